Background: an optimization exercise with open tools, aiming at small area and a short achievable clock period. Do not read the settings as production practice.
At most, simulation tests tie the RTL to the original design; equivalence was not proved.
Order is by start time. A run may have started before the one above it ended, and the first run may already hold edits.
The series may have gaps, and a smaller design here may also do less where the tests do not look.
Only the layout flow was run in runs 2 to 16; the RTL was not checked for function there.
Power and IR drop assume default switching activity.

[design.v]
module arp_cache #(
  parameter int DEPTH     = 16,
  parameter int AGE_W     = 8,
  parameter int AGE_LIMIT = 200,
  parameter int TICK_DIV  = 16
) (
  input  logic                     i_clk,
  input  logic                     i_rst,
  input  logic                     i_upd_valid,
  input  logic [31:0]              i_upd_ip,
  input  logic [47:0]              i_upd_mac,
  input  logic                     i_seek_valid,
  input  logic [31:0]              i_seek_ip,
  input  logic                     i_flush,
  output logic                     o_seek_valid,
  output logic                     o_seek_hit,
  output logic [47:0]              o_seek_mac,
  output logic [$clog2(DEPTH):0]   o_count
);
  localparam int IDX_W = $clog2(DEPTH);
  localparam int CNT_W = $clog2(TICK_DIV + 1);
  localparam logic [AGE_W-1:0] AGE_MAX = '1;
  localparam logic [AGE_W-1:0] AGE_LIM = AGE_W'(AGE_LIMIT);
  logic flush;
  assign flush = i_flush;
  logic [31:0]      tbl_ip  [DEPTH];
  logic [47:0]      tbl_mac [DEPTH];
  logic [AGE_W-1:0] tbl_age [DEPTH];
  logic [AGE_W-1:0] age_inc [DEPTH];
  logic [DEPTH-1:0] tbl_valid;
  logic             s1_valid, s1_hit;
  logic [IDX_W-1:0] s1_idx;
  logic [31:0]      s1_ip;
  logic [47:0]      s1_mac;
  logic             match_hit, free_found, wr_en, bypass, tick, seek_hit_c;
  logic [IDX_W-1:0] match_idx, free_idx, wr_idx, victim;
  logic [CNT_W-1:0] tick_cnt;
  logic [47:0]      seek_mac_c;
  logic [IDX_W:0]   cnt_c;
  always_comb begin
    match_hit = 1'b0;
    match_idx = '0;
    for (int i = 0; i < DEPTH; i++) begin
      if (tbl_valid[i] && tbl_ip[i] == i_upd_ip) begin
        match_hit = 1'b1;
        match_idx = IDX_W'(i);
      end
    end
  end
  always_comb begin
    free_found = 1'b0;
    free_idx   = '0;
    for (int i = DEPTH - 1; i >= 0; i--) begin
      if (!tbl_valid[i]) begin
        free_found = 1'b1;
        free_idx   = IDX_W'(i);
      end
    end
    wr_en = s1_valid & ~flush;
    if (s1_hit)          wr_idx = s1_idx;
    else if (free_found) wr_idx = free_idx;
    else                 wr_idx = victim;
  end
  assign bypass = s1_valid && (s1_ip == i_upd_ip);
  assign tick   = (tick_cnt == CNT_W'(TICK_DIV - 1));
  always_comb begin
    for (int i = 0; i < DEPTH; i++) begin
      age_inc[i] = (tbl_age[i] == AGE_MAX) ? AGE_MAX : tbl_age[i] + AGE_W'(1);
    end
  end
  always_comb begin
    seek_hit_c = 1'b0;
    seek_mac_c = '1;
    cnt_c      = '0;
    for (int i = 0; i < DEPTH; i++) begin
      if (tbl_valid[i] && tbl_ip[i] == i_seek_ip) begin
        seek_hit_c = 1'b1;
        seek_mac_c = tbl_mac[i];
      end
      cnt_c = cnt_c + (IDX_W + 1)'(tbl_valid[i]);
    end
  end
  always_ff @(posedge i_clk or posedge i_rst) begin
    if (i_rst) begin
      s1_valid <= 1'b0;
      s1_hit   <= 1'b0;
      s1_idx   <= '0;
      s1_ip    <= '0;
      s1_mac   <= '0;
    end else begin
      s1_valid <= i_upd_valid && (i_upd_ip != 32'd0) && !flush;
      s1_hit   <= bypass || match_hit;
      s1_idx   <= bypass ? wr_idx : match_idx;
      s1_ip    <= i_upd_ip;
      s1_mac   <= i_upd_mac;
    end
  end
  always_ff @(posedge i_clk) begin
    if (wr_en) begin
      tbl_ip[wr_idx]  <= s1_ip;
      tbl_mac[wr_idx] <= s1_mac;
    end
  end
  always_ff @(posedge i_clk or posedge i_rst) begin
    if (i_rst) begin
      tbl_valid <= '0;
      for (int i = 0; i < DEPTH; i++) tbl_age[i] <= '0;
    end else if (flush) begin
      tbl_valid <= '0;
      for (int i = 0; i < DEPTH; i++) tbl_age[i] <= '0;
    end else begin
      for (int i = 0; i < DEPTH; i++) begin
        if (wr_en && wr_idx == IDX_W'(i)) begin
          tbl_valid[i] <= 1'b1;
          tbl_age[i]   <= '0;
        end else if (tick && tbl_valid[i]) begin
          tbl_age[i] <= age_inc[i];
          if (age_inc[i] >= AGE_LIM) tbl_valid[i] <= 1'b0;
        end
      end
    end
  end
  always_ff @(posedge i_clk or posedge i_rst) begin
    if (i_rst) begin
      victim       <= '0;
      tick_cnt     <= '0;
      o_seek_valid <= 1'b0;
      o_seek_hit   <= 1'b0;
      o_seek_mac   <= '1;
      o_count      <= '0;
    end else begin
      if (flush)
        victim <= '0;
      else if (wr_en && !s1_hit && !free_found)
        victim <= victim + IDX_W'(1);
      tick_cnt     <= tick ? '0 : tick_cnt + CNT_W'(1);
      o_seek_valid <= i_seek_valid;
      o_seek_hit   <= i_seek_valid && seek_hit_c;
      o_seek_mac   <= (i_seek_valid && seek_hit_c) ? seek_mac_c : '1;
      o_count      <= cnt_c;
    end
  end
endmodule
[run.sh]
#!/bin/bash
# synth_recipe.tcl (not shown) runs the flow's synth.tcl, then flattens the netlist and writes it again
# the make line also repeats each setting of config.mk as NAME=value (left out here)
make -C /OpenROAD-flow-scripts/flow DESIGN_CONFIG=/design/flow/config.mk WORK_HOME=/design/flow/orfs CLKGATE_MAP_FILE= SYNTH_SCRIPT=/design/flow/synth_recipe.tcl finish
[config.mk]
export PLATFORM = sky130hd
export DESIGN_NAME = arp_cache
export DESIGN_NICKNAME = arp_cache
export VERILOG_FILES = /design/flow/design.v
export SDC_FILE = /design/flow/constraint.sdc
export NUM_CORES = 4
export LEC_CHECK = 0
export CAP_MARGIN = 20
export CORE_MARGIN = 2
export CORE_UTILIZATION = 40
export SLEW_MARGIN = 20
[constraint.sdc]
create_clock -name core_clock -period 6.0 [get_ports {i_clk}]
set_input_delay 1.2000 -clock core_clock [delete_from_list [all_inputs] [get_ports {i_clk}]]
set_output_delay 1.2000 -clock core_clock [all_outputs]
set_load 0.01 [all_outputs]
==> results.cfg, run 1 <==
[outcome]
status = timing/DRC/antenna clean

[layout]
fin_util = 0.4605
drive_above_1_share = 0.1227
final.fill_count = 15987
layout-area-overhead-vs-synth_pct = 14.63
final_area_um2 = 83150
multiInputGateArea_um2 = 24880
seq_area_um2 = 45870
fin_cells = 8281
nNetsFinal = 5913

[floorplanning]
start_util = 0.4018
row_count = 156
io_pins = 172
core_um2 = 180500
die_w_um = 429.8
die-area_um2 = 184800
chipHeight_um = 429.8

[route]
drc_errors = 0
drtAntennaViolNets = 0
wl_per_cell_um = 30.58
drt_iter0_drc = 7231
via_count = 49537
drt_wl_total_um = 253200
viasPerCell = 5.982
dr.pass1.iters = 7

[cts]
cts-root-buf = clkbuf_16
clk_latency_ns = 0.83
cts_sinks = 1574
cts_hold_repair.buffers = 0
htreeDepth = 4
ctsResizeCount = 0
cts_setup_buffers = 0
cts_buffers = 167
clk_pin_slew_worst_paths_ns = 0.06
cts_tree = done
clockBufferDepth = 3

[placement]
placedInstanceArea_um2 = 77700
port_buffers = 171
dp_hpwl_um = 154100
gp_congestion = 0.9555
place_inst = 7964

[sta]
rsz0062_at_grt = false
worst_pin_slew_ns = 1.109
timing.final.crit_share = 0.7719
tns_ns = 0
finalHoldViolCount = 0
finClkSkew_ns = 0.02932
slew_headroom = 0.2607
setup_viol = 0
timing.fmax_mhz = 215.9
drv_slew = 0
fin_crit_ns = 4.631

[synth]
yosysSeqAreaShare = 0.6322
synth_top_area_frac = 0.5299
synth_top_area_cell = edfxtp_1
synth_top_flop_cell = edfxtp_1
synth_area_leaders = edfxtp_1 (53%), dfrtp_1 (8.5%), xnor2_1 (8.4%)
synth_comb_area_leader = XOR/XNOR gates
yosysWarnings = 3
synth_compound_area_frac = 0.08199
synth.mux.area_fraction = 0.02151
synthAdderAreaFrac = 0.006727
synth-edff-count = 1280
netlist_instances = 5538
ys_ff_latch = 1574
synth_cell_types = 75
synthXorXnorAreaFrac = 0.1286
syn_area_per_cell_um2 = 13.10
synth-simple-area-share = 0.1014
synth-async-reset-ratio = 0.1868
synthesis.nets = 5688
synth_area_um2 = 72540

[global_route]
antenna_found_initial = 20
grt_pass1_wl_um = 355000
grt_pass1_vias = 47764
grtUsageTotal = 0.2691
grt_overflow = 0
grt_max_degree = 134

[power_and_ir_drop]
p_leak_nw = 28.32
powerDensity_nw_per_um2 = 283.1
power.total_mw = 23.54
ir_drop_mv = 0.2156

[critical_path]
crit_chain = o21ai_0 -> a21boi_0 -> o21ai_0 -> a211oi_1 -> o21ai_0 -> a311oi_2 -> and3_4 -> buf_4
crit_path_end_kind = register
path_delay_family = compound AO/OA/AOI/OAI gates
critPathKind = reg2reg
critPathArrivalTime_ns = 5.10
cpMaxStageDelayCell = a311oi_2
worst_setup_path_start_kind = register
path_buf_inv = 1
critPathMaxStageDelay_ns = 0.92
cpMostUsedCell = o21ai_0
required_ns = 6.47
path_max_fanout = 32

[worst_hold_path]
hold_path_class = reg2reg

[flow_run]
max_cap_viol_count = 0
## layout by cell type, fill, tap and decap left out, types with 138 or more instances in the layout
master,n
xnor2_1,695
buf_4,185
nand2_1,163
clkdlybuf4s50_1,145
edfxtp_1,1280
nor3_1,138
xor2_1,370
o21ai_0,250
nand3_1,161
mux2i_1,148
clkbuf_16,170
a21oi_1,319
dfrtp_1,230
nand4_1,203
nor2_1,348
## cell type report
cell class	count	area share
flip-flops and latches	1574	0.5517
multi-input cells	3539	0.2992
clock buffers	225	0.05581
repair buffers	390	0.04391
well taps	2370	0.03566
clock inverters	90	0.009540
inverters	91	0.004168
diodes	2	0.00006019
## cells in the mapped netlist (58+ instances only)
| library cell | number |
|---|---|
| edfxtp_1 | 1280 |
| xnor2_1 | 695 |
| xor2_1 | 370 |
| nor2_1 | 353 |
| a21oi_1 | 319 |
| o21ai_0 | 250 |
| dfrtp_1 | 246 |
| nand4_1 | 203 |
| clkbuf_1 | 185 |
| nand2_1 | 163 |
| nand3_1 | 162 |
| mux2i_1 | 148 |
| nor3_1 | 141 |
| nor4_1 | 132 |
| nor3b_1 | 95 |
| inv_1 | 89 |
| buf_2 | 77 |
| and3_1 | 58 |
## cell families after synthesis
| group | Yosys count |
|---|---|
| flip-flops | 1574 |
| AND/OR/NAND/NOR | 1410 |
| XOR/XNOR | 1065 |
| AO/OA/AOI/OAI | 876 |
| buffers and inverters | 425 |
| multiplexers | 155 |
| adder cells (fa/ha/maj) | 33 |
## worst register-to-register path, stage by stage, from the launching register on
cell	delay, ns
dfrtp_1	0.87
o21ai_0	0.21
a21boi_0	0.20
o21ai_0	0.09
a211oi_1	0.35
o21ai_0	0.21
a311oi_2	0.92
and3_4	0.85
buf_4	0.56
## where the power goes
part | leakage (nW) | switching, mW | internal [mW] | total, mW
registers | 15.2 | 0.164 | 11.9 | 12.0
logic | 10.4 | 0.816 | 0.366 | 1.18
clock network | 2.65 | 4.53 | 5.78 | 10.3
## per-stage QoR
stage               hold WS (ns)  setup WS (ns)
finish                    0.4905          1.369
global route              0.5095          1.111
CTS                       0.4859          1.431
detailed placement        0.4741         0.6683
global placement          0.4467         0.6201
floorplan                 0.4329         0.1834
## metal layers
| metal | wire length, um | vias to the layer above | GRT usage |
|---|---|---|---|
| li1 | - | 20961 | - |
| met1 | 100800 | 24999 | 0.3618 |
| met2 | 111400 | 2896 | 0.4075 |
| met3 | 27860 | 673 | 0.07041 |
| met4 | 13170 | 8 | 0.1243 |
| met5 | 58 | - | 0 |
## flip-flops by register name, summed over array words and instances, names as in the netlist
name          flops
tbl_mac         768
s1_hit            1
s1_valid          1
o_count           5
tbl_ip          512
s1_mac           48
victim            4
o_seek_mac       48
o_seek_hit        1
tick_cnt          5
s1_ip            32
tbl_valid        16
s1_idx            4
tbl_age         128
o_seek_valid      1
## final timing paths
path / start / endpoint / slack, ns / cells past startpoint
min in group asynchronous: i_rst / s1_mac[36]$_DFF_PP0_ / 0.64 / 2
max in group asynchronous: i_rst / s1_ip[0]$_DFF_PP0_ / 4.09 / 3
hold / removal: tbl_mac[15][45]$_DFFE_PP_ / o_seek_mac[45]$_DFF_PP1_ / 0.49 / 2
setup reg to reg: tbl_valid[12]$_DFFE_PP0P_ / tbl_mac[13][13]$_DFFE_PP_ / 1.37 / 8
setup / recovery: tbl_valid[12]$_DFFE_PP0P_ / tbl_mac[13][13]$_DFFE_PP_ / 1.37 / 8
hold reg to reg: tbl_mac[15][45]$_DFFE_PP_ / o_seek_mac[45]$_DFF_PP1_ / 0.49 / 2
==> run 2, diff against run 1 <==
==> design.v (replaced) <==
module arp_cache #(
  parameter int DEPTH     = 16,
  parameter int AGE_W     = 8,
  parameter int AGE_LIMIT = 200,
  parameter int TICK_DIV  = 16
) (
  input  logic                     i_clk,
  input  logic                     i_rst,
  input  logic                     i_upd_valid,
  input  logic [31:0]              i_upd_ip,
  input  logic [47:0]              i_upd_mac,
  input  logic                     i_seek_valid,
  input  logic [31:0]              i_seek_ip,
  input  logic                     i_flush,
  output logic                     o_seek_valid,
  output logic                     o_seek_hit,
  output logic [47:0]              o_seek_mac,
  output logic [$clog2(DEPTH):0]   o_count
);
  localparam int IDX_W = $clog2(DEPTH);
  localparam int TCK_W = $clog2(TICK_DIV);
  logic flush;
  assign flush = i_flush;
  logic [31:0]      tbl_ip  [DEPTH];
  logic [47:0]      tbl_mac [DEPTH];
  logic [AGE_W-1:0] tbl_exp [DEPTH];
  logic [DEPTH-1:0] tbl_valid;
  logic             s1_valid, s1_adv;
  logic [DEPTH-1:0] s1_sel;
  logic [31:0]      s1_ip;
  logic [47:0]      s1_mac;
  logic [TCK_W-1:0] tick_cnt;
  logic [AGE_W-1:0] gtick;
  logic [IDX_W-1:0] victim;
  logic             tick, wr_en;
  logic [AGE_W-1:0] exp_new;
  logic [DEPTH-1:0] we, expire, upd_m, seek_m, vnext, free_oh, vict_oh, sel_next;
  logic             upd_any, any_free, bypass, seek_hit_c;
  logic [IDX_W-1:0] victim_n;
  logic [47:0]      seek_mac_c;
  logic [IDX_W:0]   cnt_c;
  assign tick  = &tick_cnt;
  assign wr_en = s1_valid & ~flush;
  assign exp_new = gtick + AGE_W'(AGE_LIMIT - 1) + AGE_W'(tick);
  always_comb begin
    for (int i = 0; i < DEPTH; i++) begin
      we[i]     = wr_en & s1_sel[i];
      expire[i] = tick & tbl_valid[i] & (tbl_exp[i] == gtick);
      upd_m[i]  = tbl_valid[i] & (tbl_ip[i] == i_upd_ip);
      seek_m[i] = tbl_valid[i] & (tbl_ip[i] == i_seek_ip);
      vnext[i]  = (s1_valid & s1_sel[i]) | (tbl_valid[i] & ~expire[i]);
    end
  end
  always_comb begin
    upd_any  = |upd_m;
    any_free = ~&vnext;
    bypass   = s1_valid & (s1_ip == i_upd_ip);
    victim_n = (s1_valid & s1_adv) ? victim + IDX_W'(1) : victim;
    for (int i = 0; i < DEPTH; i++) begin
      free_oh[i] = ~vnext[i];
      for (int j = 0; j < i; j++) free_oh[i] = free_oh[i] & vnext[j];
      vict_oh[i] = (victim_n == IDX_W'(i));
    end
    for (int i = 0; i < DEPTH; i++)
      sel_next[i] = bypass ? s1_sel[i]
                  : (upd_m[i] | (~upd_any & (any_free ? free_oh[i] : vict_oh[i])));
  end
  always_comb begin
    seek_hit_c = |seek_m;
    seek_mac_c = '0;
    cnt_c      = '0;
    for (int i = 0; i < DEPTH; i++) begin
      seek_mac_c = seek_mac_c | ({48{seek_m[i]}} & tbl_mac[i]);
      cnt_c      = cnt_c + (IDX_W + 1)'(tbl_valid[i]);
    end
  end
  always_ff @(posedge i_clk or posedge i_rst) begin
    if (i_rst) s1_valid <= 1'b0;
    else       s1_valid <= i_upd_valid && (i_upd_ip != 32'd0) && !flush;
  end
  always_ff @(posedge i_clk) begin
    s1_adv <= ~bypass & ~upd_any & ~any_free;
    s1_sel <= sel_next;
    s1_ip  <= i_upd_ip;
    s1_mac <= i_upd_mac;
  end
  for (genvar i = 0; i < DEPTH; i++) begin : g_ent
    always_ff @(posedge i_clk) begin
      if (we[i]) begin
        tbl_ip[i]  <= s1_ip;
        tbl_mac[i] <= s1_mac;
        tbl_exp[i] <= exp_new;
      end
    end
  end
  always_ff @(posedge i_clk or posedge i_rst) begin
    if (i_rst)      tbl_valid <= '0;
    else if (flush) tbl_valid <= '0;
    else            tbl_valid <= we | (tbl_valid & ~expire);
  end
  always_ff @(posedge i_clk or posedge i_rst) begin
    if (i_rst) begin
      victim       <= '0;
      tick_cnt     <= '0;
      gtick        <= '0;
      o_seek_valid <= 1'b0;
      o_seek_hit   <= 1'b0;
      o_seek_mac   <= '1;
      o_count      <= '0;
    end else begin
      if (flush)
        victim <= '0;
      else if (wr_en && s1_adv)
        victim <= victim + IDX_W'(1);
      tick_cnt     <= tick_cnt + TCK_W'(1);
      if (tick) gtick <= gtick + AGE_W'(1);
      o_seek_valid <= i_seek_valid;
      o_seek_hit   <= i_seek_valid && seek_hit_c;
      o_seek_mac   <= (i_seek_valid && seek_hit_c) ? seek_mac_c : '1;
      o_count      <= cnt_c;
    end
  end
endmodule
==> run 2 against run 1 <==
Compared with the run above: still clean on timing, DRC and antenna; synthesized cell count is 24% lower; sequential power barely moved; sequential share of layout area grew 5.2 points; routed wire length is 4.8% lower; first-iteration DRC count fell by 10%; hold slack worse by 0.036 ns; die area fell by 8.1%; clock power hardly changed; global-route usage increased by 1.1 points; critical path type is now in2reg.
==> results.cfg, run 2 <==
[sta]
setup_viol = 0
timing.fmax_mhz = 221.7
timing.final.crit_share = 0.7519
worst_pin_slew_ns = 1.337
finalHoldViolCount = 0
finClkSkew_ns = 0.06040
rsz0062_at_grt = false
drv_slew = 0
fin_crit_ns = 4.512
holdWs_ns = 0.4545
slew_headroom = 0.1019
tns_ns = 0

[floorplanning]
core_um2 = 165200
die-area_um2 = 169800
row_count = 149
die_w_um = 412.1
io_pins = 172
start_util = 0.4033
chipHeight_um = 412.1

[synth]
yosysWarnings = 4
synth.top_cells.by_count = edfxtp_1 (1,424), xor2_1 (829), xnor2_1 (371)
ys_ff_latch = 1593
syn_area_per_cell_um2 = 15.81
synth_cell_types = 63
synth_top_flop_cell = edfxtp_1
yosysSeqAreaShare = 0.7002
yosysMostFrequentCell = edfxtp_1
synth-edff-count = 1424
synth_area_um2 = 66620
synth-async-reset-ratio = 0.05524
netlist_instances = 4213
synth_area_leaders = edfxtp_1 (64%), xor2_1 (11%), xnor2_1 (4.9%)
synthesis.nets = 4350
synth_top_area_cell = edfxtp_1
synth_top_area_frac = 0.6419

[critical_path]
cpMaxStageDelayCell = clkdlybuf4s50_1
crit_path_end_kind = register
critPathArrivalTime_ns = 5.23
path_max_fanout = 37
crit_chain = clkdlybuf4s50_1 -> buf_4 -> buf_4 -> xor2_1 -> nor4_1 -> nand3_1 -> nor3_2 -> buf_4 -> nor4_1 -> a41oi_4 -> buf_12 -> nand4_1
critPathKind = in2reg
worst_setup_path_start_kind = input port
required_ns = 6.72
critPathMaxStageDelay_ns = 0.95
cpMostUsedCell = buf_4
reg2reg_slack_ns = 2.08

[global_route]
grt_pass1_wl_um = 328700
grtUsageTotal = 0.2804
antenna_found_initial = 19
grt_overflow = 0
grt_pass1_vias = 40217
grt_max_degree = 80

[layout]
regMostFlops = tbl_mac
final.fill_count = 14256
drive_above_1_share = 0.1279
final_cell_mix = edfxtp_1 (1,424), xor2_1 (826), xnor2_1 (370)
reg.largest.list = tbl_mac x768, tbl_ip x512, tbl_exp x128
layout-area-overhead-vs-synth_pct = 16.04
nNetsFinal = 4647
largest_reg_flops = 768
final_common_cell = edfxtp_1
fin_util = 0.4680

[cts]
cts_setup_buffers = 0
clk_pin_slew_worst_paths_ns = 0.06
cts_tree = done
cts_buffers = 163
htreeDepth = 4
ctsResizeCount = 0
cts-root-buf = clkbuf_16
cts_hold_repair.buffers = 0
cts_sinks = 1593
clockBufferDepth = 3
clk_latency_ns = 0.84

[route]
drtAntennaViolNets = 0
drt_wl_total_um = 241100
via_count = 41485
wl_per_cell_um = 35.23
drt_iter0_drc = 6481
drc_errors = 0
viasPerCell = 6.062
dr.pass1.iters = 5

[power_and_ir_drop]
p_leak_nw = 25.20
powerDensity_nw_per_um2 = 310.3
power.total_mw = 23.99
ir_drop_mv = 0.3242

[worst_hold_path]
hold_path_class = reg2reg

[placement]
dp_hpwl_um = 139400
port_buffers = 171
gp_congestion = 0.9595

[flow_run]
max_cap_viol_count = 0

[outcome]
status = timing/DRC/antenna clean
-- run 2: cell type report --
type / instances / area [um^2] / area share
diodes: 3 / 7.507 / 0.00009711
multi-input cells: 2338 / 18690 / 0.2417
clock buffers: 233 / 4624 / 0.05982
clock inverters: 74 / 985.9 / 0.01275
repair buffers: 376 / 3452 / 0.04465
inverters: 38 / 145.1 / 0.001877
well taps: 2189 / 2739 / 0.03543
flip-flops and latches: 1593 / 46660 / 0.6036
-- run 2: kinds of logic (layout without fill, tap and decap cells) --
kind of cell | Yosys count | count (layout) | share of synthesized area
xor gates and xnor gates | 1200 | 1200 | 0.1578
buffers and inverters | 282 | 721 | 0.02197
AOI/OAI and AO/OA | 469 | 469 | 0.05753
muxes | 2 | 2 | 0.0003380
and+or+nand+nor | 647 | 647 | 0.05734
other | 0 | 3 | 0
adders and majority gates | 20 | 20 | 0.004883
DFF | 1593 | 1593 | 0.7002
-- run 2: critical path: cells and delay by family --
family / cells / cell delay [ns]
buf+inv: 5 / 2.35
simple gates: 5 / 1.23
compound gates: 1 / 0.25
xor+xnor: 1 / 0.15
-- run 2: path summary, 6_finish.rpt --
check                                       start                  endpoint  cells after the start
hold reg to reg             tick_cnt[0]$_DFF_PP0_     tick_cnt[0]$_DFF_PP0_                      1
hold / removal              tick_cnt[0]$_DFF_PP0_     tick_cnt[0]$_DFF_PP0_                      1
min in group asynchronous                   i_rst      gtick[4]$_DFFE_PP0N_                      2
setup reg to reg           tbl_valid[7]$_DFF_PP0_      o_count[4]$_DFF_PP0_                     11
setup / recovery                    i_seek_ip[31]  o_seek_mac[32]$_DFF_PP1_                     12
max in group asynchronous                   i_rst  o_seek_mac[28]$_DFF_PP1_                      3
-- run 2: power breakdown --
group / leakage (nW) / switching, mW / internal [mW] / total [mW]
sequential: 14.6 / 0.138 / 12.1 / 12.3
clock: 2.73 / 4.50 / 6.11 / 10.6
combinational: 7.90 / 0.782 / 0.324 / 1.11
-- run 2: metrics by stage --
step           setup WS (ns)  area [um^2]  cells
2_1_floorplan          1.814        66620   4213
3_3_place_gp          0.8505        71680   6533
3_5_place_dp          0.8531        71690   6534
4_1_cts                1.721        77300   6841
5_1_grt                1.595        77300   6841
6_report               1.488        77310   6844
-- run 2: per-layer routing --
metal  routed length, um  track usage  vias to the layer above  part of all wire
met1               94500       0.3842                    21302              0.39
met3               28570      0.07053                      569              0.12
met4               11250       0.1195                        8             0.047
met5                  57            0                        -           0.00024
li1                    -            -                    16628                 -
met2              106700       0.4239                     2978              0.44
==> run 3, diff against run 2 <==
--- a/config.mk
+++ b/config.mk
@@ -9,3 +9,4 @@
 export CORE_MARGIN = 2
 export CORE_UTILIZATION = 40
+export SETUP_SLACK_MARGIN = 2.0
 export SLEW_MARGIN = 20
==> run 3 against run 2 <==
Compared with the run above: design area down 0.11%; register-to-register slack better by 0.14 ns; core utilization down 0.050 points; synthesized area unchanged; sequential power about the same; via count up 0.59%; global-route usage down 0.41 points; worst setup slack better by 0.48 ns; routed wire length down 0.30%.
==> results.cfg, run 3 <==
[critical_path]
required_ns = 6.71
critPathKind = in2reg
worstReg2RegStart = tbl_valid[15]$_DFF_PP0_
crit_path_end_kind = register
r2r_end = o_count[4]$_DFF_PP0_
reg2reg_depth = 11
worst_setup_path_start_kind = input port
path_max_fanout = 30
critPathArrivalTime_ns = 4.74
reg2reg_slack_ns = 2.22

[outcome]
status = timing/DRC/antenna clean

[floorplanning]
start_util = 0.4033
chipHeight_um = 412.1
io_pins = 172
die_w_um = 412.1
die-area_um2 = 169800
core_um2 = 165200
row_count = 149

[synth]
yosysSeqAreaShare = 0.7002
synth_compound_area_frac = 0.05753
yosysMostFrequentCell = edfxtp_1
syn_area_per_cell_um2 = 15.81
synth-simple-area-share = 0.05734
synth-edff-count = 1424
synth_top_flop_cell = edfxtp_1
synth_area_leaders = edfxtp_1 (64%), xor2_1 (11%), xnor2_1 (4.9%)
netlist_instances = 4213
synth_top_area_cell = edfxtp_1
synth_area_um2 = 66620
synthXorXnorAreaFrac = 0.1578
synth-async-reset-ratio = 0.05524
yosysWarnings = 4
synth.top_cells.by_count = edfxtp_1 (1,424), xor2_1 (829), xnor2_1 (371)
synth.mux.area_fraction = 0.0003381
synthAdderAreaFrac = 0.004883
ys_ff_latch = 1593
synth_top_area_frac = 0.6419
synth_comb_area_leader = XOR/XNOR gates
synth_cell_types = 63
synthesis.nets = 4350

[global_route]
grt_overflow = 0
grt_max_degree = 89
grt_pass1_vias = 39956
grtUsageTotal = 0.2763
antenna_found_initial = 21
grt_pass1_wl_um = 324400

[sta]
setup_viol = 0
worst_pin_slew_ns = 1.184
slew_headroom = 0.2107
finalHoldViolCount = 0
rsz0062_at_grt = true
drv_slew = 0
finClkSkew_ns = 0.04562
timing.fmax_mhz = 248.2
fin_crit_ns = 4.029
tns_ns = 0
timing.final.crit_share = 0.6715

[power_and_ir_drop]
p_leak_nw = 25.26
ir_drop_mv = 0.3143
powerDensity_nw_per_um2 = 305.8

[cts]
cts_buffers = 163
cts_hold_repair.buffers = 0
htreeDepth = 4
cts_tree = done
cts_sinks = 1593
cts-root-buf = clkbuf_16
clk_latency_ns = 0.82
clk_pin_slew_worst_paths_ns = 0.06
clockBufferDepth = 3

[placement]
port_buffers = 171
place_inst = 6532
dp_hpwl_um = 137300
gp_congestion = 0.9425

[route]
drc_errors = 0
viasPerCell = 6.094
drt_iter0_drc = 6918
drtAntennaViolNets = 0
dr.pass1.iters = 6
via_count = 41728
wl_per_cell_um = 35.11
drt_wl_total_um = 240400

[layout]
final_common_cell = edfxtp_1
regMostFlops = tbl_mac
final.fill_count = 14305
multiInputGateArea_um2 = 18710
reg.largest.list = tbl_mac x768, tbl_ip x512, tbl_exp x128
fin_cells = 6847
seq_area_um2 = 46660
final_cell_mix = edfxtp_1 (1,424), xor2_1 (827), xnor2_1 (370)
largest_reg_flops = 768
nNetsFinal = 4650
drive_above_1_share = 0.1285
layout-area-overhead-vs-synth_pct = 15.92

[worst_hold_path]
hold_path_class = reg2reg
min_from = tick_cnt[0]$_DFF_PP0_
holdPathEnd = tick_cnt[0]$_DFF_PP0_
min_path_cells = 1

[flow_run]
max_cap_viol_count = 0
## run 3: kinds of logic (layout without fill, tap and decap cells)
logic type | Yosys count | after routing
DFF | 1593 | 1593
xor gates and xnor gates | 1200 | 1200
and+or+nand+nor | 647 | 647
AOI/OAI and AO/OA | 469 | 469
buffers and inverters | 282 | 722
adders and majority gates | 20 | 20
muxes | 2 | 2
other | 0 | 5
## run 3: power breakdown
part           internal, mW  leakage [nW]  switching, mW  total, mW
Clock                  5.80          2.61           4.44       10.2
Combinational         0.329          8.09          0.765       1.09
Sequential             12.1          14.6          0.152       12.3
Total                  18.3          25.3           5.36       23.6
## run 3: per-layer routing
| metal | part of all wire | vias up | global-route usage |
|---|---|---|---|
| met5 | 0.00023 | - | 0 |
| met4 | 0.049 | 8 | 0.1194 |
| met3 | 0.12 | 630 | 0.06805 |
| met2 | 0.44 | 2972 | 0.4166 |
| met1 | 0.39 | 21459 | 0.3799 |
| li1 | - | 16659 | - |
## run 3: timing repair
action | CTS | global route
cloned | 0 | 3
hold endpoints to repair | 0 | 0
setup buffers | 0 | 2
gates resized for setup | 14 | 49
setup endpoints to repair | 49 | 55
pin swaps | 0 | 2
## run 3: worst max-delay path by stage
stage                                    end  slack (ns)           from  cells past startpoint
CTS                 o_seek_mac[36]$_DFF_PP1_        2.01  i_seek_ip[28]                     12
global placement    o_seek_mac[26]$_DFF_PP1_        0.70   i_seek_ip[9]                     12
floorplan           tbl_exp[14][0]$_DFFE_PP_        2.03        i_flush                      2
detailed placement  o_seek_mac[26]$_DFF_PP1_        0.76   i_seek_ip[9]                     12
finish               o_seek_mac[8]$_DFF_PP1_        1.97  i_seek_ip[28]                     12
global route             s1_sel[9]$_DFFE_PN_        2.01   i_upd_ip[16]                      9
## run 3: metrics by stage
step / util / setup WS [ns] / hold slack [ns] / cell area, um^2 / power (mW)
2_1_floorplan: - / 2.027 / 0.4214 / 66630 / 12.94
3_3_place_gp: 0.4340 / 0.6994 / 0.4462 / 71680 / 13.55
3_5_place_dp: 0.4340 / 0.7594 / 0.4467 / 71680 / 13.55
4_1_cts: 0.4665 / 2.008 / 0.4543 / 77050 / 23.64
5_1_grt: 0.4674 / 2.010 / 0.4743 / 77210 / 24.11
6_report: 0.4675 / 1.971 / 0.4498 / 77220 / 23.62
## run 3: worst max-delay path: stages
cell	delay, ns
clkdlybuf4s50_1	0.48
buf_6	0.28
buf_6	0.30
xor2_1	0.10
nor4_1	0.42
nand4_1	0.16
nor3_2	0.39
buf_12	0.30
nor4_1	0.13
a41oi_4	0.35
clkbuf_16	0.35
nand4_1	0.13
## run 3: final cells by class
class	instances	share of cell area
clock inverters	85	0.01149
diodes	5	0.0001620
flip-flops and latches	1593	0.6043
clock buffers	220	0.05797
multi-input cells	2338	0.2422
repair buffers	379	0.04652
well taps	2189	0.03547
inverters	38	0.001879
==> run 4, diff against run 3 <==
--- a/config.mk
+++ b/config.mk
@@ -9,4 +9,4 @@
 export CORE_MARGIN = 2
 export CORE_UTILIZATION = 40
-export SETUP_SLACK_MARGIN = 2.0
+export SETUP_SLACK_MARGIN = 3.0
 export SLEW_MARGIN = 20
==> run 4 against run 3 <==
Compared with the run above: cell count increased by 2.8%; critical path depth decreased by 2; worst setup slack improved by 0.42 ns; count of clock-buffer cells in the layout increased by 28; combinational power increased by 23%; clock skew increased by 0.012 ns; register-to-register slack improved by 0.17 ns; synthesized cell count unchanged; routed wire length increased by 10%; critical path type is now reg2reg; largest cell class unchanged.
==> results.cfg, run 4 <==
[sta]
tns_ns = 0
setup_ws_ns = 2.389
finalHoldViolCount = 0
worst_pin_slew_ns = 1.157
slew_headroom = 0.2284
timing.fmax_mhz = 276.9
setup_viol = 0
drv_slew = 0
timing.final.crit_share = 0.6019
holdWs_ns = 0.4559
fin_crit_ns = 3.611
finClkSkew_ns = 0.05808
rsz0062_at_grt = true

[layout]
final_area_um2 = 82150
largest_reg_flops = 768
fin_util = 0.4974
final_common_cell = edfxtp_1
nNetsFinal = 4844
final.fill_count = 13812
reg.largest.list = tbl_mac x768, tbl_ip x512, tbl_exp x128
layout-area-overhead-vs-synth_pct = 23.32
drive_above_1_share = 0.1963
regMostFlops = tbl_mac
fin_cells = 7041
final_cell_mix = edfxtp_1 (1,424), xor2_1 (818), xnor2_1 (365)

[floorplanning]
io_pins = 172
start_util = 0.4033
die-area_um2 = 169800
row_count = 149
die_w_um = 412.1
core_um2 = 165200
chipHeight_um = 412.1

[synth]
synth_cell_types = 63
synthXorXnorAreaFrac = 0.1578
synth.top_cells.by_count = edfxtp_1 (1,424), xor2_1 (829), xnor2_1 (371)
synth_area_um2 = 66620
yosysMostFrequentCell = edfxtp_1
synth-async-reset-ratio = 0.05524
synth_top_area_frac = 0.6419
synth_area_leaders = edfxtp_1 (64%), xor2_1 (11%), xnor2_1 (4.9%)
yosysSeqAreaShare = 0.7002
synthAdderAreaFrac = 0.004883
synth.mux.area_fraction = 0.0003381
synth_top_flop_cell = edfxtp_1
synth_compound_area_frac = 0.05753
yosysWarnings = 4
syn_area_per_cell_um2 = 15.81
ys_ff_latch = 1593
synth-edff-count = 1424
synth-simple-area-share = 0.05734
synthesis.nets = 4350
netlist_instances = 4213
synth_top_area_cell = edfxtp_1
synth_comb_area_leader = XOR/XNOR gates

[cts]
clk_pin_slew_worst_paths_ns = 0.06
cts_buffers = 167
clk_latency_ns = 0.82
cts_sinks = 1593
cts_tree = done
htreeDepth = 4
clockBufferDepth = 3
cts-root-buf = clkbuf_16

[critical_path]
path_buf_inv = 4
critPathKind = reg2reg
required_ns = 6.66
worst_setup_path_start_kind = register
path_delay_family = adder cells
path_max_fanout = 2
crit_path_end_kind = register
critPathArrivalTime_ns = 4.27
reg2reg_depth = 10
reg2reg_slack_ns = 2.39
crit_chain = clkinvlp_4 -> fa_1 -> fa_1 -> fa_1 -> fa_1 -> inv_2 -> ha_4 -> inv_2 -> fa_2 -> inv_2
cpMostUsedCell = fa_1
critPathMaxStageDelay_ns = 0.59
worstReg2RegStart = tbl_valid[5]$_DFF_PP0_
cpMaxStageDelayCell = fa_1
r2r_end = o_count[1]$_DFF_PP0_

[route]
dr.pass1.iters = 6
viasPerCell = 6.202
drt_iter0_drc = 7555
drtAntennaViolNets = 0
via_count = 43668
wl_per_cell_um = 37.57
drc_errors = 0
drt_wl_total_um = 264500

[global_route]
grt_overflow = 0
grt_pass1_vias = 41285
grt_max_degree = 89
use_met3 = 0.07450
antenna_found_initial = 16
grt.busiest_layer = met2
grt_pass1_wl_um = 347100
met1_usage = 0.3909
grtUsageTotal = 0.2989
met2_usage = 0.4567

[power_and_ir_drop]
power.total_mw = 23.78
ir_drop_mv = 0.2864
p_leak_nw = 27.37
powerDensity_nw_per_um2 = 289.4

[worst_hold_path]
holdPathEnd = tick_cnt[0]$_DFF_PP0_
min_path_cells = 1
min_from = tick_cnt[0]$_DFF_PP0_
hold_path_class = reg2reg

[placement]
place_inst = 6484
pre_cts_ws_ns = 0.8345
dp_hpwl_um = 128700
gp_congestion = 0.9382
port_buffers = 171
placedInstanceArea_um2 = 71520

[outcome]
status = timing/DRC/antenna clean

[flow_run]
max_cap_viol_count = 0
[run 4: cell counts after synthesis]
Identical to the previous run, type by type.
[run 4: worst max path at each step]
stage	from	endpoint	slack, ns	cells after the start
final	tbl_valid[5]$_DFF_PP0_	o_count[1]$_DFF_PP0_	2.39	10
after global routing	tbl_valid[5]$_DFF_PP0_	o_count[1]$_DFF_PP0_	2.36	10
after CTS	tbl_valid[5]$_DFF_PP0_	o_count[1]$_DFF_PP0_	2.45	10
after detailed placement	i_seek_ip[20]	o_seek_mac[23]$_DFF_PP1_	0.83	10
after global placement	i_seek_ip[20]	o_seek_mac[47]$_DFF_PP1_	0.83	10
after floorplan	tbl_valid[15]$_DFF_PP0_	o_count[1]$_DFF_PP0_	2.78	10
[run 4: routing by layer]
metal | wire length, um | up-vias
li1 | - | 17090
met4 | 19070 | 8
met5 | 115 | -
met1 | 96730 | 22198
met2 | 116000 | 3496
met3 | 32570 | 876
[run 4: what timing repair did]
| action | in CTS | in global routing |
|---|---|---|
| hold endpoints to repair | 0 | 0 |
| cloned | 29 | 20 |
| pin swaps | 76 | 84 |
| endpoints found under the setup margin | 250 | 679 |
| setup buffers | 116 | 78 |
| resized for setup | 473 | 152 |
| hold buffers | 0 | 0 |
[run 4: logic make-up (layout without fill, tap and decap cells)]
logic type,Yosys count,in the layout
compound gates,469,469
fa+ha+maj,20,20
other cells,0,3
flops,1593,1593
mux,2,2
simple gates,647,664
buf+inv,282,901
xor+xnor,1200,1200
[run 4: area by class of cell]
class                           count  area, um^2  share of cell area
Clock buffer                      248        4820             0.05867
Clock inverter                     63       540.5            0.006579
Tap cell                         2189        2739             0.03334
Sequential cell                  1593       46680              0.5682
Inverter                           38       152.6            0.001858
Multi-Input combinational cell   2355       19950              0.2428
Timing Repair Buffer              552        7263             0.08841
Antenna cell                        3       7.507          0.00009138
[run 4: power breakdown]
part	leakage, nW	internal, mW	switching, mW	total (mW)
registers	14.5	12.1	0.140	12.3
logic	10.2	0.484	0.857	1.34
clock network	2.62	5.76	4.41	10.2
==> run 5, diff against run 4 <==
--- a/design.v
+++ b/design.v
@@ -33,5 +33,5 @@
   logic [AGE_W-1:0] gtick;
   logic [IDX_W-1:0] victim;
-  logic             tick, wr_en;
+  logic             tick, upd_acc;
   logic [AGE_W-1:0] exp_new;
   logic [DEPTH-1:0] we, expire, upd_m, seek_m, vnext, free_oh, vict_oh, sel_next;
@@ -41,13 +41,13 @@
   logic [IDX_W:0]   cnt_c;
   assign tick  = &tick_cnt;
-  assign wr_en = s1_valid & ~flush;
+  assign upd_acc = i_upd_valid && (i_upd_ip != 32'd0) && !flush;
   assign exp_new = gtick + AGE_W'(AGE_LIMIT - 1) + AGE_W'(tick);
   always_comb begin
     for (int i = 0; i < DEPTH; i++) begin
-      we[i]     = wr_en & s1_sel[i];
+      we[i]     = s1_sel[i];
       expire[i] = tick & tbl_valid[i] & (tbl_exp[i] == gtick);
       upd_m[i]  = tbl_valid[i] & (tbl_ip[i] == i_upd_ip);
       seek_m[i] = tbl_valid[i] & (tbl_ip[i] == i_seek_ip);
-      vnext[i]  = (s1_valid & s1_sel[i]) | (tbl_valid[i] & ~expire[i]);
+      vnext[i]  = s1_sel[i] | (tbl_valid[i] & ~expire[i]);
     end
   end
@@ -63,19 +63,25 @@
     end
     for (int i = 0; i < DEPTH; i++)
-      sel_next[i] = bypass ? s1_sel[i]
-                  : (upd_m[i] | (~upd_any & (any_free ? free_oh[i] : vict_oh[i])));
+      sel_next[i] = upd_acc & (bypass ? s1_sel[i]
+                  : (upd_m[i] | (~upd_any & (any_free ? free_oh[i] : vict_oh[i]))));
   end
   always_comb begin
     seek_hit_c = |seek_m;
     seek_mac_c = '0;
-    cnt_c      = '0;
-    for (int i = 0; i < DEPTH; i++) begin
+    for (int i = 0; i < DEPTH; i++)
       seek_mac_c = seek_mac_c | ({48{seek_m[i]}} & tbl_mac[i]);
-      cnt_c      = cnt_c + (IDX_W + 1)'(tbl_valid[i]);
-    end
+  end
+  logic [1:0] cnt2 [8];
+  logic [2:0] cnt4 [4];
+  logic [3:0] cnt8 [2];
+  always_comb begin
+    for (int i = 0; i < 8; i++) cnt2[i] = 2'(tbl_valid[2*i]) + 2'(tbl_valid[2*i+1]);
+    for (int i = 0; i < 4; i++) cnt4[i] = 3'(cnt2[2*i]) + 3'(cnt2[2*i+1]);
+    for (int i = 0; i < 2; i++) cnt8[i] = 4'(cnt4[2*i]) + 4'(cnt4[2*i+1]);
+    cnt_c = 5'(cnt8[0]) + 5'(cnt8[1]);
   end
   always_ff @(posedge i_clk or posedge i_rst) begin
     if (i_rst) s1_valid <= 1'b0;
-    else       s1_valid <= i_upd_valid && (i_upd_ip != 32'd0) && !flush;
+    else       s1_valid <= upd_acc;
   end
   always_ff @(posedge i_clk) begin
@@ -111,5 +117,5 @@
       if (flush)
         victim <= '0;
-      else if (wr_en && s1_adv)
+      else if (s1_valid && s1_adv)
         victim <= victim + IDX_W'(1);
       tick_cnt     <= tick_cnt + TCK_W'(1);
==> run 5 against run 4 <==
Compared with the run above: still clean; hold slack got worse by 0.0033 ns; critical endpoint unchanged; sequential share of layout area rose by 0.91 points; die area increased by 0.25%; combinational power fell by 7%; clock power is 8% higher; design area is 1.8% lower; total power grew 3.2%.
==> results.cfg, run 5 <==
[critical_path]
reg2reg_slack_ns = 2.14
required_ns = 6.72
worst_setup_path_start_kind = register
crit_path_end_kind = register
critPathMaxStageDelay_ns = 0.66
r2r_end = o_count[1]$_DFF_PP0_
critPathArrivalTime_ns = 4.57
critPathKind = reg2reg
path_max_fanout = 2
cpMaxStageDelayCell = fa_2
crit_chain = clkinvlp_4 -> fa_2 -> fa_2 -> fa_2 -> fa_1 -> inv_2 -> ha_4 -> inv_2 -> fa_2 -> inv_2
worstReg2RegStart = tbl_valid[5]$_DFF_PP0_
reg2reg_depth = 10
cpMostUsedCell = fa_2

[floorplanning]
chipHeight_um = 412.6
io_pins = 172
die-area_um2 = 170300
start_util = 0.4039
core_um2 = 165400
row_count = 149
die_w_um = 412.6

[cts]
cts_sinks = 1593
clk_latency_ns = 0.85
htreeDepth = 4
cts_buffers = 167
clockBufferDepth = 3
cts-root-buf = clkbuf_16
cts_hold_repair.buffers = 0
clk_pin_slew_worst_paths_ns = 0.06
cts_tree = done

[placement]
placedInstanceArea_um2 = 71720
port_buffers = 171
dp_hpwl_um = 135900
gp_congestion = 0.9827

[sta]
timing.final.crit_share = 0.6429
fin_crit_ns = 3.857
worst_pin_slew_ns = 1.189
finClkSkew_ns = 0.09681
timing.fmax_mhz = 259.3
finalHoldViolCount = 0
tns_ns = 0
drv_slew = 0
slew_headroom = 0.2076
rsz0062_at_grt = true
setup_viol = 0

[synth]
synth_cell_types = 66
synth_top_area_cell = edfxtp_1
synth-edff-count = 1408
synthesis.nets = 4447
synth_area_leaders = edfxtp_1 (63%), xor2_1 (11%), xnor2_1 (4.6%)
synth.top_cells.by_count = edfxtp_1 (1,408), xor2_1 (847), xnor2_1 (348)
synth_top_area_frac = 0.6331
yosysSeqAreaShare = 0.6960
syn_area_per_cell_um2 = 15.50
yosysMostFrequentCell = edfxtp_1
ys_ff_latch = 1593
synth_top_flop_cell = edfxtp_1
yosysWarnings = 7
synth_area_um2 = 66790
netlist_instances = 4310
synth-async-reset-ratio = 0.05524

[layout]
regMostFlops = tbl_mac
final_common_cell = edfxtp_1
layout-area-overhead-vs-synth_pct = 20.76
reg.largest.list = tbl_mac x768, tbl_ip x512, tbl_exp x128
seq_area_um2 = 46570
final_cell_mix = edfxtp_1 (1,408), xor2_1 (843), xnor2_1 (347)
final.fill_count = 13859
final_area_um2 = 80650
multiInputGateArea_um2 = 19700
drive_above_1_share = 0.1673
largest_reg_flops = 768
nNetsFinal = 4850

[global_route]
grt_pass1_vias = 41607
grtUsageTotal = 0.2986
grt_max_degree = 89
antenna_found_initial = 21
grt_overflow = 0
grt_pass1_wl_um = 347100

[route]
drt_iter0_drc = 8094
dr.pass1.iters = 8
drt_wl_total_um = 260700
drtAntennaViolNets = 0
viasPerCell = 6.234
drc_errors = 0
wl_per_cell_um = 36.95
via_count = 43984

[power_and_ir_drop]
powerDensity_nw_per_um2 = 304.1
ir_drop_mv = 0.3010
p_leak_nw = 26.76

[worst_hold_path]
min_path_cells = 1
hold_path_class = reg2reg
min_from = tick_cnt[0]$_DFF_PP0_
holdPathEnd = tick_cnt[0]$_DFF_PP0_

[flow_run]
max_cap_viol_count = 0

[outcome]
status = timing/DRC/antenna clean
run 5: cell count changes after synthesis, sizes merged, moves of 11 or more:
| cell | change |
|---|---|
| nor2 | +33 |
| and2 | -13 |
| xor2 | +18 |
| nand2b | +12 |
| or4 | +11 |
| xnor2 | -23 |
| nor4 | +13 |
| nand2 | +17 |
| dfxtp | +16 |
| edfxtp | -16 |
run 5: worst max path at each step:
stage                                     endpoint  cells after the start                    from  slack, ns
after floorplan                 s1_sel[14]$_DFF_P_                     10            i_upd_ip[12]       2.60
after detailed placement   o_seek_mac[2]$_DFF_PP1_                     10            i_seek_ip[0]       0.87
after CTS                     o_count[1]$_DFF_PP0_                     10  tbl_valid[5]$_DFF_PP0_       2.20
after global routing          o_count[4]$_DFF_PP0_                     11  tbl_valid[5]$_DFF_PP0_       2.14
final                         o_count[1]$_DFF_PP0_                     10  tbl_valid[5]$_DFF_PP0_       2.14
after global placement    o_seek_mac[14]$_DFF_PP1_                     10           i_seek_ip[19]       0.86
run 5: logic make-up after synthesis:
group,Yosys count,synth area share
multiplexers,6,0.0009367
AND/OR/NAND/NOR,740,0.06416
AO/OA/AOI/OAI,468,0.05701
buffers and inverters,288,0.02031
XOR/XNOR,1195,0.1567
flip-flops,1593,0.6960
adder cells (fa/ha/maj),20,0.004871
run 5: per-layer routing:
layer | global-route usage | routed length (um)
met1 | 0.4008 | 97910
met3 | 0.07806 | 33800
met5 | 0 | 65
met2 | 0.4459 | 113500
met4 | 0.1544 | 15430
run 5: cell type report:
type / instances / share of cell area
antenna: 13 / 0.0004033
clock buffer: 216 / 0.05636
clock inverter: 93 / 0.01585
inverter: 46 / 0.002265
multi-input combinational: 2429 / 0.2442
sequential: 1593 / 0.5774
tap: 2189 / 0.03396
timing repair buffer: 476 / 0.06961
run 5: worst max-delay path: cells and delay by family (launching register included):
kind / cells / cell delay, ns
DFF: 1 / 0.52
buffers and inverters: 4 / 0.47
adders and majority gates: 6 / 2.75
run 5: power breakdown:
group | switching, mW | internal [mW] | total (mW)
clock network | 4.60 | 6.36 | 11.0
logic | 0.838 | 0.410 | 1.25
registers | 0.186 | 12.1 | 12.3
total | 5.62 | 18.9 | 24.5
run 5: timing repair:
action                                  in CTS  in global routing
setup buffers                               78                 29
endpoints found under the setup margin     174                107
resized for setup                          274                 98
gates cloned                                23                  9
pin swaps                                   53                 71
run 5: stage by stage:
stage	hold WS [ns]	utilization	power, mW	setup WS (ns)	instances
finish	0.4526	0.4877	24.53	2.143	7055
global route	0.4874	0.4876	25.02	2.145	7047
CTS	0.4552	0.4825	24.51	2.200	7004
detailed placement	0.4465	0.4337	13.61	0.8692	6594
global placement	0.4346	0.4337	13.61	0.8560	6594
floorplan	0.4214	-	13.03	2.602	4310
==> run 6, diff against run 5 <==
--- a/config.mk
+++ b/config.mk
@@ -9,4 +9,4 @@
 export CORE_MARGIN = 2
 export CORE_UTILIZATION = 40
-export SETUP_SLACK_MARGIN = 3.0
+export SETUP_SLACK_MARGIN = 3.5
 export SLEW_MARGIN = 20
==> run 6 against run 5 <==
Compared with the run above: still clean on timing, DRC and antenna; global-route usage grew 2.4 points; sequential cell count is the same; synthesized cell count is the same; clock skew shrank 0.019 ns; cell count grew 3.3%; sequential share of layout area shrank 3.7 points; die area is the same; critical path depth grew 1; worst setup slack gained 0.092 ns; core utilization grew 3.4 points; critical endpoint is now o_count[4]$_DFF_PP0_; largest power group unchanged.
==> results.cfg, run 6 <==
[critical_path]
reg2reg_depth = 11
worstReg2RegStart = tbl_valid[5]$_DFF_PP0_
path_buf_inv = 3
cpMaxStageDelayCell = fa_2
worst_setup_path_start_kind = register
reg2reg_slack_ns = 2.23
path_delay_family = adder cells
critPathArrivalTime_ns = 4.48
path_max_fanout = 2
crit_path_end_kind = register
setup.worst_path.start = tbl_valid[5]$_DFF_PP0_
required_ns = 6.71
critPathKind = reg2reg
r2r_end = o_count[4]$_DFF_PP0_
endpoint = o_count[4]$_DFF_PP0_
crit_cells = 11
crit_chain = clkinvlp_4 -> fa_2 -> fa_2 -> fa_2 -> fa_1 -> inv_2 -> ha_4 -> inv_2 -> fa_2 -> nor2b_1 -> o21a_1
cpMostUsedCell = fa_2
critPathMaxStageDelay_ns = 0.65

[placement]
gp_congestion = 0.9624
port_buffers = 171
pre_cts_ws_ns = 0.9294
placedInstanceArea_um2 = 71640
place_inst = 6569
dp_hpwl_um = 135000

[route]
viasPerCell = 6.298
route.met3.wl_um = 40190
met2_length_um = 119500
drc_errors = 0
drt_wl_total_um = 280300
drtAntennaViolNets = 0
wl_per_cell_um = 38.45
via_count = 45909
maxUsedRoutingLayer = met5
wl_met1_um = 99830
drt_iter0_drc = 8042
dr.pass1.iters = 6

[power_and_ir_drop]
power.total_mw = 24.30
p_leak_nw = 29.13
ir_drop_mv = 0.2908
powerDensity_nw_per_um2 = 281.8

[synth]
synth_top_area_frac = 0.6331
synth-edff-count = 1408
yosysMostFrequentCell = edfxtp_1
ys_ff_latch = 1593
synth_top_area_cell = edfxtp_1
synth_top_flop_cell = edfxtp_1
yosysWarnings = 7
synth_cell_types = 66
yosysSeqAreaShare = 0.6960
syn_area_per_cell_um2 = 15.50
synth_area_um2 = 66790
netlist_instances = 4310
synth-async-reset-ratio = 0.05524
synth.top_cells.by_count = edfxtp_1 (1,408), xor2_1 (847), xnor2_1 (348)
synth_area_leaders = edfxtp_1 (63%), xor2_1 (11%), xnor2_1 (4.6%)
synthesis.nets = 4447

[layout]
final_area_um2 = 86250
layout-area-overhead-vs-synth_pct = 29.14
reg.largest.list = tbl_mac x768, tbl_ip x512, tbl_exp x128
final.fill_count = 13331
final_cell_mix = edfxtp_1 (1,408), xor2_1 (810), xnor2_1 (339)
regMostFlops = tbl_mac
nNetsFinal = 5084
drive_above_1_share = 0.2454
final_common_cell = edfxtp_1
largest_reg_flops = 768
fin_util = 0.5216
fin_cells = 7290

[cts]
clk_pin_slew_worst_paths_ns = 0.06
cts_hold_repair.buffers = 0
clk_latency_ns = 0.84
clockBufferDepth = 3
htreeDepth = 4
cts-root-buf = clkbuf_16
cts_tree = done
cts_sinks = 1593
cts_buffers = 167

[global_route]
grt_pass1_vias = 43262
antenna_found_initial = 15
grtUsageTotal = 0.3227
grt_overflow = 0
grt_pass1_wl_um = 370800
grt_max_degree = 59

[sta]
setup_viol = 0
finClkSkew_ns = 0.07750
worst_pin_slew_ns = 1.090
setup_ws_ns = 2.234
timing.fmax_mhz = 265.6
tns_ns = 0
holdWs_ns = 0.4794
slew_headroom = 0.2733
timing.final.crit_share = 0.6276
rsz0062_at_grt = true
fin_crit_ns = 3.766
finalHoldViolCount = 0
drv_slew = 0

[worst_hold_path]
hold_path_class = reg2reg
min_path_cells = 1

[floorplanning]
start_util = 0.4039
core_um2 = 165400
io_pins = 172
chipHeight_um = 412.6
die-area_um2 = 170300
row_count = 149
die_w_um = 412.6

[outcome]
status = timing/DRC/antenna clean

[flow_run]
max_cap_viol_count = 0
run 6: layout make-up:
cell class | count | area (um^2) | area share
Sequential cell | 1593 | 46620 | 0.5406
Multi-Input combinational cell | 2431 | 20860 | 0.2418
Timing Repair Buffer | 708 | 10260 | 0.1190
Clock buffer | 221 | 4564 | 0.05292
Tap cell | 2189 | 2739 | 0.03175
Clock inverter | 91 | 980.9 | 0.01137
Inverter | 46 | 196.4 | 0.002278
Antenna cell | 11 | 27.53 | 0.0003191
run 6: how the worst min path moves through the flow:
stage | from | to | slack (ns)
final | tick_cnt[3]$_DFF_PP0_ | tick_cnt[3]$_DFF_PP0_ | 0.48
after global placement | tick_cnt[0]$_DFF_PP0_ | tick_cnt[0]$_DFF_PP0_ | 0.44
after floorplan | tick_cnt[0]$_DFF_PP0_ | tick_cnt[0]$_DFF_PP0_ | 0.42
after CTS | tick_cnt[3]$_DFF_PP0_ | tick_cnt[3]$_DFF_PP0_ | 0.48
after global routing | tick_cnt[2]$_DFF_PP0_ | tick_cnt[2]$_DFF_PP0_ | 0.51
after detailed placement | tick_cnt[0]$_DFF_PP0_ | tick_cnt[0]$_DFF_PP0_ | 0.44
run 6: cells by family after synthesis:
group                    after synthesis  synth area share
AO/OA/AOI/OAI                        468           0.05701
XOR/XNOR                            1195            0.1567
adder cells (fa/ha/maj)               20          0.004871
buffers and inverters                288           0.02031
flip-flops                          1593            0.6960
multiplexers                           6         0.0009367
AND/OR/NAND/NOR                      740           0.06416
run 6: where the power goes:
group | internal, mW | total, mW | switching (mW)
Clock | 5.89 | 10.5 | 4.60
Sequential | 12.1 | 12.3 | 0.141
Combinational | 0.590 | 1.54 | 0.953
run 6: metal layers:
metal	vias to the layer above	global-route usage
met5	-	0
met4	6	0.2015
met3	942	0.09804
met2	3877	0.4689
met1	23347	0.4218
li1	17737	-
run 6: timing repair:
item	4_1_cts	5_1_grt
setup buffers	275	48
cloned	71	4
endpoints found under the setup margin	228	183
resized for setup	1139	107
pin swaps	195	89
==> run 7, diff against run 6 <==
--- a/design.v
+++ b/design.v
@@ -72,12 +72,18 @@
       seek_mac_c = seek_mac_c | ({48{seek_m[i]}} & tbl_mac[i]);
   end
-  logic [1:0] cnt2 [8];
-  logic [2:0] cnt4 [4];
-  logic [3:0] cnt8 [2];
+  logic [2:0] grp_cnt [4];
   always_comb begin
-    for (int i = 0; i < 8; i++) cnt2[i] = 2'(tbl_valid[2*i]) + 2'(tbl_valid[2*i+1]);
-    for (int i = 0; i < 4; i++) cnt4[i] = 3'(cnt2[2*i]) + 3'(cnt2[2*i+1]);
-    for (int i = 0; i < 2; i++) cnt8[i] = 4'(cnt4[2*i]) + 4'(cnt4[2*i+1]);
-    cnt_c = 5'(cnt8[0]) + 5'(cnt8[1]);
+    cnt_c = '0;
+    for (int g = 0; g < 4; g++) cnt_c = cnt_c + (IDX_W + 1)'(grp_cnt[g]);
+  end
+  always_ff @(posedge i_clk or posedge i_rst) begin
+    if (i_rst) begin
+      for (int g = 0; g < 4; g++) grp_cnt[g] <= '0;
+    end else if (flush) begin
+      for (int g = 0; g < 4; g++) grp_cnt[g] <= '0;
+    end else begin
+      for (int g = 0; g < 4; g++)
+        grp_cnt[g] <= 3'(vnext[4*g]) + 3'(vnext[4*g+1]) + 3'(vnext[4*g+2]) + 3'(vnext[4*g+3]);
+    end
   end
   always_ff @(posedge i_clk or posedge i_rst) begin
@@ -103,5 +109,5 @@
     if (i_rst)      tbl_valid <= '0;
     else if (flush) tbl_valid <= '0;
-    else            tbl_valid <= we | (tbl_valid & ~expire);
+    else            tbl_valid <= vnext;
   end
   always_ff @(posedge i_clk or posedge i_rst) begin
--- a/config.mk
+++ b/config.mk
@@ -9,4 +9,4 @@
 export CORE_MARGIN = 2
 export CORE_UTILIZATION = 40
-export SETUP_SLACK_MARGIN = 3.5
+export SETUP_SLACK_MARGIN = 3.0
 export SLEW_MARGIN = 20
==> run 7 against run 6 <==
Compared with the run above: critical path type unchanged; design area fell by 2.8%; synthesized area rose by 2.7%; clock power barely moved; sequential cell count rose by 12; first-iteration DRC count rose by 2.6%; sequential share of layout area rose by 1.9 points; clock skew fell by 0.019 ns; highest routed layer unchanged; die area rose by 2.7%; cell count rose by 0.52%; synthesized cell count rose by 4.5%.
==> results.cfg, run 7 <==
[global_route]
antenna_found_initial = 21
grt_max_degree = 101
grtUsageTotal = 0.3105
grt_pass1_wl_um = 371100
grt_pass1_vias = 43788
grt_overflow = 0

[power_and_ir_drop]
pwr-share-seq = 0.507
p_sw_frac = 0.2362
cellInternalPower_mw = 18.62
p_clk_frac = 0.436
powerDensity_nw_per_um2 = 290.8
net-switching-power_mw = 5.756
ir_drop_mv = 0.2784
p_comb_frac = 0.057
p_leak_nw = 28.31

[sta]
worst_pin_slew_ns = 1.143
rsz0062_at_grt = true
finClkSkew_ns = 0.05879
finalHoldViolCount = 0
timing.fmax_mhz = 310.2
fin_crit_ns = 3.224
drv_slew = 0
setup_viol = 0
slew_headroom = 0.2383
timing.final.crit_share = 0.5374
holdWs_ns = 0.4738
tns_ns = 0

[layout]
final_common_cell = edfxtp_1
final_area_um2 = 83830
layout-area-overhead-vs-synth_pct = 22.19
largest_reg_flops = 768
final_cell_mix = edfxtp_1 (1,408), xor2_1 (1,018), nor4_1 (252)
reg.largest.list = tbl_mac x768, tbl_ip x512, tbl_exp x128
fin_util = 0.4935
nNetsFinal = 5109
regMostFlops = tbl_mac
drive_above_1_share = 0.1881

[synth]
synth.top_cells.by_count = edfxtp_1 (1,408), xor2_1 (1,056), nor4_1 (331)
synth-async-reset-ratio = 0.06231
synth_cell_types = 68
yosysSeqAreaShare = 0.6820
synthesis.nets = 4654
synth-edff-count = 1408
synth_area_um2 = 68600
synth_top_area_frac = 0.6163
yosysWarnings = 5
syn_area_per_cell_um2 = 15.23
synth_top_area_cell = edfxtp_1
netlist_instances = 4505
synth_top_flop_cell = edfxtp_1
yosysMostFrequentCell = edfxtp_1
synth_area_leaders = edfxtp_1 (62%), xor2_1 (13%), nor4_1 (3.0%)
ys_ff_latch = 1605

[critical_path]
crit_path_end_kind = register
reg2reg_slack_ns = 2.78
reg2reg_depth = 16
worstReg2RegStart = gtick[5]$_DFFE_PP0N_
critPathArrivalTime_ns = 3.97
path_max_fanout = 4
critPathKind = reg2reg
required_ns = 6.75
r2r_end = s1_sel[14]$_DFF_P_
worst_setup_path_start_kind = register

[floorplanning]
die_w_um = 418.1
core_um2 = 169800
io_pins = 172
row_count = 151
die-area_um2 = 174800
start_util = 0.4039
chipHeight_um = 418.1

[placement]
port_buffers = 171
dp_hpwl_um = 147600
placedInstanceArea_um2 = 73360
gp_congestion = 0.9995

[cts]
cts_tree = done
htreeDepth = 4
cts_hold_repair.buffers = 0
cts_buffers = 170
cts_sinks = 1605
clk_latency_ns = 0.86
cts-root-buf = clkbuf_16
clockBufferDepth = 3
clk_pin_slew_worst_paths_ns = 0.06

[route]
via_count = 46533
drt_wl_total_um = 281500
drt_iter0_drc = 8249
dr.pass1.iters = 6
drtAntennaViolNets = 0
viasPerCell = 6.350
wl_per_cell_um = 38.41
drc_errors = 0

[worst_hold_path]
min_path_cells = 1
hold_path_class = reg2reg
min_from = tick_cnt[3]$_DFF_PP0_
holdPathEnd = tick_cnt[3]$_DFF_PP0_

[flow_run]
max_cap_viol_count = 0

[outcome]
status = timing/DRC/antenna clean
run 7: logic make-up (layout without fill, tap and decap cells):
group	count (synthesis)	count (layout)	synth area share
compound gates	468	468	0.05501
other cells	0	6	0
simple gates	922	922	0.07999
xor+xnor	1199	1199	0.1531
buf+inv	276	875	0.02254
fa+ha+maj	32	32	0.006931
mux	3	3	0.0004742
flops	1605	1605	0.6820
run 7: power by group through the flow:
stage	registers (mW)	clock network [mW]	logic [mW]
CTS	12.4	10.7	1.29
global placement	12.6	0	1.19
detailed placement	12.6	0	1.17
floorplan	12.6	0	0.599
global route	12.4	11.1	1.39
finish	12.4	10.6	1.39
run 7: worst max path at each step:
| stage | from | endpoint | slack, ns |
|---|---|---|---|
| 2_1_floorplan | i_upd_ip[25] | s1_sel[10]$_DFF_P_ | 2.71 |
| 3_3_place_gp | i_seek_ip[17] | o_seek_mac[34]$_DFF_PP1_ | 1.04 |
| 3_5_place_dp | i_seek_ip[17] | o_seek_mac[12]$_DFF_PP1_ | 1.14 |
| 4_1_cts | gtick[5]$_DFFE_PP0N_ | s1_sel[12]$_DFF_P_ | 2.86 |
| 5_1_grt | gtick[6]$_DFFE_PP0N_ | s1_sel[14]$_DFF_P_ | 2.69 |
| 6_report | gtick[5]$_DFFE_PP0N_ | s1_sel[14]$_DFF_P_ | 2.78 |
run 7: repair_timing:
action,CTS,global route
gates resized for setup,408,205
setup endpoints to repair,158,88
setup buffers,103,54
gates cloned,32,12
pin swaps,76,66
run 7: stage by stage:
step                      power [mW]  std cells  setup slack [ns]
final                          24.37       7328             2.776
after global routing           24.85       7323             2.687
after CTS                      24.31       7256             2.856
after detailed placement       13.76       6805             1.138
after global placement         13.77       6804             1.038
after floorplan                13.16       4505             2.709
run 7: critical path, stage by stage, from the launching register on:
cell,delay [ns]
dfrtp_4,0.51
buf_12,0.15
xor2_2,0.14
nor4_2,0.30
nand3_2,0.21
a21oi_4,0.19
inv_1,0.06
ha_2,0.16
and4_1,0.16
o21ai_1,0.07
a31oi_1,0.06
and4b_2,0.32
nand4bb_4,0.26
buf_4,0.19
nor4_2,0.13
a21oi_1,0.08
o21ai_1,0.15
run 7: cell type report:
type / count / area (um^2)
well taps: 2218 / 2775
flip-flops and latches: 1605 / 46890
diodes: 6 / 15.01
clock buffers: 235 / 4629
clock inverters: 81 / 970.9
repair inverters: 1 / 8.758
fillers: 14198 / 86020
repair buffers: 528 / 6653
inverters: 30 / 131.4
multi-input cells: 2624 / 21760
run 7: layer usage:
metal	GRT usage	part of all wire
met5	0	0.000092
met4	0.1645	0.063
met1	0.4082	0.37
met2	0.4763	0.44
met3	0.07515	0.12
==> run 8, diff against run 7 <==
--- a/config.mk
+++ b/config.mk
@@ -9,4 +9,6 @@
 export CORE_MARGIN = 2
 export CORE_UTILIZATION = 40
+export CTS_BUF_LIST = sky130_fd_sc_hd__clkbuf_4 sky130_fd_sc_hd__clkbuf_8
+export CTS_CLUSTER_SIZE = 30
 export SETUP_SLACK_MARGIN = 3.0
 export SLEW_MARGIN = 20
==> run 8 against run 7 <==
Compared with the run above: clock skew rose by 0.045 ns; routed wire length fell by 2.9%; total power fell by 0.59%; highest routed layer unchanged; design area fell by 2.0%; core utilization fell by 0.98 points; hold slack got worse by 0.048 ns; critical path depth fell by 1; count of clock-buffer cells in the layout rose by 175; still clean; fmax rose by 1.6%; critical endpoint unchanged; global-route usage fell by 1.1 points.
==> results.cfg, run 8 <==
[sta]
fin_crit_ns = 3.174
timing.fmax_mhz = 315.1
drv_slew = 0
setup_viol = 0
finClkSkew_ns = 0.1039
timing.final.crit_share = 0.5290
rsz0062_at_grt = true
tns_ns = 0
finalHoldViolCount = 0
holdWs_ns = 0.4258
worst_pin_slew_ns = 1.135
slew_headroom = 0.2434

[global_route]
antenna_found_initial = 22
met1_usage = 0.3954
grt_pass1_wl_um = 361700
use_met3 = 0.06950
met2_usage = 0.4628
grt_pass1_vias = 44317
grt.busiest_layer = met2
grtUsageTotal = 0.2996
grt_overflow = 0
grt_max_degree = 101

[synth]
netlist_instances = 4505
yosysWarnings = 5
synth-async-reset-ratio = 0.06231
ys_ff_latch = 1605
synth_top_area_cell = edfxtp_1
syn_area_per_cell_um2 = 15.23
synth_area_leaders = edfxtp_1 (62%), xor2_1 (13%), nor4_1 (3.0%)
yosysMostFrequentCell = edfxtp_1
synth_top_area_frac = 0.6163
synth_cell_types = 68
synth.top_cells.by_count = edfxtp_1 (1,408), xor2_1 (1,056), nor4_1 (331)
synth_top_flop_cell = edfxtp_1
synth_area_um2 = 68600
yosysSeqAreaShare = 0.6820
synthesis.nets = 4654
synth-edff-count = 1408

[placement]
place_inst = 6805
dp_hpwl_um = 147600
gp_congestion = 0.9995
port_buffers = 171

[route]
drtAntennaViolNets = 0
drt_wl_total_um = 273200
drc_errors = 0
dr.pass1.iters = 6
viasPerCell = 6.224
drt_iter0_drc = 7491
via_count = 46508
wl_per_cell_um = 36.56

[cts]
cts_hold_repair.buffers = 0
cts_buffers = 290
clk_latency_ns = 1.06
cts_sinks = 1605
cts-root-buf = clkbuf_8
clk_pin_slew_worst_paths_ns = 0.06
clockBufferDepth = 4
htreeDepth = 5
cts_tree = done

[layout]
layout-area-overhead-vs-synth_pct = 19.76
final.fill_count = 14425
fin_cells = 7472
fin_util = 0.4837
final_common_cell = edfxtp_1
nNetsFinal = 5175
final_cell_mix = edfxtp_1 (1,408), xor2_1 (1,042), clkbuf_8 (326)
multiInputGateArea_um2 = 21410
regMostFlops = tbl_mac
seq_area_um2 = 46890
largest_reg_flops = 768
drive_above_1_share = 0.2141
reg.largest.list = tbl_mac x768, tbl_ip x512, tbl_exp x128

[floorplanning]
die_w_um = 418.1
die-area_um2 = 174800
core_um2 = 169800
chipHeight_um = 418.1
row_count = 151
io_pins = 172
start_util = 0.4039

[outcome]
status = timing/DRC/antenna clean

[critical_path]
critPathMaxStageDelay_ns = 0.51
critPathKind = reg2reg
crit_path_end_kind = register
critPathArrivalTime_ns = 4.07
setup.worst_path.start = gtick[5]$_DFFE_PP0N_
worstReg2RegStart = gtick[5]$_DFFE_PP0N_
cpMaxStageDelayCell = dfrtp_4
path_max_fanout = 5
required_ns = 6.90
crit_chain = buf_8 -> xor2_2 -> nor4_2 -> nand3_2 -> a21oi_4 -> inv_1 -> ha_2 -> and4_1 -> o21ai_1 -> a31oi_1 -> and4b_2 -> nand4bb_4 -> nor4_1 -> a21oi_1 -> o21ai_0
worst_setup_path_start_kind = register

[power_and_ir_drop]
p_leak_nw = 28.10
powerDensity_nw_per_um2 = 294.9
ir_drop_mv = 0.1498

[worst_hold_path]
min_from = i_upd_ip[31]
hold_path_class = in2reg

[flow_run]
max_cap_viol_count = 0
==> run 8: cell counts after synthesis <==
No cell type changed its count.
==> run 8: logic make-up (layout without fill, tap and decap cells) <==
kind of cell | Yosys count | after routing | synth area share
buffers and inverters | 276 | 1014 | 0.02254
multiplexers | 3 | 3 | 0.0004742
flip-flops | 1605 | 1605 | 0.6820
other | 0 | 10 | 0
AO/OA/AOI/OAI | 468 | 468 | 0.05501
adder cells (fa/ha/maj) | 32 | 32 | 0.006931
XOR/XNOR | 1199 | 1199 | 0.1531
AND/OR/NAND/NOR | 922 | 923 | 0.07999
==> run 8: layer usage <==
metal / vias to the layer above / wire length [um]
met1: 23769 / 102500
met5: - / 59
met3: 808 / 32350
met4: 8 / 16390
li1: 18372 / -
met2: 3551 / 121900
==> run 8: report_power, final <==
group | total (mW) | internal, mW | switching [mW]
combinational | 1.34 | 0.375 | 0.960
clock | 10.5 | 5.88 | 4.66
sequential | 12.4 | 12.2 | 0.140
total | 24.2 | 18.5 | 5.76
==> run 8: final cells by class <==
| class | count | area share |
|---|---|---|
| Tap cell | 2218 | 0.03378 |
| Clock buffer | 410 | 0.06229 |
| Inverter | 30 | 0.001599 |
| Clock inverter | 100 | 0.008437 |
| Multi-Input combinational cell | 2625 | 0.2606 |
| Sequential cell | 1605 | 0.5707 |
| Antenna cell | 10 | 0.0003046 |
| Timing Repair Buffer | 474 | 0.06221 |
==> run 8: metrics by stage <==
| stage | worst slack, ns | area (um^2) | power (mW) |
|---|---|---|---|
| 6_report | 2.826 | 82160 | 24.23 |
| 5_1_grt | 2.733 | 82140 | 24.79 |
| 4_1_cts | 2.847 | 80820 | 24.21 |
| 3_5_place_dp | 1.138 | 73360 | 13.76 |
| 3_3_place_gp | 1.038 | 73340 | 13.77 |
| 2_1_floorplan | 2.709 | 69730 | 13.16 |
==> run 8: repair_timing <==
item | in CTS | in global routing
pin swaps | 44 | 61
endpoints found under the setup margin | 162 | 105
cloned | 6 | 14
setup buffers | 76 | 51
gates resized for setup | 443 | 129
==> run 8: worst max-delay path: cells and delay by family, from the launching register on <==
family,cells,cell delay (ns)
simple gates,6,1.44
compound gates,5,0.59
buf+inv,2,0.22
fa+ha+maj,1,0.16
xor+xnor,1,0.14
flops,1,0.51
==> run 8: final timing paths <==
kind / to / slack (ns) / depth (start not counted)
min in group asynchronous: grp_cnt[3][2]$_DFF_PP0_ / 0.64 / 3
max in group asynchronous: o_seek_valid$_DFF_PP0_ / 4.56 / 3
worst max register to register: s1_sel[14]$_DFF_P_ / 2.83 / 15
worst max-delay path: s1_sel[14]$_DFF_P_ / 2.83 / 15
worst min register to register: o_seek_mac[36]$_DFF_PP1_ / 0.44 / 2
worst min-delay path: s1_ip[31]$_DFF_P_ / 0.43 / 1
==> run 9, diff against run 8 <==
==> design.v (replaced) <==
module arp_cache #(
  parameter int DEPTH     = 16,
  parameter int AGE_W     = 8,
  parameter int AGE_LIMIT = 200,
  parameter int TICK_DIV  = 16
) (
  input  logic                     i_clk,
  input  logic                     i_rst,
  input  logic                     i_upd_valid,
  input  logic [31:0]              i_upd_ip,
  input  logic [47:0]              i_upd_mac,
  input  logic                     i_seek_valid,
  input  logic [31:0]              i_seek_ip,
  input  logic                     i_flush,
  output logic                     o_seek_valid,
  output logic                     o_seek_hit,
  output logic [47:0]              o_seek_mac,
  output logic [$clog2(DEPTH):0]   o_count
);
  localparam int IDX_W = $clog2(DEPTH);
  localparam int TCK_W = $clog2(TICK_DIV);
  logic flush;
  assign flush = i_flush;
  logic [31:0]      tbl_ip  [DEPTH];
  logic [47:0]      tbl_mac [DEPTH];
  logic [AGE_W-1:0] tbl_exp [DEPTH];
  logic [DEPTH-1:0] tbl_valid;
  logic             s1_valid;
  logic [DEPTH-1:0] s1_m;
  logic [31:0]      s1_ip;
  logic [47:0]      s1_mac;
  logic [TCK_W-1:0] tick_cnt;
  logic [AGE_W-1:0] gtick;
  logic [IDX_W-1:0] victim;
  logic [2:0]       grp_cnt [4];
  logic             tick, upd_acc, bypass, s1_hit, any_free, adv, seek_hit_c;
  logic [AGE_W-1:0] exp_new;
  logic [DEPTH-1:0] wsel, expire, upd_m, seek_m, vnext, free_oh, vict_oh;
  logic [47:0]      seek_mac_c;
  logic [IDX_W:0]   cnt_c;
  assign tick    = &tick_cnt;
  assign upd_acc = i_upd_valid && (i_upd_ip != 32'd0) && !flush;
  assign bypass  = s1_valid && (s1_ip == i_upd_ip);
  assign exp_new = gtick + AGE_W'(AGE_LIMIT - 1) + AGE_W'(tick);
  always_comb begin
    s1_hit   = |s1_m;
    any_free = ~&tbl_valid;
    for (int i = 0; i < DEPTH; i++) begin
      free_oh[i] = ~tbl_valid[i];
      for (int j = 0; j < i; j++) free_oh[i] = free_oh[i] & tbl_valid[j];
      vict_oh[i] = (victim == IDX_W'(i));
      wsel[i]    = s1_valid & (s1_hit ? s1_m[i] : (any_free ? free_oh[i] : vict_oh[i]));
    end
    adv = s1_valid & ~s1_hit & ~any_free;
  end
  always_comb begin
    for (int i = 0; i < DEPTH; i++) begin
      expire[i] = tick & tbl_valid[i] & (tbl_exp[i] == gtick);
      upd_m[i]  = tbl_valid[i] & (tbl_ip[i] == i_upd_ip);
      seek_m[i] = tbl_valid[i] & (tbl_ip[i] == i_seek_ip);
      vnext[i]  = wsel[i] | (tbl_valid[i] & ~expire[i]);
    end
  end
  always_comb begin
    seek_hit_c = |seek_m;
    seek_mac_c = '0;
    for (int i = 0; i < DEPTH; i++)
      seek_mac_c = seek_mac_c | ({48{seek_m[i]}} & tbl_mac[i]);
  end
  always_comb begin
    cnt_c = '0;
    for (int g = 0; g < 4; g++) cnt_c = cnt_c + (IDX_W + 1)'(grp_cnt[g]);
  end
  always_ff @(posedge i_clk or posedge i_rst) begin
    if (i_rst) s1_valid <= 1'b0;
    else       s1_valid <= upd_acc;
  end
  always_ff @(posedge i_clk) begin
    s1_m   <= bypass ? wsel : upd_m;
    s1_ip  <= i_upd_ip;
    s1_mac <= i_upd_mac;
  end
  for (genvar i = 0; i < DEPTH; i++) begin : g_ent
    always_ff @(posedge i_clk) begin
      if (wsel[i]) begin
        tbl_ip[i]  <= s1_ip;
        tbl_mac[i] <= s1_mac;
        tbl_exp[i] <= exp_new;
      end
    end
  end
  always_ff @(posedge i_clk or posedge i_rst) begin
    if (i_rst) begin
      tbl_valid <= '0;
      for (int g = 0; g < 4; g++) grp_cnt[g] <= '0;
    end else if (flush) begin
      tbl_valid <= '0;
      for (int g = 0; g < 4; g++) grp_cnt[g] <= '0;
    end else begin
      tbl_valid <= vnext;
      for (int g = 0; g < 4; g++)
        grp_cnt[g] <= 3'(vnext[4*g]) + 3'(vnext[4*g+1]) + 3'(vnext[4*g+2]) + 3'(vnext[4*g+3]);
    end
  end
  always_ff @(posedge i_clk or posedge i_rst) begin
    if (i_rst) begin
      victim       <= '0;
      tick_cnt     <= '0;
      gtick        <= '0;
      o_seek_valid <= 1'b0;
      o_seek_hit   <= 1'b0;
      o_seek_mac   <= '1;
      o_count      <= '0;
    end else begin
      if (flush)
        victim <= '0;
      else if (adv)
        victim <= victim + IDX_W'(1);
      tick_cnt     <= tick_cnt + TCK_W'(1);
      if (tick) gtick <= gtick + AGE_W'(1);
      o_seek_valid <= i_seek_valid;
      o_seek_hit   <= i_seek_valid && seek_hit_c;
      o_seek_mac   <= (i_seek_valid && seek_hit_c) ? seek_mac_c : '1;
      o_count      <= cnt_c;
    end
  end
endmodule
--- a/config.mk
+++ b/config.mk
@@ -11,4 +11,4 @@
 export CTS_BUF_LIST = sky130_fd_sc_hd__clkbuf_4 sky130_fd_sc_hd__clkbuf_8
 export CTS_CLUSTER_SIZE = 30
-export SETUP_SLACK_MARGIN = 3.0
+export SETUP_SLACK_MARGIN = 3.5
 export SLEW_MARGIN = 20
==> run 9 against run 8 <==
Compared with the run above: sequential power barely moved; cell count decreased by 0.17%; core utilization increased by 2.1 points; count of clock-buffer cells in the layout grew 19; non-clock buffer count up 144; clock skew shrank 0.011 ns; highest routed layer is now met4; synthesized cell count decreased by 2.6%; first-iteration DRC count down 3.2%; combinational power about the same; critical endpoint is now grp_cnt[2][1]$_DFF_PP0_; sequential cell count decreased by 1; hold slack gained 0.0068 ns.
==> results.cfg, run 9 <==
[layout]
regMostFlops = tbl_mac
largest_reg_flops = 768
final_common_cell = edfxtp_1
reg.largest.list = tbl_mac x768, tbl_ip x512, tbl_exp x128
fin_cells = 7459
layout-area-overhead-vs-synth_pct = 25.17
final_cell_mix = edfxtp_1 (1,408), xnor2_1 (624), xor2_1 (555)
drive_above_1_share = 0.2540
nNetsFinal = 5182

[power_and_ir_drop]
powerDensity_nw_per_um2 = 285.4
p_leak_nw = 28.38
ir_drop_mv = 0.2603

[global_route]
grt_max_degree = 60
grt_overflow = 0
antenna_found_initial = 21
grt_pass1_wl_um = 356700
grtUsageTotal = 0.2987
grt_pass1_vias = 43672

[cts]
cts-root-buf = clkbuf_8
htreeDepth = 5
cts_buffers = 291
cts_sinks = 1604
clk_latency_ns = 1.02
clockBufferDepth = 4
clk_pin_slew_worst_paths_ns = 0.06
cts_tree = done
cts_hold_repair.buffers = 0

[synth]
synth_top_flop_cell = edfxtp_1
netlist_instances = 4387
yosysWarnings = 5
synth_top_area_cell = edfxtp_1
synth-edff-count = 1408
ys_ff_latch = 1604
synth_top_area_frac = 0.6263
synth-async-reset-ratio = 0.06234
synth_area_leaders = edfxtp_1 (63%), xnor2_1 (8.2%), xor2_1 (7.3%)
synth_area_um2 = 67510
yosysSeqAreaShare = 0.6928
synth.top_cells.by_count = edfxtp_1 (1,408), xnor2_1 (634), xor2_1 (565)
synth_cell_types = 49
synthesis.nets = 4534
syn_area_per_cell_um2 = 15.39
yosysMostFrequentCell = edfxtp_1

[critical_path]
path_delay_family = flip-flops
critPathKind = reg2reg
crit_chain = o21ai_1 -> o21ai_2 -> fa_2 -> ha_4 -> ha_4 -> nor2b_1
reg2reg_slack_ns = 2.98
crit_path_end_kind = register
critPathMaxStageDelay_ns = 0.96
worst_setup_path_start_kind = register
cpMaxStageDelayCell = dfrtp_2
cpMostUsedCell = ha_4
path_buf_inv = 0
worstReg2RegStart = s1_valid$_DFF_PP0_
critPathArrivalTime_ns = 3.84
path_max_fanout = 25
r2r_end = grp_cnt[2][1]$_DFF_PP0_
required_ns = 6.82
reg2reg_depth = 6

[outcome]
status = timing/DRC/antenna clean

[floorplanning]
row_count = 150
die_w_um = 414.8
io_pins = 172
chipHeight_um = 414.8
core_um2 = 167400
start_util = 0.4032
die-area_um2 = 172100

[placement]
port_buffers = 171
place_inst = 6684
gp_congestion = 0.9840
dp_hpwl_um = 138400

[sta]
worst_pin_slew_ns = 0.9320
tns_ns = 0
rsz0062_at_grt = true
timing.final.crit_share = 0.5029
setup_viol = 0
timing.fmax_mhz = 331.4
fin_crit_ns = 3.017
holdWs_ns = 0.4326
finalHoldViolCount = 0
finClkSkew_ns = 0.09263
slew_headroom = 0.3787
drv_slew = 0

[route]
via_count = 45351
viasPerCell = 6.080
dr.pass1.iters = 6
route.met3.wl_um = 31850
drt_wl_total_um = 266700
drt_iter0_drc = 7250
maxUsedRoutingLayer = met4
wl_met1_um = 99040
drtAntennaViolNets = 0
met2_length_um = 118300
wl_per_cell_um = 35.76
drc_errors = 0

[worst_hold_path]
hold_path_class = reg2reg
min_from = tbl_mac[15][20]$_DFFE_PP_
min_path_cells = 2
holdPathEnd = o_seek_mac[20]$_DFF_PP1_

[flow_run]
max_cap_viol_count = 0
run 9: cell types whose count changed after synthesis, sizes merged, moves of 42 or more:
cell     previous run  this run
a221oi            145        96
a22o              144       192
a22oi              98         0
and3               55        13
buf               226       131
clkbuf             20       149
nand4             134       359
nor2               79        19
nor4              333       186
o2111ai             1        51
xnor2             143       634
xor2             1056       565
run 9: how the worst max path moves through the flow:
stage	startpoint	to	slack (ns)	cells after the start
finish	s1_valid$_DFF_PP0_	grp_cnt[2][1]$_DFF_PP0_	2.98	6
global route	gtick[2]$_DFFE_PP0P_	grp_cnt[0][1]$_DFF_PP0_	2.95	10
CTS	o_seek_mac[21]$_DFF_PP1_	o_seek_mac[21]	2.99	1
detailed placement	i_seek_ip[15]	o_seek_mac[33]$_DFF_PP1_	0.85	10
global placement	i_seek_ip[17]	o_seek_mac[4]$_DFF_PP1_	0.84	9
floorplan	tbl_valid[0]$_DFF_PP0_	grp_cnt[0][1]$_DFF_PP0_	2.13	12
run 9: worst reg2reg max path, cell delays in order (launching register included):
cell and delay, ns:
dfrtp_2 0.96, o21ai_1 0.51, o21ai_2 0.36, fa_2 0.53
ha_4 0.19, ha_4 0.20, nor2b_1 0.12
run 9: cell type report:
| cell class | instances | area [um^2] |
|---|---|---|
| diodes | 8 | 20.02 |
| clock buffers | 429 | 5223 |
| clock inverters | 76 | 556.8 |
| fillers | 13907 | 82910 |
| inverters | 70 | 347.8 |
| multi-input cells | 2446 | 20790 |
| flip-flops and latches | 1604 | 46840 |
| well taps | 2204 | 2758 |
| repair buffers | 618 | 7903 |
| repair inverters | 4 | 56.30 |
run 9: per-layer routing:
metal / vias to the layer above / GRT usage
met5: - / 0
met4: 0 / 0.1684
met3: 802 / 0.07428
met2: 3354 / 0.4516
met1: 23074 / 0.3931
li1: 18121 / -
run 9: cells by family (layout without fill, tap and decap cells):
logic type,Yosys count,in the layout,share of synthesized area
other,0,8,0
muxes,13,13,0.002150
AOI/OAI and AO/OA,413,420,0.05134
DFF,1604,1604,0.6928
and+or+nand+nor,778,784,0.06906
buffers and inverters,350,1197,0.02246
xor gates and xnor gates,1199,1199,0.1556
adders and majority gates,30,30,0.006672
run 9: where the power goes:
| group | switching, mW | leakage, nW | total, mW | internal (mW) |
|---|---|---|---|---|
| Sequential | 0.109 | 14.6 | 12.3 | 12.2 |
| Clock | 4.57 | 3.06 | 10.5 | 5.90 |
| Combinational | 0.879 | 10.7 | 1.35 | 0.468 |
run 9: repair_timing:
| item | 4_1_cts | 5_1_grt |
|---|---|---|
| setup endpoints to repair | 1684 | 734 |
| setup buffers | 158 | 32 |
| pin swaps | 121 | 31 |
| resized for setup | 921 | 108 |
| cloned | 58 | 14 |
run 9: stage by stage:
step / instance area [um^2] / setup slack, ns / util / power (mW)
2_1_floorplan: 67940 / 2.130 / - / 13.03
3_3_place_gp: 72800 / 0.8410 / 0.4349 / 13.63
3_5_place_dp: 72800 / 0.8451 / 0.4349 / 13.63
4_1_cts: 83510 / 2.993 / 0.4988 / 24.11
5_1_grt: 84490 / 2.949 / 0.5047 / 24.64
6_report: 84500 / 2.983 / 0.5047 / 24.11
==> run 10, diff against run 9 <==
--- a/config.mk
+++ b/config.mk
@@ -11,4 +11,4 @@
 export CTS_BUF_LIST = sky130_fd_sc_hd__clkbuf_4 sky130_fd_sc_hd__clkbuf_8
 export CTS_CLUSTER_SIZE = 30
-export SETUP_SLACK_MARGIN = 3.5
+export SETUP_SLACK_MARGIN = 3.0
 export SLEW_MARGIN = 20
==> run 10 against run 9 <==
Compared with the run above: fmax decreased by 1.6%; non-clock buffer count down 102; register-to-register slack lost 0.05 ns; clock power barely moved; die area stayed put; largest power group unchanged.
==> results.cfg, run 10 <==
[cts]
clk_pin_slew_worst_paths_ns = 0.06
htreeDepth = 5
cts_sinks = 1604
cts_hold_repair.buffers = 0
cts_tree = done
clk_latency_ns = 1.06
cts_buffers = 290
cts-root-buf = clkbuf_8
clockBufferDepth = 4

[sta]
worst_pin_slew_ns = 1.155
fin_crit_ns = 3.068
drv_slew = 0
slew_headroom = 0.2303
timing.fmax_mhz = 326.0
finClkSkew_ns = 0.1148
timing.final.crit_share = 0.5113
finalHoldViolCount = 0
tns_ns = 0
setup_viol = 0
holdWs_ns = 0.4401
setup_ws_ns = 2.932
rsz0062_at_grt = true

[synth]
synth_area_um2 = 67510
synth.top_cells.by_count = edfxtp_1 (1,408), xnor2_1 (634), xor2_1 (565)
synth_top_flop_cell = edfxtp_1
syn_area_per_cell_um2 = 15.39
netlist_instances = 4387
yosysSeqAreaShare = 0.6928
synth_top_area_cell = edfxtp_1
synth_top_area_frac = 0.6263
synthesis.nets = 4534
yosysMostFrequentCell = edfxtp_1
yosysWarnings = 5
ys_ff_latch = 1604
synth-async-reset-ratio = 0.06234
synth-edff-count = 1408
synth_area_leaders = edfxtp_1 (63%), xnor2_1 (8.2%), xor2_1 (7.3%)
synth_cell_types = 49

[critical_path]
crit_path_end_kind = register
worst_setup_path_start_kind = register
crit_chain = and4_4 -> nand3_4 -> nor2b_4 -> buf_12 -> a41oi_2 -> nor2b_4 -> a21o_1 -> fa_1 -> ha_2 -> ha_2 -> nor2b_1
critPathArrivalTime_ns = 3.94
cpMaxStageDelayCell = dfrtp_2
path_delay_family = simple AND/OR/NAND/NOR gates
required_ns = 6.87
path_max_fanout = 6
critPathKind = reg2reg
path_buf_inv = 1
critPathMaxStageDelay_ns = 0.49

[power_and_ir_drop]
p_leak_nw = 26.94
powerDensity_nw_per_um2 = 295.5
power.total_mw = 23.93
ir_drop_mv = 0.2450

[route]
wl_per_cell_um = 33.42
viasPerCell = 5.932
drc_errors = 0
drtAntennaViolNets = 0
drt_iter0_drc = 6320
dr.pass1.iters = 8
drt_wl_total_um = 245400
via_count = 43561

[layout]
fin_util = 0.4836
reg.largest.list = tbl_mac x768, tbl_ip x512, tbl_exp x128
drive_above_1_share = 0.2271
final_common_cell = edfxtp_1
nNetsFinal = 5070
final.fill_count = 14346
final_cell_mix = edfxtp_1 (1,408), xnor2_1 (632), xor2_1 (559)
layout-area-overhead-vs-synth_pct = 19.92
regMostFlops = tbl_mac
final_area_um2 = 80960
fin_cells = 7343
largest_reg_flops = 768

[placement]
port_buffers = 171
place_inst = 6683
pre_cts_ws_ns = 0.8940
dp_hpwl_um = 135900
placedInstanceArea_um2 = 72680
gp_congestion = 0.9311

[global_route]
grt_pass1_wl_um = 335800
grt_overflow = 0
antenna_found_initial = 18
grt_pass1_vias = 42455
grtUsageTotal = 0.2777
grt_max_degree = 90

[floorplanning]
chipHeight_um = 414.8
row_count = 150
start_util = 0.4032
die_w_um = 414.8
die-area_um2 = 172100
io_pins = 172
core_um2 = 167400

[flow_run]
max_cap_viol_count = 0

[worst_hold_path]
hold_path_class = reg2reg

[outcome]
status = timing/DRC/antenna clean
## run 10: cell counts after synthesis
No cell type changed its count.
## run 10: cell families after synthesis
family,after synthesis,share of synthesized area
XOR/XNOR,1199,0.1556
multiplexers,13,0.002150
AO/OA/AOI/OAI,413,0.05134
flip-flops,1604,0.6928
buffers and inverters,350,0.02246
adder cells (fa/ha/maj),30,0.006672
AND/OR/NAND/NOR,778,0.06906
## run 10: timing repair
item / CTS / global route
endpoints found under the hold margin: 0 / 0
gates resized for setup: 519 / 98
pin swaps: 63 / 46
gates cloned: 13 / 2
setup endpoints to repair: 1391 / 432
setup buffers: 95 / 42
## run 10: report_power, final
| group | internal (mW) | switching [mW] | leakage (nW) |
|---|---|---|---|
| clock network | 5.86 | 4.55 | 3.06 |
| registers | 12.2 | 0.116 | 14.6 |
| logic | 0.388 | 0.820 | 9.25 |
| total | 18.4 | 5.48 | 26.9 |
## run 10: cell type report
class,instances,area (um^2),share of cell area
clock inverter,66,445.4,0.005502
multi-input combinational,2440,20320,0.2510
inverter,70,296.5,0.003663
clock buffer,437,5295,0.06541
sequential,1604,46830,0.5785
tap,2204,2758,0.03406
antenna,5,12.51,0.0001546
timing repair buffer,516,4987,0.06160
timing repair inverter,1,5.005,0.00006182
## run 10: worst paths after layout
check | from | to | slack [ns] | cells after the start
worst max register to register | tbl_valid[2]$_DFF_PP0_ | grp_cnt[0][1]$_DFF_PP0_ | 2.93 | 11
worst min-delay path | s1_ip[24]$_DFF_P_ | tbl_ip[12][24]$_DFFE_PP_ | 0.44 | 0
min in group asynchronous | i_rst | o_seek_valid$_DFF_PP0_ | 0.58 | 2
max in group asynchronous | i_rst | gtick[4]$_DFFE_PP0P_ | 4.18 | 3
worst max-delay path | tbl_valid[2]$_DFF_PP0_ | grp_cnt[0][1]$_DFF_PP0_ | 2.93 | 11
worst min register to register | s1_ip[24]$_DFF_P_ | tbl_ip[12][24]$_DFFE_PP_ | 0.44 | 0
## run 10: routing by layer
metal / wire (um) / global-route usage / vias to the layer above
li1: - / - / 17825
met3: 27080 / 0.06885 / 783
met1: 94350 / 0.3678 / 22030
met2: 108300 / 0.4188 / 2921
met5: 13 / 0 / -
met4: 15670 / 0.1535 / 2
==> run 11, diff against run 10 <==
--- a/design.v
+++ b/design.v
@@ -36,5 +36,7 @@
   logic             tick, upd_acc, bypass, s1_hit, any_free, adv, seek_hit_c;
   logic [AGE_W-1:0] exp_new;
-  logic [DEPTH-1:0] wsel, expire, upd_m, seek_m, vnext, free_oh, vict_oh;
+  logic [DEPTH-1:0] wsel, expire, keep, upd_m, seek_m, vnext, free_oh, vict_oh;
+  logic [2:0]       keep_cnt [4];
+  logic [3:0]       grp_add;
   logic [47:0]      seek_mac_c;
   logic [IDX_W:0]   cnt_c;
@@ -59,5 +61,6 @@
       upd_m[i]  = tbl_valid[i] & (tbl_ip[i] == i_upd_ip);
       seek_m[i] = tbl_valid[i] & (tbl_ip[i] == i_seek_ip);
-      vnext[i]  = wsel[i] | (tbl_valid[i] & ~expire[i]);
+      keep[i]   = tbl_valid[i] & ~expire[i];
+      vnext[i]  = wsel[i] | keep[i];
     end
   end
@@ -67,4 +70,10 @@
     for (int i = 0; i < DEPTH; i++)
       seek_mac_c = seek_mac_c | ({48{seek_m[i]}} & tbl_mac[i]);
+  end
+  always_comb begin
+    for (int g = 0; g < 4; g++) begin
+      keep_cnt[g] = 3'(keep[4*g]) + 3'(keep[4*g+1]) + 3'(keep[4*g+2]) + 3'(keep[4*g+3]);
+      grp_add[g]  = |(wsel[4*g +: 4] & ~keep[4*g +: 4]);
+    end
   end
   always_comb begin
@@ -100,5 +109,5 @@
       tbl_valid <= vnext;
       for (int g = 0; g < 4; g++)
-        grp_cnt[g] <= 3'(vnext[4*g]) + 3'(vnext[4*g+1]) + 3'(vnext[4*g+2]) + 3'(vnext[4*g+3]);
+        grp_cnt[g] <= grp_add[g] ? keep_cnt[g] + 3'd1 : keep_cnt[g];
     end
   end
--- a/config.mk
+++ b/config.mk
@@ -8,7 +8,8 @@
 export CAP_MARGIN = 20
 export CORE_MARGIN = 2
-export CORE_UTILIZATION = 40
-export CTS_BUF_LIST = sky130_fd_sc_hd__clkbuf_4 sky130_fd_sc_hd__clkbuf_8
-export CTS_CLUSTER_SIZE = 30
+export CORE_UTILIZATION = 60
+export CTS_BUF_LIST = sky130_fd_sc_hd__clkbuf_8 sky130_fd_sc_hd__clkbuf_16
+export CTS_CLUSTER_DIAMETER = 100
+export CTS_CLUSTER_SIZE = 28
 export SETUP_SLACK_MARGIN = 3.0
 export SLEW_MARGIN = 20
==> run 11 against run 10 <==
Compared with the run above: design area decreased by 3.0%; still clean on timing, DRC and antenna; highest routed layer unchanged; core utilization increased by 21 points; count of clock-buffer cells in the layout decreased by 364; first-iteration DRC count increased by 25%.
==> results.cfg, run 11 <==
[cts]
cts_sinks = 1604
clockBufferDepth = 3
cts_buffers = 67
clk_pin_slew_worst_paths_ns = 0.11
cts-root-buf = clkbuf_16
clk_latency_ns = 0.71
htreeDepth = 3
cts_tree = done

[power_and_ir_drop]
powerDensity_nw_per_um2 = 246.1
power.total_mw = 19.32
ir_drop_mv = 0.2899
p_leak_nw = 24.99

[layout]
reg.largest.list = tbl_mac x768, tbl_ip x512, tbl_exp x128
final_cell_mix = edfxtp_1 (1,408), xnor2_1 (1,003), nand4_1 (543)
regMostFlops = tbl_mac
layout-area-overhead-vs-synth_pct = 15.22
final_common_cell = edfxtp_1
drive_above_1_share = 0.1735
nNetsFinal = 4989
final_area_um2 = 78530
final.fill_count = 7687
largest_reg_flops = 768

[synth]
synth-async-reset-ratio = 0.06234
syn_area_per_cell_um2 = 15.30
synth_area_leaders = edfxtp_1 (62%), xnor2_1 (13%), nand4_1 (5.0%)
synthAdderAreaFrac = 0.007784
synth_compound_area_frac = 0.04579
synth-simple-area-share = 0.08190
synth_area_um2 = 68150
synth-edff-count = 1408
synth_top_area_cell = edfxtp_1
yosysSeqAreaShare = 0.6862
ys_ff_latch = 1604
synth.top_cells.by_count = edfxtp_1 (1,408), xnor2_1 (1,044), nand4_1 (543)
yosysMostFrequentCell = edfxtp_1
yosysWarnings = 6
synthXorXnorAreaFrac = 0.1550
synth.mux.area_fraction = 0.001817
netlist_instances = 4455
synth_comb_area_leader = XOR/XNOR gates
synth_top_flop_cell = edfxtp_1
synth_cell_types = 52
synth_top_area_frac = 0.6204
synthesis.nets = 4606

[global_route]
grt.busiest_layer = met2
met1_usage = 0.5819
use_met3 = 0.09843
grt_pass1_vias = 42711
antenna_found_initial = 11
grtUsageTotal = 0.4322
met2_usage = 0.6451
grt_pass1_wl_um = 344100
grt_overflow = 0
grt_max_degree = 101

[floorplanning]
io_pins = 172
die-area_um2 = 116300
row_count = 123
core_um2 = 112700
chipHeight_um = 341.0
die_w_um = 341.0
start_util = 0.6050

[route]
drt_wl_total_um = 253900
dr.pass1.iters = 5
via_count = 45345
drtAntennaViolNets = 0
drc_errors = 0
viasPerCell = 7.094
wl_per_cell_um = 39.72
drt_iter0_drc = 7905

[sta]
worst_pin_slew_ns = 1.081
timing.fmax_mhz = 312.0
tns_ns = 0
slew_headroom = 0.2755
timing.final.crit_share = 0.5343
fin_crit_ns = 3.206
finClkSkew_ns = 0.04273
rsz0062_at_grt = true
drv_slew = 0
finalHoldViolCount = 0
setup_viol = 0

[placement]
gp_congestion = 0.9872
dp_hpwl_um = 147300
placedInstanceArea_um2 = 72750
port_buffers = 171

[critical_path]
critPathKind = reg2reg
required_ns = 6.57
crit_path_end_kind = register
critPathArrivalTime_ns = 3.78
path_max_fanout = 3
worst_setup_path_start_kind = register

[outcome]
status = timing/DRC/antenna clean

[worst_hold_path]
hold_path_class = reg2reg

[flow_run]
max_cap_viol_count = 0
-- run 11: changes by cell type after synthesis, sizes merged, moves of 11 or more --
cell	before	now
xnor2	634	1044
xor2	565	162
nand4	359	553
nor4	186	105
o2111ai	51	0
nor2b	33	4
nor2	19	47
inv	69	44
and3	13	30
nand3	57	42
nor3	66	77
-- run 11: worst max-delay path, stage by stage (launching register included) --
cell and delay [ns]:
dfrtp_4 0.56, buf_6 0.14, buf_4 0.14, xnor2_1 0.17, nand4_1 0.15, o31a_1 0.40
fa_1 0.52, ha_4 0.30, fa_2 0.45, mux2i_2 0.17, nor2_1 0.07
-- run 11: final timing paths --
kind,slack [ns],to,cells past startpoint,startpoint
worst max-delay path,2.79,grp_cnt[3][1]$_DFF_PP0_,10,gtick[6]$_DFFE_PP0P_
worst min register to register,0.49,o_count[0]$_DFF_PP0_,1,grp_cnt[3][0]$_DFF_PP0_
worst max register to register,2.79,grp_cnt[3][1]$_DFF_PP0_,10,gtick[6]$_DFFE_PP0P_
worst min-delay path,0.49,o_count[0]$_DFF_PP0_,1,grp_cnt[3][0]$_DFF_PP0_
max in group asynchronous,4.23,o_seek_valid$_DFF_PP0_,3,i_rst
min in group asynchronous,0.96,gtick[2]$_DFFE_PP0P_,3,i_rst
-- run 11: per-layer routing --
| metal | vias to the layer above | part of all wire |
|---|---|---|
| met2 | 4000 | 0.44 |
| li1 | 17708 | - |
| met5 | - | 0.00013 |
| met3 | 830 | 0.14 |
| met4 | 4 | 0.077 |
| met1 | 22803 | 0.35 |
-- run 11: area by class of cell --
class | instances | area [um^2] | area share
clock inverter | 46 | 224.0 | 0.002852
tap | 1500 | 1877 | 0.02390
timing repair inverter | 10 | 70.07 | 0.0008923
inverter | 44 | 255.2 | 0.003250
sequential | 1604 | 46830 | 0.5964
timing repair buffer | 577 | 6088 | 0.07753
antenna | 4 | 10.01 | 0.0001275
clock buffer | 73 | 1793 | 0.02283
multi-input combinational | 2534 | 21380 | 0.2723
-- run 11: power by group --
part | switching (mW) | total, mW | leakage (nW) | internal (mW)
logic | 0.845 | 1.31 | 9.09 | 0.464
registers | 0.143 | 12.3 | 14.8 | 12.2
clock network | 3.48 | 5.69 | 1.13 | 2.21
total | 4.47 | 19.3 | 25.0 | 14.9
-- run 11: cell families (layout without fill, tap and decap cells) --
logic type | count (synthesis) | in the layout
AOI/OAI and AO/OA | 379 | 379
other | 0 | 4
and+or+nand+nor | 900 | 903
xor gates and xnor gates | 1206 | 1206
muxes | 12 | 12
adders and majority gates | 34 | 34
DFF | 1604 | 1604
buffers and inverters | 320 | 750
-- run 11: through the flow --
stage                       util  cells  hold slack, ns  worst slack, ns
after global placement    0.6458   6082          0.4426           0.8134
after detailed placement  0.6458   6082          0.4483           0.8021
after floorplan                -   4455          0.4226            2.233
after global routing      0.6970   6388          0.5127            2.742
final                     0.6971   6392          0.4947            2.794
after CTS                 0.6880   6347          0.4983            2.778
-- run 11: repair_timing --
item / in CTS / in global routing
setup buffers: 124 / 39
pin swaps: 81 / 77
hold buffers: 0 / 0
gates cloned: 22 / 2
endpoints found under the hold margin: 0 / 0
gates resized for setup: 558 / 168
setup endpoints to repair: 1640 / 535
==> run 12, diff against run 11 <==
--- a/config.mk
+++ b/config.mk
@@ -10,6 +10,6 @@
 export CORE_UTILIZATION = 60
 export CTS_BUF_LIST = sky130_fd_sc_hd__clkbuf_8 sky130_fd_sc_hd__clkbuf_16
-export CTS_CLUSTER_DIAMETER = 100
-export CTS_CLUSTER_SIZE = 28
+export CTS_CLUSTER_DIAMETER = 80
+export CTS_CLUSTER_SIZE = 20
 export SETUP_SLACK_MARGIN = 3.0
 export SLEW_MARGIN = 20
==> run 12 against run 11 <==
Compared with the run above: hold slack got worse by 0.0086 ns; total power rose by 4.8%; global-route usage rose by 0.15 points; critical path depth fell by 2; worst setup slack got worse by 0.0053 ns; combinational power barely moved; synthesized area did not move; fmax fell by 0.16%.
==> results.cfg, run 12 <==
[sta]
tns_ns = 0
drv_slew = 0
worst_pin_slew_ns = 1.020
finClkSkew_ns = 0.02818
fin_crit_ns = 3.211
setup_viol = 0
finalHoldViolCount = 0
rsz0062_at_grt = true
timing.final.crit_share = 0.5351
timing.fmax_mhz = 311.4
slew_headroom = 0.3169
holdWs_ns = 0.4861

[global_route]
antenna_found_initial = 12
grt_pass1_wl_um = 344900
grt_overflow = 0
grtUsageTotal = 0.4338
grt_pass1_vias = 42758
grt_max_degree = 101

[route]
drtAntennaViolNets = 0
wl_per_cell_um = 39.54
via_count = 45269
drt_iter0_drc = 8026
drc_errors = 0
viasPerCell = 7.027
drt_wl_total_um = 254700
dr.pass1.iters = 5

[cts]
cts_hold_repair.buffers = 0
clockBufferDepth = 3
htreeDepth = 3
cts_tree = done
cts_buffers = 91
clk_latency_ns = 0.75
cts_sinks = 1604
cts-root-buf = clkbuf_16
clk_pin_slew_worst_paths_ns = 0.08

[placement]
gp_congestion = 0.9872
place_inst = 6082
dp_hpwl_um = 147300
port_buffers = 171

[layout]
reg.largest.list = tbl_mac x768, tbl_ip x512, tbl_exp x128
layout-area-overhead-vs-synth_pct = 16.36
largest_reg_flops = 768
regMostFlops = tbl_mac
final_common_cell = edfxtp_1
fin_cells = 6442
nNetsFinal = 5012
drive_above_1_share = 0.1742
final_cell_mix = edfxtp_1 (1,408), xnor2_1 (1,005), nand4_1 (543)

[power_and_ir_drop]
p_sw_frac = 0.2330
p_leak_nw = 25.42
net-switching-power_mw = 4.720
p_clk_frac = 0.327
pwr-share-seq = 0.608
ir_drop_mv = 0.3411
cellInternalPower_mw = 15.54
p_comb_frac = 0.065
powerDensity_nw_per_um2 = 255.4
power.total_mw = 20.26

[synth]
ys_ff_latch = 1604
synth-edff-count = 1408
synth_top_area_frac = 0.6204
synth_cell_types = 52
synthesis.nets = 4606
synth_top_flop_cell = edfxtp_1
synth-async-reset-ratio = 0.06234
yosysMostFrequentCell = edfxtp_1
synth.top_cells.by_count = edfxtp_1 (1,408), xnor2_1 (1,044), nand4_1 (543)
synth_area_um2 = 68150
yosysSeqAreaShare = 0.6862
synth_top_area_cell = edfxtp_1
syn_area_per_cell_um2 = 15.30
netlist_instances = 4455
synth_area_leaders = edfxtp_1 (62%), xnor2_1 (13%), nand4_1 (5.0%)
yosysWarnings = 6

[flow_run]
max_cap_viol_count = 0

[critical_path]
worst_setup_path_start_kind = input port
path_max_fanout = 8
crit_path_end_kind = register
required_ns = 6.63
critPathArrivalTime_ns = 3.84
critPathKind = in2reg

[worst_hold_path]
hold_path_class = reg2reg

[floorplanning]
die-area_um2 = 116300
row_count = 123
die_w_um = 341.0
chipHeight_um = 341.0
io_pins = 172
start_util = 0.6050
core_um2 = 112700

[outcome]
status = timing/DRC/antenna clean
run 12: cell families after synthesis:
kind of cell,after synthesis,synth area share
flip-flops,1604,0.6862
AO/OA/AOI/OAI,379,0.04579
adder cells (fa/ha/maj),34,0.007784
XOR/XNOR,1206,0.1550
multiplexers,12,0.001817
AND/OR/NAND/NOR,900,0.08190
buffers and inverters,320,0.02157
run 12: what timing repair did:
action,CTS,global route
pin swaps,84,84
endpoints found under the setup margin,1656,601
resized for setup,547,175
gates cloned,23,2
setup buffers,116,45
run 12: path summary, 6_finish.rpt:
check	from	slack (ns)	to	cells past startpoint
min in group asynchronous	i_rst	0.93	gtick[7]$_DFFE_PP0P_	3
worst min register to register	grp_cnt[3][0]$_DFF_PP0_	0.49	o_count[0]$_DFF_PP0_	1
worst max register to register	s1_ip[20]$_DFF_P_	2.87	s1_m[5]$_DFF_P_	8
worst max-delay path	i_upd_ip[0]	2.79	s1_m[5]$_DFF_P_	8
max in group asynchronous	i_rst	4.25	o_seek_valid$_DFF_PP0_	3
worst min-delay path	grp_cnt[3][0]$_DFF_PP0_	0.49	o_count[0]$_DFF_PP0_	1
run 12: layout make-up:
cell class                 count  area, um^2
sequential                  1604       46830
inverter                      44       252.7
timing repair buffer         576        6205
tap                         1500        1877
timing repair inverter        10       67.56
clock inverter                77       434.2
antenna                        4       10.01
clock buffer                  93        2316
fill                        7587       33350
multi-input combinational   2534       21320
run 12: through the flow:
| stage | setup slack [ns] | instance area (um^2) | util |
|---|---|---|---|
| global placement | 0.8134 | 72750 | 0.6458 |
| detailed placement | 0.8021 | 72750 | 0.6458 |
| finish | 2.789 | 79310 | 0.7040 |
| CTS | 2.799 | 78220 | 0.6943 |
| floorplan | 2.233 | 68310 | - |
| global route | 2.767 | 79300 | 0.7039 |
run 12: worst max-delay path, cell delays in order:
cell and delay, ns:
buf_12 0.11, xnor2_4 0.31, nand4_1 0.40, nor4_2 0.34, buf_4 0.16, nand4_1 0.20
or4_4 0.76, mux2_4 0.34
run 12: per-layer routing:
metal / up-vias / GRT usage / part of all wire
met2: 3882 / 0.6531 / 0.45
met5: - / 0 / 0.00011
li1: 17777 / - / -
met4: 4 / 0.2618 / 0.072
met1: 22801 / 0.5816 / 0.35
met3: 805 / 0.09743 / 0.13
run 12: power groups by stage:
stage	Combinational, mW	Clock, mW	Sequential (mW)
global placement	1.12	0	12.6
finish	1.32	6.62	12.3
detailed placement	1.12	0	12.6
global route	1.31	7.01	12.3
CTS	1.22	6.61	12.3
floorplan	0.563	0	12.5
==> run 13, diff against run 12 <==
--- a/design.v
+++ b/design.v
@@ -26,6 +26,6 @@
   logic [AGE_W-1:0] tbl_exp [DEPTH];
   logic [DEPTH-1:0] tbl_valid;
-  logic             s1_valid;
-  logic [DEPTH-1:0] s1_m;
+  logic             s1_valid, s1_byp;
+  logic [DEPTH-1:0] s1_m, last_wsel;
   logic [31:0]      s1_ip;
   logic [47:0]      s1_mac;
@@ -40,4 +40,5 @@
   logic [3:0]       grp_add;
   logic [47:0]      seek_mac_c;
+  logic [47:0]      seek_mac_n;   
   logic [IDX_W:0]   cnt_c;
   assign tick    = &tick_cnt;
@@ -46,5 +47,5 @@
   assign exp_new = gtick + AGE_W'(AGE_LIMIT - 1) + AGE_W'(tick);
   always_comb begin
-    s1_hit   = |s1_m;
+    s1_hit   = s1_byp | (|s1_m);
     any_free = ~&tbl_valid;
     for (int i = 0; i < DEPTH; i++) begin
@@ -52,5 +53,6 @@
       for (int j = 0; j < i; j++) free_oh[i] = free_oh[i] & tbl_valid[j];
       vict_oh[i] = (victim == IDX_W'(i));
-      wsel[i]    = s1_valid & (s1_hit ? s1_m[i] : (any_free ? free_oh[i] : vict_oh[i]));
+      wsel[i]    = s1_valid & (s1_m[i] | (s1_byp & last_wsel[i])
+                              | (~s1_hit & (any_free ? free_oh[i] : vict_oh[i])));
     end
     adv = s1_valid & ~s1_hit & ~any_free;
@@ -86,5 +88,7 @@
   end
   always_ff @(posedge i_clk) begin
-    s1_m   <= bypass ? wsel : upd_m;
+    s1_byp    <= bypass;
+    s1_m      <= upd_m;
+    last_wsel <= wsel;
     s1_ip  <= i_upd_ip;
     s1_mac <= i_upd_mac;
@@ -119,5 +123,5 @@
       o_seek_valid <= 1'b0;
       o_seek_hit   <= 1'b0;
-      o_seek_mac   <= '1;
+      seek_mac_n   <= '0;
       o_count      <= '0;
     end else begin
@@ -130,7 +134,8 @@
       o_seek_valid <= i_seek_valid;
       o_seek_hit   <= i_seek_valid && seek_hit_c;
-      o_seek_mac   <= (i_seek_valid && seek_hit_c) ? seek_mac_c : '1;
+      seek_mac_n   <= (i_seek_valid && seek_hit_c) ? ~seek_mac_c : '0;
       o_count      <= cnt_c;
     end
   end
+  assign o_seek_mac = ~seek_mac_n;
 endmodule
==> run 13 against run 12 <==
Compared with the run above: global-route usage rose by 1.3 points; core utilization grew 1.4 points; critical endpoint is now seek_mac_n[7]$_DFF_PP0_; clock skew increased by 0.013 ns; still clean; design area grew 3.2%; sequential cell count grew 17; largest power group unchanged; non-clock buffer count up 89.
==> results.cfg, run 13 <==
[cts]
clk_latency_ns = 0.73
clockBufferDepth = 3
cts_buffers = 92
cts_sinks = 1621
cts_hold_repair.buffers = 0
cts-root-buf = clkbuf_16
clk_pin_slew_worst_paths_ns = 0.08
htreeDepth = 3
cts_tree = done

[global_route]
grt_max_degree = 80
grt_overflow = 0
grt_pass1_vias = 43509
grt_pass1_wl_um = 355100
antenna_found_initial = 15
grtUsageTotal = 0.4466

[layout]
layout-area-overhead-vs-synth_pct = 19.10
final_common_cell = edfxtp_1
multiInputGateArea_um2 = 21570
final.fill_count = 7484
fin_util = 0.7177
nNetsFinal = 5166
regMostFlops = tbl_mac
drive_above_1_share = 0.1812
largest_reg_flops = 768
reg.largest.list = tbl_mac x768, tbl_ip x512, tbl_exp x128
final_cell_mix = edfxtp_1 (1,408), xnor2_1 (999), nand4_1 (399)
seq_area_um2 = 47110

[worst_hold_path]
hold_path_class = reg2reg

[power_and_ir_drop]
p_leak_nw = 27.09
ir_drop_mv = 0.3439
powerDensity_nw_per_um2 = 251.8

[route]
drc_errors = 0
drt_wl_total_um = 267600
drt_iter0_drc = 8474
dr.pass1.iters = 8
drtAntennaViolNets = 0
via_count = 46479
viasPerCell = 7.023
wl_per_cell_um = 40.44

[critical_path]
critPathMaxStageDelay_ns = 0.40
critPathArrivalTime_ns = 3.84
path_max_fanout = 9
worst_setup_path_start_kind = input port
critPathKind = in2reg
required_ns = 6.64
crit_path_end_kind = register
cpMaxStageDelayCell = nor3_2
cpMostUsedCell = buf_4
crit_chain = buf_4 -> buf_4 -> xnor2_1 -> nand4_1 -> nor3_2 -> and3_4 -> nor4_4 -> a41oi_4 -> buf_8 -> clkbuf_16 -> and4_1
path_delay_family = simple AND/OR/NAND/NOR gates
path_buf_inv = 4

[synth]
synth.top_cells.by_count = edfxtp_1 (1,408), xnor2_1 (1,050), nand4_1 (399)
synth-edff-count = 1408
yosysMostFrequentCell = edfxtp_1
synth_area_leaders = edfxtp_1 (62%), xnor2_1 (13%), dfrtp_1 (3.6%)
synth_top_area_frac = 0.6153
syn_area_per_cell_um2 = 15.24
yosysWarnings = 6
netlist_instances = 4509
synth_cell_types = 55
synth-async-reset-ratio = 0.06169
synth_area_um2 = 68710
yosysSeqAreaShare = 0.6847
synth_top_flop_cell = edfxtp_1
synthesis.nets = 4660
ys_ff_latch = 1621
synth_top_area_cell = edfxtp_1

[placement]
port_buffers = 171
gp_congestion = 0.9779
dp_hpwl_um = 146300

[floorplanning]
start_util = 0.6026
core_um2 = 114000
chipHeight_um = 342.4
row_count = 124
die-area_um2 = 117200
io_pins = 172
die_w_um = 342.4

[sta]
rsz0062_at_grt = true
finClkSkew_ns = 0.04142
timing.fmax_mhz = 312.9
finalHoldViolCount = 0
worst_pin_slew_ns = 1.057
setup_viol = 0
tns_ns = 0
timing.final.crit_share = 0.5327
fin_crit_ns = 3.196
slew_headroom = 0.2951
drv_slew = 0

[outcome]
status = timing/DRC/antenna clean

[flow_run]
max_cap_viol_count = 0
==> run 13: cell count changes after synthesis, sizes merged, moves of 12 or more <==
| cell | delta |
|---|---|
| dfstp | -48 |
| inv | +88 |
| o2111ai | +48 |
| o21ai | -17 |
| dfrtp | +48 |
| nand4 | -154 |
| buf | +12 |
| clkbuf | -22 |
| and4 | +51 |
| a21oi | +14 |
| dfxtp | +17 |
==> run 13: through the flow <==
stage | worst slack [ns] | power, mW | instance area [um^2] | instances | hold slack [ns]
2_1_floorplan | 1.717 | 13.19 | 68870 | 4509 | 0.4214
3_3_place_gp | 0.7560 | 13.80 | 73310 | 6147 | 0.4418
3_5_place_dp | 0.7076 | 13.80 | 73330 | 6148 | 0.4470
4_1_cts | 2.884 | 20.47 | 80820 | 6557 | 0.5047
5_1_grt | 2.795 | 20.94 | 81810 | 6607 | 0.5257
6_report | 2.804 | 20.61 | 81840 | 6618 | 0.5030
==> run 13: worst paths after layout <==
kind / slack (ns) / startpoint / endpoint / depth (start not counted)
worst max-delay path: 2.80 / i_seek_ip[5] / seek_mac_n[7]$_DFF_PP0_ / 11
worst min-delay path: 0.50 / tick_cnt[3]$_DFF_PP0_ / tick_cnt[3]$_DFF_PP0_ / 1
worst max register to register: 2.84 / gtick[7]$_DFFE_PP0P_ / grp_cnt[0][1]$_DFF_PP0_ / 10
worst min register to register: 0.50 / tick_cnt[3]$_DFF_PP0_ / tick_cnt[3]$_DFF_PP0_ / 1
max in group asynchronous: 3.88 / i_rst / seek_mac_n[9]$_DFF_PP0_ / 3
min in group asynchronous: 1.01 / i_rst / gtick[0]$_DFFE_PP0P_ / 2
==> run 13: logic make-up (layout without fill, tap and decap cells) <==
logic type      after synthesis  count (layout)  share of synthesized area
flops                      1621            1621                     0.6847
xor+xnor                   1203            1203                     0.1533
fa+ha+maj                    34              34                   0.007721
compound gates              424             428                    0.05146
simple gates                817             822                    0.07422
mux                          12              12                   0.001821
buf+inv                     398             975                    0.02679
other cells                   0              11                          0
==> run 13: layer usage <==
| layer | share of wire | vias to the layer above | global-route usage |
|---|---|---|---|
| met5 | 0.00030 | - | 0 |
| met4 | 0.079 | 12 | 0.2892 |
| li1 | - | 18040 | - |
| met2 | 0.43 | 4291 | 0.6495 |
| met1 | 0.34 | 23100 | 0.5976 |
| met3 | 0.15 | 1036 | 0.1194 |
==> run 13: cell type report <==
class,count,area share
Timing Repair Buffer,665,0.09545
Sequential cell,1621,0.5757
Tap cell,1512,0.02312
Timing Repair inverter,4,0.0003669
Antenna cell,11,0.0003363
Clock inverter,77,0.004739
Multi-Input combinational cell,2499,0.2636
Inverter,132,0.007216
Clock buffer,97,0.02952
==> run 13: repair_timing <==
item	CTS	global route
setup buffers	196	39
pin swaps	113	44
setup endpoints to repair	1394	703
resized for setup	525	87
gates cloned	39	11
==> run 13: report_power, final <==
group	internal, mW	switching (mW)	leakage [nW]	total (mW)
clock network	3.02	3.76	1.62	6.78
logic	0.515	0.854	10.4	1.37
registers	12.3	0.165	15.0	12.5
==> run 14, diff against run 13 <==
--- a/config.mk
+++ b/config.mk
@@ -6,5 +6,5 @@
 export NUM_CORES = 4
 export LEC_CHECK = 0
-export CAP_MARGIN = 20
+export CAP_MARGIN = 5
 export CORE_MARGIN = 2
 export CORE_UTILIZATION = 60
@@ -13,3 +13,3 @@
 export CTS_CLUSTER_SIZE = 20
 export SETUP_SLACK_MARGIN = 3.0
-export SLEW_MARGIN = 20
+export SLEW_MARGIN = 5
==> run 14 against run 13 <==
Compared with the run above: the layout now fails its checks (max-capacitance violations, max-slew violations); worst setup slack worse by 0.037 ns; sequential share of layout area down 0.16 points; non-clock buffer count up 15; routed wire length increased by 1.4%; largest power group unchanged.
==> results.cfg, run 14 <==
[flow_run]
max_cap_viol_count = 1

[synth]
ys_ff_latch = 1621
synthesis.nets = 4660
synthXorXnorAreaFrac = 0.1533
synth-simple-area-share = 0.07422
synth_top_area_frac = 0.6153
synth_cell_types = 55
synth_area_leaders = edfxtp_1 (62%), xnor2_1 (13%), dfrtp_1 (3.6%)
synth-edff-count = 1408
yosysMostFrequentCell = edfxtp_1
synth_compound_area_frac = 0.05146
synth_top_area_cell = edfxtp_1
yosysSeqAreaShare = 0.6847
synth.top_cells.by_count = edfxtp_1 (1,408), xnor2_1 (1,050), nand4_1 (399)
synthAdderAreaFrac = 0.007721
synth-async-reset-ratio = 0.06169
yosysWarnings = 6
synth_area_um2 = 68710
syn_area_per_cell_um2 = 15.24
synth.mux.area_fraction = 0.001821
synth_comb_area_leader = XOR/XNOR gates
synth_top_flop_cell = edfxtp_1
netlist_instances = 4509

[cts]
htreeDepth = 3
cts_tree = done
clockBufferDepth = 3
clk_latency_ns = 0.74
cts_hold_repair.buffers = 0
clk_pin_slew_worst_paths_ns = 0.08
cts_buffers = 92
cts-root-buf = clkbuf_16
cts_sinks = 1621

[floorplanning]
core_um2 = 114000
io_pins = 172
row_count = 124
chipHeight_um = 342.4
die_w_um = 342.4
start_util = 0.6026
die-area_um2 = 117200

[sta]
timing.fmax_mhz = 309.3
rsz0062_at_grt = true
finClkSkew_ns = 0.04069
tns_ns = 0
setup_viol = 0
drv_slew = 18
slew_headroom = -0.03638
finalHoldViolCount = 0
worst_pin_slew_ns = 1.552
fin_crit_ns = 3.233
timing.final.crit_share = 0.5389

[layout]
regMostFlops = tbl_mac
multiInputGateArea_um2 = 21670
final_common_cell = edfxtp_1
layout-area-overhead-vs-synth_pct = 19.44
largest_reg_flops = 768
final.fill_count = 7486
nNetsFinal = 5183
drive_above_1_share = 0.1869
seq_area_um2 = 47110
fin_cells = 6633
final_cell_mix = edfxtp_1 (1,408), xnor2_1 (994), nand4_1 (399)
reg.largest.list = tbl_mac x768, tbl_ip x512, tbl_exp x128

[route]
via_count = 46859
viasPerCell = 7.065
drt_iter0_drc = 8543
drt_wl_total_um = 271400
drtAntennaViolNets = 0
drc_errors = 0
wl_per_cell_um = 40.92
dr.pass1.iters = 6

[worst_hold_path]
hold_path_class = reg2reg
min_from = tick_cnt[2]$_DFF_PP0_

[global_route]
grtUsageTotal = 0.4571
grt_pass1_vias = 43873
antenna_found_initial = 13
grt_pass1_wl_um = 361800
grt_max_degree = 80
grt_overflow = 0

[critical_path]
endpoint = s1_m[15]$_DFF_P_
critPathKind = in2reg
setup.worst_path.start = i_upd_ip[15]
critPathArrivalTime_ns = 3.90
required_ns = 6.66
worstReg2RegStart = gtick[7]$_DFFE_PP0P_
r2r_end = grp_cnt[0][1]$_DFF_PP0_
reg2reg_slack_ns = 2.80
reg2reg_depth = 11
path_max_fanout = 7
crit_path_end_kind = register
worst_setup_path_start_kind = input port

[power_and_ir_drop]
p_leak_nw = 27.20
powerDensity_nw_per_um2 = 249.9
ir_drop_mv = 0.2983

[placement]
dp_hpwl_um = 146100
port_buffers = 171
gp_congestion = 0.9779
place_inst = 6147

[outcome]
status = failed layout checks
violatedChecks = max-capacitance violations, max-slew violations
run 14: cell counts after synthesis:
No cell type changed its count.
run 14: what timing repair did:
| item | CTS | global route |
|---|---|---|
| pin swaps | 90 | 72 |
| gates cloned | 50 | 6 |
| setup endpoints to repair | 1381 | 503 |
| resized for setup | 529 | 168 |
| setup buffers | 187 | 60 |
run 14: area by class of cell:
type                            instances  share of cell area
Tap cell                             1512             0.02305
Clock inverter                         81            0.005854
Multi-Input combinational cell       2499              0.2641
Clock buffer                           92             0.02805
Inverter                              132            0.007196
Timing Repair Buffer                  680             0.09690
Sequential cell                      1621              0.5741
Timing Repair inverter                  6           0.0005336
Antenna cell                           10           0.0003049
run 14: critical path, stage by stage:
cell	delay, ns
dlygate4sd2_1	0.78
buf_4	0.38
xnor2_1	0.15
nand4_1	0.13
nor4_1	0.45
nand4_1	0.17
nor4_1	0.40
buf_4	0.23
run 14: logic make-up (layout without fill, tap and decap cells):
logic type,after synthesis,count (layout)
and+or+nand+nor,817,822
muxes,12,12
other,0,10
AOI/OAI and AO/OA,424,428
xor gates and xnor gates,1203,1203
DFF,1621,1621
adders and majority gates,34,34
buffers and inverters,398,991
run 14: how the worst min path moves through the flow:
| stage | depth (start not counted) | end | slack [ns] |
|---|---|---|---|
| CTS | 1 | tick_cnt[2]$_DFF_PP0_ | 0.50 |
| detailed placement | 1 | tick_cnt[0]$_DFF_PP0_ | 0.45 |
| global route | 1 | tick_cnt[3]$_DFF_PP0_ | 0.53 |
| global placement | 1 | tick_cnt[0]$_DFF_PP0_ | 0.44 |
| finish | 1 | tick_cnt[2]$_DFF_PP0_ | 0.50 |
| floorplan | 1 | tick_cnt[0]$_DFF_PP0_ | 0.42 |
run 14: metal layers:
layer  global-route usage  vias up  wire, um
met5                    0        -        39
met4               0.2957        6     22740
met3               0.1346     1095     39720
met2               0.6663     4332    116100
met1               0.6014    23326     92830
li1                     -    18100         -
run 14: power by group:
part | leakage, nW | internal (mW) | total (mW) | switching [mW]
logic | 10.6 | 0.508 | 1.38 | 0.868
registers | 15.0 | 12.3 | 12.5 | 0.161
clock network | 1.60 | 2.89 | 6.68 | 3.79
run 14: through the flow:
stage          total power [mW]  instance area [um^2]    util  hold WS (ns)  setup slack [ns]
6_report                  20.51                 82070  0.7197        0.5014             2.767
4_1_cts                   20.37                 80760  0.7082        0.5044             2.855
3_5_place_dp              13.80                 73310  0.6429        0.4470            0.7170
3_3_place_gp              13.80                 73310  0.6429        0.4418            0.7560
5_1_grt                   20.85                 82050  0.7195        0.5258             2.766
2_1_floorplan             13.19                 68870       -        0.4214             1.717
==> run 15, diff against run 14 <==
==> config.mk (replaced) <==
export PLATFORM = sky130hd
export DESIGN_NAME = arp_cache
export DESIGN_NICKNAME = arp_cache
export VERILOG_FILES = /design/flow/design.v
export SDC_FILE = /design/flow/constraint.sdc
export NUM_CORES = 4
export LEC_CHECK = 0
export CAP_MARGIN = 20
export CORE_MARGIN = 2
export CORE_UTILIZATION = 60
export CTS_BUF_LIST = sky130_fd_sc_hd__clkbuf_4 sky130_fd_sc_hd__clkbuf_8
export CTS_CLUSTER_SIZE = 30
export SETUP_SLACK_MARGIN = 3.0
export SLEW_MARGIN = 20
==> run 15 against run 14 <==
Compared with the run above: now clean on timing, DRC and antenna; sequential power barely moved; critical endpoint is now s1_m[0]$_DFF_P_; first-iteration DRC count fell by 3.1%; hold slack got worse by 0.0055 ns; cell count rose by 4.3%; total power rose by 16%; sequential cell count did not move; largest cell class unchanged.
==> results.cfg, run 15 <==
[outcome]
status = timing/DRC/antenna clean

[sta]
timing.final.crit_share = 0.5481
tns_ns = 0
setup_viol = 0
slew_headroom = 0.2679
setup_ws_ns = 2.711
finalHoldViolCount = 0
rsz0062_at_grt = true
fin_crit_ns = 3.289
drv_slew = 0
finClkSkew_ns = 0.09516
timing.fmax_mhz = 304.1
worst_pin_slew_ns = 1.098

[synth]
synthesis.nets = 4660
synth-async-reset-ratio = 0.06169
synth-simple-area-share = 0.07422
syn_area_per_cell_um2 = 15.24
synth-edff-count = 1408
synth_top_area_cell = edfxtp_1
synth_top_area_frac = 0.6153
synth.top_cells.by_count = edfxtp_1 (1,408), xnor2_1 (1,050), nand4_1 (399)
yosysMostFrequentCell = edfxtp_1
synth_comb_area_leader = XOR/XNOR gates
netlist_instances = 4509
ys_ff_latch = 1621
yosysWarnings = 6
synthAdderAreaFrac = 0.007721
synth_area_leaders = edfxtp_1 (62%), xnor2_1 (13%), dfrtp_1 (3.6%)
synth_top_flop_cell = edfxtp_1
synth_cell_types = 55
synth_compound_area_frac = 0.05146
yosysSeqAreaShare = 0.6847
synth_area_um2 = 68710
synth.mux.area_fraction = 0.001821
synthXorXnorAreaFrac = 0.1533

[cts]
cts_buffers = 280
clk_pin_slew_worst_paths_ns = 0.06
cts_sinks = 1621
cts_tree = done
cts-root-buf = clkbuf_8
clockBufferDepth = 4
cts_hold_repair.buffers = 0
clk_latency_ns = 1.03
htreeDepth = 5

[global_route]
grt_max_degree = 91
antenna_found_initial = 20
grtUsageTotal = 0.4480
grt_pass1_wl_um = 356400
grt_pass1_vias = 44937
grt_overflow = 0

[worst_hold_path]
hold_path_class = reg2reg
holdPathEnd = tick_cnt[3]$_DFF_PP0_
min_path_cells = 1
min_from = tick_cnt[3]$_DFF_PP0_

[route]
viasPerCell = 6.852
drt_iter0_drc = 8282
via_count = 47388
dr.pass1.iters = 5
drt_wl_total_um = 266800
drc_errors = 0
drtAntennaViolNets = 0
wl_per_cell_um = 38.58

[critical_path]
reg2reg_depth = 10
required_ns = 6.87
critPathArrivalTime_ns = 4.16
r2r_end = grp_cnt[1][1]$_DFF_PP0_
worst_setup_path_start_kind = input port
critPathKind = in2reg
crit_path_end_kind = register
worstReg2RegStart = gtick[7]$_DFFE_PP0P_
reg2reg_slack_ns = 2.86
path_max_fanout = 11

[placement]
port_buffers = 171
dp_hpwl_um = 146300
gp_congestion = 0.9779
placedInstanceArea_um2 = 73330
pre_cts_ws_ns = 0.7076

[power_and_ir_drop]
powerDensity_nw_per_um2 = 284.1
p_leak_nw = 28.05
ir_drop_mv = 0.2473
power.total_mw = 23.77

[layout]
regMostFlops = tbl_mac
reg.largest.list = tbl_mac x768, tbl_ip x512, tbl_exp x128
multiInputGateArea_um2 = 21240
largest_reg_flops = 768
final_area_um2 = 83680
nNetsFinal = 5347
seq_area_um2 = 47120
drive_above_1_share = 0.2250
layout-area-overhead-vs-synth_pct = 21.78
final.fill_count = 7387
final_common_cell = edfxtp_1
final_cell_mix = edfxtp_1 (1,408), xnor2_1 (1,022), nand4_1 (399)

[floorplanning]
row_count = 124
die-area_um2 = 117200
chipHeight_um = 342.4
core_um2 = 114000
io_pins = 172
start_util = 0.6026
die_w_um = 342.4

[flow_run]
max_cap_viol_count = 0
==> run 15: cell counts after synthesis <==
Identical to the previous run, type by type.
==> run 15: worst max-delay path by stage <==
stage                      startpoint                        to  slack (ns)  cells past startpoint
3_3_place_gp            i_seek_ip[27]  seek_mac_n[37]$_DFF_PP0_        0.76                     10
4_1_cts          gtick[7]$_DFFE_PP0P_   grp_cnt[2][1]$_DFF_PP0_        2.90                     10
3_5_place_dp            i_seek_ip[27]  seek_mac_n[44]$_DFF_PP0_        0.71                     10
5_1_grt                  i_upd_ip[10]           s1_m[0]$_DFF_P_        2.80                      8
2_1_floorplan  tbl_valid[9]$_DFF_PP0_   grp_cnt[2][0]$_DFF_PP0_        1.72                      7
6_report                 i_upd_ip[26]           s1_m[0]$_DFF_P_        2.71                      8
==> run 15: cell families (layout without fill, tap and decap cells) <==
kind of cell    count (synthesis)  count (layout)
fa+ha+maj                      34              34
flops                        1621            1621
other cells                     0               9
simple gates                  817             822
xor+xnor                     1203            1203
mux                            12              12
buf+inv                       398            1275
compound gates                424             428
==> run 15: layout make-up <==
type | instances | area share
clock inverters | 47 | 0.002482
repair buffers | 660 | 0.08785
inverters | 132 | 0.007088
multi-input cells | 2499 | 0.2538
well taps | 1512 | 0.02261
repair inverters | 2 | 0.0001495
flip-flops and latches | 1621 | 0.5631
diodes | 9 | 0.0002692
clock buffers | 434 | 0.06271
==> run 15: power by group <==
group / switching [mW] / internal, mW / total, mW
logic: 0.839 / 0.492 / 1.33
clock network: 4.43 / 5.53 / 9.96
registers: 0.166 / 12.3 / 12.5
==> run 15: critical path: stages <==
cell     delay, ns
buf_2         0.45
buf_4         0.44
xnor2_1       0.17
nand4_1       0.70
nor4_2        0.40
nand4_1       0.16
nor4_2        0.39
buf_4         0.25
==> run 15: through the flow <==
step / hold WS [ns] / utilization / cells
2_1_floorplan: 0.4214 / - / 4509
3_3_place_gp: 0.4418 / 0.6429 / 6147
6_report: 0.4960 / 0.7338 / 6916
4_1_cts: 0.5006 / 0.7217 / 6829
3_5_place_dp: 0.4470 / 0.6430 / 6148
5_1_grt: 0.5237 / 0.7336 / 6908
==> run 15: metal layers <==
layer | up-vias | global-route usage | routed length [um]
met1 | 23452 | 0.5929 | 91770
li1 | 18507 | - | -
met4 | 12 | 0.2934 | 21220
met5 | - | 0 | 82
met3 | 1062 | 0.1282 | 39180
met2 | 4355 | 0.6506 | 114500
==> run 15: what timing repair did <==
action	4_1_cts	5_1_grt
endpoints found under the setup margin	1342	629
pin swaps	74	47
setup buffers	171	70
gates cloned	29	8
gates resized for setup	408	118
==> run 16, diff against run 15 <==
--- a/design.v
+++ b/design.v
@@ -26,6 +26,6 @@
   logic [AGE_W-1:0] tbl_exp [DEPTH];
   logic [DEPTH-1:0] tbl_valid;
-  logic             s1_valid, s1_byp;
-  logic [DEPTH-1:0] s1_m, last_wsel;
+  logic             s1_valid;
+  logic [DEPTH-1:0] s1_m;
   logic [31:0]      s1_ip;
   logic [47:0]      s1_mac;
@@ -40,5 +40,4 @@
   logic [3:0]       grp_add;
   logic [47:0]      seek_mac_c;
-  logic [47:0]      seek_mac_n;   
   logic [IDX_W:0]   cnt_c;
   assign tick    = &tick_cnt;
@@ -47,5 +46,5 @@
   assign exp_new = gtick + AGE_W'(AGE_LIMIT - 1) + AGE_W'(tick);
   always_comb begin
-    s1_hit   = s1_byp | (|s1_m);
+    s1_hit   = |s1_m;
     any_free = ~&tbl_valid;
     for (int i = 0; i < DEPTH; i++) begin
@@ -53,6 +52,5 @@
       for (int j = 0; j < i; j++) free_oh[i] = free_oh[i] & tbl_valid[j];
       vict_oh[i] = (victim == IDX_W'(i));
-      wsel[i]    = s1_valid & (s1_m[i] | (s1_byp & last_wsel[i])
-                              | (~s1_hit & (any_free ? free_oh[i] : vict_oh[i])));
+      wsel[i]    = s1_valid & (s1_hit ? s1_m[i] : (any_free ? free_oh[i] : vict_oh[i]));
     end
     adv = s1_valid & ~s1_hit & ~any_free;
@@ -88,7 +86,5 @@
   end
   always_ff @(posedge i_clk) begin
-    s1_byp    <= bypass;
-    s1_m      <= upd_m;
-    last_wsel <= wsel;
+    s1_m   <= bypass ? wsel : upd_m;
     s1_ip  <= i_upd_ip;
     s1_mac <= i_upd_mac;
@@ -123,5 +119,5 @@
       o_seek_valid <= 1'b0;
       o_seek_hit   <= 1'b0;
-      seek_mac_n   <= '0;
+      o_seek_mac   <= '1;
       o_count      <= '0;
     end else begin
@@ -134,8 +130,7 @@
       o_seek_valid <= i_seek_valid;
       o_seek_hit   <= i_seek_valid && seek_hit_c;
-      seek_mac_n   <= (i_seek_valid && seek_hit_c) ? ~seek_mac_c : '0;
+      o_seek_mac   <= (i_seek_valid && seek_hit_c) ? seek_mac_c : '1;
       o_count      <= cnt_c;
     end
   end
-  assign o_seek_mac = ~seek_mac_n;
 endmodule
==> run 16 against run 15 <==
Compared with the run above: critical path depth increased by 2; worst setup slack improved by 0.10 ns; clock power decreased by 2%.
==> results.cfg, run 16 <==
[critical_path]
worstReg2RegStart = gtick[5]$_DFFE_PP0P_
critPathArrivalTime_ns = 3.97
path_buf_inv = 2
cpMaxStageDelayCell = dfrtp_4
required_ns = 6.78
reg2reg_slack_ns = 2.81
critPathKind = reg2reg
crit_chain = buf_12 -> buf_4 -> xnor2_2 -> nand4_1 -> o31a_1 -> fa_1 -> ha_4 -> fa_2 -> mux2i_1 -> nor2_1
worst_setup_path_start_kind = register
reg2reg_depth = 10
crit_path_end_kind = register
critPathMaxStageDelay_ns = 0.54
path_max_fanout = 4
r2r_end = grp_cnt[0][1]$_DFF_PP0_
path_delay_family = adder cells

[cts]
cts_sinks = 1604
cts_hold_repair.buffers = 0
cts_tree = done
cts_buffers = 276
clk_latency_ns = 0.98
clk_pin_slew_worst_paths_ns = 0.06
htreeDepth = 5
clockBufferDepth = 4
cts-root-buf = clkbuf_8

[sta]
timing.fmax_mhz = 313.7
finClkSkew_ns = 0.08584
tns_ns = 0
setup_viol = 0
holdWs_ns = 0.4675
setup_ws_ns = 2.812
slew_headroom = 0.3534
drv_slew = 0
timing.final.crit_share = 0.5313
worst_pin_slew_ns = 0.9651
rsz0062_at_grt = true
finalHoldViolCount = 0
fin_crit_ns = 3.188

[synth]
synthesis.nets = 4606
yosysMostFrequentCell = edfxtp_1
synth_area_leaders = edfxtp_1 (62%), xnor2_1 (13%), nand4_1 (5.0%)
yosysSeqAreaShare = 0.6862
ys_ff_latch = 1604
syn_area_per_cell_um2 = 15.30
synth-async-reset-ratio = 0.06234
synth_top_flop_cell = edfxtp_1
synth.top_cells.by_count = edfxtp_1 (1,408), xnor2_1 (1,044), nand4_1 (543)
synth_area_um2 = 68150
synth_top_area_frac = 0.6204
yosysWarnings = 6
synth_cell_types = 52
synth_top_area_cell = edfxtp_1
netlist_instances = 4455
synth-edff-count = 1408

[layout]
drive_above_1_share = 0.2239
reg.largest.list = tbl_mac x768, tbl_ip x512, tbl_exp x128
final_cell_mix = edfxtp_1 (1,408), xnor2_1 (1,016), nand4_1 (543)
seq_area_um2 = 46830
final.fill_count = 7424
multiInputGateArea_um2 = 21070
final_common_cell = edfxtp_1
regMostFlops = tbl_mac
nNetsFinal = 5182
largest_reg_flops = 768
layout-area-overhead-vs-synth_pct = 19.09
fin_cells = 6732

[global_route]
grt_max_degree = 101
grtUsageTotal = 0.4395
grt_pass1_wl_um = 349800
antenna_found_initial = 13
grt_overflow = 0
grt_pass1_vias = 44538

[route]
drtAntennaViolNets = 0
drc_errors = 0
wl_per_cell_um = 38.39
drt_wl_total_um = 258400
via_count = 46394
drt_iter0_drc = 7956
dr.pass1.iters = 8
viasPerCell = 6.892

[placement]
pre_cts_ws_ns = 0.8021
dp_hpwl_um = 147300
place_inst = 6082
gp_congestion = 0.9872
port_buffers = 171

[power_and_ir_drop]
p_leak_nw = 26.55
ir_drop_mv = 0.2406
power.total_mw = 23.44
powerDensity_nw_per_um2 = 288.8

[floorplanning]
start_util = 0.6050
row_count = 123
core_um2 = 112700
chipHeight_um = 341.0
die_w_um = 341.0
die-area_um2 = 116300
io_pins = 172

[worst_hold_path]
hold_path_class = reg2reg
min_from = tbl_mac[13][47]$_DFFE_PP_
min_path_cells = 2
holdPathEnd = o_seek_mac[47]$_DFF_PP1_

[flow_run]
max_cap_viol_count = 0

[outcome]
status = timing/DRC/antenna clean
run 16: changes by cell type after synthesis, sizes merged, moves of 14 or more:
cell	delta
clkbuf	+22
dfstp	+48
dfrtp	-48
a21oi	-14
o21ai	+17
o2111ai	-48
dfxtp	-17
nand4	+154
and4	-51
inv	-88
run 16: tightest hold or removal path, delay by kind of cell, from the launching register on:
| kind | cells | cell delay, ns |
|---|---|---|
| AOI/OAI and AO/OA | 1 | 0.07 |
| DFF | 1 | 0.32 |
| and+or+nand+nor | 1 | 0.09 |
run 16: through the flow:
| step | cell area [um^2] | utilization |
|---|---|---|
| global placement | 72750 | 0.6458 |
| detailed placement | 72750 | 0.6458 |
| floorplan | 68310 | - |
| CTS | 80320 | 0.7130 |
| finish | 81160 | 0.7205 |
| global route | 81140 | 0.7203 |
run 16: metal layers:
metal,part of all wire,vias to the layer above,global-route usage
li1,-,18209,-
met1,0.35,22992,0.5899
met2,0.44,4261,0.6473
met3,0.14,928,0.1043
met4,0.078,4,0.2857
met5,0.00011,-,0
run 16: worst max-delay path by stage:
stage	from	end	slack (ns)	cells past startpoint
6_report	gtick[5]$_DFFE_PP0P_	grp_cnt[0][1]$_DFF_PP0_	2.81	10
5_1_grt	tick_cnt[0]$_DFF_PP0_	grp_cnt[0][1]$_DFF_PP0_	2.73	12
4_1_cts	gtick[5]$_DFFE_PP0P_	grp_cnt[0][1]$_DFF_PP0_	2.86	10
3_5_place_dp	i_upd_ip[3]	s1_m[5]$_DFF_P_	0.80	8
3_3_place_gp	i_upd_ip[3]	s1_m[5]$_DFF_P_	0.81	8
2_1_floorplan	tbl_valid[8]$_DFF_PP0_	grp_cnt[1][0]$_DFF_PP0_	2.23	7
run 16: area by class of cell:
cell class                      instances  share of cell area
Antenna cell                           10           0.0003083
Clock buffer                          407             0.06061
Clock inverter                         62            0.005411
Inverter                               44            0.003222
Multi-Input combinational cell       2533              0.2596
Sequential cell                      1604              0.5770
Tap cell                             1500             0.02312
Timing Repair Buffer                  562             0.06988
Timing Repair inverter                 10           0.0008633
run 16: timing repair:
item	in CTS	in global routing
pin swaps	69	44
endpoints found under the setup margin	1663	689
gates resized for setup	481	119
setup buffers	115	32
cloned	18	6
run 16: power by group:
| group | internal [mW] | switching [mW] | leakage, nW |
|---|---|---|---|
| clock | 5.41 | 4.40 | 2.83 |
| sequential | 12.2 | 0.138 | 14.8 |
| combinational | 0.445 | 0.847 | 8.95 |
run 16: cell families after synthesis:
group | count (synthesis) | share of synthesized area
AO/OA/AOI/OAI | 379 | 0.04579
flip-flops | 1604 | 0.6862
buffers and inverters | 320 | 0.02157
adder cells (fa/ha/maj) | 34 | 0.007784
multiplexers | 12 | 0.001817
XOR/XNOR | 1206 | 0.1550
AND/OR/NAND/NOR | 900 | 0.08190
==> run 17, diff against run 16 <==
--- a/design.v
+++ b/design.v
@@ -26,6 +26,6 @@
   logic [AGE_W-1:0] tbl_exp [DEPTH];
   logic [DEPTH-1:0] tbl_valid;
-  logic             s1_valid;
-  logic [DEPTH-1:0] s1_m;
+  logic             s1_valid, s1_byp;
+  logic [DEPTH-1:0] s1_m, last_wsel;
   logic [31:0]      s1_ip;
   logic [47:0]      s1_mac;
@@ -39,5 +39,6 @@
   logic [2:0]       keep_cnt [4];
   logic [3:0]       grp_add;
-  logic [47:0]      seek_mac_c;
+  logic [47:0]      seek_mac_c;   
+  logic [47:0]      seek_mac_n;   
   logic [IDX_W:0]   cnt_c;
   assign tick    = &tick_cnt;
@@ -46,5 +47,5 @@
   assign exp_new = gtick + AGE_W'(AGE_LIMIT - 1) + AGE_W'(tick);
   always_comb begin
-    s1_hit   = |s1_m;
+    s1_hit   = s1_byp | (|s1_m);
     any_free = ~&tbl_valid;
     for (int i = 0; i < DEPTH; i++) begin
@@ -52,5 +53,6 @@
       for (int j = 0; j < i; j++) free_oh[i] = free_oh[i] & tbl_valid[j];
       vict_oh[i] = (victim == IDX_W'(i));
-      wsel[i]    = s1_valid & (s1_hit ? s1_m[i] : (any_free ? free_oh[i] : vict_oh[i]));
+      wsel[i]    = s1_valid & (s1_m[i] | (s1_byp & last_wsel[i])
+                              | (~s1_hit & (any_free ? free_oh[i] : vict_oh[i])));
     end
     adv = s1_valid & ~s1_hit & ~any_free;
@@ -60,5 +62,5 @@
       expire[i] = tick & tbl_valid[i] & (tbl_exp[i] == gtick);
       upd_m[i]  = tbl_valid[i] & (tbl_ip[i] == i_upd_ip);
-      seek_m[i] = tbl_valid[i] & (tbl_ip[i] == i_seek_ip);
+      seek_m[i] = i_seek_valid & tbl_valid[i] & (tbl_ip[i] == i_seek_ip);
       keep[i]   = tbl_valid[i] & ~expire[i];
       vnext[i]  = wsel[i] | keep[i];
@@ -69,5 +71,5 @@
     seek_mac_c = '0;
     for (int i = 0; i < DEPTH; i++)
-      seek_mac_c = seek_mac_c | ({48{seek_m[i]}} & tbl_mac[i]);
+      seek_mac_c = seek_mac_c | ({48{seek_m[i]}} & ~tbl_mac[i]);
   end
   always_comb begin
@@ -86,5 +88,7 @@
   end
   always_ff @(posedge i_clk) begin
-    s1_m   <= bypass ? wsel : upd_m;
+    s1_byp    <= bypass;
+    s1_m      <= upd_m;
+    last_wsel <= wsel;
     s1_ip  <= i_upd_ip;
     s1_mac <= i_upd_mac;
@@ -119,5 +123,5 @@
       o_seek_valid <= 1'b0;
       o_seek_hit   <= 1'b0;
-      o_seek_mac   <= '1;
+      seek_mac_n   <= '0;
       o_count      <= '0;
     end else begin
@@ -129,8 +133,9 @@
       if (tick) gtick <= gtick + AGE_W'(1);
       o_seek_valid <= i_seek_valid;
-      o_seek_hit   <= i_seek_valid && seek_hit_c;
-      o_seek_mac   <= (i_seek_valid && seek_hit_c) ? seek_mac_c : '1;
+      o_seek_hit   <= seek_hit_c;
+      seek_mac_n   <= seek_mac_c;
       o_count      <= cnt_c;
     end
   end
+  assign o_seek_mac = ~seek_mac_n;
 endmodule
--- a/config.mk
+++ b/config.mk
@@ -9,6 +9,7 @@
 export CORE_MARGIN = 2
 export CORE_UTILIZATION = 60
-export CTS_BUF_LIST = sky130_fd_sc_hd__clkbuf_4 sky130_fd_sc_hd__clkbuf_8
-export CTS_CLUSTER_SIZE = 30
+export CTS_BUF_LIST = sky130_fd_sc_hd__clkbuf_8 sky130_fd_sc_hd__clkbuf_16
+export CTS_CLUSTER_DIAMETER = 80
+export CTS_CLUSTER_SIZE = 20
 export SETUP_SLACK_MARGIN = 3.0
 export SLEW_MARGIN = 20
==> run 17 against run 16 <==
Compared with the run above: first-iteration DRC count is 8.6% lower; non-clock buffer count shrank 15; routed wire length fell by 7.7%; sequential cell count grew 17; synthesized cell count rose by 0.74%; die area fell by 1.5%; sequential power barely moved; sequential share of layout area increased by 2.8 points; global-route usage fell by 3.3 points; combinational power barely moved; hold slack improved by 0.023 ns; count of clock-buffer cells in the layout is 311 lower; largest cell class unchanged; highest routed layer unchanged.
==> results.cfg, run 17 <==
[critical_path]
path_delay_family = adder cells
worst_setup_path_start_kind = register
cpMostUsedCell = fa_1
critPathKind = reg2reg
path_buf_inv = 2
critPathMaxStageDelay_ns = 0.57
critPathArrivalTime_ns = 3.84
crit_chain = buf_6 -> xnor2_2 -> nand4_1 -> o31ai_4 -> inv_1 -> fa_1 -> ha_4 -> fa_1 -> mux2i_1 -> nor2_1
cpMaxStageDelayCell = fa_1
required_ns = 6.60
path_max_fanout = 5
crit_path_end_kind = register

[sta]
holdWs_ns = 0.4908
timing.fmax_mhz = 308.5
setup_ws_ns = 2.759
fin_crit_ns = 3.241
tns_ns = 0
drv_slew = 0
worst_pin_slew_ns = 1.238
timing.final.crit_share = 0.5402
setup_viol = 0
rsz0062_at_grt = true
slew_headroom = 0.1737
finClkSkew_ns = 0.02658
finalHoldViolCount = 0

[synth]
synth_cell_types = 57
synth.top_cells.by_count = edfxtp_1 (1,408), xnor2_1 (1,000), o22ai_1 (382)
synth_top_area_cell = edfxtp_1
synth_area_leaders = edfxtp_1 (63%), xnor2_1 (13%), dfrtp_1 (3.7%)
yosysSeqAreaShare = 0.7013
yosysWarnings = 6
syn_area_per_cell_um2 = 14.95
synthesis.nets = 4639
synth_area_um2 = 67090
synth-edff-count = 1408
synth_top_area_frac = 0.6302
netlist_instances = 4488
yosysMostFrequentCell = edfxtp_1
synth_top_flop_cell = edfxtp_1
ys_ff_latch = 1621
synth-async-reset-ratio = 0.06169

[cts]
clk_latency_ns = 0.74
cts_sinks = 1621
cts_buffers = 91
cts_hold_repair.buffers = 0
clk_pin_slew_worst_paths_ns = 0.09
htreeDepth = 3
cts_tree = done
clockBufferDepth = 3
cts-root-buf = clkbuf_16

[outcome]
status = timing/DRC/antenna clean

[floorplanning]
core_um2 = 110800
chipHeight_um = 338.4
io_pins = 172
die_w_um = 338.4
die-area_um2 = 114500
start_util = 0.6053
row_count = 122

[layout]
largest_reg_flops = 768
drive_above_1_share = 0.1486
reg.largest.list = tbl_mac x768, tbl_ip x512, tbl_exp x128
final_area_um2 = 77860
final_common_cell = edfxtp_1
final_cell_mix = edfxtp_1 (1,408), xnor2_1 (983), o22ai_1 (363)
fin_util = 0.7026
layout-area-overhead-vs-synth_pct = 16.06
fin_cells = 6461
nNetsFinal = 5046
regMostFlops = tbl_mac

[global_route]
grt_pass1_vias = 41697
grtUsageTotal = 0.4066
antenna_found_initial = 7
grt_max_degree = 90
grt_overflow = 0
grt_pass1_wl_um = 323700

[placement]
port_buffers = 171
gp_congestion = 0.9714
placedInstanceArea_um2 = 71390
pre_cts_ws_ns = 1.225
dp_hpwl_um = 128100
place_inst = 6081

[power_and_ir_drop]
ir_drop_mv = 0.2738
p_leak_nw = 25.34
power.total_mw = 20.32
powerDensity_nw_per_um2 = 261.0

[route]
drt_wl_total_um = 238600
viasPerCell = 6.766
drc_errors = 0
drt_iter0_drc = 7275
via_count = 43714
dr.pass1.iters = 6
wl_per_cell_um = 36.93
drtAntennaViolNets = 0

[flow_run]
max_cap_viol_count = 0

[worst_hold_path]
hold_path_class = reg2reg
run 17: where the power goes:
group	total, mW	switching, mW	internal, mW	leakage (nW)
sequential	12.4	0.110	12.3	15.1
combinational	1.28	0.844	0.438	8.69
clock	6.64	3.70	2.93	1.59
run 17: path summary, 6_finish.rpt:
path	start	endpoint	slack, ns	cells past startpoint
worst max-delay path	gtick[4]$_DFFE_PP0P_	grp_cnt[1][1]$_DFF_PP0_	2.76	10
worst min-delay path	tick_cnt[3]$_DFF_PP0_	tick_cnt[3]$_DFF_PP0_	0.49	1
worst max register to register	gtick[4]$_DFFE_PP0P_	grp_cnt[1][1]$_DFF_PP0_	2.76	10
worst min register to register	tick_cnt[3]$_DFF_PP0_	tick_cnt[3]$_DFF_PP0_	0.49	1
max in group asynchronous	i_rst	seek_mac_n[38]$_DFF_PP0_	3.82	3
min in group asynchronous	i_rst	seek_mac_n[30]$_DFF_PP0_	1.05	2
run 17: cells by family (layout without fill, tap and decap cells):
logic type      count (synthesis)  in the layout  share of synthesized area
flops                        1621           1621                     0.7013
xor+xnor                     1195           1195                     0.1561
simple gates                  792            800                    0.06384
compound gates                486            489                    0.04691
buf+inv                       348            821                    0.02210
fa+ha+maj                      34             34                   0.007908
mux                            12             12                   0.001846
other cells                     0              1                          0
run 17: area by class of cell:
class                   instances  area, um^2
repair buffers                547        5603
inverters                     103       430.4
flip-flops and latches       1621       47100
clock inverters                74       395.4
clock buffers                  96        2369
diodes                          1       2.502
repair inverters                1       8.758
fillers                      7496       32960
well taps                    1488        1862
multi-input cells            2530       20090
run 17: timing repair:
item | CTS | global route
setup buffers | 140 | 47
pin swaps | 46 | 47
endpoints found under the setup margin | 1225 | 714
gates resized for setup | 334 | 105
gates cloned | 13 | 9
run 17: per-layer routing:
layer | global-route usage | vias up | part of all wire
li1 | - | 17486 | -
met1 | 0.5513 | 22010 | 0.36
met2 | 0.6087 | 3445 | 0.44
met3 | 0.09782 | 767 | 0.13
met4 | 0.2288 | 6 | 0.066
met5 | 0 | - | 0.00015
==> run 18, diff against run 17 <==
--- a/design.v
+++ b/design.v
@@ -31,8 +31,10 @@
   logic [47:0]      s1_mac;
   logic [TCK_W-1:0] tick_cnt;
-  logic [AGE_W-1:0] gtick;
+  logic [AGE_W-1:0] gtick, gtick_n;
+  logic             tick;
+  logic [DEPTH-1:0] exp_eq;
   logic [IDX_W-1:0] victim;
   logic [2:0]       grp_cnt [4];
-  logic             tick, upd_acc, bypass, s1_hit, any_free, adv, seek_hit_c;
+  logic             upd_acc, bypass, s1_hit, any_free, adv, seek_hit_c;
   logic [AGE_W-1:0] exp_new;
   logic [DEPTH-1:0] wsel, expire, keep, upd_m, seek_m, vnext, free_oh, vict_oh;
@@ -42,8 +44,8 @@
   logic [47:0]      seek_mac_n;   
   logic [IDX_W:0]   cnt_c;
-  assign tick    = &tick_cnt;
+  assign gtick_n = gtick + AGE_W'(tick);
   assign upd_acc = i_upd_valid && (i_upd_ip != 32'd0) && !flush;
   assign bypass  = s1_valid && (s1_ip == i_upd_ip);
-  assign exp_new = gtick + AGE_W'(AGE_LIMIT - 1) + AGE_W'(tick);
+  assign exp_new = gtick_n + AGE_W'(AGE_LIMIT - 1);
   always_comb begin
     s1_hit   = s1_byp | (|s1_m);
@@ -60,5 +62,5 @@
   always_comb begin
     for (int i = 0; i < DEPTH; i++) begin
-      expire[i] = tick & tbl_valid[i] & (tbl_exp[i] == gtick);
+      expire[i] = tick & tbl_valid[i] & exp_eq[i];
       upd_m[i]  = tbl_valid[i] & (tbl_ip[i] == i_upd_ip);
       seek_m[i] = i_seek_valid & tbl_valid[i] & (tbl_ip[i] == i_seek_ip);
@@ -91,4 +93,5 @@
     s1_m      <= upd_m;
     last_wsel <= wsel;
+    for (int i = 0; i < DEPTH; i++) exp_eq[i] <= ~wsel[i] & (tbl_exp[i] == gtick_n);
     s1_ip  <= i_upd_ip;
     s1_mac <= i_upd_mac;
@@ -120,4 +123,5 @@
       victim       <= '0;
       tick_cnt     <= '0;
+      tick         <= 1'b0;
       gtick        <= '0;
       o_seek_valid <= 1'b0;
@@ -131,5 +135,6 @@
         victim <= victim + IDX_W'(1);
       tick_cnt     <= tick_cnt + TCK_W'(1);
-      if (tick) gtick <= gtick + AGE_W'(1);
+      tick         <= (tick_cnt == TCK_W'(TICK_DIV - 2));
+      gtick        <= gtick_n;
       o_seek_valid <= i_seek_valid;
       o_seek_hit   <= seek_hit_c;
--- a/config.mk
+++ b/config.mk
@@ -8,8 +8,7 @@
 export CAP_MARGIN = 20
 export CORE_MARGIN = 2
-export CORE_UTILIZATION = 60
-export CTS_BUF_LIST = sky130_fd_sc_hd__clkbuf_8 sky130_fd_sc_hd__clkbuf_16
-export CTS_CLUSTER_DIAMETER = 80
-export CTS_CLUSTER_SIZE = 20
+export CORE_UTILIZATION = 40
+export CTS_BUF_LIST = sky130_fd_sc_hd__clkbuf_4 sky130_fd_sc_hd__clkbuf_8
+export CTS_CLUSTER_SIZE = 30
 export SETUP_SLACK_MARGIN = 3.0
 export SLEW_MARGIN = 20
==> run 18 against run 17 <==
Compared with the run above: core utilization decreased by 22 points; critical path type is now in2reg; sequential share of layout area down 4.8 points; design area is 9.5% higher; critical path depth decreased by 1; largest cell class unchanged; worst setup slack improved by 0.038 ns; fmax up 1.2%; first-iteration DRC count up 28%; via count rose by 19%; register-to-register slack improved by 0.14 ns; clock skew up 0.091 ns; synthesized area up 6.1%.
==> results.cfg, run 18 <==
[synth]
synth.top_cells.by_count = edfxtp_1 (1,408), xnor2_1 (768), nor4_1 (741)
synth_comb_area_leader = XOR/XNOR gates
synth_compound_area_frac = 0.03403
synthAdderAreaFrac = 0.007626
synth_top_area_cell = edfxtp_1
synth_cell_types = 69
synth_top_area_frac = 0.5937
syn_area_per_cell_um2 = 14.17
synth-async-reset-ratio = 0.06166
synthesis.nets = 5178
synthXorXnorAreaFrac = 0.1467
synth.mux.area_fraction = 0.001915
synth_top_flop_cell = edfxtp_1
synth_area_um2 = 71210
synth-edff-count = 1408
yosysWarnings = 6
synth-simple-area-share = 0.1067
yosysMostFrequentCell = edfxtp_1
yosysSeqAreaShare = 0.6655
ys_ff_latch = 1638
netlist_instances = 5026
synth_area_leaders = edfxtp_1 (59%), xnor2_1 (9.4%), nor4_1 (6.5%)

[cts]
cts_hold_repair.buffers = 0
clk_pin_slew_worst_paths_ns = 0.06
htreeDepth = 5
cts_buffers = 294
cts-root-buf = clkbuf_8
cts_tree = done
cts_sinks = 1638
clk_latency_ns = 1.09
clockBufferDepth = 4

[critical_path]
reg2reg_depth = 8
critPathKind = in2reg
worstReg2RegStart = s1_m[9]$_DFF_P_
reg2reg_slack_ns = 2.90
r2r_end = exp_eq[0]$_DFF_P_
crit_chain = clkdlybuf4s50_1 -> buf_8 -> xor2_1 -> nor4_1 -> nand4_1 -> buf_12 -> nor4_1 -> a2111oi_0 -> nand4_1
path_buf_inv = 3
critPathMaxStageDelay_ns = 0.52
cpMaxStageDelayCell = a2111oi_0
path_delay_family = buffers and inverters
path_max_fanout = 49
worst_setup_path_start_kind = input port
crit_path_end_kind = register
required_ns = 6.84
critPathArrivalTime_ns = 4.04

[route]
via_count = 51964
drt_wl_total_um = 305300
drt_iter0_drc = 9303
viasPerCell = 6.404
drtAntennaViolNets = 0
drc_errors = 0
wl_per_cell_um = 37.63
dr.pass1.iters = 7

[layout]
largest_reg_flops = 768
drive_above_1_share = 0.2059
layout-area-overhead-vs-synth_pct = 19.70
reg.largest.list = tbl_mac x768, tbl_ip x512, tbl_exp x128
fin_util = 0.4829
final_cell_mix = edfxtp_1 (1,408), xnor2_1 (754), nor4_1 (714)
regMostFlops = tbl_mac
final.fill_count = 15442
final_common_cell = edfxtp_1
nNetsFinal = 5705

[sta]
timing.final.crit_share = 0.5339
tns_ns = 0
setup_viol = 0
drv_slew = 0
rsz0062_at_grt = true
finalHoldViolCount = 0
timing.fmax_mhz = 312.2
finClkSkew_ns = 0.1174
fin_crit_ns = 3.204
worst_pin_slew_ns = 1.099
slew_headroom = 0.2602

[global_route]
grt_pass1_vias = 49503
grtUsageTotal = 0.3281
grt_max_degree = 92
antenna_found_initial = 11
grt_overflow = 0
grt_pass1_wl_um = 409500

[floorplanning]
die_w_um = 425.9
core_um2 = 176500
die-area_um2 = 181400
row_count = 154
start_util = 0.4035
io_pins = 172
chipHeight_um = 425.9

[placement]
gp_congestion = 0.9518
dp_hpwl_um = 170900
port_buffers = 171

[outcome]
status = timing/DRC/antenna clean

[power_and_ir_drop]
powerDensity_nw_per_um2 = 287.8
power.total_mw = 24.53
ir_drop_mv = 0.2433
p_leak_nw = 28.32

[worst_hold_path]
min_from = tick_cnt[3]$_DFF_PP0_
holdPathEnd = tick_cnt[3]$_DFF_PP0_
hold_path_class = reg2reg
min_path_cells = 1

[flow_run]
max_cap_viol_count = 0
## run 18: how the worst max path moves through the flow
stage	to	cells past startpoint	start
finish	seek_mac_n[23]$_DFF_PP0_	9	i_seek_ip[23]
global route	tbl_mac[13][5]$_DFFE_PP_	6	s1_m[9]$_DFF_P_
CTS	o_seek_mac[4]	2	seek_mac_n[4]$_DFF_PP0_
detailed placement	seek_mac_n[32]$_DFF_PP0_	9	i_seek_ip[18]
global placement	seek_mac_n[24]$_DFF_PP0_	9	i_seek_ip[4]
floorplan	grp_cnt[1][0]$_DFF_PP0_	7	s1_byp$_DFF_P_
## run 18: per-layer routing
layer / up-vias / wire length (um) / GRT usage
met2: 4642 / 131100 / 0.4811
li1: 20219 / - / -
met4: 6 / 21260 / 0.1936
met3: 1038 / 42450 / 0.1044
met5: - / 39 / 0
met1: 26059 / 110500 / 0.4257
## run 18: cell type report
type | count | area [um^2] | area share
Timing Repair Buffer | 565 | 5634 | 0.06610
Inverter | 279 | 1060 | 0.01243
Multi-Input combinational cell | 2775 | 22380 | 0.2625
Sequential cell | 1638 | 47440 | 0.5566
Antenna cell | 10 | 25.02 | 0.0002936
Clock inverter | 53 | 259.0 | 0.003039
Clock buffer | 454 | 5510 | 0.06465
Tap cell | 2340 | 2928 | 0.03435
## run 18: power by group
group	leakage, nW	internal, mW	switching (mW)	total (mW)
logic	10.1	0.414	0.949	1.36
registers	15.2	12.4	0.176	12.6
clock network	3.09	5.85	4.71	10.6
total	28.3	18.7	5.84	24.5
## run 18: stage by stage
step | setup WS (ns) | std cells | hold WS [ns] | area (um^2)
global placement | 0.9399 | 7473 | 0.4516 | 77190
finish | 2.796 | 8114 | 0.4704 | 85240
CTS | 2.927 | 8065 | 0.4339 | 84440
floorplan | 1.521 | 5026 | 0.4380 | 71270
global route | 2.939 | 8105 | 0.4463 | 85210
detailed placement | 0.9291 | 7473 | 0.4660 | 77200
## run 18: cells by family (layout without fill, tap and decap cells)
kind of cell	count (synthesis)	in the layout
multiplexers	12	12
other	0	10
flip-flops	1638	1638
AND/OR/NAND/NOR	1232	1249
AO/OA/AOI/OAI	290	290
buffers and inverters	630	1351
adder cells (fa/ha/maj)	35	35
XOR/XNOR	1189	1189
## run 18: what timing repair did
item                        CTS  global route
setup buffers                64            36
setup endpoints to repair  1197           437
resized for setup           397           127
gates cloned                 21             3
pin swaps                    38            21
## run 18: worst reg2reg max path: stages, from the launching register on
cell and delay (ns):
dfxtp_1 0.53, nor4_1 0.15, and4b_2 0.33, buf_4 0.17, nand4_1 0.08, buf_4 0.20
buf_4 0.20, nand3_2 0.64, nor4_1 0.60
==> run 19, diff against run 18 <==
==> flow/run.sh (new file) <==
#!/bin/bash
# Standard synthesis and layout; the only change from the standard flow's own layout is that the port
# buffers are sky130_fd_sc_hd__buf_4 instead of the cell buffer_ports picks by default.
set -euo pipefail
bash standard.sh synth > synth.log 2>&1
bash standard.sh "BUFFER_PORTS_ARGS=-buffer_cell sky130_fd_sc_hd__buf_4" finish > layout.log 2>&1
==> standard.sh (new file) <==
#!/bin/bash
# synth_recipe.tcl (not shown) runs the flow's synth.tcl, then flattens the netlist and writes it again
# the make line also repeats each setting of config.mk as NAME=value (left out here)
make -C /OpenROAD-flow-scripts/flow DESIGN_CONFIG=/design/flow/config.mk WORK_HOME=/design/flow/orfs CLKGATE_MAP_FILE= SYNTH_SCRIPT=/design/flow/synth_recipe.tcl "${@:-finish}"
removed: run.sh
==> run 19 against run 18 <==
Compared with the run above: largest power group unchanged; first-iteration DRC count fell by 1.2%; count of clock-buffer cells in the layout is 4 higher; clock skew grew 0.019 ns; worst setup slack improved by 0.010 ns; largest cell class unchanged; register-to-register slack improved by 0.04 ns; non-clock buffer count is 197 lower; still clean.
==> results.cfg, run 19 <==
[outcome]
status = timing/DRC/antenna clean

[route]
via_count = 50841
viasPerCell = 6.421
drt_wl_total_um = 295200
dr.pass1.iters = 6
wl_per_cell_um = 37.28
drc_errors = 0
drt_iter0_drc = 9194
drtAntennaViolNets = 0

[power_and_ir_drop]
ir_drop_mv = 0.2135
p_clk_frac = 0.443
p_comb_frac = 0.049
power.total_mw = 24.78
pwr-share-seq = 0.508
p_sw_frac = 0.2343
net-switching-power_mw = 5.806
powerDensity_nw_per_um2 = 299.3
cellInternalPower_mw = 18.97
p_leak_nw = 27.17

[synth]
synth_comb_area_leader = XOR/XNOR gates
synthesis.nets = 5178
syn_area_per_cell_um2 = 14.17
synth_compound_area_frac = 0.03403
synth_top_area_frac = 0.5937
synth_top_flop_cell = edfxtp_1
synth_area_um2 = 71210
synth.mux.area_fraction = 0.001915
synth_area_leaders = edfxtp_1 (59%), xnor2_1 (9.4%), nor4_1 (6.5%)
synth-simple-area-share = 0.1067
yosysSeqAreaShare = 0.6655
synth.top_cells.by_count = edfxtp_1 (1,408), xnor2_1 (768), nor4_1 (741)
synthAdderAreaFrac = 0.007626
synth-async-reset-ratio = 0.06166
synth_cell_types = 69
synth-edff-count = 1408
yosysWarnings = 6
ys_ff_latch = 1638
netlist_instances = 5026
yosysMostFrequentCell = edfxtp_1
synth_top_area_cell = edfxtp_1
synthXorXnorAreaFrac = 0.1467

[floorplanning]
core_um2 = 176500
die_w_um = 425.9
start_util = 0.4035
row_count = 154
io_pins = 172
die-area_um2 = 181400
chipHeight_um = 425.9

[global_route]
grt_max_degree = 92
grt_pass1_wl_um = 395100
grt_pass1_vias = 48968
grt_overflow = 0
grtUsageTotal = 0.3157
antenna_found_initial = 19

[cts]
cts_tree = done
clk_pin_slew_worst_paths_ns = 0.06
cts-root-buf = clkbuf_8
clk_latency_ns = 1.12
htreeDepth = 5
cts_buffers = 298
cts_sinks = 1638
clockBufferDepth = 4

[sta]
worst_pin_slew_ns = 1.226
timing.fmax_mhz = 313.1
timing.final.crit_share = 0.5322
tns_ns = 0
setup_viol = 0
rsz0062_at_grt = true
slew_headroom = 0.1750
finClkSkew_ns = 0.1360
setup_ws_ns = 2.807
finalHoldViolCount = 0
fin_crit_ns = 3.193
drv_slew = 0

[layout]
final_common_cell = edfxtp_1
drive_above_1_share = 0.1833
final_cell_mix = edfxtp_1 (1,408), xnor2_1 (763), nor4_1 (736)
fin_cells = 7918
layout-area-overhead-vs-synth_pct = 16.26
fin_util = 0.4691
nNetsFinal = 5506
regMostFlops = tbl_mac
largest_reg_flops = 768
reg.largest.list = tbl_mac x768, tbl_ip x512, tbl_exp x128

[critical_path]
path_max_fanout = 32
critPathKind = in2reg
critPathArrivalTime_ns = 4.10
crit_path_end_kind = register
required_ns = 6.91
worst_setup_path_start_kind = input port

[placement]
port_buffers = 171
place_inst = 7325
pre_cts_ws_ns = 1.524
dp_hpwl_um = 155900
gp_congestion = 0.9162

[flow_run]
max_cap_viol_count = 0

[worst_hold_path]
hold_path_class = in2reg
==> run 19: per-layer routing <==
| metal | vias up | track usage | routed length [um] | share of wire |
|---|---|---|---|---|
| li1 | 19782 | - | - | - |
| met1 | 25393 | 0.4154 | 107400 | 0.36 |
| met2 | 4666 | 0.4631 | 125600 | 0.43 |
| met3 | 994 | 0.09954 | 43060 | 0.15 |
| met4 | 6 | 0.1729 | 19140 | 0.065 |
| met5 | - | 0 | 41 | 0.00014 |
==> run 19: area by class of cell <==
type	instances	area [um^2]
antenna	8	20.02
clock buffer	458	5565
clock inverter	58	470.5
fill	15508	93710
inverter	279	1060
multi-input combinational	2769	21870
sequential	1638	47440
tap	2340	2928
timing repair buffer	368	3432
==> run 19: path summary, 6_finish.rpt <==
check	startpoint	endpoint	slack, ns	depth (start not counted)
min in group asynchronous	i_rst	seek_mac_n[40]$_DFF_PP0_	0.32	2
max	i_seek_ip[1]	seek_mac_n[47]$_DFF_PP0_	2.81	7
min	i_upd_mac[40]	s1_mac[40]$_DFF_P_	0.22	1
max reg2reg	tbl_valid[1]$_DFF_PP0_	grp_cnt[0][1]$_DFF_PP0_	2.94	7
min reg2reg	tick_cnt[3]$_DFF_PP0_	tick_cnt[3]$_DFF_PP0_	0.47	1
max in group asynchronous	i_rst	tick$_DFF_PP0_	4.31	3
==> run 19: stage by stage <==
step           hold slack (ns)  area [um^2]
2_1_floorplan           0.4380        71270
6_report                0.2154        82790
5_1_grt                 0.1847        82780
3_3_place_gp            0.4567        75530
3_5_place_dp            0.4609        75540
4_1_cts                 0.1475        82390
==> run 19: kinds of logic (layout without fill, tap and decap cells) <==
| kind of cell | after synthesis | in the layout |
|---|---|---|
| fa+ha+maj | 35 | 35 |
| mux | 12 | 12 |
| other cells | 0 | 8 |
| flops | 1638 | 1638 |
| buf+inv | 630 | 1163 |
| compound gates | 290 | 291 |
| simple gates | 1232 | 1242 |
| xor+xnor | 1189 | 1189 |
==> run 19: worst max-delay path: stages <==
cell,delay (ns)
buf_4,0.42
xnor2_1,0.21
nand3_4,0.63
buf_4,0.48
nor4_1,0.11
a2111oi_0,0.71
nand4_1,0.20
==> run 19: power by group through the flow <==
stage               sequential (mW)  clock, mW  combinational (mW)
floorplan                      12.8          0               0.583
global placement               12.8          0                1.13
detailed placement             12.8          0                1.13
CTS                            12.6       11.0                1.15
global route                   12.6       11.5                1.21
finish                         12.6       11.0                1.22
==> run 19: repair_timing <==
action	4_1_cts	5_1_grt
gates resized for setup	80	45
hold buffers	0	0
pin swaps	24	9
setup endpoints to repair	1168	547
setup buffers	42	11
cloned	12	4
==> run 20, diff against run 19 <==
--- a/design.v
+++ b/design.v
@@ -33,5 +33,4 @@
   logic [AGE_W-1:0] gtick, gtick_n;
   logic             tick;
-  logic [DEPTH-1:0] exp_eq;
   logic [IDX_W-1:0] victim;
   logic [2:0]       grp_cnt [4];
@@ -62,5 +61,5 @@
   always_comb begin
     for (int i = 0; i < DEPTH; i++) begin
-      expire[i] = tick & tbl_valid[i] & exp_eq[i];
+      expire[i] = tick & tbl_valid[i] & (tbl_exp[i] == gtick);
       upd_m[i]  = tbl_valid[i] & (tbl_ip[i] == i_upd_ip);
       seek_m[i] = i_seek_valid & tbl_valid[i] & (tbl_ip[i] == i_seek_ip);
@@ -93,5 +92,4 @@
     s1_m      <= upd_m;
     last_wsel <= wsel;
-    for (int i = 0; i < DEPTH; i++) exp_eq[i] <= ~wsel[i] & (tbl_exp[i] == gtick_n);
     s1_ip  <= i_upd_ip;
     s1_mac <= i_upd_mac;
==> run 20 against run 19 <==
Compared with the run above: sequential share of layout area rose by 1.9 points; largest cell class unchanged; critical path type is now reg2reg; hold slack gained 0.058 ns; count of clock-buffer cells in the layout down 25; synthesized cell count decreased by 11%; clock power shrank 5%; largest power group unchanged; cell count down 7.3%; non-clock buffer count rose by 15.
==> results.cfg, run 20 <==
[route]
drt_wl_total_um = 249800
viasPerCell = 5.972
drc_errors = 0
drtAntennaViolNets = 0
via_count = 43837
wl_per_cell_um = 34.04
drt_iter0_drc = 7098
dr.pass1.iters = 6

[sta]
rsz0062_at_grt = true
timing.fmax_mhz = 291.5
fin_crit_ns = 3.430
slew_headroom = 0.1320
setup_ws_ns = 2.570
tns_ns = 0
drv_slew = 0
finalHoldViolCount = 0
worst_pin_slew_ns = 1.290
finClkSkew_ns = 0.08627
timing.final.crit_share = 0.5717
setup_viol = 0

[cts]
cts_hold_repair.buffers = 0
cts-root-buf = clkbuf_8
cts_buffers = 285
cts_sinks = 1622
htreeDepth = 5
cts_tree = done
clk_latency_ns = 1.04
clockBufferDepth = 4
clk_pin_slew_worst_paths_ns = 0.06

[synth]
synth_top_area_cell = edfxtp_1
syn_area_per_cell_um2 = 14.99
yosysWarnings = 6
synth-async-reset-ratio = 0.06227
yosysMostFrequentCell = edfxtp_1
synth_top_area_frac = 0.6311
synth.top_cells.by_count = edfxtp_1 (1,408), xnor2_1 (935), o22ai_1 (393)
yosysSeqAreaShare = 0.7026
ys_ff_latch = 1622
netlist_instances = 4469
synthesis.nets = 4621
synth_area_um2 = 66990
synth_top_flop_cell = edfxtp_1
synth-edff-count = 1408
synth_cell_types = 64
synth_area_leaders = edfxtp_1 (63%), xnor2_1 (12%), dfrtp_1 (3.8%)

[global_route]
grt_pass1_vias = 42335
grt_max_degree = 102
grtUsageTotal = 0.2887
antenna_found_initial = 17
grt_pass1_wl_um = 339000
grt_overflow = 0

[critical_path]
path_delay_family = adder cells
worst_setup_path_start_kind = register
required_ns = 6.90
cpMostUsedCell = fa_1
critPathArrivalTime_ns = 4.33
critPathMaxStageDelay_ns = 0.61
crit_chain = buf_8 -> xor2_1 -> nor4_2 -> nand3_1 -> o41a_1 -> fa_1 -> ha_4 -> fa_1 -> nand2b_1 -> mux2i_2
path_max_fanout = 4
critPathKind = reg2reg
path_buf_inv = 1
cpMaxStageDelayCell = fa_1
crit_path_end_kind = register

[power_and_ir_drop]
p_leak_nw = 26.06
ir_drop_mv = 0.2395
power.total_mw = 24.09
powerDensity_nw_per_um2 = 302.6

[placement]
place_inst = 6699
pre_cts_ws_ns = 1.615
dp_hpwl_um = 123400
gp_congestion = 0.9158
port_buffers = 171

[outcome]
status = timing/DRC/antenna clean

[layout]
fin_cells = 7340
nNetsFinal = 5071
fin_util = 0.4772
final_common_cell = edfxtp_1
drive_above_1_share = 0.1998
largest_reg_flops = 768
reg.largest.list = tbl_mac x768, tbl_ip x512, tbl_exp x128
final_cell_mix = edfxtp_1 (1,408), xnor2_1 (930), o22ai_1 (387)
layout-area-overhead-vs-synth_pct = 18.84
regMostFlops = tbl_mac

[floorplanning]
die-area_um2 = 170800
start_util = 0.4015
chipHeight_um = 413.2
core_um2 = 166800
row_count = 150
io_pins = 172
die_w_um = 413.2

[worst_hold_path]
hold_path_class = in2reg

[flow_run]
max_cap_viol_count = 0
run 20: logic make-up (layout without fill, tap and decap cells):
group           after synthesis  in the layout  synth area share
flops                      1622           1622            0.7026
xor+xnor                   1196           1196            0.1564
simple gates                780            795           0.06350
compound gates              480            481           0.04580
buf+inv                     345            989           0.02183
fa+ha+maj                    35             35          0.008106
mux                          11             11          0.001793
other cells                   0              7                 0
run 20: final timing paths:
check	startpoint	endpoint	slack, ns	depth (start not counted)
hold / removal	i_upd_mac[41]	s1_mac[41]$_DFF_P_	0.27	1
hold reg to reg	tick_cnt[0]$_DFF_PP0_	tick_cnt[0]$_DFF_PP0_	0.47	1
setup / recovery	gtick[4]$_DFF_PP0_	grp_cnt[2][1]$_DFF_PP0_	2.57	10
min in group asynchronous	i_rst	seek_mac_n[28]$_DFF_PP0_	0.39	3
max in group asynchronous	i_rst	tbl_valid[0]$_DFF_PP0_	4.83	3
setup reg to reg	gtick[4]$_DFF_PP0_	grp_cnt[2][1]$_DFF_PP0_	2.57	10
run 20: stage by stage:
step / hold slack [ns] / instance area [um^2]
global route: 0.2260 / 79600
CTS: 0.1842 / 78790
finish: 0.2737 / 79610
floorplan: 0.4380 / 67140
detailed placement: 0.4676 / 71170
global placement: 0.4534 / 71170
run 20: timing repair:
item	4_1_cts	5_1_grt
endpoints found under the hold margin	0	0
setup buffers	62	55
pin swaps	45	35
gates cloned	20	0
resized for setup	165	51
endpoints found under the setup margin	1257	471
run 20: routing by layer:
layer | global-route usage | vias to the layer above | share of wire
met2 | 0.4373 | 3256 | 0.44
met5 | 0 | - | 0.000052
met4 | 0.1404 | 2 | 0.053
met1 | 0.3890 | 22212 | 0.38
li1 | - | 17669 | -
met3 | 0.07045 | 698 | 0.12
run 20: final cells by class:
class                   instances  area [um^2]
clock buffers                 433         5259
flip-flops and latches       1622        47130
repair buffers                383         3552
inverters                     106        514.2
repair inverters                3        28.78
multi-input cells            2518        19830
fillers                     14242        87230
well taps                    2204         2758
clock inverters                64        534.3
diodes                          7        17.52
run 20: power by group:
part	total [mW]	internal (mW)	switching, mW
Combinational	1.12	0.336	0.788
Sequential	12.5	12.3	0.134
Clock	10.5	5.96	4.55
Total	24.1	18.6	5.47
==> run 21, diff against run 20 <==
==> run.sh (new file) <==
#!/bin/bash
# synth_recipe.tcl (not shown) runs the flow's synth.tcl, then flattens the netlist and writes it again
# the make line also repeats each setting of config.mk as NAME=value (left out here)
make -C /OpenROAD-flow-scripts/flow DESIGN_CONFIG=/design/flow/config.mk WORK_HOME=/design/flow/orfs CLKGATE_MAP_FILE= SYNTH_SCRIPT=/design/flow/synth_recipe.tcl finish
removed: flow/run.sh
removed: standard.sh
==> run 21 against run 20 <==
Compared with the run above: first-iteration DRC count rose by 8.5%; sequential cell count stayed put; die area is the same; global-route usage is 0.43 points higher; core utilization is 0.28 points higher; cell count increased by 1.1%.
==> results.cfg, run 21 <==
[outcome]
status = timing/DRC/antenna clean

[synth]
yosysWarnings = 6
synth_compound_area_frac = 0.04579
synthAdderAreaFrac = 0.008106
netlist_instances = 4469
yosysSeqAreaShare = 0.7026
synth_comb_area_leader = XOR/XNOR gates
synth_area_um2 = 66990
synth.mux.area_fraction = 0.001793
synthesis.nets = 4621
synth-edff-count = 1408
synth_area_leaders = edfxtp_1 (63%), xnor2_1 (12%), dfrtp_1 (3.8%)
syn_area_per_cell_um2 = 14.99
synth.top_cells.by_count = edfxtp_1 (1,408), xnor2_1 (935), o22ai_1 (393)
synthXorXnorAreaFrac = 0.1564
ys_ff_latch = 1622
synth_cell_types = 64
yosysMostFrequentCell = edfxtp_1
synth-async-reset-ratio = 0.06227
synth_top_area_frac = 0.6311
synth_top_flop_cell = edfxtp_1
synth-simple-area-share = 0.06350
synth_top_area_cell = edfxtp_1

[critical_path]
required_ns = 6.85
critPathKind = reg2reg
worst_setup_path_start_kind = register
critPathArrivalTime_ns = 4.28
path_max_fanout = 7
crit_path_end_kind = register

[layout]
nNetsFinal = 5156
final_cell_mix = edfxtp_1 (1,408), xnor2_1 (931), o22ai_1 (387)
final_common_cell = edfxtp_1
regMostFlops = tbl_mac
reg.largest.list = tbl_mac x768, tbl_ip x512, tbl_exp x128
fin_util = 0.4799
layout-area-overhead-vs-synth_pct = 19.52
drive_above_1_share = 0.1965
largest_reg_flops = 768

[route]
viasPerCell = 5.977
via_count = 44367
drc_errors = 0
dr.pass1.iters = 6
drt_wl_total_um = 255300
drtAntennaViolNets = 0
wl_per_cell_um = 34.39
drt_iter0_drc = 7699

[placement]
dp_hpwl_um = 138500
pre_cts_ws_ns = 0.7667
gp_congestion = 0.9452
port_buffers = 171

[global_route]
grt.busiest_layer = met2
antenna_found_initial = 14
grt_max_degree = 102
grtUsageTotal = 0.2930
grt_pass1_wl_um = 343600
met2_usage = 0.4382
grt_pass1_vias = 42990
grt_overflow = 0
met1_usage = 0.3917
use_met3 = 0.08012

[cts]
cts-root-buf = clkbuf_8
htreeDepth = 5
clk_latency_ns = 1.04
cts_buffers = 285
cts_hold_repair.buffers = 0
clk_pin_slew_worst_paths_ns = 0.06
cts_tree = done
clockBufferDepth = 4
cts_sinks = 1622

[sta]
holdWs_ns = 0.4410
finClkSkew_ns = 0.1217
setup_ws_ns = 2.572
drv_slew = 0
slew_headroom = 0.2689
timing.fmax_mhz = 291.8
rsz0062_at_grt = true
tns_ns = 0
setup_viol = 0
timing.final.crit_share = 0.5713
worst_pin_slew_ns = 1.097
fin_crit_ns = 3.428
finalHoldViolCount = 0

[floorplanning]
die_w_um = 413.2
core_um2 = 166800
chipHeight_um = 413.2
die-area_um2 = 170800
start_util = 0.4015
io_pins = 172
row_count = 150

[worst_hold_path]
hold_path_class = reg2reg

[power_and_ir_drop]
p_comb_frac = 0.051
pwr-share-seq = 0.523
p_sw_frac = 0.2320
p_clk_frac = 0.426
power.total_mw = 23.84
p_leak_nw = 26.22
ir_drop_mv = 0.2659
powerDensity_nw_per_um2 = 297.7
net-switching-power_mw = 5.530
cellInternalPower_mw = 18.31

[flow_run]
max_cap_viol_count = 0
run 21: what timing repair did:
item,in CTS,in global routing
pin swaps,49,31
setup buffers,75,30
gates cloned,16,2
hold endpoints to repair,0,0
gates resized for setup,353,74
setup endpoints to repair,1363,702
run 21: power by group through the flow:
stage / Combinational (mW) / Sequential, mW / Clock, mW
after detailed placement: 1.12 / 12.7 / 0
after CTS: 1.16 / 12.5 / 10.3
after floorplan: 0.544 / 12.6 / 0
after global placement: 1.12 / 12.7 / 0
final: 1.22 / 12.5 / 10.2
after global routing: 1.21 / 12.5 / 10.7
run 21: metrics by stage:
step / instances / cell area (um^2)
after floorplan: 4469 / 67140
after global placement: 6797 / 72180
after detailed placement: 6798 / 72190
after CTS: 7384 / 79450
after global routing: 7418 / 80060
final: 7423 / 80070
run 21: layout make-up:
type                            count  area, um^2
Fill cell                       14333       86770
Multi-Input combinational cell   2516       19710
Sequential cell                  1622       47140
Clock buffer                      427        5201
Antenna cell                        7       17.52
Timing Repair inverter              4       35.03
Tap cell                         2204        2758
Inverter                          106       485.5
Timing Repair Buffer              469        4344
Clock inverter                     68       382.9
run 21: worst paths after layout:
check	from	end	slack, ns	depth (start not counted)
max	gtick[4]$_DFF_PP0_	grp_cnt[2][1]$_DFF_PP0_	2.57	10
min	s1_ip[5]$_DFF_P_	tbl_ip[7][5]$_DFFE_PP_	0.44	0
max reg2reg	gtick[4]$_DFF_PP0_	grp_cnt[2][1]$_DFF_PP0_	2.57	10
min reg2reg	s1_ip[5]$_DFF_P_	tbl_ip[7][5]$_DFFE_PP_	0.44	0
max in group asynchronous	i_rst	tbl_valid[7]$_DFF_PP0_	4.43	3
min in group asynchronous	i_rst	seek_mac_n[24]$_DFF_PP0_	0.72	3
run 21: worst max-delay path: stages (launching register included):
cell	delay, ns
dfrtp_4	0.55
buf_4	0.16
xor2_1	0.13
nor4_1	0.28
nand3_1	0.21
o41a_1	0.49
fa_1	0.57
ha_4	0.22
fa_2	0.53
nand2b_1	0.05
mux2i_1	0.11
run 21: logic make-up (layout without fill, tap and decap cells):
| logic type | count (synthesis) | after routing |
|---|---|---|
| AOI/OAI and AO/OA | 480 | 482 |
| xor gates and xnor gates | 1196 | 1196 |
| adders and majority gates | 35 | 35 |
| buffers and inverters | 345 | 1074 |
| DFF | 1622 | 1622 |
| muxes | 11 | 11 |
| other | 0 | 7 |
| and+or+nand+nor | 780 | 792 |
run 21: routing by layer:
metal | vias up | share of wire
met5 | - | 0.00025
met4 | 10 | 0.056
met3 | 732 | 0.13
met2 | 3257 | 0.44
met1 | 22564 | 0.38
li1 | 17804 | -
==> run 22, diff against run 21 <==
--- a/design.v
+++ b/design.v
@@ -31,9 +31,8 @@
   logic [47:0]      s1_mac;
   logic [TCK_W-1:0] tick_cnt;
-  logic [AGE_W-1:0] gtick, gtick_n;
-  logic             tick;
+  logic [AGE_W-1:0] gtick;
   logic [IDX_W-1:0] victim;
   logic [2:0]       grp_cnt [4];
-  logic             upd_acc, bypass, s1_hit, any_free, adv, seek_hit_c;
+  logic             tick, upd_acc, bypass, s1_hit, any_free, adv, seek_hit_c;
   logic [AGE_W-1:0] exp_new;
   logic [DEPTH-1:0] wsel, expire, keep, upd_m, seek_m, vnext, free_oh, vict_oh;
@@ -43,8 +42,8 @@
   logic [47:0]      seek_mac_n;   
   logic [IDX_W:0]   cnt_c;
-  assign gtick_n = gtick + AGE_W'(tick);
+  assign tick    = &tick_cnt;
   assign upd_acc = i_upd_valid && (i_upd_ip != 32'd0) && !flush;
   assign bypass  = s1_valid && (s1_ip == i_upd_ip);
-  assign exp_new = gtick_n + AGE_W'(AGE_LIMIT - 1);
+  assign exp_new = gtick + AGE_W'(AGE_LIMIT - 1) + AGE_W'(tick);
   always_comb begin
     s1_hit   = s1_byp | (|s1_m);
@@ -121,5 +120,4 @@
       victim       <= '0;
       tick_cnt     <= '0;
-      tick         <= 1'b0;
       gtick        <= '0;
       o_seek_valid <= 1'b0;
@@ -133,6 +131,5 @@
         victim <= victim + IDX_W'(1);
       tick_cnt     <= tick_cnt + TCK_W'(1);
-      tick         <= (tick_cnt == TCK_W'(TICK_DIV - 2));
-      gtick        <= gtick_n;
+      if (tick) gtick <= gtick + AGE_W'(1);
       o_seek_valid <= i_seek_valid;
       o_seek_hit   <= seek_hit_c;
==> flow/run.sh (new file) <==
#!/bin/bash
# Standard synthesis and layout; the only change from the standard flow's own layout is that the port
# buffers are sky130_fd_sc_hd__buf_4 instead of the cell buffer_ports picks by default.
set -euo pipefail
bash standard.sh synth > synth.log 2>&1
bash standard.sh "BUFFER_PORTS_ARGS=-buffer_cell sky130_fd_sc_hd__buf_4" finish > layout.log 2>&1
==> standard.sh (new file) <==
#!/bin/bash
# synth_recipe.tcl (not shown) runs the flow's synth.tcl, then flattens the netlist and writes it again
# the make line also repeats each setting of config.mk as NAME=value (left out here)
make -C /OpenROAD-flow-scripts/flow DESIGN_CONFIG=/design/flow/config.mk WORK_HOME=/design/flow/orfs CLKGATE_MAP_FILE= SYNTH_SCRIPT=/design/flow/synth_recipe.tcl "${@:-finish}"
removed: run.sh
==> run 22 against run 21 <==
Compared with the run above: routed wire length down 0.81%; sequential power about the same; synthesized area grew 0.14%; hold slack lost 0.17 ns; count of clock-buffer cells in the layout grew 6; critical endpoint unchanged; largest cell class unchanged.
==> results.cfg, run 22 <==
[cts]
clockBufferDepth = 4
cts-root-buf = clkbuf_8
htreeDepth = 5
cts_sinks = 1621
clk_pin_slew_worst_paths_ns = 0.06
cts_tree = done
clk_latency_ns = 1.05
cts_buffers = 284

[power_and_ir_drop]
ir_drop_mv = 0.2442
p_leak_nw = 25.76
powerDensity_nw_per_um2 = 299.4
power.total_mw = 23.80

[floorplanning]
core_um2 = 166800
die-area_um2 = 171000
chipHeight_um = 413.5
start_util = 0.4021
die_w_um = 413.5
row_count = 150
io_pins = 172

[global_route]
grt_pass1_wl_um = 338400
grtUsageTotal = 0.2874
antenna_found_initial = 15
grt_overflow = 0
grt_pass1_vias = 42547
grt_max_degree = 79

[placement]
port_buffers = 171
placedInstanceArea_um2 = 71370
place_inst = 6715
dp_hpwl_um = 124800
gp_congestion = 0.9327

[layout]
final_common_cell = edfxtp_1
fin_util = 0.4765
layout-area-overhead-vs-synth_pct = 18.51
fin_cells = 7364
reg.largest.list = tbl_mac x768, tbl_ip x512, tbl_exp x128
final.fill_count = 14439
largest_reg_flops = 768
regMostFlops = tbl_mac
final_cell_mix = edfxtp_1 (1,408), xnor2_1 (986), o22ai_1 (378)
final_area_um2 = 79500
nNetsFinal = 5095
drive_above_1_share = 0.2029

[sta]
drv_slew = 0
timing.final.crit_share = 0.5286
slew_headroom = 0.08981
finalHoldViolCount = 0
finClkSkew_ns = 0.1130
worst_pin_slew_ns = 1.353
setup_viol = 0
holdWs_ns = 0.2750
rsz0062_at_grt = true
timing.fmax_mhz = 315.3
fin_crit_ns = 3.171

[critical_path]
critPathKind = reg2reg
worst_setup_path_start_kind = register
crit_path_end_kind = register
required_ns = 6.86
path_max_fanout = 5
critPathArrivalTime_ns = 4.03

[synth]
yosysSeqAreaShare = 0.7013
synth_area_leaders = edfxtp_1 (63%), xnor2_1 (13%), dfrtp_1 (3.7%)
synth_top_area_cell = edfxtp_1
synth-async-reset-ratio = 0.06169
synth-edff-count = 1408
synth_area_um2 = 67090
ys_ff_latch = 1621
synth.top_cells.by_count = edfxtp_1 (1,408), xnor2_1 (1,000), o22ai_1 (382)
yosysWarnings = 6
syn_area_per_cell_um2 = 14.95
synth_top_flop_cell = edfxtp_1
netlist_instances = 4488
synthesis.nets = 4639
synth_cell_types = 57
yosysMostFrequentCell = edfxtp_1
synth_top_area_frac = 0.6302

[route]
drc_errors = 0
via_count = 44139
drtAntennaViolNets = 0
drt_iter0_drc = 6857
drt_wl_total_um = 253200
viasPerCell = 5.994
wl_per_cell_um = 34.38
dr.pass1.iters = 6

[outcome]
status = timing/DRC/antenna clean

[worst_hold_path]
hold_path_class = in2reg

[flow_run]
max_cap_viol_count = 0
[run 22: path summary, 6_finish.rpt]
| kind | from | to | slack (ns) | cells after the start |
|---|---|---|---|---|
| max | gtick[3]$_DFFE_PP0P_ | grp_cnt[2][1]$_DFF_PP0_ | 2.83 | 10 |
| min | i_upd_mac[45] | s1_mac[45]$_DFF_P_ | 0.27 | 1 |
| max reg2reg | gtick[3]$_DFFE_PP0P_ | grp_cnt[2][1]$_DFF_PP0_ | 2.83 | 10 |
| min reg2reg | tick_cnt[3]$_DFF_PP0_ | tick_cnt[3]$_DFF_PP0_ | 0.48 | 1 |
| max in group asynchronous | i_rst | seek_mac_n[44]$_DFF_PP0_ | 4.40 | 3 |
| min in group asynchronous | i_rst | seek_mac_n[23]$_DFF_PP0_ | 0.34 | 2 |
[run 22: timing repair]
item | in CTS | in global routing
gates cloned | 18 | 8
setup endpoints to repair | 1175 | 382
pin swaps | 33 | 55
setup buffers | 71 | 50
hold buffers | 0 | 0
resized for setup | 143 | 66
[run 22: final cells by class]
cell class	count	area [um^2]	share of cell area
clock buffers	433	5284	0.06646
repair buffers	398	3711	0.04668
diodes	9	22.52	0.0002833
inverters	103	441.7	0.005555
multi-input cells	2534	19820	0.2492
flip-flops and latches	1621	47110	0.5926
well taps	2204	2758	0.03469
clock inverters	60	342.8	0.004312
repair inverters	2	17.52	0.0002203
[run 22: metrics by stage]
stage / setup TNS, ns / setup slack, ns
2_1_floorplan: -0.2963 / -0.2669
3_3_place_gp: 0 / 1.668
3_5_place_dp: 0 / 1.636
4_1_cts: 0 / 2.755
5_1_grt: 0 / 2.726
6_report: 0 / 2.829
[run 22: metal layers]
| metal | wire (um) | track usage | vias up |
|---|---|---|---|
| li1 | - | - | 17718 |
| met1 | 95180 | 0.3848 | 22458 |
| met2 | 112800 | 0.4376 | 3251 |
| met3 | 30950 | 0.06551 | 712 |
| met4 | 14280 | 0.1485 | 0 |
| met5 | 0 | 0 | - |
[run 22: logic make-up (layout without fill, tap and decap cells)]
logic type	after synthesis	count (layout)	share of synthesized area
and+or+nand+nor	792	805	0.06384
muxes	12	12	0.001846
buffers and inverters	348	996	0.02210
other	0	9	0
xor gates and xnor gates	1195	1195	0.1561
DFF	1621	1621	0.7013
AOI/OAI and AO/OA	486	488	0.04691
adders and majority gates	34	34	0.007908
[run 22: power breakdown]
| group | switching (mW) | leakage [nW] | internal, mW |
|---|---|---|---|
| logic | 0.797 | 7.72 | 0.342 |
| registers | 0.134 | 15.0 | 12.3 |
| clock network | 4.53 | 3.00 | 5.68 |
| total | 5.47 | 25.8 | 18.3 |
[run 22: worst max-delay path, cell delays in order (launching register included)]
cell	delay, ns
dfrtp_4	0.52
buf_12	0.16
xnor2_2	0.11
nand4_1	0.22
o31ai_4	0.41
inv_1	0.11
fa_1	0.60
ha_4	0.22
fa_2	0.52
nand2b_1	0.05
mux2i_1	0.11
==> run 23, diff against run 22 <==
==> run.sh (new file) <==
#!/bin/bash
# synth_recipe.tcl (not shown) runs the flow's synth.tcl, then flattens the netlist and writes it again
# the make line also repeats each setting of config.mk as NAME=value (left out here)
make -C /OpenROAD-flow-scripts/flow DESIGN_CONFIG=/design/flow/config.mk WORK_HOME=/design/flow/orfs CLKGATE_MAP_FILE= SYNTH_SCRIPT=/design/flow/synth_recipe.tcl finish
removed: flow/run.sh
removed: standard.sh
==> run 23 against run 22 <==
Compared with the run above: worst setup slack improved by 0.016 ns; sequential power about the same; combinational power increased by 4%; clock power hardly changed; die area stayed put; highest routed layer is now met5; still clean; sequential share of layout area fell by 0.23 points; global-route usage is 0.31 points lower; largest cell class unchanged.
==> results.cfg, run 23 <==
[outcome]
status = timing/DRC/antenna clean

[cts]
cts_hold_repair.buffers = 0
cts_tree = done
cts_buffers = 285
clk_pin_slew_worst_paths_ns = 0.07
clk_latency_ns = 1.04
cts_sinks = 1621
cts-root-buf = clkbuf_8
clockBufferDepth = 4
htreeDepth = 5

[placement]
pre_cts_ws_ns = 1.183
placedInstanceArea_um2 = 72170
gp_congestion = 0.9405
dp_hpwl_um = 134200
place_inst = 6784
port_buffers = 171

[layout]
final_area_um2 = 79810
multiInputGateArea_um2 = 19760
final.fill_count = 14332
final_common_cell = edfxtp_1
seq_area_um2 = 47110
reg.largest.list = tbl_mac x768, tbl_ip x512, tbl_exp x128
nNetsFinal = 5127
regMostFlops = tbl_mac
fin_cells = 7398
largest_reg_flops = 768
layout-area-overhead-vs-synth_pct = 18.97
fin_util = 0.4783
drive_above_1_share = 0.1944
final_cell_mix = edfxtp_1 (1,408), xnor2_1 (996), o22ai_1 (378)

[power_and_ir_drop]
p_leak_nw = 25.76
pwr-share-seq = 0.521
cellInternalPower_mw = 18.35
p_comb_frac = 0.050
powerDensity_nw_per_um2 = 299.0
power.total_mw = 23.86
p_sw_frac = 0.2310
net-switching-power_mw = 5.514
ir_drop_mv = 0.2445
p_clk_frac = 0.429

[synth]
synth-edff-count = 1408
netlist_instances = 4488
synth-async-reset-ratio = 0.06169
syn_area_per_cell_um2 = 14.95
synthesis.nets = 4639
synth_top_area_cell = edfxtp_1
synth_top_flop_cell = edfxtp_1
yosysSeqAreaShare = 0.7013
synth_top_area_frac = 0.6302
yosysWarnings = 6
ys_ff_latch = 1621
synth_cell_types = 57
yosysMostFrequentCell = edfxtp_1
synth_area_um2 = 67090
synth_area_leaders = edfxtp_1 (63%), xnor2_1 (13%), dfrtp_1 (3.7%)
synth.top_cells.by_count = edfxtp_1 (1,408), xnor2_1 (1,000), o22ai_1 (382)

[sta]
rsz0062_at_grt = true
holdWs_ns = 0.4651
setup_ws_ns = 2.845
fin_crit_ns = 3.155
worst_pin_slew_ns = 1.197
timing.final.crit_share = 0.5259
slew_headroom = 0.2023
drv_slew = 0
tns_ns = 0
finClkSkew_ns = 0.1038
setup_viol = 0
timing.fmax_mhz = 316.9
finalHoldViolCount = 0

[worst_hold_path]
min_path_cells = 1
holdPathEnd = tick_cnt[0]$_DFF_PP0_
hold_path_class = reg2reg
min_from = tick_cnt[0]$_DFF_PP0_

[floorplanning]
row_count = 150
chipHeight_um = 413.5
die-area_um2 = 171000
die_w_um = 413.5
io_pins = 172
core_um2 = 166800
start_util = 0.4021

[critical_path]
reg2reg_slack_ns = 2.84
crit_path_end_kind = register
worstReg2RegStart = tick_cnt[0]$_DFF_PP0_
setup.worst_path.start = tick_cnt[0]$_DFF_PP0_
critPathArrivalTime_ns = 3.99
path_max_fanout = 6
required_ns = 6.84
reg2reg_depth = 13
crit_chain = ha_2 -> and3_4 -> clkinvlp_4 -> buf_12 -> buf_6 -> o31ai_4 -> inv_2 -> fa_1 -> ha_4 -> buf_4 -> buf_6 -> nor2b_2 -> mux2_4
critPathMaxStageDelay_ns = 0.60
cpMaxStageDelayCell = fa_1
r2r_end = grp_cnt[3][0]$_DFF_PP0_
cpMostUsedCell = buf_6
worst_setup_path_start_kind = register
path_delay_family = adder cells
critPathKind = reg2reg
path_buf_inv = 6

[route]
wl_per_cell_um = 33.46
dr.pass1.iters = 6
drt_wl_total_um = 247500
viasPerCell = 5.947
drt_iter0_drc = 6507
via_count = 43995
drc_errors = 0
drtAntennaViolNets = 0

[global_route]
grt_pass1_vias = 42239
grt_overflow = 0
grtUsageTotal = 0.2842
grt_max_degree = 92
antenna_found_initial = 15
grt_pass1_wl_um = 336600

[flow_run]
max_cap_viol_count = 0
run 23: timing repair:
item                                    in CTS  in global routing
endpoints found under the setup margin    1027                535
cloned                                       9                  5
pin swaps                                   33                 31
hold endpoints to repair                     0                  0
gates resized for setup                    379                 77
setup buffers                               75                 20
run 23: area by class of cell:
class	count	area share
flip-flops and latches	1621	0.5903
multi-input cells	2527	0.2475
clock buffers	435	0.06553
repair buffers	436	0.05175
well taps	2204	0.03455
inverters	103	0.005315
clock inverters	62	0.004546
repair inverters	2	0.0002508
diodes	8	0.0002508
run 23: routing by layer:
layer,up-vias,track usage,share of wire
met1,22442,0.3814,0.39
met2,3094,0.4342,0.45
li1,17786,-,-
met3,669,0.07386,0.12
met5,-,0,0.000085
met4,4,0.1268,0.049
run 23: power groups by stage:
stage | registers [mW] | logic, mW | clock network [mW]
after global routing | 12.4 | 1.19 | 10.8
after CTS | 12.4 | 1.14 | 10.3
final | 12.4 | 1.19 | 10.2
after detailed placement | 12.7 | 1.11 | 0
after global placement | 12.7 | 1.11 | 0
after floorplan | 12.6 | 0.540 | 0
run 23: kinds of logic after synthesis:
logic type                 after synthesis  synth area share
DFF                                   1621            0.7013
adders and majority gates               34          0.007908
AOI/OAI and AO/OA                      486           0.04691
muxes                                   12          0.001846
buffers and inverters                  348           0.02210
xor gates and xnor gates              1195            0.1561
and+or+nand+nor                        792           0.06384
run 23: worst reg2reg max path, delay by kind of cell (launching register included):
| family | cells | cell delay (ns) |
|---|---|---|
| adder cells (fa/ha/maj) | 3 | 1.03 |
| buffers and inverters | 6 | 0.69 |
| flip-flops | 1 | 0.37 |
| AND/OR/NAND/NOR | 2 | 0.34 |
| AO/OA/AOI/OAI | 1 | 0.29 |
| multiplexers | 1 | 0.26 |
run 23: worst max-delay path by stage:
stage	end	slack, ns	depth (start not counted)
after global placement	seek_mac_n[22]$_DFF_PP0_	0.99	10
after floorplan	grp_cnt[0][0]$_DFF_PP0_	-0.27	6
after global routing	grp_cnt[3][1]$_DFF_PP0_	2.74	12
after detailed placement	seek_mac_n[9]$_DFF_PP0_	1.18	10
after CTS	grp_cnt[2][1]$_DFF_PP0_	2.82	12
final	grp_cnt[3][0]$_DFF_PP0_	2.84	13
==> run 24, diff against run 23 <==
--- a/config.mk
+++ b/config.mk
@@ -11,4 +11,5 @@
 export CTS_BUF_LIST = sky130_fd_sc_hd__clkbuf_4 sky130_fd_sc_hd__clkbuf_8
 export CTS_CLUSTER_SIZE = 30
-export SETUP_SLACK_MARGIN = 3.0
+export SETUP_SLACK_MARGIN = 3.3
 export SLEW_MARGIN = 20
+export TNS_END_PERCENT = 20
==> run 24 against run 23 <==
Compared with the run above: fmax fell by 3.8%; critical path depth is 7 lower; still clean; highest routed layer unchanged; combinational power up 5%.
==> results.cfg, run 24 <==
[synth]
netlist_instances = 4488
ys_ff_latch = 1621
synth-async-reset-ratio = 0.06169
synth_top_flop_cell = edfxtp_1
synth_area_um2 = 67090
synth-edff-count = 1408
synthesis.nets = 4639
yosysSeqAreaShare = 0.7013
synth_area_leaders = edfxtp_1 (63%), xnor2_1 (13%), dfrtp_1 (3.7%)
yosysWarnings = 6
yosysMostFrequentCell = edfxtp_1
synth_top_area_cell = edfxtp_1
synth.top_cells.by_count = edfxtp_1 (1,408), xnor2_1 (1,000), o22ai_1 (382)
synth_top_area_frac = 0.6302
synth_cell_types = 57
syn_area_per_cell_um2 = 14.95

[critical_path]
cpMostUsedCell = nor4_1
reg2reg_slack_ns = 2.81
critPathArrivalTime_ns = 3.99
critPathKind = in2reg
worst_setup_path_start_kind = input port
worstReg2RegStart = gtick[3]$_DFFE_PP0P_
crit_path_end_kind = register
required_ns = 6.70
reg2reg_depth = 11
crit_chain = buf_2 -> buf_4 -> xor2_1 -> nor4_1 -> nand4_1 -> nor4_1
r2r_end = grp_cnt[3][1]$_DFF_PP0_
path_max_fanout = 12
cpMaxStageDelayCell = nor4_1
critPathMaxStageDelay_ns = 0.93

[route]
drt_wl_total_um = 257400
drtAntennaViolNets = 0
via_count = 44962
dr.pass1.iters = 7
wl_per_cell_um = 34.30
viasPerCell = 5.991
drc_errors = 0
drt_iter0_drc = 7161

[worst_hold_path]
hold_path_class = reg2reg
holdPathEnd = tick_cnt[0]$_DFF_PP0_
min_path_cells = 1
min_from = tick_cnt[0]$_DFF_PP0_

[sta]
tns_ns = 0
finClkSkew_ns = 0.1199
holdWs_ns = 0.4456
drv_slew = 0
worst_pin_slew_ns = 1.054
timing.final.crit_share = 0.5469
timing.fmax_mhz = 304.8
slew_headroom = 0.2907
rsz0062_at_grt = true
setup_ws_ns = 2.719
finalHoldViolCount = 0
fin_crit_ns = 3.281
setup_viol = 0

[placement]
place_inst = 6792
placedInstanceArea_um2 = 72380
pre_cts_ws_ns = 0.9474
port_buffers = 171
dp_hpwl_um = 136500
gp_congestion = 0.9532

[layout]
regMostFlops = tbl_mac
fin_util = 0.4889
drive_above_1_share = 0.2237
fin_cells = 7505
reg.largest.list = tbl_mac x768, tbl_ip x512, tbl_exp x128
nNetsFinal = 5233
largest_reg_flops = 768
final_cell_mix = edfxtp_1 (1,408), xnor2_1 (973), o22ai_1 (378)
layout-area-overhead-vs-synth_pct = 21.59
final_area_um2 = 81570
final_common_cell = edfxtp_1

[cts]
clk_pin_slew_worst_paths_ns = 0.05
cts_hold_repair.buffers = 0
cts-root-buf = clkbuf_8
cts_tree = done
cts_buffers = 286
clockBufferDepth = 4
htreeDepth = 5
clk_latency_ns = 1.02
cts_sinks = 1621

[power_and_ir_drop]
power.total_mw = 23.97
ir_drop_mv = 0.2270
p_leak_nw = 26.73
powerDensity_nw_per_um2 = 293.9

[global_route]
antenna_found_initial = 18
grt_overflow = 0
grt_pass1_vias = 42877
grt_pass1_wl_um = 346300
grt_max_degree = 91
grtUsageTotal = 0.2950

[outcome]
status = timing/DRC/antenna clean

[floorplanning]
core_um2 = 166800
die_w_um = 413.5
die-area_um2 = 171000
start_util = 0.4021
chipHeight_um = 413.5
io_pins = 172
row_count = 150

[flow_run]
max_cap_viol_count = 0
-- run 24: cell types whose count changed in the layout (fill, tap and decap cells not counted), moves of 12 or more --
cell / before / now
inv_1: 93 / 75
xnor2_2: 4 / 28
inv_2: 6 / 23
buf_6: 29 / 49
buf_4: 189 / 260
clkbuf_8: 314 / 326
xnor2_1: 996 / 973
clkbuf_4: 123 / 110
buf_12: 36 / 58
-- run 24: kinds of logic (layout without fill, tap and decap cells) --
kind of cell	after synthesis	in the layout	share of synthesized area
AO/OA/AOI/OAI	486	490	0.04691
XOR/XNOR	1195	1195	0.1561
adder cells (fa/ha/maj)	34	34	0.007908
buffers and inverters	348	1136	0.02210
flip-flops	1621	1621	0.7013
multiplexers	12	12	0.001846
other	0	12	0
AND/OR/NAND/NOR	792	801	0.06384
-- run 24: layout make-up --
class	count	area, um^2
Tap cell	2204	2758
Inverter	103	442.9
Timing Repair Buffer	537	5509
Timing Repair inverter	1	8.758
Clock inverter	61	346.6
Sequential cell	1621	47130
Multi-Input combinational cell	2532	20050
Fill cell	14172	85280
Antenna cell	12	30.03
Clock buffer	434	5298
-- run 24: how the worst max path moves through the flow --
stage                               from                       end  cells after the start
finish                      i_upd_ip[27]           s1_m[7]$_DFF_P_                      6
global route        gtick[3]$_DFFE_PP0P_   grp_cnt[2][1]$_DFF_PP0_                     11
CTS                 gtick[3]$_DFFE_PP0P_   grp_cnt[1][1]$_DFF_PP0_                     10
floorplan                s1_m[8]$_DFF_P_   grp_cnt[0][0]$_DFF_PP0_                      6
global placement           i_seek_ip[11]   seek_mac_n[6]$_DFF_PP0_                     10
detailed placement         i_seek_ip[29]  seek_mac_n[21]$_DFF_PP0_                     10
-- run 24: critical path: cells and delay by family --
kind,cells,cell delay [ns]
buffers and inverters,2,0.88
xor gates and xnor gates,1,0.12
and+or+nand+nor,3,1.78
-- run 24: routing by layer --
layer | routed length, um | track usage | share of wire | vias to the layer above
li1 | - | - | - | 18016
met3 | 31150 | 0.07212 | 0.12 | 723
met1 | 97930 | 0.3974 | 0.38 | 22912
met2 | 114600 | 0.4488 | 0.45 | 3309
met5 | 13 | 0 | 0.000051 | -
met4 | 13730 | 0.1400 | 0.053 | 2
-- run 24: timing repair --
action	CTS	global route
setup buffers	148	29
resized for setup	393	249
gates cloned	25	4
pin swaps	73	28
endpoints found under the setup margin	1658	1104
-- run 24: power by group --
part	total [mW]	switching [mW]	internal, mW
sequential	12.4	0.135	12.3
clock	10.3	4.54	5.73
combinational	1.25	0.837	0.414
total	24.0	5.51	18.5
==> run 25, diff against run 24 <==
--- a/config.mk
+++ b/config.mk
@@ -11,5 +11,5 @@
 export CTS_BUF_LIST = sky130_fd_sc_hd__clkbuf_4 sky130_fd_sc_hd__clkbuf_8
 export CTS_CLUSTER_SIZE = 30
-export SETUP_SLACK_MARGIN = 3.3
+export SETUP_SLACK_MARGIN = 3.0
 export SLEW_MARGIN = 20
 export TNS_END_PERCENT = 20
==> run 25 against run 24 <==
Compared with the run above: global-route usage down 0.31 points; hold slack better by 0.010 ns; non-clock buffer count up 7; worst setup slack better by 0.10 ns; critical endpoint is now grp_cnt[2][1]$_DFF_PP0_; critical path type is now reg2reg; still clean; count of clock-buffer cells in the layout down 13.
==> results.cfg, run 25 <==
[outcome]
status = timing/DRC/antenna clean

[cts]
cts-root-buf = clkbuf_8
cts_hold_repair.buffers = 0
cts_sinks = 1621
cts_tree = done
clockBufferDepth = 4
clk_pin_slew_worst_paths_ns = 0.06
cts_buffers = 284
clk_latency_ns = 1.02
htreeDepth = 5

[synth]
synth_top_flop_cell = edfxtp_1
synth_area_um2 = 67090
synthesis.nets = 4639
syn_area_per_cell_um2 = 14.95
yosysWarnings = 6
yosysMostFrequentCell = edfxtp_1
synth-async-reset-ratio = 0.06169
synth.top_cells.by_count = edfxtp_1 (1,408), xnor2_1 (1,000), o22ai_1 (382)
synth_top_area_frac = 0.6302
synth_area_leaders = edfxtp_1 (63%), xnor2_1 (13%), dfrtp_1 (3.7%)
synth-edff-count = 1408
yosysSeqAreaShare = 0.7013
ys_ff_latch = 1621
synth_top_area_cell = edfxtp_1
netlist_instances = 4488
synth_cell_types = 57

[route]
via_count = 45175
drt_wl_total_um = 256600
drt_iter0_drc = 6784
dr.pass1.iters = 5
drc_errors = 0
drtAntennaViolNets = 0
viasPerCell = 6.015
wl_per_cell_um = 34.16

[sta]
finClkSkew_ns = 0.1011
drv_slew = 0
tns_ns = 0
timing.fmax_mhz = 314.6
timing.final.crit_share = 0.5298
rsz0062_at_grt = true
finalHoldViolCount = 0
setup_viol = 0
slew_headroom = 0.1495
worst_pin_slew_ns = 1.264
holdWs_ns = 0.4561
fin_crit_ns = 3.179

[floorplanning]
die_w_um = 413.5
start_util = 0.4021
io_pins = 172
row_count = 150
core_um2 = 166800
die-area_um2 = 171000
chipHeight_um = 413.5

[critical_path]
crit_path_end_kind = register
r2r_end = grp_cnt[2][1]$_DFF_PP0_
cpMaxStageDelayCell = dfrtp_4
reg2reg_slack_ns = 2.82
critPathMaxStageDelay_ns = 0.56
worst_setup_path_start_kind = register
crit_chain = buf_12 -> xnor2_4 -> nand4_1 -> o31ai_4 -> inv_1 -> fa_1 -> ha_4 -> fa_2 -> nand2b_1 -> mux2i_1
required_ns = 6.82
critPathKind = reg2reg
setup.worst_path.start = gtick[7]$_DFFE_PP0P_
reg2reg_depth = 10
worstReg2RegStart = gtick[7]$_DFFE_PP0P_
critPathArrivalTime_ns = 4.00
endpoint = grp_cnt[2][1]$_DFF_PP0_
path_max_fanout = 5

[placement]
dp_hpwl_um = 134900
gp_congestion = 0.9426
port_buffers = 171

[layout]
reg.largest.list = tbl_mac x768, tbl_ip x512, tbl_exp x128
final_cell_mix = edfxtp_1 (1,408), xnor2_1 (979), o22ai_1 (378)
layout-area-overhead-vs-synth_pct = 21.67
multiInputGateArea_um2 = 20070
seq_area_um2 = 47120
largest_reg_flops = 768
regMostFlops = tbl_mac
nNetsFinal = 5239
drive_above_1_share = 0.2061
final.fill_count = 14153
final_common_cell = edfxtp_1
fin_util = 0.4892

[flow_run]
max_cap_viol_count = 0

[global_route]
antenna_found_initial = 18
grt_max_degree = 92
grt_pass1_wl_um = 344200
grtUsageTotal = 0.2919
grt_overflow = 0
grt_pass1_vias = 43143

[power_and_ir_drop]
p_leak_nw = 26.58
powerDensity_nw_per_um2 = 293.4
ir_drop_mv = 0.2056

[worst_hold_path]
hold_path_class = reg2reg
min_path_cells = 1
[run 25: critical path, delay by kind of cell (launching register included)]
kind	cells	cell delay, ns
simple gates	2	0.27
buf+inv	2	0.27
flops	1	0.56
compound gates	1	0.40
fa+ha+maj	3	1.28
xor+xnor	1	0.15
mux	1	0.12
[run 25: worst min path at each step]
stage	end	startpoint	slack, ns
6_report	tick_cnt[0]$_DFF_PP0_	tick_cnt[0]$_DFF_PP0_	0.46
5_1_grt	s1_ip[19]$_DFF_P_	i_upd_ip[19]	0.44
3_5_place_dp	tick_cnt[0]$_DFF_PP0_	tick_cnt[0]$_DFF_PP0_	0.45
4_1_cts	s1_ip[19]$_DFF_P_	i_upd_ip[19]	0.42
2_1_floorplan	tick_cnt[0]$_DFF_PP0_	tick_cnt[0]$_DFF_PP0_	0.42
3_3_place_gp	tick_cnt[0]$_DFF_PP0_	tick_cnt[0]$_DFF_PP0_	0.44
[run 25: final cells by class]
class | instances | share of cell area
multi-input combinational | 2534 | 0.2459
tap | 2204 | 0.03379
inverter | 103 | 0.005319
antenna | 13 | 0.0003986
sequential | 1621 | 0.5773
clock inverter | 71 | 0.005595
clock buffer | 421 | 0.06332
timing repair buffer | 544 | 0.06837
[run 25: through the flow]
step / power [mW] / std cells / cell area (um^2) / setup slack (ns)
after floorplan: 13.18 / 4488 / 67280 / -0.2740
after global placement: 13.78 / 6783 / 72240 / 1.204
after detailed placement: 13.78 / 6784 / 72270 / 1.132
after CTS: 23.90 / 7391 / 80280 / 2.755
after global routing: 24.48 / 7503 / 81600 / 2.720
final: 23.94 / 7511 / 81620 / 2.821
[run 25: logic make-up (layout without fill, tap and decap cells)]
logic type | after synthesis | count (layout) | synth area share
AO/OA/AOI/OAI | 486 | 488 | 0.04691
AND/OR/NAND/NOR | 792 | 805 | 0.06384
multiplexers | 12 | 12 | 0.001846
XOR/XNOR | 1195 | 1195 | 0.1561
buffers and inverters | 348 | 1139 | 0.02210
adder cells (fa/ha/maj) | 34 | 34 | 0.007908
other | 0 | 13 | 0
flip-flops | 1621 | 1621 | 0.7013
[run 25: repair_timing]
action	CTS	global route
hold endpoints to repair	0	0
pin swaps	75	26
setup endpoints to repair	1308	648
resized for setup	289	78
cloned	18	4
setup buffers	97	103
[run 25: report_power, final]
part	total, mW	leakage [nW]	internal (mW)	switching, mW
combinational	1.27	8.56	0.423	0.843
sequential	12.4	15.0	12.3	0.127
clock	10.2	2.99	5.71	4.53
[run 25: layer usage]
metal	up-vias	wire (um)	GRT usage
met5	-	17	0
met4	4	15140	0.1564
met1	23026	97510	0.3882
met2	3384	114800	0.4470
li1	18019	-	-
met3	742	29180	0.06437
==> run 26, diff against run 25 <==
--- a/config.mk
+++ b/config.mk
@@ -8,8 +8,7 @@
 export CAP_MARGIN = 20
 export CORE_MARGIN = 2
-export CORE_UTILIZATION = 40
+export CORE_UTILIZATION = 50
 export CTS_BUF_LIST = sky130_fd_sc_hd__clkbuf_4 sky130_fd_sc_hd__clkbuf_8
 export CTS_CLUSTER_SIZE = 30
 export SETUP_SLACK_MARGIN = 3.0
 export SLEW_MARGIN = 20
-export TNS_END_PERCENT = 20
==> run 26 against run 25 <==
Compared with the run above: sequential power barely moved; critical path depth fell by 1; total power rose by 0.51%; hold slack got worse by 0.0019 ns; core utilization rose by 12 points; first-iteration DRC count fell by 3.7%; synthesized cell count did not move; count of clock-buffer cells in the layout rose by 13; largest power group unchanged; highest routed layer unchanged.
==> results.cfg, run 26 <==
[synth]
synth_area_leaders = edfxtp_1 (63%), xnor2_1 (13%), dfrtp_1 (3.7%)
yosysMostFrequentCell = edfxtp_1
netlist_instances = 4488
synthesis.nets = 4639
synth_top_area_cell = edfxtp_1
synth_top_area_frac = 0.6302
syn_area_per_cell_um2 = 14.95
synth_area_um2 = 67090
synth_top_flop_cell = edfxtp_1
synth-async-reset-ratio = 0.06169
synth-edff-count = 1408
yosysWarnings = 6
ys_ff_latch = 1621
synth.top_cells.by_count = edfxtp_1 (1,408), xnor2_1 (1,000), o22ai_1 (382)
yosysSeqAreaShare = 0.7013
synth_cell_types = 57

[route]
drt_wl_total_um = 246800
via_count = 44239
drtAntennaViolNets = 0
drt_iter0_drc = 6530
wl_per_cell_um = 34.93
viasPerCell = 6.263
drc_errors = 0
dr.pass1.iters = 6

[flow_run]
max_cap_viol_count = 0

[sta]
timing.final.crit_share = 0.5340
tns_ns = 0
timing.fmax_mhz = 312.1
rsz0062_at_grt = true
finClkSkew_ns = 0.06526
drv_slew = 0
worst_pin_slew_ns = 1.210
setup_viol = 0
finalHoldViolCount = 0
fin_crit_ns = 3.204
slew_headroom = 0.1931

[critical_path]
critPathKind = in2reg
critPathArrivalTime_ns = 4.13
required_ns = 6.92
worst_setup_path_start_kind = input port
path_max_fanout = 9
setup.worst_path.start = i_seek_ip[13]
worstReg2RegStart = gtick[0]$_DFFE_PP0P_
crit_path_end_kind = register

[placement]
port_buffers = 171
gp_congestion = 0.9514
dp_hpwl_um = 132200

[power_and_ir_drop]
p_leak_nw = 26.55
power.total_mw = 24.07
pwr-share-seq = 0.517
net-switching-power_mw = 5.458
powerDensity_nw_per_um2 = 298.3
p_clk_frac = 0.432
ir_drop_mv = 0.2412
p_sw_frac = 0.2268
cellInternalPower_mw = 18.61
p_comb_frac = 0.052

[cts]
clockBufferDepth = 4
htreeDepth = 5
clk_pin_slew_worst_paths_ns = 0.06
cts_tree = done
cts_sinks = 1621
clk_latency_ns = 1.01
cts-root-buf = clkbuf_8
cts_buffers = 289

[layout]
nNetsFinal = 5230
layout-area-overhead-vs-synth_pct = 20.27
final_cell_mix = edfxtp_1 (1,408), xnor2_1 (984), o22ai_1 (375)
reg.largest.list = tbl_mac x768, tbl_ip x512, tbl_exp x128
largest_reg_flops = 768
final_common_cell = edfxtp_1
final.fill_count = 10343
regMostFlops = tbl_mac
multiInputGateArea_um2 = 19840
fin_util = 0.6053
seq_area_um2 = 47110
drive_above_1_share = 0.2058

[outcome]
status = timing/DRC/antenna clean

[floorplanning]
chipHeight_um = 370.3
row_count = 134
start_util = 0.5033
io_pins = 172
die_w_um = 370.3
die-area_um2 = 137100
core_um2 = 133300

[worst_hold_path]
min_from = tick_cnt[0]$_DFF_PP0_
hold_path_class = reg2reg

[global_route]
grt_pass1_vias = 42664
grt_pass1_wl_um = 332000
antenna_found_initial = 11
grt_overflow = 0
grt_max_degree = 74
grtUsageTotal = 0.3516
run 26: through the flow:
step                      instances  setup WS, ns  cell area (um^2)  hold slack [ns]
after floorplan                4488       -0.2669             67340           0.4214
after global placement         6353         1.106             71620           0.4384
after detailed placement       6353         1.070             71630           0.4436
after CTS                      6958         2.777             79200           0.4513
after global routing           7060         2.821             80680           0.4764
final                          7064         2.796             80690           0.4542
run 26: final timing paths:
kind	end	slack (ns)	depth (start not counted)
worst max-delay path	seek_mac_n[33]$_DFF_PP0_	2.80	9
worst max register to register	grp_cnt[1][1]$_DFF_PP0_	2.90	10
worst min register to register	tick_cnt[0]$_DFF_PP0_	0.45	1
min in group asynchronous	seek_mac_n[45]$_DFF_PP0_	0.65	2
max in group asynchronous	tbl_valid[7]$_DFF_PP0_	4.24	3
worst min-delay path	tick_cnt[0]$_DFF_PP0_	0.45	1
run 26: cell type report:
| type | count | area share |
|---|---|---|
| inverter | 103 | 0.005474 |
| clock inverter | 69 | 0.005877 |
| sequential | 1621 | 0.5839 |
| antenna | 5 | 0.0001551 |
| tap | 1768 | 0.02742 |
| multi-input combinational | 2530 | 0.2459 |
| clock buffer | 434 | 0.06558 |
| timing repair buffer | 531 | 0.06535 |
| timing repair inverter | 3 | 0.0003256 |
run 26: logic make-up (layout without fill, tap and decap cells):
| group | Yosys count | after routing | synth area share |
|---|---|---|---|
| flip-flops | 1621 | 1621 | 0.7013 |
| XOR/XNOR | 1195 | 1195 | 0.1561 |
| AND/OR/NAND/NOR | 792 | 800 | 0.06384 |
| AO/OA/AOI/OAI | 486 | 489 | 0.04691 |
| buffers and inverters | 348 | 1140 | 0.02210 |
| adder cells (fa/ha/maj) | 34 | 34 | 0.007908 |
| multiplexers | 12 | 12 | 0.001846 |
| other | 0 | 5 | 0 |
run 26: power groups by stage:
stage          clock network [mW]  registers [mW]  logic [mW]
6_report                     10.4            12.4        1.25
2_1_floorplan                   0            12.6       0.540
5_1_grt                      11.0            12.4        1.25
3_3_place_gp                    0            12.7        1.11
3_5_place_dp                    0            12.7        1.10
4_1_cts                      10.5            12.4        1.13
run 26: worst max-delay path, cell delays in order:
cell	delay [ns]
clkdlybuf4s15_2	0.45
buf_4	0.36
xnor2_1	0.40
nand3_1	0.40
or4_4	0.70
buf_4	0.24
o22ai_1	0.19
nor2_1	0.08
nand4_1	0.09
run 26: routing by layer:
layer,global-route usage,vias to the layer above,wire [um]
met5,0,-,28
met4,0.1716,4,13730
met3,0.08313,714,29090
met2,0.5381,3179,111100
met1,0.4737,22339,92840
li1,-,18003,-
run 26: repair_timing:
item,4_1_cts,5_1_grt
resized for setup,283,131
setup endpoints to repair,1333,500
pin swaps,43,36
cloned,12,9
hold buffers,0,0
setup buffers,90,92
==> run 27, diff against run 26 <==
--- a/config.mk
+++ b/config.mk
@@ -8,7 +8,7 @@
 export CAP_MARGIN = 20
 export CORE_MARGIN = 2
-export CORE_UTILIZATION = 50
+export CORE_UTILIZATION = 40
 export CTS_BUF_LIST = sky130_fd_sc_hd__clkbuf_4 sky130_fd_sc_hd__clkbuf_8
 export CTS_CLUSTER_SIZE = 30
-export SETUP_SLACK_MARGIN = 3.0
+export SETUP_SLACK_MARGIN = 2.7
 export SLEW_MARGIN = 20
==> run 27 against run 26 <==
Compared with the run above: routed wire length rose by 0.73%; highest routed layer unchanged; critical endpoint is now seek_mac_n[3]$_DFF_PP0_; design area fell by 1.8%; cell count rose by 4.3%.
==> results.cfg, run 27 <==
[floorplanning]
chipHeight_um = 413.5
row_count = 150
die-area_um2 = 171000
die_w_um = 413.5
core_um2 = 166800
io_pins = 172
start_util = 0.4021

[global_route]
met1_usage = 0.3796
grt_pass1_wl_um = 338800
met2_usage = 0.4390
grt.busiest_layer = met2
antenna_found_initial = 20
grtUsageTotal = 0.2873
grt_max_degree = 92
grt_overflow = 0
use_met3 = 0.07075
grt_pass1_vias = 42556

[power_and_ir_drop]
p_leak_nw = 25.42
ir_drop_mv = 0.2759
powerDensity_nw_per_um2 = 302.0
power.total_mw = 23.92

[layout]
final.fill_count = 14403
fin_util = 0.4747
reg.largest.list = tbl_mac x768, tbl_ip x512, tbl_exp x128
regMostFlops = tbl_mac
largest_reg_flops = 768
layout-area-overhead-vs-synth_pct = 18.05
final_common_cell = edfxtp_1
final_cell_mix = edfxtp_1 (1,408), xnor2_1 (997), o22ai_1 (379)
nNetsFinal = 5093
drive_above_1_share = 0.1743

[sta]
rsz0062_at_grt = true
finalHoldViolCount = 0
timing.final.crit_share = 0.5602
drv_slew = 0
setup_ws_ns = 2.639
holdWs_ns = 0.4688
setup_viol = 0
slew_headroom = 0.1886
worst_pin_slew_ns = 1.217
finClkSkew_ns = 0.1081
fin_crit_ns = 3.361
timing.fmax_mhz = 297.5
tns_ns = 0

[cts]
cts_hold_repair.buffers = 0
cts_sinks = 1621
clk_latency_ns = 1.02
cts_tree = done
cts-root-buf = clkbuf_8
htreeDepth = 5
cts_buffers = 289
clk_pin_slew_worst_paths_ns = 0.06
clockBufferDepth = 4

[critical_path]
crit_chain = dlygate4sd2_1 -> buf_4 -> xor2_1 -> nor3_4 -> nand3_4 -> buf_4 -> o22ai_1 -> nor2_1 -> nand4_1
cpMostUsedCell = buf_4
crit_path_end_kind = register
path_delay_family = buffers and inverters
cpMaxStageDelayCell = dlygate4sd2_1
path_max_fanout = 13
critPathMaxStageDelay_ns = 0.63
required_ns = 6.92
worst_setup_path_start_kind = input port
critPathKind = in2reg
critPathArrivalTime_ns = 4.28
path_buf_inv = 3

[placement]
gp_congestion = 0.9452
dp_hpwl_um = 135100
pre_cts_ws_ns = 1.003
port_buffers = 171

[route]
drt_wl_total_um = 248600
drtAntennaViolNets = 0
wl_per_cell_um = 33.75
dr.pass1.iters = 8
drc_errors = 0
viasPerCell = 5.959
drt_iter0_drc = 6669
via_count = 43897

[synth]
synth.top_cells.by_count = edfxtp_1 (1,408), xnor2_1 (1,000), o22ai_1 (382)
yosysSeqAreaShare = 0.7013
synth_area_leaders = edfxtp_1 (63%), xnor2_1 (13%), dfrtp_1 (3.7%)
ys_ff_latch = 1621
synth_top_flop_cell = edfxtp_1
netlist_instances = 4488
synth_area_um2 = 67090
synth_top_area_cell = edfxtp_1
synth-edff-count = 1408
yosysMostFrequentCell = edfxtp_1
synthesis.nets = 4639
synth_top_area_frac = 0.6302
yosysWarnings = 6
syn_area_per_cell_um2 = 14.95
synth_cell_types = 57
synth-async-reset-ratio = 0.06169

[flow_run]
max_cap_viol_count = 0

[worst_hold_path]
hold_path_class = reg2reg

[outcome]
status = timing/DRC/antenna clean
-- run 27: layer usage --
metal | routed length (um) | up-vias | part of all wire
li1 | - | 17711 | -
met1 | 94270 | 22375 | 0.38
met2 | 111000 | 3134 | 0.45
met3 | 29450 | 675 | 0.12
met4 | 13840 | 2 | 0.056
met5 | 13 | - | 0.000052
-- run 27: power breakdown --
part           switching (mW)  leakage, nW  internal [mW]
combinational           0.814         7.39          0.364
clock                    4.59         2.99           5.71
sequential              0.128         15.0           12.3
total                    5.53         25.4           18.4
-- run 27: through the flow --
step / area (um^2) / cells
floorplan: 67280 / 4488
global placement: 72200 / 6784
detailed placement: 72230 / 6785
CTS: 78840 / 7342
global route: 79180 / 7360
finish: 79190 / 7366
-- run 27: logic make-up after synthesis --
logic type	Yosys count	synth area share
xor+xnor	1195	0.1561
buf+inv	348	0.02210
compound gates	486	0.04691
mux	12	0.001846
fa+ha+maj	34	0.007908
simple gates	792	0.06384
flops	1621	0.7013
-- run 27: worst paths after layout --
check	start	to	slack (ns)	cells past startpoint
worst min-delay path	tick_cnt[0]$_DFF_PP0_	tick_cnt[0]$_DFF_PP0_	0.47	1
worst max register to register	gtick[6]$_DFFE_PP0P_	grp_cnt[2][1]$_DFF_PP0_	2.73	10
max in group asynchronous	i_rst	seek_mac_n[44]$_DFF_PP0_	4.21	3
worst min register to register	tick_cnt[0]$_DFF_PP0_	tick_cnt[0]$_DFF_PP0_	0.47	1
worst max-delay path	i_seek_ip[12]	seek_mac_n[3]$_DFF_PP0_	2.64	9
min in group asynchronous	i_rst	seek_mac_n[47]$_DFF_PP0_	0.67	2
-- run 27: layout make-up --
cell class / count / area [um^2] / area share
clock buffers: 433 / 5221 / 0.06593
inverters: 103 / 434.2 / 0.005482
flip-flops and latches: 1621 / 47110 / 0.5948
repair inverters: 1 / 8.758 / 0.0001106
diodes: 9 / 22.52 / 0.0002844
well taps: 2204 / 2758 / 0.03482
multi-input cells: 2530 / 19560 / 0.2470
repair buffers: 396 / 3659 / 0.04620
clock inverters: 69 / 424.2 / 0.005356
-- run 27: timing repair --
item,CTS,global route
pin swaps,30,12
endpoints found under the setup margin,676,225
resized for setup,153,48
setup buffers,43,14
gates cloned,12,1

[what the ideal ports hide]
How much do the figures lean on ideal ports? The routed layouts below were timed once more, with nothing changed but the port constraints. Step 1 assumes that a clkbuf_16 drives the clock port and a buf_2 every other input. Step 2, shift: input delay + t, output delay - t, t = (earliest + latest rising clock arrival at the registers) / 2. This alone moves slack from input paths to output paths. a / b / c = ideal ports / drivers / drivers and shift; a / b = the first two.
run | t (ns) | setup WS [ns] | worst data-port slew with drivers (ns)
run 1 | 0.901 | 1.369 / 1.369 / 0.546 | 0.08
run 2 | 0.899 | 1.488 / 1.553 / 0.655 | 0.07
run 3 | 0.886 | 1.971 / 1.991 / 1.105 | 0.13
run 4 | 0.867 | 2.389 / 2.389 / 1.992 | 0.10
run 5 | 0.887 | 2.143 / 2.143 / 1.403 | 0.11
run 6 | 0.883 | 2.234 / 2.234 / 2.200 | 0.30
run 7 | 0.912 | 2.776 / 2.776 / 2.027 | 0.13
run 8 | 1.102 | 2.826 / 2.826 / 1.794 | 0.13
run 9 | 1.051 | 2.983 / 2.978 / 2.121 | 0.17
run 10 | 1.081 | 2.932 / 2.932 / 1.861 | 0.15
run 11 | 0.762 | 2.794 / 2.794 / 2.068 | 0.07
run 12 | 0.812 | 2.789 / 2.816 / 2.004 | 0.07
run 13 | 0.785 | 2.804 / 2.840 / 2.063 | 0.05
run 14 | 0.799 | 2.767 / 2.802 / 2.026 | 0.06
run 15 | 1.063 | 2.711 / 2.750 / 1.687 | 0.05
run 16 | 1.007 | 2.812 / 2.812 / 1.956 | 0.05
run 17 | 0.805 | 2.759 / 2.759 / 2.110 | 0.11
run 18 | 1.110 | 2.796 / 2.849 / 1.739 | 0.05
run 19 | 1.135 | 2.807 / 2.858 / 1.723 | 0.13
run 20 | 1.079 | 2.570 / 2.570 / 1.913 | 0.19
run 21 | 1.063 | 2.572 / 2.572 / 1.844 | 0.23
run 22 | 1.067 | 2.829 / 2.829 / 1.841 | 0.09
run 23 | 1.058 | 2.845 / 2.845 / 1.906 | 0.08
run 24 | 1.050 | 2.719 / 2.786 / 1.736 | 0.17
run 25 | 1.042 | 2.821 / 2.821 / 1.888 | 0.10
run 26 | 1.048 | 2.796 / 2.851 / 1.802 | 0.12
run 27 | 1.048 | 2.639 / 2.662 / 1.614 | 0.11
For run 19, which loses most, drivers alone change the setup slack by +0.051 ns; drivers and shift together by -1.084 ns.
